Background: an optimization exercise with open tools, aiming at small area, a short achievable clock period and few clock cycles per item. Do not read the settings as production practice.
At most, simulation tests tie the RTL to the original design; equivalence was not proved.
Order is by start time. A run may have started before the one above it ended, and the first run may already hold edits.
Some runs may be left out. An edit can pass the tests and still lose a function that they never use.
Function not checked in runs 2, 3, 5, 6 and 8 to 12: the RTL went through the layout flow alone.

==> config.mk <==
export PLATFORM = sky130hd
export DESIGN_NAME = temperature_calculator
export DESIGN_NICKNAME = temperature_calculator
export VERILOG_FILES = /design/flow/design.v
export SDC_FILE = /design/flow/constraint.sdc
export NUM_CORES = 4
export LEC_CHECK = 0
export CAP_MARGIN = 20
export CORE_MARGIN = 2
export CORE_UTILIZATION = 40
export SLEW_MARGIN = 20
==> constraint.sdc <==
create_clock -name core_clock -period 8.5 [get_ports {clk}]
set_input_delay 1.7000 -clock core_clock [delete_from_list [all_inputs] [get_ports {clk}]]
set_output_delay 1.7000 -clock core_clock [all_outputs]
set_load 0.01 [all_outputs]
==> design.v <==
module temperature_calculator #(
  parameter int DIV_CYCLES = 47
) (
  input  logic               clk,
  input  logic               rst_n,
  input  logic               start,
  input  logic [31:0]        tc_base,
  input  logic [7:0]         tc_ref,
  input  logic [15:0]        adc_data,
  output logic               busy,
  output logic               done,
  output logic               div_zero,
  output logic signed [31:0] tempc
);
  localparam logic [47:0] MAG_MAX = 48'h0000_7FFF_FFFF;
  typedef enum logic [1:0] {IDLE, MUL, DIV, OUT} state_t;
  state_t      state;
  logic [5:0]  cnt;
  logic [31:0] base_q;
  logic [7:0]  ref_q;
  logic [14:0] mag_q;
  logic        sign_q;
  logic [46:0] quo;
  logic [15:0] rem;
  logic [15:0] den;
  logic [16:0] rem_sh;
  logic        rem_ge;
  logic [47:0] mag_rnd;
  logic [30:0] mag_out;
  logic signed [31:0] tempc_nxt;
  logic        start_ok;
  assign start_ok = (state == IDLE) && start && !done;
  always_comb begin
    rem_sh = {rem, quo[46]};
    rem_ge = rem_sh >= {1'b0, den};
    mag_rnd = {1'b0, quo};
    if (div_zero)                mag_out = (mag_q == 15'd0) ? 31'd0 : 31'h7FFF_FFFF;
    else if (mag_rnd > MAG_MAX)  mag_out = 31'h7FFF_FFFF;
    else                         mag_out = mag_rnd[30:0];
    tempc_nxt = sign_q ? -$signed({1'b0, mag_out}) : $signed({1'b0, mag_out});
  end
  always_ff @(posedge clk) begin
    if (start_ok) begin
      base_q <= tc_base;
      ref_q  <= tc_ref;
      mag_q  <= adc_data[14:0];
      sign_q <= adc_data[15];
    end
    case (state)
      MUL: begin
        quo <= 47'(mag_q) * 47'(base_q);
        den <= 16'(ref_q) * 16'(ref_q);
        rem <= 16'd0;
      end
      DIV: begin
        if (rem_ge) begin
          rem <= 16'(rem_sh - {1'b0, den});
          quo <= {quo[45:0], 1'b1};
        end else begin
          rem <= rem_sh[15:0];
          quo <= {quo[45:0], 1'b0};
        end
      end
      default: ;
    endcase
  end
  always_ff @(posedge clk or negedge rst_n) begin
    if (!rst_n) begin
      state    <= IDLE;
      cnt      <= 6'd0;
      busy     <= 1'b0;
      done     <= 1'b0;
      div_zero <= 1'b0;
      tempc    <= 32'sd0;
    end else begin
      case (state)
        IDLE: begin
          done <= 1'b0;
          busy <= start_ok;
          if (start_ok) begin
            div_zero <= 1'b0;
            state    <= MUL;
          end
        end
        MUL: begin
          cnt <= 6'd0;
          if (ref_q == 8'd0) begin
            div_zero <= 1'b1;
            state    <= OUT;
          end else begin
            state <= DIV;
          end
        end
        DIV: begin
          cnt <= cnt + 6'd1;
          if (cnt == 6'(DIV_CYCLES - 1)) state <= OUT;
        end
        OUT: begin
          tempc <= tempc_nxt;
          done  <= 1'b1;
          state <= IDLE;
        end
        default: state <= IDLE;
      endcase
    end
  end
endmodule
==> run.sh <==
#!/bin/bash
# synth_recipe.tcl (not shown) runs the flow's synth.tcl, then flattens the netlist and writes it again
# the make line also repeats each setting of config.mk as NAME=value (left out here)
make -C /OpenROAD-flow-scripts/flow DESIGN_CONFIG=/design/flow/config.mk WORK_HOME=/design/flow/orfs CLKGATE_MAP_FILE= SYNTH_SCRIPT=/design/flow/synth_recipe.tcl finish
==> metrics.md, run 1 <==
| Metric | Value |
|---|---|
| Arr. time, crit path | `7960 ps` |
| Clock latency (worst-skew pair) | `500 ps` |
| Area contributors post-synth | `sky130_fd_sc_hd__fa_1, sky130_fd_sc_hd__edfxtp_1, sky130_fd_sc_hd__ha_1` |
| Most heavily used metal layer in global routing | `met2` |
| Most frequently used flop master after synthesis | `sky130_fd_sc_hd__edfxtp_1` |
| Shortest period the worst path allows | `7740 ps` |
| Ports placed on the boundary | `94` |
| Worst setup SP type | `flop` |
| Post-cts resize count | `0` |
| Layout Area Growth over Synthesis | `9.11%` |
| Total Routing Usage GR | `19.7%` |
| Final period util | `91.0%` |
| Drt via density | `5.18` |
| Clock sink count | `177` |
| Share of final-layout standard cells stronger than drive strength 1 | `3.44%` |
| Max-slew headroom at the worst pin | `24.4%` |
| Total Routed Length | `61100 microns` |
| Final Net Count | `3352` |
| Hold Path Cell Cnt | `1` |
| Met2 Use GR | `35.2%` |
| Final setup violation count | `0` |
| Initial drt markers | `1224` |
| Sequential standard cell area | `0.00510 sq mm` |
| Dominant combinational cell family by area after synthesis | `adder cells` |
| Biggest fanout along the worst timing path | `22` |
| Filler cell count in the final layout | `6115` |
| Complex-gate fraction of the synthesized area | `8.56%` |
| Fraction of registers with async set or reset after synthesis | `24.3%` |
| Required time at the worst-slack endpoint | `8720 ps` |
| Worst-case clock skew | `29.1 ps` |
| Length in cells of the worst reg-to-reg path | `19` |
| Hold Buf Count CTS | `0` |
| Top cells by count, synth | `sky130_fd_sc_hd__inv_1, sky130_fd_sc_hd__fa_1, sky130_fd_sc_hd__nand2_1` |
| Residual DRC | `0` |
| Sum Neg Setup Slack | `0 ps` |
| Total nets after synthesis | `3346` |
| Number of enable-type register cells in the synthesized netlist | `134` |
| Unique masters post-synth | `74` |
| Number of violations of the max-capacitance limit | `0` |
| Xor/xnor share of the synthesized area | `2.73%` |
| Worst hold path class | `reg -> reg` |
| Cts bufs inserted | `17` |
| Global-route wire length before repair | `104000 microns` |
| DR vias | `18500` |
| Syn_area_per_cell | `9.36 sq um` |
| Port-buffer cells | `93` |
| Clock buffer depth | `2` |
| Share of synthesized cell area in and, or, nand and nor gates | `16.9%` |
| Routing usage on met1 | `24.9%` |
| Average wire length per cell after detail routing | `17.1 microns` |
| Total of warnings raised by yosys | `1` |
| Slew of the pin with the lowest slew margin | `1130 ps` |
| Starting utilization of the core area | `40.4%` |
| Gp weighted congestion | `0.833` |
| Setup repair bufs after CTS | `0` |
| Clock Pin Slew Worst Setup and Hold Paths | `70 ps` |
| Vias in the first global route | `20500` |
| Number of antenna violations at the first check in global routing | `1` |
| HPWL after detailed placement | `48400 microns` |
| Most common cell in the netlist | `sky130_fd_sc_hd__inv_1` |
| Antenna viol nets, final | `0` |
| Final Max Tran Viols | `0` |
| Fraction of the mapped netlist area in adder cells | `40.6%` |
| Area fraction of the dominant cell type after synthesis | `32.6%` |
| Final Hold Violating Endpoints | `0` |
| Max Clk Rate | `129 MHz` |
| Area of the multi-input gates | `0.0178 sq mm` |
| Core region area | `0.0629 sq mm` |
| Die width | `256 microns` |
| Netlist area before placement | `0.0254 sq mm` |
| Flop and latch count out of synthesis | `177` |
| RSZ-0062 raised after global routing | `no` |
| DRT Pass-1 Iters | `8` |
| Maximum number of pins on one net before global-route repair | `98` |
| Number of rows in the core area | `92` |
| Biggest area consumer among synthesized cells | `sky130_fd_sc_hd__fa_1` |
| Sort of element at the end of the critical path | `flop` |
| Number of diodes | `0` |
| Run status | `complete, no violations` |
| Die Area | `0.0654 sq mm` |
| Met3 capacity usage during global routing | `2.32%` |
| Type of the worst setup path | `reg -> reg` |
| Height of the die | `256 microns` |
| Multiplexer area fraction after synthesis | `1.39%` |
| Grt total ovfl | `0` |
| Share of synthesized area occupied by flip-flops and latches | `20.1%` |
| H-tree levels | `4` |
| CTS tree | `done` |
| Root Driver | `sky130_fd_sc_hd__clkbuf_16` |
| Count of mapped cells out of synthesis | `2711` |
[final cells by class]
class	instances	share of cell area, %
clock buffer	17	1.54
inverter	517	7.01
sequential	177	18.4
timing repair buffer	122	4.27
clock inverter	15	0.547
multi-input combinational	1882	64.4
tap	846	3.82
[cell families after synthesis]
logic type / count (synthesis)
multiplexers: 33
XOR/XNOR: 79
flip-flops: 177
adder cells (fa/ha/maj): 576
AND/OR/NAND/NOR: 850
AO/OA/AOI/OAI: 344
buffers and inverters: 652
[through the flow]
stage	setup WS, ps	hold WS [ps]	cell area, sq um	utilization, %	instances
2_1_floorplan	2080	424	25400	-	2711
4_1_cts	891	523	27600	43.9	3571
5_1_grt	286	551	27700	44.0	3576
6_report	764	518	27700	44.0	3576
3_3_place_gp	1010	500	27000	43.0	3539
3_5_place_dp	980	505	27000	43.0	3539
[cell usage in the layout, fill, tap and decap left out, drive strengths merged, types with 30 or more instances in the layout]
cell and count:
buf 30, inv 523, a21oi 94, nand2 314, clkdlybuf4s50 92, o21ai 103
and2 289, xnor2 51, ha 163, edfxtp 134, dfrtp 43, nor2 102
fa 413
[worst paths after layout]
check	startpoint	endpoint	slack (ps)
min in group asynchronous	rst_n	tempc[7]$_DFFE_PN0P_	1380
worst max register to register	mag_q[6]$_DFFE_PP_	quo[46]$_DFFE_PP_	760
worst min-delay path	tempc[20]$_DFFE_PN0P_	tempc[20]$_DFFE_PN0P_	520
worst max-delay path	mag_q[6]$_DFFE_PP_	quo[46]$_DFFE_PP_	760
worst min register to register	tempc[20]$_DFFE_PN0P_	tempc[20]$_DFFE_PN0P_	520
max in group asynchronous	rst_n	cnt[2]$_DFFE_PN0P_	6490
[routing by layer]
| metal | up-vias | wire length, microns |
|---|---|---|
| met5 | - | 0 |
| met3 | 83 | 2170 |
| met4 | 0 | 1130 |
| met2 | 414 | 31200 |
| met1 | 9522 | 26600 |
| li1 | 8520 | - |
[worst max-delay path, stage by stage (launching register included)]
cell and delay, ps:
sky130_fd_sc_hd__edfxtp_1 1080, sky130_fd_sc_hd__nand2_1 220, sky130_fd_sc_hd__fa_1 570, sky130_fd_sc_hd__fa_1 530, sky130_fd_sc_hd__inv_1 60, sky130_fd_sc_hd__fa_1 550
sky130_fd_sc_hd__fa_1 420, sky130_fd_sc_hd__fa_1 520, sky130_fd_sc_hd__inv_1 60, sky130_fd_sc_hd__fa_1 480, sky130_fd_sc_hd__inv_1 50, sky130_fd_sc_hd__ha_1 400
sky130_fd_sc_hd__nand4_1 200, sky130_fd_sc_hd__nor2_1 220, sky130_fd_sc_hd__nor4b_1 570, sky130_fd_sc_hd__o41ai_1 210, sky130_fd_sc_hd__o41ai_1 680, sky130_fd_sc_hd__o22ai_1 220
sky130_fd_sc_hd__nor4b_1 310, sky130_fd_sc_hd__a211oi_1 80
[sequential cells by signal (all words and copies together), names as in the netlist]
register / flops
state: 2
quo: 47
ref_q: 8
tempc: 32
sign_q: 1
done: 1
base_q: 32
cnt: 6
busy: 1
div_zero: 1
den: 15
rem: 16
mag_q: 15
Testbench counts, summed over its fixed seeds: cycles 48,952, items 960.
Power of run 1 is left out: the tool's default activity adds up to more than one toggle a clock period on the data nets, which glitch-free logic cannot reach.
==> inputs of run 2 (changes only) <==
==> design.v (replaced) <==
module temperature_calculator (
  input  logic               clk,
  input  logic               rst_n,
  input  logic               start,
  input  logic [31:0]        tc_base,
  input  logic [7:0]         tc_ref,
  input  logic [15:0]        adc_data,
  output logic               busy,
  output logic               done,
  output logic               div_zero,
  output logic signed [31:0] tempc
);
  typedef enum logic [1:0] {S_SETUP, S_MUL, S_DIV} state_t;
  state_t      st;
  logic [31:0] p;      
  logic [15:0] r;      
  logic [17:0] x;      
  logic [16:0] m3;     
  logic [15:0] a;      
  logic [5:0]  kb;     
  logic [3:0]  cnt;    
  logic        sgn;
  logic        ovf;    
  logic        last;   
  assign tempc = p;
  function automatic logic [7:0] sq4(input logic [3:0] v);
    sq4 = 8'(v) * 8'(v);
  endfunction
  logic [5:0] bl_base;
  always_comb begin
    bl_base = 6'd0;
    for (int i = 0; i < 32; i++) if (tc_base[i]) bl_base = 6'(i + 1);
  end
  logic [4:0] bl_m, bl_d;
  logic [5:0] k_raw;
  logic [3:0] nst;
  logic [7:0] rf;
  assign rf = r[7:0];
  always_comb begin
    bl_m = 5'd0;
    for (int i = 0; i < 15; i++) if (x[i]) bl_m = 5'(i + 1);
    if      (rf >= 8'd182) bl_d = 5'd16;
    else if (rf >= 8'd128) bl_d = 5'd15;
    else if (rf >= 8'd91)  bl_d = 5'd14;
    else if (rf >= 8'd64)  bl_d = 5'd13;
    else if (rf >= 8'd46)  bl_d = 5'd12;
    else if (rf >= 8'd32)  bl_d = 5'd11;
    else if (rf >= 8'd23)  bl_d = 5'd10;
    else if (rf >= 8'd16)  bl_d = 5'd9;
    else if (rf >= 8'd12)  bl_d = 5'd8;
    else if (rf >= 8'd8)   bl_d = 5'd7;
    else if (rf >= 8'd6)   bl_d = 5'd6;
    else if (rf >= 8'd4)   bl_d = 5'd5;
    else if (rf >= 8'd3)   bl_d = 5'd4;
    else if (rf >= 8'd2)   bl_d = 5'd3;
    else                   bl_d = 5'd1;
    k_raw = kb + ((bl_m >= bl_d) ? 6'(bl_m + 5'd1 - bl_d) : 6'd0);
    if (k_raw > 6'd28)      nst = 4'd8;
    else                    nst = 4'((k_raw + 6'd3) >> 2);
  end
  logic [15:0] den_nxt;
  assign den_nxt = a + {3'd0, 8'(r[7:4]) * 8'(r[3:0]), 5'd0};
  logic [16:0] pp0, pp1;
  logic [18:0] s;
  always_comb begin
    case (p[1:0])
      2'd0: pp0 = 17'd0;
      2'd1: pp0 = {2'd0, x[14:0]};
      2'd2: pp0 = {1'd0, x[14:0], 1'b0};
      default: pp0 = m3;
    endcase
    case (p[3:2])
      2'd0: pp1 = 17'd0;
      2'd1: pp1 = {2'd0, x[14:0]};
      2'd2: pp1 = {1'd0, x[14:0], 1'b0};
      default: pp1 = m3;
    endcase
  end
  assign s = {4'b0, r[14:0]} + {2'b0, pp0} + {pp1, 2'b0};
  logic [17:0] t;
  logic [18:0] d1, d2, d3;
  assign t  = {r, p[31:30]};
  assign d1 = {1'b0, t} - {3'b0, a};
  assign d2 = {1'b0, t} - {2'b0, a, 1'b0};
  assign d3 = {1'b0, t} - {1'b0, x};
  logic [1:0]  dig;
  logic [15:0] rn;
  always_comb begin
    if (!d3[18])      begin dig = 2'd3; rn = d3[15:0]; end
    else if (!d2[18]) begin dig = 2'd2; rn = d2[15:0]; end
    else if (!d1[18]) begin dig = 2'd1; rn = d1[15:0]; end
    else              begin dig = 2'd0; rn = t[15:0];  end
  end
  logic [31:0] satval, fin;
  logic [29:0] pneg;
  logic        sat;
  assign satval = sgn ? 32'h8000_0001 : 32'h7FFF_FFFF;
  assign pneg   = ~p[29:0] + 30'd1;
  assign sat    = ovf || p[29];
  always_comb begin
    if (sat)            fin = satval;
    else if (!sgn)      fin = {p[29:0], dig};
    else if (d1[18])    fin = {pneg, 2'b00};                
    else                fin = {~p[29:0], 2'(~dig + 2'd1)};
  end
  logic start_ok;
  assign start_ok = start && !busy;
  always_ff @(posedge clk) begin
    if (start_ok) begin
      r   <= {8'd0, tc_ref};
      x   <= {3'd0, adc_data[14:0]};
      a   <= {sq4(tc_ref[7:4]), sq4(tc_ref[3:0])};
      kb  <= bl_base;
      sgn <= adc_data[15];
      ovf <= 1'b0;
      st  <= S_SETUP;
    end else if (busy && !done) begin
      case (st)
        S_SETUP: begin
          a   <= den_nxt;
          m3  <= {2'd0, x[14:0]} + {1'd0, x[14:0], 1'b0};
          kb  <= {2'd0, nst};
          cnt <= nst;
          r   <= 16'd0;
          st  <= S_MUL;
        end
        S_MUL: begin
          r   <= {1'b0, s[18:4]};
          cnt <= cnt - 4'd1;
          if (cnt == 4'd1) begin
            st   <= S_DIV;
            cnt  <= 4'({kb[3:0], 1'b0} - 5'd1);
            x    <= {1'b0, a, 1'b0} + {2'b0, a};
            last <= 1'b0;
          end
        end
        default: begin
          r    <= rn;
          cnt  <= cnt - 4'd1;
          last <= (cnt == 4'd1);
          ovf  <= ovf || (r >= a);
        end
      endcase
    end
  end
  always_ff @(posedge clk or negedge rst_n) begin
    if (!rst_n) begin
      busy     <= 1'b0;
      done     <= 1'b0;
      div_zero <= 1'b0;
      p        <= 32'd0;
    end else if (!busy) begin
      busy <= start;
      if (start) begin
        div_zero <= (tc_ref == 8'd0);
        p        <= tc_base;
        done     <= (tc_base == 32'd0) && (tc_ref != 8'd0);
      end
    end else if (done) begin
      busy <= 1'b0;
      done <= 1'b0;
    end else if (st == S_SETUP) begin
      if (div_zero) begin
        p    <= (x[14:0] == 15'd0) ? 32'd0 : satval;
        done <= 1'b1;
      end
    end else if (st == S_DIV) begin
      if (last) begin
        p    <= fin;
        done <= 1'b1;
      end else begin
        p <= {p[29:0], dig};
      end
    end else begin
      p <= {s[3:0], p[31:4]};
    end
  end
endmodule
==> run 2 against run 1 <==
  * Hold slack better by 29 ps
  * Clock skew down 14 ps
  * Sequential share of layout area up 1.1 points
==> metrics.md, run 2 <==
| Metric | Value |
|---|---|
| Run status | `complete, no violations` |
| Layout Area Growth over Synthesis | `13.4%` |
| Area fraction of the dominant cell type after synthesis | `15.5% (-17 points)` |
| Die width | `193 microns (-24%)` |
| Most frequently used flop master after synthesis | `sky130_fd_sc_hd__edfxtp_1` |
| Fraction of registers with async set or reset after synthesis | `30.2% (+5.9 points)` |
| Syn_area_per_cell | `7.85 sq um (-16%)` |
| Root Driver | `sky130_fd_sc_hd__clkbuf_16` |
| Max-slew headroom at the worst pin | `21.8% (-2.6 points)` |
| Core region area | `0.0355 sq mm (-44%)` |
| Biggest fanout along the worst timing path | `13 (-41%)` |
| Total nets after synthesis | `2090 (-38%)` |
| Internal reg-to-reg setup slack | `2960 ps (+2200 ps)` |
| Max Clk Rate | `181 MHz (+40%)` |
| Final setup violation count | `0 (unchanged)` |
| Clock buffer depth | `2 (unchanged)` |
| Commonest non-fill, non-tap cell in the layout | `sky130_fd_sc_hd__ha_1` |
| Number of enable-type register cells in the synthesized netlist | `67 (-50%)` |
| FF-to-FF Start | `r[3]$_DFFE_PP_` |
| Hold Path Origin | `x[17]$_SDFFE_PP0P_` |
| Residual DRC | `0 (unchanged)` |
| Crit path from | `r[3]$_DFFE_PP_` |
| Filler cell count in the final layout | `3521 (-42%)` |
| Die Area | `0.0374 sq mm (-43%)` |
| Total of warnings raised by yosys | `1 (unchanged)` |
| Clock Pin Slew Worst Setup and Hold Paths | `60 ps (about the same)` |
| Cts bufs inserted | `17 (unchanged)` |
| Final Net Count | `2147 (-36%)` |
| Worst-case clock skew | `14.6 ps (-14.5 ps)` |
| Flop and latch count out of synthesis | `116 (-34%)` |
| Sort of element at the end of the critical path | `flop` |
| Port-buffer cells | `93 (unchanged)` |
| DR vias | `14400 (-23%)` |
| Sequential standard cell area | `0.00317 sq mm (-38%)` |
| Most common cell in the netlist | `sky130_fd_sc_hd__ha_1` |
| Clock sink count | `116 (-34%)` |
| Number of diodes | `0 (unchanged)` |
| Height of the die | `193 microns (-24%)` |
| Share of final-layout standard cells stronger than drive strength 1 | `4.11% (+0.67 points)` |
| Registers with the most flip-flops | `p: 32 flops, x: 18 flops, m3: 17 flops` |
| Post-cts resize count | `0 (unchanged)` |
| Setup repair bufs after CTS | `0 (unchanged)` |
| Required time at the worst-slack endpoint | `8690 ps (-30 ps)` |
| Type of the worst setup path | `reg -> reg` |
| Arr. time, crit path | `5730 ps (-2230 ps)` |
| Gp weighted congestion | `0.941 (+13%)` |
| HPWL after detailed placement | `40600 microns (-16%)` |
| H-tree levels | `4 (unchanged)` |
| Average wire length per cell after detail routing | `22.2 microns (+30%)` |
| Grt total ovfl | `0 (unchanged)` |
| Maximum number of pins on one net before global-route repair | `61 (-38%)` |
| Final cell count without fillers | `2358 (-34%)` |
| RSZ-0062 raised after global routing | `no` |
| Starting utilization of the core area | `40.4% (+0.077 points)` |
| Highest-count cells in the layout ignoring fill and taps | `sky130_fd_sc_hd__ha_1, sky130_fd_sc_hd__a21oi_1, sky130_fd_sc_hd__nor2_1` |
| DRT Pass-1 Iters | `6 (-2)` |
| Final Max Tran Viols | `0 (unchanged)` |
| Shortest period the worst path allows | `5540 ps (-2200 ps)` |
| Number of instances in the placed design | `2326 (-34%)` |
| Number of rows in the core area | `69 (-25%)` |
| Slew of the pin with the lowest slew margin | `1170 ps (+38.4 ps)` |
| Final period util | `65.1% (-26 points)` |
| Number of violations of the max-capacitance limit | `0 (unchanged)` |
| Count of mapped cells out of synthesis | `1827 (-33%)` |
| Drt via density | `6.09 (+17%)` |
| Total Routed Length | `52400 microns (-14%)` |
| Top cells by count, synth | `sky130_fd_sc_hd__ha_1, sky130_fd_sc_hd__a21oi_1, sky130_fd_sc_hd__nor2_1` |
| Unique masters post-synth | `79 (+6.8%)` |
| Area of the multi-input gates | `0.0104 sq mm (-42%)` |
| Worst setup SP type | `flop` |
| Final Hold Violating Endpoints | `0 (unchanged)` |
| Area contributors post-synth | `sky130_fd_sc_hd__ha_1, sky130_fd_sc_hd__edfxtp_1, sky130_fd_sc_hd__a21oi_1` |
| Flip-flop count of the largest register, all copies and words added | `32 (-32%)` |
| Initial drt markers | `1408 (+15%)` |
| Netlist area before placement | `0.0143 sq mm (-43%)` |
| Number of antenna violations at the first check in global routing | `0 (-1)` |
| Sum Neg Setup Slack | `0 ps (unchanged)` |
| Clock latency (worst-skew pair) | `460 ps (-40 ps)` |
| Antenna viol nets, final | `0 (unchanged)` |
| Biggest area consumer among synthesized cells | `sky130_fd_sc_hd__ha_1` |
| Global-route wire length before repair | `81000 microns (-22%)` |
| Register with the highest flop count | `p` |
| Ports placed on the boundary | `94 (unchanged)` |
| End-of-flow core utilization | `45.8% (+1.8 points)` |
| CTS tree | `done` |
| Hold Buf Count CTS | `0 (unchanged)` |
| Worst hold path class | `reg -> reg` |
| Share of synthesized area occupied by flip-flops and latches | `22.1% (+2.0 points)` |
| Vias in the first global route | `13800 (-33%)` |
| Total Routing Usage GR | `27.6% (+8.0 points)` |
run 2: changes by cell type after synthesis, moves of 70 or more:
cell,change
sky130_fd_sc_hd__fa_1,-387
sky130_fd_sc_hd__inv_1,-383
sky130_fd_sc_hd__and2_1,-271
sky130_fd_sc_hd__nand2_1,-175
sky130_fd_sc_hd__a21oi_1,+83
sky130_fd_sc_hd__nor2_1,+70
run 2: final timing paths:
kind	endpoint	depth (start not counted)
worst max-delay path	cnt[1]$_DFFE_PP_	26
worst min-delay path	x[17]$_SDFFE_PP0P_	2
worst max register to register	cnt[1]$_DFFE_PP_	26
worst min register to register	x[17]$_SDFFE_PP0P_	2
max in group asynchronous	div_zero$_DFFE_PN0P_	1
min in group asynchronous	p[18]$_DFFE_PN0P_	1
run 2: critical path, stage by stage, from the launching register on:
cell and delay [ps]:
sky130_fd_sc_hd__edfxtp_1 640, sky130_fd_sc_hd__inv_1 240, sky130_fd_sc_hd__a21oi_1 180, sky130_fd_sc_hd__o21ai_0 90, sky130_fd_sc_hd__nand2_1 90, sky130_fd_sc_hd__a21oi_1 80, sky130_fd_sc_hd__o21ai_0 200, sky130_fd_sc_hd__a21oi_1 90
sky130_fd_sc_hd__a21oi_1 230, sky130_fd_sc_hd__inv_1 80, sky130_fd_sc_hd__ha_1 290, sky130_fd_sc_hd__inv_1 80, sky130_fd_sc_hd__a21oi_1 60, sky130_fd_sc_hd__o21a_1 170, sky130_fd_sc_hd__o211ai_1 200, sky130_fd_sc_hd__nor2b_1 410
sky130_fd_sc_hd__nand2b_1 220, sky130_fd_sc_hd__inv_1 60, sky130_fd_sc_hd__ha_1 260, sky130_fd_sc_hd__a21o_1 180, sky130_fd_sc_hd__a21oi_1 240, sky130_fd_sc_hd__o21bai_1 100, sky130_fd_sc_hd__a21oi_1 170, sky130_fd_sc_hd__xor2_1 100
sky130_fd_sc_hd__xnor2_1 320, sky130_fd_sc_hd__nor3_1 130, sky130_fd_sc_hd__a221o_1 360
run 2: kinds of logic (layout without fill, tap and decap cells):
logic type | count (synthesis) | count (layout) | share of synthesized area (%)
buffers and inverters | 209 | 279 | 5.57
AND/OR/NAND/NOR | 576 | 576 | 19.2
adder cells (fa/ha/maj) | 204 | 204 | 19.2
other | 1 | 1 | 0.0261
XOR/XNOR | 108 | 108 | 6.59
AO/OA/AOI/OAI | 606 | 606 | 26.9
flip-flops | 116 | 116 | 22.1
multiplexers | 7 | 7 | 0.506
run 2: stage by stage:
stage               hold slack, ps  area, sq um  worst slack (ps)
finish                         547        16300              2960
global route                   594        16300              2360
CTS                            551        16300              3070
detailed placement             541        15700              3090
global placement               528        15700              3220
floorplan                      444        14300              3800
run 2: metal layers:
| layer | global-route usage (%) | up-vias | wire length [microns] |
|---|---|---|---|
| met5 | 0 | - | 0 |
| met4 | 11.4 | 0 | 2050 |
| met3 | 3.52 | 94 | 3210 |
| met2 | 45.9 | 590 | 24600 |
| met1 | 36.3 | 6863 | 22500 |
| li1 | - | 6805 | - |
run 2: layout make-up:
type	count	share of cell area [%]
flip-flops and latches	116	19.5
inverters	135	3.12
well taps	461	3.55
repair buffers	112	6.57
clock inverters	8	0.292
multi-input cells	1502	63.9
clock buffers	24	3.09
Power of run 2 is left out for the same reason.
==> inputs of run 3 (changes only) <==
--- a/config.mk
+++ b/config.mk
@@ -10,2 +10,3 @@
 export CORE_UTILIZATION = 40
+export SETUP_SLACK_MARGIN = 5
 export SLEW_MARGIN = 20
==> run 3 against run 2 <==
  * Highest routed layer unchanged
  * Register-to-register slack improved by 980 ps
  * Routed wire length rose by 5.8%
  * Non-clock buffer count rose by 107
  * Core utilization rose by 5.8 points
==> metrics.md, run 3 <==
| Metric | Value |
|---|---|
| Run status | `complete, no violations` |
| CTS tree | `done` |
| Initial drt markers | `1549 (+10%)` |
| Residual DRC | `0 (unchanged)` |
| Register with the highest flop count | `p` |
| Total of warnings raised by yosys | `1 (unchanged)` |
| Total Routed Length | `55400 microns (+5.8%)` |
| Share of final-layout standard cells stronger than drive strength 1 | `17.7% (+14 points)` |
| Top cells by count, synth | `sky130_fd_sc_hd__ha_1, sky130_fd_sc_hd__a21oi_1, sky130_fd_sc_hd__nor2_1` |
| Worst-case clock skew | `15.8 ps (+1.28 ps)` |
| Gp weighted congestion | `0.937 (-0.39%)` |
| Required time at the worst-slack endpoint | `8700 ps (about the same)` |
| Biggest area consumer among synthesized cells | `sky130_fd_sc_hd__ha_1` |
| Number of rows in the core area | `69 (unchanged)` |
| Final setup violation count | `0 (unchanged)` |
| Ports placed on the boundary | `94 (unchanged)` |
| Area of the multi-input gates | `0.0115 sq mm (+11%)` |
| Count of mapped cells out of synthesis | `1827 (unchanged)` |
| HPWL after detailed placement | `40100 microns (-1.3%)` |
| Final Max Tran Viols | `0 (unchanged)` |
| Global-route wire length before repair | `84300 microns (+4.0%)` |
| Root Driver | `sky130_fd_sc_hd__clkbuf_16` |
| Fraction of registers with async set or reset after synthesis | `30.2% (unchanged)` |
| DR vias | `15100 (+5.1%)` |
| Slew of the pin with the lowest slew margin | `1050 ps (-126 ps)` |
| Area of all placed cells without fillers | `0.0183 sq mm (+13%)` |
| Core region area | `0.0355 sq mm (unchanged)` |
| Syn_area_per_cell | `7.85 sq um (unchanged)` |
| Area fraction of the dominant cell type after synthesis | `15.5% (unchanged)` |
| Final period util | `53.6% (-12 points)` |
| Biggest fanout along the worst timing path | `4 (-9)` |
| Total nets after synthesis | `2090 (unchanged)` |
| Hold Path End | `x[17]$_SDFFE_PP0P_` |
| Number of antenna violations at the first check in global routing | `0 (unchanged)` |
| Average wire length per cell after detail routing | `22.5 microns (+1.2%)` |
| Unique masters post-synth | `79 (unchanged)` |
| Maximum number of pins on one net before global-route repair | `52 (-15%)` |
| Length in cells of the worst reg-to-reg path | `25 (-3.8%)` |
| Worst hold path class | `reg -> reg` |
| Hold Path Origin | `x[17]$_SDFFE_PP0P_` |
| Registers with the most flip-flops | `p: 32 flops, x: 18 flops, m3: 17 flops` |
| FF-to-FF Start | `r[3]$_DFFE_PP_` |
| Type of the worst setup path | `reg -> reg` |
| Clock latency (worst-skew pair) | `450 ps (about the same)` |
| Netlist area before placement | `0.0143 sq mm (unchanged)` |
| Final Hold Violating Endpoints | `0 (unchanged)` |
| Starting utilization of the core area | `40.4% (unchanged)` |
| Area contributors post-synth | `sky130_fd_sc_hd__ha_1, sky130_fd_sc_hd__edfxtp_1, sky130_fd_sc_hd__a21oi_1` |
| Flop and latch count out of synthesis | `116 (unchanged)` |
| Hold Buf Count CTS | `0 (unchanged)` |
| Antenna viol nets, final | `0 (unchanged)` |
| Most frequently used flop master after synthesis | `sky130_fd_sc_hd__edfxtp_1` |
| Share of synthesized area occupied by flip-flops and latches | `22.1% (unchanged)` |
| DRT Pass-1 Iters | `6 (unchanged)` |
| Shortest period the worst path allows | `4560 ps (-979 ps)` |
| Final Net Count | `2255 (+5.0%)` |
| Vias in the first global route | `14500 (+5.1%)` |
| Die Area | `0.0374 sq mm (unchanged)` |
| RSZ-0062 raised after global routing | `yes` |
| Number of violations of the max-capacitance limit | `0 (unchanged)` |
| Number of diodes | `0 (unchanged)` |
| Sort of element at the end of the critical path | `flop` |
| Worst setup SP type | `flop` |
| Clock buffer depth | `2 (unchanged)` |
| Drt via density | `6.12 (+0.54%)` |
| Arr. time, crit path | `4760 ps (-970 ps)` |
| Total Routing Usage GR | `28.8% (+1.2 points)` |
| Max-slew headroom at the worst pin | `30.0% (+8.1 points)` |
| Worst reg2reg path endpoint | `cnt[1]$_DFFE_PP_` |
| Number of enable-type register cells in the synthesized netlist | `67 (unchanged)` |
| Filler cell count in the final layout | `3360 (-4.6%)` |
| Flip-flop count of the largest register, all copies and words added | `32 (unchanged)` |
| Clock sink count | `116 (unchanged)` |
| Height of the die | `193 microns (unchanged)` |
| Sum Neg Setup Slack | `0 ps (unchanged)` |
| Sequential standard cell area | `0.00318 sq mm (+0.24%)` |
| Port-buffer cells | `93 (unchanged)` |
| Die width | `193 microns (unchanged)` |
| Hold Path Cell Cnt | `2 (unchanged)` |
| Layout Area Growth over Synthesis | `27.7%` |
| H-tree levels | `4 (unchanged)` |
| Commonest non-fill, non-tap cell in the layout | `sky130_fd_sc_hd__nor2_1` |
| Most common cell in the netlist | `sky130_fd_sc_hd__ha_1` |
| Grt total ovfl | `0 (unchanged)` |
| Highest-count cells in the layout ignoring fill and taps | `sky130_fd_sc_hd__nor2_1, sky130_fd_sc_hd__ha_1, sky130_fd_sc_hd__a21oi_1` |
| Max Clk Rate | `219 MHz (+21%)` |
| Clock Pin Slew Worst Setup and Hold Paths | `70 ps (about the same)` |
| Internal reg-to-reg setup slack | `3940 ps (+980 ps)` |
| Post-detailed-placement cell area | `0.0159 sq mm (+1.2%)` |
| Cts bufs inserted | `17 (unchanged)` |
-- run 3: layer usage --
metal | track usage, % | wire length (microns) | vias up
met4 | 10.1 | 1850 | 0
li1 | - | - | 7017
met3 | 6.29 | 4530 | 100
met2 | 45.2 | 25000 | 677
met5 | 0 | 0 | -
met1 | 39.1 | 24000 | 7296
-- run 3: cell type report --
type,instances,area share [%]
Inverter,135,2.81
Timing Repair Buffer,219,11.0
Multi-Input combinational cell,1503,62.7
Clock buffer,24,2.70
Tap cell,461,3.15
Clock inverter,8,0.382
Sequential cell,116,17.3
-- run 3: worst max-delay path by stage --
stage                    from          endpoint  slack, ps  cells after the start
2_1_floorplan  r[2]$_DFFE_PP_  cnt[1]$_DFFE_PP_       4200                     25
3_3_place_gp   x[2]$_DFFE_PP_  cnt[1]$_DFFE_PP_       3580                     23
3_5_place_dp   r[3]$_DFFE_PP_  cnt[1]$_DFFE_PP_       3500                     26
4_1_cts        x[1]$_DFFE_PP_  cnt[1]$_DFFE_PP_       3910                     23
5_1_grt        x[1]$_DFFE_PP_  cnt[1]$_DFFE_PP_       3700                     27
6_report       r[3]$_DFFE_PP_  cnt[1]$_DFFE_PP_       3940                     25
-- run 3: what timing repair did --
action | CTS | global route
gates resized for setup | 131 | 91
setup buffers | 73 | 31
endpoints found under the setup margin | 99 | 53
gates cloned | 0 | 2
pin swaps | 72 | 59
-- run 3: worst max-delay path, stage by stage (launching register included) --
cell	delay, ps
sky130_fd_sc_hd__edfxtp_1	450
sky130_fd_sc_hd__buf_6	160
sky130_fd_sc_hd__and3_4	180
sky130_fd_sc_hd__o21ai_4	150
sky130_fd_sc_hd__nand2_2	80
sky130_fd_sc_hd__o21ai_1	140
sky130_fd_sc_hd__a21oi_1	100
sky130_fd_sc_hd__a21oi_2	160
sky130_fd_sc_hd__inv_1	60
sky130_fd_sc_hd__ha_1	300
sky130_fd_sc_hd__inv_2	80
sky130_fd_sc_hd__a21oi_2	60
sky130_fd_sc_hd__o21a_1	170
sky130_fd_sc_hd__o211ai_1	230
sky130_fd_sc_hd__nor2b_4	220
sky130_fd_sc_hd__nand2b_4	140
sky130_fd_sc_hd__inv_2	40
sky130_fd_sc_hd__ha_4	190
sky130_fd_sc_hd__a21o_1	160
sky130_fd_sc_hd__a21oi_2	160
sky130_fd_sc_hd__o21bai_1	90
sky130_fd_sc_hd__a21oi_2	140
sky130_fd_sc_hd__xor2_1	230
sky130_fd_sc_hd__xnor2_2	190
sky130_fd_sc_hd__nor3_2	90
sky130_fd_sc_hd__a221o_1	340
-- run 3: cells by family after synthesis --
kind of cell / count (synthesis) / share of synthesized area [%]
AO/OA/AOI/OAI: 606 / 26.9
multiplexers: 7 / 0.506
AND/OR/NAND/NOR: 576 / 19.2
XOR/XNOR: 108 / 6.59
other: 1 / 0.0261
buffers and inverters: 209 / 5.57
adder cells (fa/ha/maj): 204 / 19.2
flip-flops: 116 / 22.1
-- run 3: metrics by stage --
stage | utilization, % | worst slack, ps | cells | hold slack [ps]
finish | 51.6 | 3940 | 2466 | 496
global route | 51.6 | 3700 | 2466 | 525
CTS | 49.7 | 3910 | 2433 | 501
detailed placement | 44.8 | 3500 | 2328 | 491
global placement | 44.8 | 3580 | 2328 | 480
floorplan | - | 4200 | 1827 | 444
Power of run 3 is left out for the same reason.
==> inputs of run 4 (changes only) <==
==> design.v (replaced) <==
module temperature_calculator (
  input  logic               clk,
  input  logic               rst_n,
  input  logic               start,
  input  logic [31:0]        tc_base,
  input  logic [7:0]         tc_ref,
  input  logic [15:0]        adc_data,
  output logic               busy,
  output logic               done,
  output logic               div_zero,
  output logic signed [31:0] tempc
);
  logic [31:0] p;       
  logic [15:0] r;       
  logic [17:0] x;       
  logic [16:0] m3;      
  logic [15:0] a;       
  logic [7:0]  hl;      
  logic [5:0]  kb;      
  logic [3:0]  sh;      
  logic [3:0]  cnt;     
  logic        ph;      
  logic        first;   
  logic        last;    
  logic        sgn;
  logic        ovf;     
  assign tempc = p;
  logic [14:0] mag_in;
  logic [5:0]  bl_base;
  logic [3:0]  sref;
  logic [3:0]  rh_in, rl_in;
  logic        base_zero, ref_zero, mag_zero;
  logic [31:0] p_in;
  assign mag_in    = adc_data[14:0];
  assign rh_in     = tc_ref[7:4];
  assign rl_in     = tc_ref[3:0];
  assign base_zero = (tc_base == 32'd0);
  assign ref_zero  = (tc_ref == 8'd0);
  assign mag_zero  = (mag_in == 15'd0);
  always_comb begin
    bl_base = 6'd0;
    for (int i = 0; i < 32; i++) if (tc_base[i]) bl_base = 6'(i + 1);
    if      (tc_ref >= 8'd182) sref = 4'd0;
    else if (tc_ref >= 8'd128) sref = 4'd1;
    else if (tc_ref >= 8'd91)  sref = 4'd2;
    else if (tc_ref >= 8'd64)  sref = 4'd3;
    else if (tc_ref >= 8'd46)  sref = 4'd4;
    else if (tc_ref >= 8'd32)  sref = 4'd5;
    else if (tc_ref >= 8'd23)  sref = 4'd6;
    else if (tc_ref >= 8'd16)  sref = 4'd7;
    else if (tc_ref >= 8'd12)  sref = 4'd8;
    else if (tc_ref >= 8'd8)   sref = 4'd9;
    else if (tc_ref >= 8'd6)   sref = 4'd10;
    else if (tc_ref >= 8'd4)   sref = 4'd11;
    else if (tc_ref >= 8'd3)   sref = 4'd12;
    else if (tc_ref >= 8'd2)   sref = 4'd13;
    else                       sref = 4'd15;
    if (ref_zero)
      p_in = mag_zero ? 32'd0 : (adc_data[15] ? 32'h8000_0001 : 32'h7FFF_FFFF);
    else
      p_in = tc_base;
  end
  logic [16:0] pp0, pp1;
  logic [18:0] s;
  always_comb begin
    case (p[1:0])
      2'd0:    pp0 = 17'd0;
      2'd1:    pp0 = {2'd0, x[14:0]};
      2'd2:    pp0 = {1'd0, x[14:0], 1'b0};
      default: pp0 = m3;
    endcase
    case (p[3:2])
      2'd0:    pp1 = 17'd0;
      2'd1:    pp1 = {2'd0, x[14:0]};
      2'd2:    pp1 = {1'd0, x[14:0], 1'b0};
      default: pp1 = m3;
    endcase
  end
  assign s = {4'b0, r[14:0]} + {2'b0, pp0} + {pp1, 2'b0};
  logic [17:0] bsum;
  assign bsum = {2'd0, a} + (first ? {5'd0, hl, 5'd0} : {1'b0, a, 1'b0});
  logic [6:0] k_raw;
  logic [3:0] nst;
  assign k_raw = {1'b0, kb} + {3'd0, sh};
  always_comb begin
    if (k_raw > 7'd28)      nst = 4'd8;
    else if (k_raw <= 7'd8) nst = 4'd2;
    else                    nst = 4'((k_raw + 7'd3) >> 2);
  end
  logic [17:0] t;
  logic [18:0] d1, d2, d3;
  assign t  = {r, p[31:30]};
  assign d1 = {1'b0, t} - {3'b0, a};
  assign d2 = {1'b0, t} - {2'b0, a, 1'b0};
  assign d3 = {1'b0, t} - {1'b0, x};
  logic [1:0]  dig;
  logic [15:0] rn;
  always_comb begin
    if (!d3[18])      begin dig = 2'd3; rn = d3[15:0]; end
    else if (!d2[18]) begin dig = 2'd2; rn = d2[15:0]; end
    else if (!d1[18]) begin dig = 2'd1; rn = d1[15:0]; end
    else              begin dig = 2'd0; rn = t[15:0];  end
  end
  logic [31:0] satval, fin;
  logic [29:0] pneg;
  logic        sat;
  assign satval = sgn ? 32'h8000_0001 : 32'h7FFF_FFFF;
  assign pneg   = ~p[29:0] + 30'd1;
  assign sat    = ovf || p[29];
  always_comb begin
    if (sat)            fin = satval;
    else if (!sgn)      fin = {p[29:0], dig};
    else if (d1[18])    fin = {pneg, 2'b00};                
    else                fin = {~p[29:0], 2'(~dig + 2'd1)};
  end
  logic start_ok, run;
  assign start_ok = start && !busy;
  assign run      = busy && !done;
  always_ff @(posedge clk) begin
    if (start_ok) begin
      r     <= 16'd0;
      x     <= {3'd0, mag_in};
      m3    <= {2'd0, mag_in} + {1'd0, mag_in, 1'b0};
      a     <= {8'(rh_in) * 8'(rh_in), 8'(rl_in) * 8'(rl_in)};
      hl    <= 8'(rh_in) * 8'(rl_in);
      kb    <= bl_base;
      sh    <= sref;
      sgn   <= adc_data[15];
      ovf   <= 1'b0;
      ph    <= 1'b0;
      first <= 1'b1;
      cnt   <= 4'd0;
    end else if (run) begin
      if (!ph) begin
        r     <= {1'b0, s[18:4]};
        first <= 1'b0;
        cnt   <= cnt + 4'd1;
        if (first) begin
          a  <= bsum[15:0];
          kb <= {2'd0, nst};
        end else if (cnt + 4'd1 == kb[3:0]) begin
          ph   <= 1'b1;
          x    <= bsum;
          cnt  <= 4'({kb[3:0], 1'b0} - 5'd1);
          last <= 1'b0;
        end
      end else begin
        r    <= rn;
        cnt  <= cnt - 4'd1;
        last <= (cnt == 4'd1);
        ovf  <= ovf || (r >= a);
      end
    end
  end
  always_ff @(posedge clk or negedge rst_n) begin
    if (!rst_n) begin
      busy     <= 1'b0;
      done     <= 1'b0;
      div_zero <= 1'b0;
      p        <= 32'd0;
    end else if (!busy) begin
      busy <= start;
      if (start) begin
        div_zero <= ref_zero;
        p        <= p_in;
        done     <= base_zero || ref_zero;
      end
    end else if (done) begin
      busy <= 1'b0;
      done <= 1'b0;
    end else if (!ph) begin
      p <= {s[3:0], p[31:4]};
    end else if (last) begin
      p    <= fin;
      done <= 1'b1;
    end else begin
      p <= {p[29:0], dig};
    end
  end
endmodule
==> run 4 against run 3 <==
  * Still clean
  * Hold slack worse by 1.9 ps
  * Final cell count is 2.3% lower
  * Sequential share of layout area increased by 2.0 points
  * Maximum frequency rose by 23%
  * Die area up 0.52%
  * Sequential cell count is 13 higher
==> metrics.md, run 4 <==
| Metric | Value |
|---|---|
| Run status | `complete, no violations` |
| Total of warnings raised by yosys | `1 (unchanged)` |
| Max-slew headroom at the worst pin | `29.4% (-0.56 points)` |
| Die width | `194 microns (+0.26%)` |
| Most common cell in the netlist | `sky130_fd_sc_hd__o21ai_0` |
| Share of final-layout standard cells stronger than drive strength 1 | `13.9% (-3.8 points)` |
| Final period util | `43.8% (-9.9 points)` |
| Sort of element at the end of the critical path | `flop` |
| Antenna viol nets, final | `0 (unchanged)` |
| Complex-gate fraction of the synthesized area | `29.4% (+2.5 points)` |
| Syn_area_per_cell | `7.94 sq um (+1.1%)` |
| Initial drt markers | `1362 (-12%)` |
| Final Net Count | `2176 (-3.5%)` |
| Number of violations of the max-capacitance limit | `0 (unchanged)` |
| Clock sink count | `129 (+11%)` |
| Most frequently used flop master after synthesis | `sky130_fd_sc_hd__edfxtp_1` |
| Layout Area Growth over Synthesis | `23.4%` |
| Commonest non-fill, non-tap cell in the layout | `sky130_fd_sc_hd__nor2_1` |
| Height of the die | `194 microns (+0.26%)` |
| Largest stage delay on the critical path | `520 ps (+70 ps)` |
| Xor/xnor share of the synthesized area | `5.89% (-0.70 points)` |
| Number of diodes | `0 (unchanged)` |
| Gp weighted congestion | `0.920 (-1.8%)` |
| Final Hold Violating Endpoints | `0 (unchanged)` |
| Drt via density | `6.08 (-0.62%)` |
| Flip-flop count of the largest register, all copies and words added | `32 (unchanged)` |
| Clock latency (worst-skew pair) | `440 ps (about the same)` |
| Required time at the worst-slack endpoint | `8820 ps (+120 ps)` |
| Total Routed Length | `53400 microns (-3.7%)` |
| Ordered cell list for the critical path | `inv_2 > ha_4 > a22oi_2 > nor2_1 > a21oi_2 > fa_1 > inv_2 > fa_2 > a211oi_4 > o21ai_2 > a41o_1 > a21o_1 > nor2b_4 > xnor2_2 > nor2_2 > a221oi_2 > o31ai_1` |
| Fraction of the mapped netlist area in adder cells | `17.1% (-2.1 points)` |
| Average wire length per cell after detail routing | `22.1 microns (-1.4%)` |
| Cts bufs inserted | `17 (unchanged)` |
| Sum of buffers and inverters on the critical path | `2 (-2)` |
| Count of mapped cells out of synthesis | `1816 (-0.60%)` |
| Type of the worst setup path | `reg -> reg` |
| Vias in the first global route | `13900 (-3.7%)` |
| CTS tree | `done` |
| Slowest cell on the critical path | `sky130_fd_sc_hd__fa_1` |
| Number of enable-type register cells in the synthesized netlist | `68 (+1.5%)` |
| Root Driver | `sky130_fd_sc_hd__clkbuf_16` |
| Worst slack on hold paths | `495 ps (-1.87 ps)` |
| DRT Pass-1 Iters | `6 (unchanged)` |
| Global-route wire length before repair | `82200 microns (-2.4%)` |
| Total nets after synthesis | `2056 (-1.6%)` |
| Clock buffer depth | `2 (unchanged)` |
| End-of-flow core utilization | `50.0% (-1.6 points)` |
| Die Area | `0.0376 sq mm (+0.52%)` |
| Grt total ovfl | `0 (unchanged)` |
| Top cells by count, synth | `sky130_fd_sc_hd__o21ai_0, sky130_fd_sc_hd__nor2_1, sky130_fd_sc_hd__nand2_1` |
| Ports placed on the boundary | `94 (unchanged)` |
| Total Routing Usage GR | `27.8% (-1.1 points)` |
| Unique masters post-synth | `77 (-2.5%)` |
| Residual DRC | `0 (unchanged)` |
| Highest-count cells in the layout ignoring fill and taps | `sky130_fd_sc_hd__nor2_1, sky130_fd_sc_hd__nand2_1, sky130_fd_sc_hd__o21ai_0` |
| Core region area | `0.0356 sq mm (+0.24%)` |
| Biggest area consumer among synthesized cells | `sky130_fd_sc_hd__edfxtp_1` |
| Number of rows in the core area | `69 (unchanged)` |
| Final setup violation count | `0 (unchanged)` |
| Dominant combinational cell family by area after synthesis | `compound AO/OA/AOI/OAI gates` |
| Max Clk Rate | `269 MHz (+23%)` |
| Sum Neg Setup Slack | `0 ps (unchanged)` |
| Area contributors post-synth | `sky130_fd_sc_hd__edfxtp_1, sky130_fd_sc_hd__ha_1, sky130_fd_sc_hd__dfrtp_1` |
| Arr. time, crit path | `4040 ps (-720 ps)` |
| Port-buffer cells | `93 (unchanged)` |
| Critical Path Most Common Cell | `sky130_fd_sc_hd__inv_2` |
| Clock Pin Slew Worst Setup and Hold Paths | `60 ps (about the same)` |
| Maximum number of pins on one net before global-route repair | `67 (+29%)` |
| Biggest fanout along the worst timing path | `7 (+3)` |
| Netlist area before placement | `0.0144 sq mm (+0.53%)` |
| Multiplexer area fraction after synthesis | `1.02% (+0.52 points)` |
| Worst setup SP type | `flop` |
| Shortest period the worst path allows | `3720 ps (-838 ps)` |
| Number of antenna violations at the first check in global routing | `0 (unchanged)` |
| Share of synthesized area occupied by flip-flops and latches | `23.8% (+1.8 points)` |
| H-tree levels | `4 (unchanged)` |
| RSZ-0062 raised after global routing | `yes` |
| DR vias | `14700 (-2.9%)` |
| Flop and latch count out of synthesis | `129 (+11%)` |
| Slew of the pin with the lowest slew margin | `1050 ps (+8.37 ps)` |
| Delay-heaviest family, CP | `compound AO/OA/AOI/OAI gates` |
| Worst hold path class | `reg -> reg` |
| Area fraction of the dominant cell type after synthesis | `14.2% (-1.4 points)` |
| Share of synthesized cell area in and, or, nand and nor gates | `16.9% (-2.3 points)` |
| HPWL after detailed placement | `37400 microns (-6.7%)` |
| Hold Buf Count CTS | `0 (unchanged)` |
| Registers with the most flip-flops | `p: 32 flops, x: 18 flops, m3: 17 flops` |
| Starting utilization of the core area | `40.5% (+0.12 points)` |
| Worst-case clock skew | `14.8 ps (-1.06 ps)` |
| Register with the highest flop count | `p` |
| Fraction of registers with async set or reset after synthesis | `27.1% (-3.0 points)` |
| Final Max Tran Viols | `0 (unchanged)` |
-- run 4: cell types whose count changed in the layout (fill, tap and decap cells not counted), moves of 13 or more --
cell and change:
sky130_fd_sc_hd__o21ai_0 +43, sky130_fd_sc_hd__buf_4 -38, sky130_fd_sc_hd__nor3_1 -30, sky130_fd_sc_hd__clkdlybuf4s50_1 -27, sky130_fd_sc_hd__ha_1 -18, sky130_fd_sc_hd__a21oi_1 -15, sky130_fd_sc_hd__nand2_1 +15, sky130_fd_sc_hd__a211oi_1 +13
sky130_fd_sc_hd__a21o_1 +13, sky130_fd_sc_hd__nor2_1 -13
-- run 4: through the flow --
step | setup slack (ps) | cells | cell area (sq um)
6_report | 4780 | 2410 | 17800
5_1_grt | 4580 | 2410 | 17800
4_1_cts | 4800 | 2383 | 17300
3_5_place_dp | 3580 | 2309 | 16000
3_3_place_gp | 3750 | 2309 | 16000
2_1_floorplan | 4540 | 1816 | 14700
-- run 4: worst reg2reg max path, delay by kind of cell, from the launching register on --
kind / cells / cell delay (ps)
AOI/OAI and AO/OA: 8 / 1340
and+or+nand+nor: 3 / 330
adders and majority gates: 3 / 1150
buffers and inverters: 2 / 170
DFF: 1 / 470
xor gates and xnor gates: 1 / 150
-- run 4: final timing paths --
check / from / endpoint / slack, ps / depth (start not counted)
min in group asynchronous: rst_n / p[18]$_DFFE_PN0P_ / 1400 / 1
worst min register to register: x[16]$_SDFFE_PP0P_ / x[16]$_SDFFE_PP0P_ / 490 / 2
max in group asynchronous: rst_n / p[30]$_DFFE_PN0P_ / 6440 / 1
worst min-delay path: x[16]$_SDFFE_PP0P_ / x[16]$_SDFFE_PP0P_ / 490 / 2
worst max register to register: p[0]$_DFFE_PN0P_ / r[9]$_SDFFE_PP0P_ / 4780 / 17
worst max-delay path: p[0]$_DFFE_PN0P_ / r[9]$_SDFFE_PP0P_ / 4780 / 17
-- run 4: final cells by class --
type	count	area (sq um)
timing repair buffer	183	1900
fill	3374	17800
multi-input combinational	1461	10700
inverter	144	549
tap	461	577
sequential	129	3440
clock buffer	19	433
clock inverter	13	168
-- run 4: metal layers --
layer	up-vias	global-route usage [%]	part of all wire (%)
met1	6982	35.9	42
met5	-	0	0
met4	0	10.8	4.1
met2	661	46.6	47
met3	138	4.21	7.2
li1	6875	-	-
-- run 4: cells by family (layout without fill, tap and decap cells) --
family	count (synthesis)	count (layout)
fa+ha+maj	181	181
mux	14	14
buf+inv	226	359
compound gates	654	654
xor+xnor	97	97
simple gates	515	515
flops	129	129
-- run 4: repair_timing --
item | 4_1_cts | 5_1_grt
resized for setup | 169 | 79
setup buffers | 38 | 26
pin swaps | 55 | 47
cloned | 4 | 1
endpoints found under the setup margin | 74 | 87
Testbench counts for the RTL of run 4, summed over its fixed seeds: cycles 11,644, items 960.
Power of run 4 is not shown: the default activity estimate is doubtful for this run.
==> inputs of run 5 (changes only) <==
--- a/design.v
+++ b/design.v
@@ -1 +1,26 @@
+module tc_ks_add #(
+  parameter int W = 16
+) (
+  input  logic [W-1:0] a,
+  input  logic [W-1:0] b,
+  input  logic         ci,
+  output logic [W-1:0] s,
+  output logic         co
+);
+  logic [W-1:0] p0, g, p;
+  always_comb begin
+    p0 = a ^ b;
+    g  = a & b;
+    g[0] = g[0] | (p0[0] & ci);
+    p  = p0;
+    for (int d = 1; d < W; d = d * 2) begin
+      for (int i = W - 1; i >= d; i--) begin
+        g[i] = g[i] | (p[i] & g[i-d]);
+        p[i] = p[i] & p[i-d];
+      end
+    end
+    s = p0 ^ {g[W-2:0], ci};
+    co = g[W-1];
+  end
+endmodule
 module temperature_calculator (
@@ -21,4 +46,6 @@
   logic [3:0]  cnt;     
+  logic [2:0]  sa, sb;  
   logic        ph;      
   logic        first;   
+  logic        second;  
   logic        last;    
@@ -27,2 +54,5 @@
   assign tempc = p;
+  function automatic logic [2:0] onehot3(input logic [1:0] v);
+    onehot3 = {v == 2'd3, v == 2'd2, v == 2'd1};
+  endfunction
   logic [14:0] mag_in;
@@ -33,2 +63,3 @@
   logic [31:0] p_in;
+  logic [16:0] m3_in;
   assign mag_in    = adc_data[14:0];
@@ -39,2 +70,3 @@
   assign mag_zero  = (mag_in == 15'd0);
+  tc_ks_add #(.W(17)) u_m3 (.a({2'd0, mag_in}), .b({1'd0, mag_in, 1'b0}), .ci(1'b0), .s(m3_in), .co());
   always_comb begin
@@ -63,20 +95,20 @@
   logic [16:0] pp0, pp1;
-  logic [18:0] s;
-  always_comb begin
-    case (p[1:0])
-      2'd0:    pp0 = 17'd0;
-      2'd1:    pp0 = {2'd0, x[14:0]};
-      2'd2:    pp0 = {1'd0, x[14:0], 1'b0};
-      default: pp0 = m3;
-    endcase
-    case (p[3:2])
-      2'd0:    pp1 = 17'd0;
-      2'd1:    pp1 = {2'd0, x[14:0]};
-      2'd2:    pp1 = {1'd0, x[14:0], 1'b0};
-      default: pp1 = m3;
-    endcase
-  end
-  assign s = {4'b0, r[14:0]} + {2'b0, pp0} + {pp1, 2'b0};
+  logic [18:0] o1, o2, o3, cs, cc, s;
+  always_comb begin
+    for (int i = 0; i < 17; i++) begin
+      pp0[i] = (sa[0] & (i < 15 ? x[i] : 1'b0)) | (sa[1] & (i >= 1 && i < 16 ? x[i-1] : 1'b0))
+             | (sa[2] & m3[i]);
+      pp1[i] = (sb[0] & (i < 15 ? x[i] : 1'b0)) | (sb[1] & (i >= 1 && i < 16 ? x[i-1] : 1'b0))
+             | (sb[2] & m3[i]);
+    end
+    o1 = {4'b0, first ? 15'd0 : r[14:0]};
+    o2 = {2'b0, pp0};
+    o3 = {pp1, 2'b0};
+    cs = o1 ^ o2 ^ o3;
+    cc = (o1 & o2) | (o1 & o3) | (o2 & o3);
+  end
+  tc_ks_add #(.W(19)) u_mul (.a(cs), .b({cc[17:0], 1'b0}), .ci(1'b0), .s(s), .co());
   logic [17:0] bsum;
-  assign bsum = {2'd0, a} + (first ? {5'd0, hl, 5'd0} : {1'b0, a, 1'b0});
+  tc_ks_add #(.W(18)) u_b (.a({2'd0, a}), .b(second ? {5'd0, hl, 5'd0} : {1'b0, a, 1'b0}),
+                           .ci(1'b0), .s(bsum), .co());
   logic [6:0] k_raw;
@@ -85,5 +117,5 @@
   always_comb begin
-    if (k_raw > 7'd28)      nst = 4'd8;
-    else if (k_raw <= 7'd8) nst = 4'd2;
-    else                    nst = 4'((k_raw + 7'd3) >> 2);
+    if (k_raw > 7'd28)       nst = 4'd8;
+    else if (k_raw <= 7'd12) nst = 4'd3;
+    else                     nst = 4'((k_raw + 7'd3) >> 2);
   end
@@ -115,27 +147,35 @@
   end
-  logic start_ok, run;
-  assign start_ok = start && !busy;
-  assign run      = busy && !done;
+  logic run;
+  assign run = busy && !done;
   always_ff @(posedge clk) begin
-    if (start_ok) begin
-      r     <= 16'd0;
-      x     <= {3'd0, mag_in};
-      m3    <= {2'd0, mag_in} + {1'd0, mag_in, 1'b0};
-      a     <= {8'(rh_in) * 8'(rh_in), 8'(rl_in) * 8'(rl_in)};
-      hl    <= 8'(rh_in) * 8'(rl_in);
-      kb    <= bl_base;
-      sh    <= sref;
-      sgn   <= adc_data[15];
-      ovf   <= 1'b0;
-      ph    <= 1'b0;
-      first <= 1'b1;
-      cnt   <= 4'd0;
+    r <= ph ? rn : {1'b0, s[18:4]};
+  end
+  always_ff @(posedge clk) begin
+    if (!busy) begin
+      x      <= {3'd0, mag_in};
+      m3     <= m3_in;
+      a      <= {8'(rh_in) * 8'(rh_in), 8'(rl_in) * 8'(rl_in)};
+      hl     <= tc_ref;
+      kb     <= bl_base;
+      sh     <= sref;
+      sa     <= onehot3(tc_base[1:0]);
+      sb     <= onehot3(tc_base[3:2]);
+      sgn    <= adc_data[15];
+      ovf    <= 1'b0;
+      ph     <= 1'b0;
+      first  <= 1'b1;
+      second <= 1'b0;
+      cnt    <= 4'd0;
     end else if (run) begin
       if (!ph) begin
-        r     <= {1'b0, s[18:4]};
-        first <= 1'b0;
-        cnt   <= cnt + 4'd1;
+        first  <= 1'b0;
+        second <= first;
+        cnt    <= cnt + 4'd1;
+        sa     <= onehot3(p[5:4]);
+        sb     <= onehot3(p[7:6]);
         if (first) begin
+          hl <= 8'(hl[7:4]) * 8'(hl[3:0]);
+          kb <= {2'd0, nst};
+        end else if (second) begin
           a  <= bsum[15:0];
-          kb <= {2'd0, nst};
         end else if (cnt + 4'd1 == kb[3:0]) begin
@@ -147,3 +187,2 @@
       end else begin
-        r    <= rn;
         cnt  <= cnt - 4'd1;
==> flow/run.sh (new file) <==
#!/bin/bash
# Standard layout, with buf_4 port buffers and a larger setup repair margin.
export BUFFER_PORTS_ARGS="-buffer_cell sky130_fd_sc_hd__buf_4"
export SETUP_SLACK_MARGIN=6.0
bash standard.sh > standard_run.log 2>&1
==> standard.sh (new file) <==
#!/bin/bash
# synth_recipe.tcl (not shown) runs the flow's synth.tcl, then flattens the netlist and writes it again
# the make line also repeats each setting of config.mk as NAME=value (left out here)
make -C /OpenROAD-flow-scripts/flow DESIGN_CONFIG=/design/flow/config.mk WORK_HOME=/design/flow/orfs CLKGATE_MAP_FILE= SYNTH_SCRIPT=/design/flow/synth_recipe.tcl "${@:-finish}"
--- a/config.mk
+++ b/config.mk
@@ -10,3 +10,2 @@
 export CORE_UTILIZATION = 40
-export SETUP_SLACK_MARGIN = 5
 export SLEW_MARGIN = 20
removed: run.sh
==> run 5 against run 4 <==
  * Critical endpoint is now r[13]$_DFF_P_
  * Sequential cell count increased by 7
  * Clock-buffer cell count rose by 2
  * Sequential share of layout area fell by 1.5 points
  * Setup slack got worse by 260 ps
  * Non-clock buffer count grew 151
  * Synthesized cell count decreased by 2.2%
  * Still clean
  * Via count increased by 5.9%
  * Die area fell by 0.76%
  * Core utilization rose by 8.3 points
  * Synthesized area shrank 0.77%
  * Hold slack worse by 28 ps
==> metrics.md, run 5 <==
| Metric | Value |
|---|---|
| Drt via density | `6.14 (+0.97%)` |
| Biggest area consumer among synthesized cells | `sky130_fd_sc_hd__edfxtp_1` |
| Number of rows in the core area | `69 (unchanged)` |
| Max-slew headroom at the worst pin | `27.9% (-1.5 points)` |
| Worst reg2reg path endpoint | `r[13]$_DFF_P_` |
| Flip-flop count of the largest register, all copies and words added | `32 (unchanged)` |
| Type of the worst setup path | `reg -> reg` |
| Length in cells of the worst reg-to-reg path | `16 (-1)` |
| Antenna viol nets, final | `0 (unchanged)` |
| Initial drt markers | `1853 (+36%)` |
| Required time at the worst-slack endpoint | `8790 ps (-30 ps)` |
| Total of warnings raised by yosys | `4 (+3)` |
| Vias in the first global route | `14700 (+5.3%)` |
| Number of enable-type register cells in the synthesized netlist | `74 (+8.8%)` |
| Crit path from | `sa[0]$_DFFE_PP_` |
| Netlist area before placement | `0.0143 sq mm (-0.77%)` |
| Total Routed Length | `55900 microns (+4.8%)` |
| Clock latency (worst-skew pair) | `440 ps (about the same)` |
| Met1 Routed Length | `23500 microns (+5.1%)` |
| Global-route wire length before repair | `81900 microns (-0.37%)` |
| Slowest cell on the critical path | `sky130_fd_sc_hd__fa_2` |
| Clock buffer depth | `2 (unchanged)` |
| Height of the die | `193 microns (-0.38%)` |
| Hold Buf Count CTS | `0 (unchanged)` |
| Worst hold path class | `reg -> reg` |
| Final Max Tran Viols | `0 (unchanged)` |
| Clock sink count | `136 (+5.4%)` |
| Flop and latch count out of synthesis | `136 (+5.4%)` |
| Most frequently used flop master after synthesis | `sky130_fd_sc_hd__edfxtp_1` |
| Worst setup SP type | `flop` |
| Final setup violation count | `0 (unchanged)` |
| Final Hold Violating Endpoints | `0 (unchanged)` |
| Register with the highest flop count | `p` |
| Final cell count without fillers | `2527 (+4.9%)` |
| Shortest period the worst path allows | `3980 ps (+264 ps)` |
| Share of synthesized area occupied by flip-flops and latches | `25.4% (+1.6 points)` |
| Syn_area_per_cell | `8.06 sq um (+1.5%)` |
| Worst Setup EP | `r[13]$_DFF_P_` |
| Largest stage delay on the critical path | `420 ps (-100 ps)` |
| Sort of element at the end of the critical path | `flop` |
| Share of final-layout standard cells stronger than drive strength 1 | `35.2% (+21 points)` |
| Slew of the pin with the lowest slew margin | `1080 ps (+26.1 ps)` |
| Final period util | `46.9% (+3.1 points)` |
| Layout Area Growth over Synthesis | `44.3%` |
| DR vias | `15500 (+5.9%)` |
| Ports placed on the boundary | `94 (unchanged)` |
| Area contributors post-synth | `sky130_fd_sc_hd__edfxtp_1, sky130_fd_sc_hd__ha_1, sky130_fd_sc_hd__dfrtp_1` |
| Core region area | `0.0354 sq mm (-0.49%)` |
| Average wire length per cell after detail routing | `22.1 microns (about the same)` |
| Maximum number of pins on one net before global-route repair | `62 (-7.5%)` |
| Port-buffer cells | `93 (unchanged)` |
| Top cells by count, synth | `sky130_fd_sc_hd__nand2_1, sky130_fd_sc_hd__a21oi_1, sky130_fd_sc_hd__ha_1` |
| Number of violations of the max-capacitance limit | `0 (unchanged)` |
| Biggest fanout along the worst timing path | `7 (unchanged)` |
| Most common cell in the netlist | `sky130_fd_sc_hd__nand2_1` |
| Total Routing Usage GR | `28.5% (+0.74 points)` |
| Worst-case clock skew | `16.3 ps (+1.55 ps)` |
| Highest-count cells in the layout ignoring fill and taps | `sky130_fd_sc_hd__buf_4, sky130_fd_sc_hd__nand2_1, sky130_fd_sc_hd__nor2_1` |
| Max Clk Rate | `251 MHz (-6.6%)` |
| Final Net Count | `2290 (+5.2%)` |
| Arr. time, crit path | `4270 ps (+230 ps)` |
| Fraction of registers with async set or reset after synthesis | `25.7% (-1.4 points)` |
| Met2 layer wire length in the routed design | `26200 microns (+4.9%)` |
| DRT Pass-1 Iters | `7 (+1)` |
| CTS tree | `done` |
| Area fraction of the dominant cell type after synthesis | `15.5% (+1.4 points)` |
| Ordered cell list for the critical path | `buf_6 > buf_6 > a222oi_1 > inv_1 > ha_4 > ha_4 > fa_2 > a211oi_4 > o21ai_2 > a221oi_4 > a21oi_2 > a41o_1 > or4_4 > o311ai_2 > xor2_1 > o221ai_1` |
| Die width | `193 microns (-0.38%)` |
| Grt total ovfl | `0 (unchanged)` |
| Commonest non-fill, non-tap cell in the layout | `sky130_fd_sc_hd__buf_4` |
| Run status | `complete, no violations` |
| Top routing layer used | `met4` |
| HPWL after detailed placement | `35800 microns (-4.2%)` |
| Cts bufs inserted | `17 (unchanged)` |
| Met3 routed WL | `4240 microns (+11%)` |
| RSZ-0062 raised after global routing | `yes` |
| Unique masters post-synth | `82 (+6.5%)` |
| Number of instances in the placed design | `2259 (-2.2%)` |
| FF-to-FF Start | `sa[0]$_DFFE_PP_` |
| Sum Neg Setup Slack | `0 ps (unchanged)` |
| Total nets after synthesis | `2013 (-2.1%)` |
| Root Driver | `sky130_fd_sc_hd__clkbuf_16` |
| Registers with the most flip-flops | `p: 32 flops, x: 18 flops, m3: 17 flops` |
| Gp weighted congestion | `0.953 (+3.5%)` |
| Number of antenna violations at the first check in global routing | `0 (unchanged)` |
| H-tree levels | `4 (unchanged)` |
| Clock Pin Slew Worst Setup and Hold Paths | `60 ps (about the same)` |
| Count of mapped cells out of synthesis | `1776 (-2.2%)` |
| Die Area | `0.0373 sq mm (-0.76%)` |
| Internal reg-to-reg setup slack | `4520 ps (-260 ps)` |
| Residual DRC | `0 (unchanged)` |
| Number of diodes | `0 (unchanged)` |
| Starting utilization of the core area | `40.4% (-0.12 points)` |
==> run 5: cell count changes after synthesis, sizes merged, moves of 12 or more <==
cell	delta
o21ai	-24
o211ai	-13
nor3	+16
nor4	+12
a22oi	-29
a21o	-19
a211oi	-21
a222oi	+26
nor2b	+18
==> run 5: routing by layer <==
metal	GRT usage [%]	vias up
met5	0	-
met4	10.5	0
met1	37.6	7524
met3	4.85	163
met2	46.8	749
li1	-	7080
==> run 5: worst min-delay path by stage <==
stage,startpoint,to,cells past startpoint
after detailed placement,x[15]$_SDFFE_PN0P_,x[15]$_SDFFE_PN0P_,2
final,x[15]$_SDFFE_PN0P_,x[15]$_SDFFE_PN0P_,2
after global routing,x[15]$_SDFFE_PN0P_,x[15]$_SDFFE_PN0P_,2
after floorplan,x[15]$_SDFFE_PN0P_,x[15]$_SDFFE_PN0P_,2
after CTS,x[15]$_SDFFE_PN0P_,x[15]$_SDFFE_PN0P_,2
after global placement,x[15]$_SDFFE_PN0P_,x[15]$_SDFFE_PN0P_,2
==> run 5: logic make-up (layout without fill, tap and decap cells) <==
kind of cell               after synthesis  after routing  share of synthesized area, %
AOI/OAI and AO/OA                      567            568                          25.8
xor gates and xnor gates                95             95                          5.81
adders and majority gates              178            178                          16.9
buffers and inverters                  215            500                          5.67
DFF                                    136            136                          25.4
muxes                                   13             13                         0.935
and+or+nand+nor                        572            576                          19.5
==> run 5: area by class of cell <==
type	instances	area [sq um]
inverters	134	558
clock inverters	11	150
fillers	2960	14700
well taps	461	577
repair buffers	334	3300
multi-input cells	1430	11900
flip-flops and latches	136	3680
clock buffers	21	450
==> run 5: timing repair <==
action | CTS | global route
gates resized for setup | 314 | 203
gates cloned | 9 | 1
pin swaps | 156 | 158
setup endpoints to repair | 147 | 149
setup buffers | 155 | 71
==> run 5: worst max-delay path: cells and delay by family (launching register included) <==
kind,cells,cell delay (ps)
AOI/OAI and AO/OA,8,1560
adders and majority gates,3,840
buffers and inverters,3,420
and+or+nand+nor,1,420
DFF,1,380
xor gates and xnor gates,1,210
==> run 5: per-stage QoR <==
stage | utilization (%) | cell area [sq um] | worst slack, ps | hold WS [ps]
floorplan | - | 15100 | 4660 | 436
global placement | 45.1 | 16000 | 4240 | 447
detailed placement | 45.1 | 16000 | 4280 | 463
CTS | 54.2 | 19200 | 4470 | 471
global route | 58.3 | 20700 | 4390 | 488
finish | 58.3 | 20700 | 4520 | 467
Power of run 5 is not shown: the default activity estimate is doubtful for this run.
==> inputs of run 6 (changes only) <==
--- a/flow/run.sh
+++ b/flow/run.sh
@@ -3,3 +3,3 @@
 export BUFFER_PORTS_ARGS="-buffer_cell sky130_fd_sc_hd__buf_4"
-export SETUP_SLACK_MARGIN=6.0
+export SETUP_SLACK_MARGIN=5.5
 bash standard.sh > standard_run.log 2>&1
==> run 6 against run 5 <==
  * Core utilization down 4.6 points
  * Critical path depth down 1
  * Sequential share of layout area rose by 1.4 points
  * Synthesized cell count unchanged
  * Register-to-register slack better by 110 ps
  * Setup slack gained 110 ps
  * Routed wire length fell by 5.0%
  * Maximum frequency is 2.9% higher
  * Via count decreased by 4.4%
  * Global-route usage rose by 0.12 points
  * Final cell count shrank 3.4%
  * Critical path type unchanged
==> metrics.md, run 6 <==
| Metric | Value |
|---|---|
| Final Max Tran Viols | `0 (unchanged)` |
| Total Routing Usage GR | `28.6% (+0.12 points)` |
| Highest-count cells in the layout ignoring fill and taps | `sky130_fd_sc_hd__buf_4, sky130_fd_sc_hd__nand2_1, sky130_fd_sc_hd__nor2_1` |
| Clock sink count | `136 (unchanged)` |
| Final period util | `45.6% (-1.3 points)` |
| Drt via density | `6.08 (-1.0%)` |
| Commonest non-fill, non-tap cell in the layout | `sky130_fd_sc_hd__buf_4` |
| Post-detailed-placement cell area | `0.0157 sq mm (-1.6%)` |
| Worst-case clock skew | `20.8 ps (+4.44 ps)` |
| Number of rows in the core area | `69 (unchanged)` |
| Final Net Count | `2204 (-3.8%)` |
| Antenna viol nets, final | `0 (unchanged)` |
| Total Routed Length | `53200 microns (-5.0%)` |
| Max-slew headroom at the worst pin | `25.3% (-2.6 points)` |
| Most common cell in the netlist | `sky130_fd_sc_hd__nand2_1` |
| Delay-heaviest family, CP | `compound AO/OA/AOI/OAI gates` |
| Ports placed on the boundary | `94 (unchanged)` |
| Cts bufs inserted | `17 (unchanged)` |
| Count of mapped cells out of synthesis | `1776 (unchanged)` |
| Critical Path Most Common Cell | `sky130_fd_sc_hd__ha_4` |
| H-tree levels | `4 (unchanged)` |
| Root Driver | `sky130_fd_sc_hd__clkbuf_16` |
| Biggest fanout along the worst timing path | `7 (unchanged)` |
| Top cells by count, synth | `sky130_fd_sc_hd__nand2_1, sky130_fd_sc_hd__a21oi_1, sky130_fd_sc_hd__ha_1` |
| Die Area | `0.0373 sq mm (unchanged)` |
| Registers with the most flip-flops | `p: 32 flops, x: 18 flops, m3: 17 flops` |
| Register with the highest flop count | `p` |
| Worst slack on hold paths | `479 ps (+12.6 ps)` |
| Type of the worst setup path | `reg -> reg` |
| Residual DRC | `0 (unchanged)` |
| Clock buffer depth | `2 (unchanged)` |
| Biggest area consumer among synthesized cells | `sky130_fd_sc_hd__edfxtp_1` |
| Total of warnings raised by yosys | `4 (unchanged)` |
| Flop and latch count out of synthesis | `136 (unchanged)` |
| Hold Buf Count CTS | `0 (unchanged)` |
| Netlist area before placement | `0.0143 sq mm (unchanged)` |
| Slew of the pin with the lowest slew margin | `1110 ps (+27.3 ps)` |
| Number of violations of the max-capacitance limit | `0 (unchanged)` |
| Vias in the first global route | `14600 (-0.16%)` |
| Area contributors post-synth | `sky130_fd_sc_hd__edfxtp_1, sky130_fd_sc_hd__ha_1, sky130_fd_sc_hd__dfrtp_1` |
| Area fraction of the dominant cell type after synthesis | `15.5% (unchanged)` |
| Max Clk Rate | `258 MHz (+2.9%)` |
| RSZ-0062 raised after global routing | `yes` |
| Layout Area Growth over Synthesis | `33.0%` |
| Ordered cell list for the critical path | `buf_6 > a222oi_1 > inv_1 > ha_4 > ha_4 > fa_2 > a211oi_4 > o21ai_2 > a221oi_4 > a21oi_2 > a41o_1 > or4_4 > o311ai_4 > xor2_1 > o221ai_1` |
| Maximum number of pins on one net before global-route repair | `62 (unchanged)` |
| Worst hold path class | `reg -> reg` |
| CTS tree | `done` |
| Height of the die | `193 microns (unchanged)` |
| Largest stage delay on the critical path | `440 ps (+20 ps)` |
| Slowest cell on the critical path | `sky130_fd_sc_hd__or4_4` |
| Arr. time, crit path | `4180 ps (-90 ps)` |
| Clock latency (worst-skew pair) | `450 ps (about the same)` |
| Total nets after synthesis | `2013 (unchanged)` |
| Final setup violation count | `0 (unchanged)` |
| Share of final-layout standard cells stronger than drive strength 1 | `28.4% (-6.8 points)` |
| Grt total ovfl | `0 (unchanged)` |
| Run status | `complete, no violations` |
| Number of enable-type register cells in the synthesized netlist | `74 (unchanged)` |
| Port-buffer cells | `93 (unchanged)` |
| Global-route wire length before repair | `82400 microns (+0.60%)` |
| HPWL after detailed placement | `35900 microns (about the same)` |
| Fraction of registers with async set or reset after synthesis | `25.7% (unchanged)` |
| Share of synthesized area occupied by flip-flops and latches | `25.4% (unchanged)` |
| Die width | `193 microns (unchanged)` |
| DRT Pass-1 Iters | `8 (+1)` |
| Clock Pin Slew Worst Setup and Hold Paths | `60 ps (about the same)` |
| Flip-flop count of the largest register, all copies and words added | `32 (unchanged)` |
| Syn_area_per_cell | `8.06 sq um (unchanged)` |
| Unique masters post-synth | `82 (unchanged)` |
| Gp weighted congestion | `0.942 (-1.1%)` |
| Shortest period the worst path allows | `3870 ps (-111 ps)` |
| Most frequently used flop master after synthesis | `sky130_fd_sc_hd__edfxtp_1` |
| Required time at the worst-slack endpoint | `8800 ps (about the same)` |
| Initial drt markers | `1771 (-4.4%)` |
| Sort of element at the end of the critical path | `flop` |
| Starting utilization of the core area | `40.4% (unchanged)` |
| Number of diodes | `0 (unchanged)` |
| Sum Neg Setup Slack | `0 ps (unchanged)` |
| DR vias | `14800 (-4.4%)` |
| Sum of buffers and inverters on the critical path | `2 (-1)` |
| Area of all placed cells without fillers | `0.0190 sq mm (-7.8%)` |
| Number of instances in the placed design | `2260 (+0.044%)` |
| Number of antenna violations at the first check in global routing | `1 (+1)` |
| Worst setup SP type | `flop` |
| Average wire length per cell after detail routing | `21.8 microns (-1.6%)` |
| Final cell count without fillers | `2441 (-3.4%)` |
| Core region area | `0.0354 sq mm (unchanged)` |
| Final Hold Violating Endpoints | `0 (unchanged)` |
[run 6: worst reg2reg max path, cell delays in order (launching register included)]
cell,delay [ps]
sky130_fd_sc_hd__edfxtp_1,390
sky130_fd_sc_hd__buf_6,160
sky130_fd_sc_hd__a222oi_1,340
sky130_fd_sc_hd__inv_1,150
sky130_fd_sc_hd__ha_4,270
sky130_fd_sc_hd__ha_4,170
sky130_fd_sc_hd__fa_2,420
sky130_fd_sc_hd__a211oi_4,290
sky130_fd_sc_hd__o21ai_2,110
sky130_fd_sc_hd__a221oi_4,290
sky130_fd_sc_hd__a21oi_2,110
sky130_fd_sc_hd__a41o_1,200
sky130_fd_sc_hd__or4_4,440
sky130_fd_sc_hd__o311ai_4,80
sky130_fd_sc_hd__xor2_1,200
sky130_fd_sc_hd__o221ai_1,120
[run 6: worst paths after layout]
check	slack [ps]	from	end	cells after the start
worst max-delay path	4630	sa[0]$_DFFE_PP_	r[13]$_DFF_P_	15
worst min-delay path	480	x[15]$_SDFFE_PN0P_	x[15]$_SDFFE_PN0P_	2
worst max register to register	4630	sa[0]$_DFFE_PP_	r[13]$_DFF_P_	15
worst min register to register	480	x[15]$_SDFFE_PN0P_	x[15]$_SDFFE_PN0P_	2
max in group asynchronous	6870	rst_n	busy$_DFF_PN0_	1
min in group asynchronous	1230	rst_n	p[18]$_DFFE_PN0P_	1
[run 6: what timing repair did]
| action | in CTS | in global routing |
|---|---|---|
| pin swaps | 111 | 123 |
| gates cloned | 10 | 0 |
| gates resized for setup | 167 | 171 |
| setup buffers | 103 | 36 |
| setup endpoints to repair | 83 | 80 |
[run 6: layout make-up]
type,count,area [sq um]
clock buffers,18,429
clock inverters,14,204
fillers,3198,16400
inverters,134,531
multi-input cells,1431,11400
flip-flops and latches,136,3660
well taps,461,577
repair buffers,247,2200
[run 6: kinds of logic after synthesis]
| logic type | count (synthesis) | synth area share [%] |
|---|---|---|
| DFF | 136 | 25.4 |
| buffers and inverters | 215 | 5.67 |
| adders and majority gates | 178 | 16.9 |
| xor gates and xnor gates | 95 | 5.81 |
| and+or+nand+nor | 572 | 19.5 |
| AOI/OAI and AO/OA | 567 | 25.8 |
| muxes | 13 | 0.935 |
[run 6: stage by stage]
step           setup slack [ps]  util [%]
2_1_floorplan              4660         -
3_3_place_gp               4190      44.4
3_5_place_dp               4220      44.4
4_1_cts                    4530      51.0
5_1_grt                    4390      53.8
6_report                   4630      53.8
[run 6: layer usage]
layer | wire, microns | part of all wire [%] | vias to the layer above | global-route usage [%]
met4 | 2010 | 3.8 | 0 | 12.4
met5 | 0 | 0 | - | 0
met1 | 22700 | 43 | 7150 | 38.1
met3 | 4100 | 7.7 | 130 | 5.21
met2 | 24300 | 46 | 647 | 45.4
li1 | - | - | 6904 | -
Power of run 6 is not shown: default switching activity piles up to over one toggle a cycle in this logic, so the estimate is an artifact.
==> inputs of run 7 (changes only) <==
==> design.v: back to that of run 4 <==
==> flow/run.sh (replaced) <==
#!/bin/bash
# Standard layout with buf_4 port buffers; synthesis leaves adders to ABC (no full-adder extraction).
export BUFFER_PORTS_ARGS="-buffer_cell sky130_fd_sc_hd__buf_4"
export ADDER_MAP_FILE=
bash standard.sh > standard_run.log 2>&1
--- a/config.mk
+++ b/config.mk
@@ -10,2 +10,3 @@
 export CORE_UTILIZATION = 40
+export SETUP_SLACK_MARGIN = 5
 export SLEW_MARGIN = 20
==> run 7 against run 6 <==
  * First-iteration DRC count decreased by 21%
  * Final area decreased by 6.4%
  * Synthesized cell count increased by 3.3%
  * Routed wire length increased by 1.3%
  * Clock skew decreased by 10 ps
  * Sequential share of layout area increased by 0.22 points
  * Still clean
  * Largest cell class unchanged
  * Via count increased by 0.96%
==> metrics.md, run 7 <==
| Metric | Value |
|---|---|
| RSZ-0062 raised after global routing | `yes` |
| Clock sink count | `129 (-5.1%)` |
| Number of antenna violations at the first check in global routing | `0 (-1)` |
| Number of diodes | `0 (unchanged)` |
| Max-slew headroom at the worst pin | `29.3% (+4.0 points)` |
| Final setup violation count | `0 (unchanged)` |
| Post-detailed-placement cell area | `0.0148 sq mm (-5.8%)` |
| Cts bufs inserted | `17 (unchanged)` |
| Final Net Count | `2050 (-7.0%)` |
| Top cells by count, synth | `sky130_fd_sc_hd__nand2_1, sky130_fd_sc_hd__a21oi_1, sky130_fd_sc_hd__nor2_1` |
| Total of warnings raised by yosys | `1 (-3)` |
| Clock buffer depth | `2 (unchanged)` |
| Internal reg-to-reg setup slack | `4780 ps (+150 ps)` |
| Fraction of registers with async set or reset after synthesis | `27.1% (+1.4 points)` |
| Arr. time, crit path | `4060 ps (-120 ps)` |
| Worst-case clock skew | `10.4 ps (-10.4 ps)` |
| Type of the worst setup path | `reg -> reg` |
| Commonest non-fill, non-tap cell in the layout | `sky130_fd_sc_hd__buf_4` |
| Highest-count cells in the layout ignoring fill and taps | `sky130_fd_sc_hd__buf_4, sky130_fd_sc_hd__nand2_1, sky130_fd_sc_hd__nor2_1` |
| Die width | `190 microns (-1.5%)` |
| Flip-flop count of the largest register, all copies and words added | `32 (unchanged)` |
| Total Routed Length | `53800 microns (+1.3%)` |
| FF-to-FF Start | `p[0]$_DFFE_PN0P_` |
| Area of all placed cells without fillers | `0.0178 sq mm (-6.4%)` |
| Hold Path Origin | `x[17]$_SDFFE_PP0P_` |
| Antenna viol nets, final | `0 (unchanged)` |
| Biggest area consumer among synthesized cells | `sky130_fd_sc_hd__edfxtp_1` |
| CTS tree | `done` |
| Global-route wire length before repair | `80300 microns (-2.6%)` |
| Vias in the first global route | `14000 (-4.5%)` |
| Share of synthesized area occupied by flip-flops and latches | `24.8% (-0.67 points)` |
| Drt via density | `6.09 (+0.23%)` |
| Initial drt markers | `1402 (-21%)` |
| Unique masters post-synth | `94 (+15%)` |
| Starting utilization of the core area | `40.4% (about the same)` |
| Core region area | `0.0344 sq mm (-2.9%)` |
| DR vias | `15000 (+0.96%)` |
| Syn_area_per_cell | `7.57 sq um (-6.0%)` |
| Average wire length per cell after detail routing | `21.9 microns (+0.54%)` |
| Port-buffer cells | `93 (unchanged)` |
| Clock latency (worst-skew pair) | `450 ps (about the same)` |
| Number of violations of the max-capacitance limit | `0 (unchanged)` |
| Registers with the most flip-flops | `p: 32 flops, x: 18 flops, m3: 17 flops` |
| Area fraction of the dominant cell type after synthesis | `14.7% (-0.82 points)` |
| Share of final-layout standard cells stronger than drive strength 1 | `29.0% (+0.61 points)` |
| Register with the highest flop count | `p` |
| Sum Neg Setup Slack | `0 ps (unchanged)` |
| Area contributors post-synth | `sky130_fd_sc_hd__edfxtp_1, sky130_fd_sc_hd__xnor2_1, sky130_fd_sc_hd__dfrtp_1` |
| H-tree levels | `4 (unchanged)` |
| Filler cell count in the final layout | `3248 (+1.6%)` |
| Max Clk Rate | `269 MHz (+4.1%)` |
| Netlist area before placement | `0.0139 sq mm (-3.0%)` |
| Grt total ovfl | `0 (unchanged)` |
| Flop and latch count out of synthesis | `129 (-5.1%)` |
| Maximum number of pins on one net before global-route repair | `63 (+1.6%)` |
| Residual DRC | `0 (unchanged)` |
| Worst hold path class | `reg -> reg` |
| Most frequently used flop master after synthesis | `sky130_fd_sc_hd__edfxtp_1` |
| Number of rows in the core area | `68 (-1.4%)` |
| Layout Area Growth over Synthesis | `28.3%` |
| Gp weighted congestion | `0.922 (-2.2%)` |
| Slew of the pin with the lowest slew margin | `1060 ps (-48.1 ps)` |
| Final period util | `43.8% (-1.8 points)` |
| Number of enable-type register cells in the synthesized netlist | `68 (-8.1%)` |
| Required time at the worst-slack endpoint | `8840 ps (+40 ps)` |
| Count of mapped cells out of synthesis | `1834 (+3.3%)` |
| Total nets after synthesis | `1893 (-6.0%)` |
| Hold Path Cell Cnt | `2 (unchanged)` |
| Most common cell in the netlist | `sky130_fd_sc_hd__nand2_1` |
| Final Max Tran Viols | `0 (unchanged)` |
| Die Area | `0.0362 sq mm (-2.9%)` |
| Sort of element at the end of the critical path | `flop` |
| Root Driver | `sky130_fd_sc_hd__clkbuf_16` |
| Run status | `complete, no violations` |
| Worst reg2reg path endpoint | `r[14]$_SDFFE_PP0P_` |
| Length in cells of the worst reg-to-reg path | `14 (-1)` |
| Ports placed on the boundary | `94 (unchanged)` |
| Worst setup SP type | `flop` |
| Biggest fanout along the worst timing path | `6 (-1)` |
| HPWL after detailed placement | `35200 microns (-2.0%)` |
| Clock Pin Slew Worst Setup and Hold Paths | `70 ps (about the same)` |
| DRT Pass-1 Iters | `7 (-1)` |
| Shortest period the worst path allows | `3720 ps (-154 ps)` |
| Total Routing Usage GR | `28.6% (about the same)` |
| Height of the die | `190 microns (-1.5%)` |
| Final Hold Violating Endpoints | `0 (unchanged)` |
| Hold Path End | `x[17]$_SDFFE_PP0P_` |
-- run 7: cell types whose count changed in the layout (fill, tap and decap cells not counted), moves of 24 or more --
| cell | change |
|---|---|
| sky130_fd_sc_hd__maj3_2 | +29 |
| sky130_fd_sc_hd__mux2_2 | +24 |
| sky130_fd_sc_hd__a21oi_1 | +34 |
| sky130_fd_sc_hd__maj3_1 | +32 |
| sky130_fd_sc_hd__buf_4 | +50 |
| sky130_fd_sc_hd__nand2_1 | +69 |
| sky130_fd_sc_hd__ha_1 | -130 |
| sky130_fd_sc_hd__xnor2_1 | +62 |
| sky130_fd_sc_hd__a222oi_1 | -26 |
| sky130_fd_sc_hd__inv_1 | -64 |
-- run 7: critical path, cell delays in order, from the launching register on --
cell                        delay (ps)
sky130_fd_sc_hd__dfrtp_4           500
sky130_fd_sc_hd__buf_12            150
sky130_fd_sc_hd__buf_6             140
sky130_fd_sc_hd__mux2_4            320
sky130_fd_sc_hd__a22oi_4           210
sky130_fd_sc_hd__xnor3_2           390
sky130_fd_sc_hd__mux2i_1           220
sky130_fd_sc_hd__a32oi_2           150
sky130_fd_sc_hd__o31ai_4           420
sky130_fd_sc_hd__a2bb2oi_2         120
sky130_fd_sc_hd__maj3_2            370
sky130_fd_sc_hd__o21ai_2           150
sky130_fd_sc_hd__a21o_1            170
sky130_fd_sc_hd__mux2i_2           260
sky130_fd_sc_hd__a211oi_2           50
-- run 7: stage by stage --
stage | worst slack, ps | util, % | cells | hold slack [ps]
floorplan | 4700 | - | 1834 | 486
global placement | 3940 | 43.1 | 2261 | 511
detailed placement | 3760 | 43.1 | 2261 | 515
CTS | 4860 | 48.9 | 2404 | 524
global route | 4730 | 51.8 | 2459 | 559
finish | 4780 | 51.8 | 2459 | 519
-- run 7: routing by layer --
metal / vias to the layer above / GRT usage [%] / share of wire, %
met5: - / 0 / 0
met4: 0 / 18.9 / 6.3
met3: 185 / 4.27 / 7.3
met2: 729 / 45.4 / 46
met1: 7115 / 36.1 / 41
li1: 6945 / - / -
-- run 7: area by class of cell --
type | instances | area, sq um | area share, %
Timing Repair inverter | 1 | 5.00 | 0.0281
Sequential cell | 129 | 3470 | 19.5
Inverter | 62 | 262 | 1.47
Clock inverter | 8 | 82.6 | 0.463
Tap cell | 455 | 569 | 3.20
Multi-Input combinational cell | 1500 | 10500 | 59.1
Timing Repair Buffer | 280 | 2360 | 13.3
Clock buffer | 24 | 546 | 3.06
-- run 7: how the worst max path moves through the flow --
stage | start | end | slack (ps) | depth (start not counted)
after floorplan | adc_data[1] | p[1]$_DFFE_PN0P_ | 4700 | 11
after global placement | tc_ref[7] | p[3]$_DFFE_PN0P_ | 3940 | 10
after detailed placement | tc_ref[7] | p[3]$_DFFE_PN0P_ | 3760 | 10
after CTS | p[2]$_DFFE_PN0P_ | r[9]$_SDFFE_PP0P_ | 4860 | 15
after global routing | p[0]$_DFFE_PN0P_ | r[14]$_SDFFE_PP0P_ | 4730 | 14
final | p[0]$_DFFE_PN0P_ | r[14]$_SDFFE_PP0P_ | 4780 | 14
-- run 7: logic make-up after synthesis --
family | share of synthesized area (%)
XOR/XNOR | 12.5
adder cells (fa/ha/maj) | 4.40
AO/OA/AOI/OAI | 27.5
flip-flops | 24.8
buffers and inverters | 6.07
AND/OR/NAND/NOR | 20.2
multiplexers | 4.63
-- run 7: repair_timing --
action	in CTS	in global routing
hold buffers	0	0
cloned	2	2
gates resized for setup	127	156
pin swaps	63	71
setup buffers	109	53
endpoints found under the setup margin	62	60
Testbench counts for the RTL of run 7, summed over its fixed seeds: cycles 11,644, items 960.
Power of run 7 is not shown: the default activity estimate is doubtful for this run.
==> inputs of run 8 (changes only) <==
--- a/design.v
+++ b/design.v
@@ -23,2 +23,3 @@
   logic        first;   
+  logic        second;  
   logic        last;    
@@ -78,5 +79,5 @@
   end
-  assign s = {4'b0, r[14:0]} + {2'b0, pp0} + {pp1, 2'b0};
+  assign s = {4'b0, first ? 15'd0 : r[14:0]} + {2'b0, pp0} + {pp1, 2'b0};
   logic [17:0] bsum;
-  assign bsum = {2'd0, a} + (first ? {5'd0, hl, 5'd0} : {1'b0, a, 1'b0});
+  assign bsum = {2'd0, a} + (second ? {5'd0, hl, 5'd0} : {1'b0, a, 1'b0});
   logic [6:0] k_raw;
@@ -86,3 +87,3 @@
     if (k_raw > 7'd28)      nst = 4'd8;
-    else if (k_raw <= 7'd8) nst = 4'd2;
+    else if (k_raw <= 7'd12) nst = 4'd3;
     else                    nst = 4'((k_raw + 7'd3) >> 2);
@@ -119,4 +120,6 @@
   always_ff @(posedge clk) begin
+    r <= ph ? rn : {1'b0, s[18:4]};
+  end
+  always_ff @(posedge clk) begin
     if (start_ok) begin
-      r     <= 16'd0;
       x     <= {3'd0, mag_in};
@@ -124,3 +127,4 @@
       a     <= {8'(rh_in) * 8'(rh_in), 8'(rl_in) * 8'(rl_in)};
-      hl    <= 8'(rh_in) * 8'(rl_in);
+      hl    <= tc_ref;
+      second <= 1'b0;
       kb    <= bl_base;
@@ -134,8 +138,10 @@
       if (!ph) begin
-        r     <= {1'b0, s[18:4]};
-        first <= 1'b0;
-        cnt   <= cnt + 4'd1;
+        first  <= 1'b0;
+        second <= first;
+        cnt    <= cnt + 4'd1;
         if (first) begin
+          hl <= 8'(hl[7:4]) * 8'(hl[3:0]);
+          kb <= {2'd0, nst};
+        end else if (second) begin
           a  <= bsum[15:0];
-          kb <= {2'd0, nst};
         end else if (cnt + 4'd1 == kb[3:0]) begin
@@ -147,3 +153,2 @@
       end else begin
-        r    <= rn;
         cnt  <= cnt - 4'd1;
==> flow/run.sh (replaced) <==
#!/bin/bash
# Standard layout with buf_4 port buffers.
export BUFFER_PORTS_ARGS="-buffer_cell sky130_fd_sc_hd__buf_4"
bash standard.sh > standard_run.log 2>&1
==> run 8 against run 7 <==
  * Clock-buffer cell count down 4
  * Synthesized area up 3.9%
  * Still clean on timing, DRC and antenna
  * Setup slack worse by 65 ps
==> metrics.md, run 8 <==
| Metric | Value |
|---|---|
| Run status | `complete, no violations` |
| Final Max Tran Viols | `0 (unchanged)` |
| Final Net Count | `2138 (+4.3%)` |
| Xor/xnor share of the synthesized area | `5.10% (-7.4 points)` |
| Share of synthesized area occupied by flip-flops and latches | `24.0% (-0.78 points)` |
| Ports placed on the boundary | `94 (unchanged)` |
| Drt via density | `6.17 (+1.3%)` |
| Total Routed Length | `53100 microns (-1.4%)` |
| Port-buffer cells | `93 (unchanged)` |
| Share of synthesized cell area in and, or, nand and nor gates | `18.8% (-1.4 points)` |
| Maximum number of pins on one net before global-route repair | `63 (unchanged)` |
| Area contributors post-synth | `sky130_fd_sc_hd__edfxtp_1, sky130_fd_sc_hd__ha_1, sky130_fd_sc_hd__dfrtp_1` |
| Multiplexer area fraction after synthesis | `1.25% (-3.4 points)` |
| Die width | `194 microns (+1.9%)` |
| Worst-case clock skew | `15.7 ps (+5.38 ps)` |
| End-of-flow core utilization | `49.1% (-2.7 points)` |
| Core region area | `0.0356 sq mm (+3.5%)` |
| Max Clk Rate | `264 MHz (-1.7%)` |
| Final period util | `44.5% (+0.76 points)` |
| HPWL after detailed placement | `38100 microns (+8.3%)` |
| RSZ-0062 raised after global routing | `yes` |
| Number of violations of the max-capacitance limit | `0 (unchanged)` |
| Max-slew headroom at the worst pin | `21.8% (-7.5 points)` |
| Height of the die | `194 microns (+1.9%)` |
| Commonest non-fill, non-tap cell in the layout | `sky130_fd_sc_hd__nand2_1` |
| Dominant combinational cell family by area after synthesis | `compound AO/OA/AOI/OAI gates` |
| Complex-gate fraction of the synthesized area | `28.7% (+1.2 points)` |
| Arr. time, crit path | `4110 ps (+50 ps)` |
| Worst hold path class | `reg -> reg` |
| Die Area | `0.0376 sq mm (+3.8%)` |
| Number of rows in the core area | `69 (+1.5%)` |
| Starting utilization of the core area | `40.6% (+0.15 points)` |
| Biggest area consumer among synthesized cells | `sky130_fd_sc_hd__edfxtp_1` |
| H-tree levels | `4 (unchanged)` |
| Clock sink count | `130 (+0.78%)` |
| Fraction of registers with async set or reset after synthesis | `26.9% (-0.21 points)` |
| Count of mapped cells out of synthesis | `1790 (-2.4%)` |
| Registers with the most flip-flops | `p: 32 flops, x: 18 flops, m3: 17 flops` |
| Slew of the pin with the lowest slew margin | `1160 ps (+100 ps)` |
| Total of warnings raised by yosys | `1 (unchanged)` |
| Top cells by count, synth | `sky130_fd_sc_hd__a21oi_1, sky130_fd_sc_hd__o21ai_0, sky130_fd_sc_hd__nand2_1` |
| Grt total ovfl | `0 (unchanged)` |
| Worst setup SP type | `flop` |
| Total nets after synthesis | `2030 (+7.2%)` |
| Highest-count cells in the layout ignoring fill and taps | `sky130_fd_sc_hd__nand2_1, sky130_fd_sc_hd__buf_4, sky130_fd_sc_hd__a21oi_1` |
| Sort of element at the end of the critical path | `flop` |
| Clock Pin Slew Worst Setup and Hold Paths | `60 ps (about the same)` |
| Global-route wire length before repair | `79600 microns (-0.92%)` |
| Final setup violation count | `0 (unchanged)` |
| Share of final-layout standard cells stronger than drive strength 1 | `18.7% (-10 points)` |
| Netlist area before placement | `0.0144 sq mm (+3.9%)` |
| Required time at the worst-slack endpoint | `8830 ps (about the same)` |
| Cts bufs inserted | `17 (unchanged)` |
| Initial drt markers | `1761 (+26%)` |
| CTS tree | `done` |
| Antenna viol nets, final | `0 (unchanged)` |
| Most frequently used flop master after synthesis | `sky130_fd_sc_hd__edfxtp_1` |
| Flop and latch count out of synthesis | `130 (+0.78%)` |
| Number of enable-type register cells in the synthesized netlist | `68 (unchanged)` |
| Fraction of the mapped netlist area in adder cells | `17.1% (+13 points)` |
| Sum Neg Setup Slack | `0 ps (unchanged)` |
| Root Driver | `sky130_fd_sc_hd__clkbuf_16` |
| Flip-flop count of the largest register, all copies and words added | `32 (unchanged)` |
| Residual DRC | `0 (unchanged)` |
| Total Routing Usage GR | `27.0% (-1.6 points)` |
| Clock latency (worst-skew pair) | `450 ps (about the same)` |
| Register with the highest flop count | `p` |
| DRT Pass-1 Iters | `6 (-1)` |
| Average wire length per cell after detail routing | `22.4 microns (+2.2%)` |
| Biggest fanout along the worst timing path | `4 (-2)` |
| Area fraction of the dominant cell type after synthesis | `14.2% (-0.55 points)` |
| Layout Area Growth over Synthesis | `21.2%` |
| DR vias | `14600 (-2.3%)` |
| Type of the worst setup path | `reg -> reg` |
| Clock buffer depth | `2 (unchanged)` |
| Vias in the first global route | `13600 (-3.0%)` |
| Syn_area_per_cell | `8.06 sq um (+6.4%)` |
| Shortest period the worst path allows | `3780 ps (+64.6 ps)` |
| Final Hold Violating Endpoints | `0 (unchanged)` |
| Number of antenna violations at the first check in global routing | `1 (+1)` |
| Unique masters post-synth | `87 (-7.4%)` |
| Gp weighted congestion | `0.929 (+0.82%)` |
-- run 8: changes by cell type in the layout (fill, tap and decap cells not counted), sizes merged, moves of 45 or more --
cell   change
buf      -114
ha       +155
inv       +45
maj3      -61
nand2     -67
xnor2     -74
-- run 8: metrics by stage --
step	area, sq um	cells	hold WS (ps)	worst slack [ps]
final	17500	2373	476	4720
after global routing	17500	2372	492	4590
after CTS	16800	2339	476	4770
after detailed placement	15700	2278	468	3530
after global placement	15700	2278	461	3570
after floorplan	14700	1790	442	4750
-- run 8: path summary, 6_finish.rpt --
check | start | cells after the start | to | slack, ps
max | p[1]$_DFFE_PN0P_ | 16 | r[9]$_DFF_P_ | 4720
min | x[16]$_SDFFE_PP0P_ | 2 | x[16]$_SDFFE_PP0P_ | 480
max reg2reg | p[1]$_DFFE_PN0P_ | 16 | r[9]$_DFF_P_ | 4720
min reg2reg | x[16]$_SDFFE_PP0P_ | 2 | x[16]$_SDFFE_PP0P_ | 480
max in group asynchronous | rst_n | 1 | p[3]$_DFFE_PN0P_ | 6840
min in group asynchronous | rst_n | 1 | p[17]$_DFFE_PN0P_ | 1230
-- run 8: layout make-up --
type,count,area [sq um]
Clock inverter,12,134
Clock buffer,20,447
Inverter,105,407
Multi-Input combinational cell,1473,10900
Timing Repair Buffer,171,1540
Fill cell,3438,18100
Tap cell,461,577
Antenna cell,1,2.50
Sequential cell,130,3470
-- run 8: cells by family after synthesis --
kind of cell,Yosys count
AO/OA/AOI/OAI,638
AND/OR/NAND/NOR,552
buffers and inverters,188
adder cells (fa/ha/maj),181
flip-flops,130
XOR/XNOR,84
multiplexers,17
-- run 8: routing by layer --
| metal | global-route usage [%] | part of all wire [%] |
|---|---|---|
| met5 | 0 | 0 |
| met3 | 5.83 | 9.5 |
| met2 | 42.4 | 44 |
| met4 | 8.22 | 3.2 |
| met1 | 37.1 | 43 |
-- run 8: what timing repair did --
action                     CTS  global route
resized for setup           61            91
cloned                       3             3
hold buffers                 0             0
pin swaps                   32            63
setup buffers               26            30
setup endpoints to repair   56            59
-- run 8: worst max-delay path: stages, from the launching register on --
cell,delay (ps)
sky130_fd_sc_hd__dfrtp_2,460
sky130_fd_sc_hd__inv_2,100
sky130_fd_sc_hd__ha_4,160
sky130_fd_sc_hd__a22oi_1,90
sky130_fd_sc_hd__o21ai_1,250
sky130_fd_sc_hd__ha_1,310
sky130_fd_sc_hd__ha_4,200
sky130_fd_sc_hd__fa_2,370
sky130_fd_sc_hd__a211o_1,300
sky130_fd_sc_hd__a21o_1,200
sky130_fd_sc_hd__a31o_2,260
sky130_fd_sc_hd__a211o_1,340
sky130_fd_sc_hd__nand2_2,80
sky130_fd_sc_hd__buf_4,110
sky130_fd_sc_hd__xor2_1,150
sky130_fd_sc_hd__nor2_1,50
sky130_fd_sc_hd__a31o_2,230
Power of run 8 is not shown: default switching activity piles up to over one toggle a cycle in this logic, so the estimate is an artifact.
==> inputs of run 9 (changes only) <==
--- a/design.v
+++ b/design.v
@@ -26,3 +26,2 @@
   logic        sgn;
-  logic        ovf;     
   assign tempc = p;
@@ -109,3 +108,3 @@
   assign pneg   = ~p[29:0] + 30'd1;
-  assign sat    = ovf || p[29];
+  assign sat    = p[29];
   always_comb begin
@@ -132,3 +131,2 @@
       sgn   <= adc_data[15];
-      ovf   <= 1'b0;
       ph    <= 1'b0;
@@ -155,3 +153,2 @@
         last <= (cnt == 4'd1);
-        ovf  <= ovf || (r >= a);
       end
==> run 9 against run 8 <==
  * Still clean
  * Routed wire length down 3.2%
  * Global-route usage is 0.72 points lower
  * Sequential share of layout area is 0.29 points higher
  * Synthesized area hardly changed
  * First-iteration DRC count is 9.1% lower
  * Final cell count is 0.59% lower
  * Via count down 1.1%
  * Synthesized cell count down 0.56%
  * Critical endpoint is now r[13]$_DFF_P_
  * Largest cell class unchanged
==> metrics.md, run 9 <==
| Metric | Value |
|---|---|
| Area fraction of the dominant cell type after synthesis | `14.2% (about the same)` |
| Length in cells of the worst reg-to-reg path | `14 (-2)` |
| Final Hold Violating Endpoints | `0 (unchanged)` |
| Hold Path Origin | `div_zero$_DFFE_PN0P_` |
| Port-buffer cells | `93 (unchanged)` |
| Worst-case clock skew | `13.9 ps (-1.85 ps)` |
| DRT Pass-1 Iters | `7 (+1)` |
| CTS tree | `done` |
| Total of warnings raised by yosys | `1 (unchanged)` |
| Syn_area_per_cell | `8.10 sq um (+0.51%)` |
| Initial drt markers | `1601 (-9.1%)` |
| Total Routed Length | `51400 microns (-3.2%)` |
| Layout Area Growth over Synthesis | `18.8%` |
| Flop and latch count out of synthesis | `129 (-0.77%)` |
| Internal reg-to-reg setup slack | `4760 ps (+40 ps)` |
| Max-slew headroom at the worst pin | `34.3% (+12 points)` |
| Fraction of registers with async set or reset after synthesis | `27.1% (+0.21 points)` |
| Number of violations of the max-capacitance limit | `0 (unchanged)` |
| Ports placed on the boundary | `94 (unchanged)` |
| Clock buffer depth | `2 (unchanged)` |
| Cts bufs inserted | `17 (unchanged)` |
| Final setup violation count | `0 (unchanged)` |
| Run status | `complete, no violations` |
| Clock Pin Slew Worst Setup and Hold Paths | `70 ps (about the same)` |
| Flip-flop count of the largest register, all copies and words added | `32 (unchanged)` |
| Sum Neg Setup Slack | `0 ps (unchanged)` |
| Commonest non-fill, non-tap cell in the layout | `sky130_fd_sc_hd__nand2_1` |
| Count of mapped cells out of synthesis | `1780 (-0.56%)` |
| Highest-count cells in the layout ignoring fill and taps | `sky130_fd_sc_hd__nand2_1, sky130_fd_sc_hd__buf_4, sky130_fd_sc_hd__nor2_1` |
| Unique masters post-synth | `101 (+16%)` |
| Total Routing Usage GR | `26.2% (-0.72 points)` |
| Height of the die | `194 microns (about the same)` |
| Most frequently used flop master after synthesis | `sky130_fd_sc_hd__edfxtp_1` |
| Residual DRC | `0 (unchanged)` |
| Average wire length per cell after detail routing | `21.8 microns (-2.6%)` |
| Slowest cell on the critical path | `sky130_fd_sc_hd__dfrtp_2` |
| Root Driver | `sky130_fd_sc_hd__clkbuf_16` |
| H-tree levels | `4 (unchanged)` |
| Hold Path End | `div_zero$_DFFE_PN0P_` |
| Area contributors post-synth | `sky130_fd_sc_hd__edfxtp_1, sky130_fd_sc_hd__ha_1, sky130_fd_sc_hd__dfrtp_1` |
| Shortest period the worst path allows | `3740 ps (-39.7 ps)` |
| FF-to-FF Start | `p[1]$_DFFE_PN0P_` |
| Number of diodes | `0 (-1)` |
| Arr. time, crit path | `4100 ps (about the same)` |
| Biggest area consumer among synthesized cells | `sky130_fd_sc_hd__edfxtp_1` |
| Registers with the most flip-flops | `p: 32 flops, x: 18 flops, m3: 17 flops` |
| Final period util | `44.0% (-0.47 points)` |
| Hold Buf Count CTS | `0 (unchanged)` |
| Gp weighted congestion | `0.942 (+1.3%)` |
| Drt via density | `6.13 (-0.54%)` |
| Register with the highest flop count | `p` |
| Final Max Tran Viols | `0 (unchanged)` |
| Die width | `194 microns (about the same)` |
| RSZ-0062 raised after global routing | `yes` |
| Hold Path Cell Cnt | `2 (unchanged)` |
| Antenna viol nets, final | `0 (unchanged)` |
| HPWL after detailed placement | `37600 microns (-1.2%)` |
| Starting utilization of the core area | `40.5% (about the same)` |
| Required time at the worst-slack endpoint | `8860 ps (+30 ps)` |
| Clock latency (worst-skew pair) | `440 ps (about the same)` |
| Final Net Count | `2109 (-1.4%)` |
| Total nets after synthesis | `2004 (-1.3%)` |
| Worst reg2reg path endpoint | `r[13]$_DFF_P_` |
| Sort of element at the end of the critical path | `flop` |
| Global-route wire length before repair | `78000 microns (-2.0%)` |
| Maximum number of pins on one net before global-route repair | `54 (-14%)` |
| Grt total ovfl | `0 (unchanged)` |
| Biggest fanout along the worst timing path | `8 (+4)` |
| Number of antenna violations at the first check in global routing | `1 (unchanged)` |
| Die Area | `0.0376 sq mm (about the same)` |
| Vias in the first global route | `13400 (-1.2%)` |
| Share of final-layout standard cells stronger than drive strength 1 | `16.6% (-2.0 points)` |
| Worst hold path class | `reg -> reg` |
| Largest stage delay on the critical path | `480 ps (+20 ps)` |
| Number of enable-type register cells in the synthesized netlist | `68 (unchanged)` |
| Share of synthesized area occupied by flip-flops and latches | `23.8% (-0.13 points)` |
| Number of rows in the core area | `69 (unchanged)` |
| Slew of the pin with the lowest slew margin | `982 ps (-179 ps)` |
| Clock sink count | `129 (-0.77%)` |
| Type of the worst setup path | `reg -> reg` |
| Worst setup SP type | `flop` |
| Ordered cell list for the critical path | `inv_4 > ha_4 > a22oi_2 > o21ai_2 > fa_1 > fa_2 > a211o_1 > a2111oi_4 > or3_4 > a21boi_2 > o311a_1 > nand4_1 > o211ai_1 > nor3_1` |
| DR vias | `14500 (-1.1%)` |
| Max Clk Rate | `267 MHz (+1.1%)` |
| Core region area | `0.0356 sq mm (unchanged)` |
| Most common cell in the netlist | `sky130_fd_sc_hd__nand2_1` |
| Netlist area before placement | `0.0144 sq mm (about the same)` |
| Top cells by count, synth | `sky130_fd_sc_hd__nand2_1, sky130_fd_sc_hd__o21ai_0, sky130_fd_sc_hd__ha_1` |
==> run 9: cell count changes in the layout (fill, tap and decap cells not counted), sizes merged, moves of 11 or more <==
cell	change
a21o	-13
a21oi	-36
ha	-16
inv	+15
nand2	+11
o211ai	+11
o21ai	-17
or3	-12
==> run 9: stage by stage <==
| stage | setup WS [ps] | hold WS, ps | instance area [sq um] | util [%] | instances |
|---|---|---|---|---|---|
| 3_3_place_gp | 3380 | 464 | 15500 | 43.7 | 2267 |
| 3_5_place_dp | 3320 | 473 | 15500 | 43.7 | 2267 |
| 6_report | 4760 | 487 | 17100 | 48.1 | 2359 |
| 4_1_cts | 4830 | 486 | 16700 | 46.9 | 2330 |
| 5_1_grt | 4670 | 531 | 17100 | 48.1 | 2359 |
| 2_1_floorplan | 4990 | 441 | 14500 | - | 1780 |
==> run 9: worst max-delay path by stage <==
stage                     startpoint           endpoint  slack (ps)  cells after the start
floorplan           p[1]$_DFFE_PN0P_      r[13]$_DFF_P_        4990                     15
global placement               start  p[27]$_DFFE_PN0P_        3380                     13
detailed placement             start  p[27]$_DFFE_PN0P_        3320                     13
CTS                 p[1]$_DFFE_PN0P_      r[13]$_DFF_P_        4830                     14
global route        p[1]$_DFFE_PN0P_      r[13]$_DFF_P_        4670                     15
finish              p[1]$_DFFE_PN0P_      r[13]$_DFF_P_        4760                     14
==> run 9: worst max-delay path: cells and delay by family (launching register included) <==
kind / cells / cell delay (ps)
and+or+nand+nor: 3 / 450
buffers and inverters: 1 / 100
adders and majority gates: 3 / 1060
DFF: 1 / 480
AOI/OAI and AO/OA: 7 / 1550
==> run 9: cell type report <==
type,instances,area [sq um]
fillers,3507,18400
inverters,117,452
repair buffers,169,1470
clock buffers,18,439
well taps,461,577
flip-flops and latches,129,3450
clock inverters,14,106
multi-input cells,1451,10600
==> run 9: logic make-up (layout without fill, tap and decap cells) <==
kind of cell               after synthesis  count (layout)  synth area share (%)
and+or+nand+nor                        567             567                  19.4
muxes                                   21              21                  1.55
DFF                                    129             129                  23.8
buffers and inverters                  200             318                  5.56
adders and majority gates              165             165                  15.7
AOI/OAI and AO/OA                      611             611                  28.7
xor gates and xnor gates                87              87                  5.28
==> run 9: layer usage <==
metal	global-route usage (%)	routed length (microns)	share of wire, %
met5	0	61	0.12
met3	4.85	4060	7.9
met1	37.9	23500	46
met4	6.48	913	1.8
met2	40.4	22900	45
==> run 9: what timing repair did <==
item                       4_1_cts  5_1_grt
setup buffers                   29       26
gates resized for setup         59       46
pin swaps                       23       45
setup endpoints to repair       41       29
gates cloned                     2        3
Power of run 9 is not shown: the default activity estimate is doubtful for this run.
==> inputs of run 10 (changes only) <==
--- a/design.v
+++ b/design.v
@@ -23,3 +23,2 @@
   logic        first;   
-  logic        second;  
   logic        last;    
@@ -78,5 +77,5 @@
   end
-  assign s = {4'b0, first ? 15'd0 : r[14:0]} + {2'b0, pp0} + {pp1, 2'b0};
+  assign s = {4'b0, r[14:0]} + {2'b0, pp0} + {pp1, 2'b0};
   logic [17:0] bsum;
-  assign bsum = {2'd0, a} + (second ? {5'd0, hl, 5'd0} : {1'b0, a, 1'b0});
+  assign bsum = {2'd0, a} + (first ? {5'd0, hl, 5'd0} : {1'b0, a, 1'b0});
   logic [6:0] k_raw;
@@ -86,3 +85,3 @@
     if (k_raw > 7'd28)      nst = 4'd8;
-    else if (k_raw <= 7'd12) nst = 4'd3;
+    else if (k_raw <= 7'd8) nst = 4'd2;
     else                    nst = 4'((k_raw + 7'd3) >> 2);
@@ -119,6 +118,4 @@
   always_ff @(posedge clk) begin
-    r <= ph ? rn : {1'b0, s[18:4]};
-  end
-  always_ff @(posedge clk) begin
     if (start_ok) begin
+      r     <= 16'd0;
       x     <= {3'd0, mag_in};
@@ -126,4 +123,3 @@
       a     <= {8'(rh_in) * 8'(rh_in), 8'(rl_in) * 8'(rl_in)};
-      hl    <= tc_ref;
-      second <= 1'b0;
+      hl    <= 8'(rh_in) * 8'(rl_in);
       kb    <= bl_base;
@@ -136,10 +132,8 @@
       if (!ph) begin
-        first  <= 1'b0;
-        second <= first;
-        cnt    <= cnt + 4'd1;
+        r     <= {1'b0, s[18:4]};
+        first <= 1'b0;
+        cnt   <= cnt + 4'd1;
         if (first) begin
-          hl <= 8'(hl[7:4]) * 8'(hl[3:0]);
+          a  <= bsum[15:0];
           kb <= {2'd0, nst};
-        end else if (second) begin
-          a  <= bsum[15:0];
         end else if (cnt + 4'd1 == kb[3:0]) begin
@@ -151,2 +145,3 @@
       end else begin
+        r    <= rn;
         cnt  <= cnt - 4'd1;
--- a/config.mk
+++ b/config.mk
@@ -10,2 +10,3 @@
 export CORE_UTILIZATION = 40
+export CTS_BUF_LIST = sky130_fd_sc_hd__clkbuf_4 sky130_fd_sc_hd__clkbuf_8
 export SETUP_SLACK_MARGIN = 5
==> run 10 against run 9 <==
  * Critical path type unchanged
  * Synthesized area shrank 2.4%
  * Highest routed layer is now met4
  * First-iteration DRC count grew 5.2%
  * Hold slack worse by 15 ps
==> metrics.md, run 10 <==
| Metric | Value |
|---|---|
| Sum Neg Setup Slack | `0 ps (unchanged)` |
| Maximum number of pins on one net before global-route repair | `64 (+19%)` |
| Commonest non-fill, non-tap cell in the layout | `sky130_fd_sc_hd__buf_4` |
| Die width | `192 microns (-1.2%)` |
| Max Clk Rate | `263 MHz (-1.7%)` |
| Final Net Count | `2138 (+1.4%)` |
| Clock latency (worst-skew pair) | `480 ps (+40 ps)` |
| Number of violations of the max-capacitance limit | `0 (unchanged)` |
| Worst setup SP type | `flop` |
| Total of warnings raised by yosys | `1 (unchanged)` |
| Number of antenna violations at the first check in global routing | `0 (-1)` |
| DR vias | `14400 (-0.44%)` |
| Flop and latch count out of synthesis | `128 (-0.78%)` |
| Ports placed on the boundary | `94 (unchanged)` |
| Biggest area consumer among synthesized cells | `sky130_fd_sc_hd__edfxtp_1` |
| Area fraction of the dominant cell type after synthesis | `14.5% (+0.34 points)` |
| Initial drt markers | `1685 (+5.2%)` |
| Count of mapped cells out of synthesis | `1785 (+0.28%)` |
| Number of enable-type register cells in the synthesized netlist | `68 (unchanged)` |
| Total nets after synthesis | `2009 (+0.25%)` |
| RSZ-0062 raised after global routing | `yes` |
| Type of the worst setup path | `reg -> reg` |
| Final setup violation count | `0 (unchanged)` |
| Unique masters post-synth | `82 (-19%)` |
| Registers with the most flip-flops | `p: 32 flops, x: 18 flops, m3: 17 flops` |
| Die Area | `0.0367 sq mm (-2.3%)` |
| Worst hold path class | `reg -> reg` |
| Number of diodes | `0 (unchanged)` |
| Grt total ovfl | `0 (unchanged)` |
| Height of the die | `192 microns (-1.2%)` |
| Share of final-layout standard cells stronger than drive strength 1 | `19.5% (+2.8 points)` |
| CTS tree | `done` |
| Cts bufs inserted | `17 (unchanged)` |
| Global-route wire length before repair | `76700 microns (-1.7%)` |
| Top cells by count, synth | `sky130_fd_sc_hd__a21oi_1, sky130_fd_sc_hd__o21ai_0, sky130_fd_sc_hd__inv_1` |
| Total Routing Usage GR | `26.9% (+0.63 points)` |
| Hold Path End | `x[17]$_SDFFE_PP0P_` |
| Total Routed Length | `50900 microns (-0.86%)` |
| Worst-case clock skew | `19.9 ps (+5.98 ps)` |
| Number of rows in the core area | `68 (-1.4%)` |
| H-tree levels | `4 (unchanged)` |
| Arr. time, crit path | `4190 ps (+90 ps)` |
| Final Max Tran Viols | `0 (unchanged)` |
| Area contributors post-synth | `sky130_fd_sc_hd__edfxtp_1, sky130_fd_sc_hd__ha_1, sky130_fd_sc_hd__dfrtp_1` |
| Internal reg-to-reg setup slack | `4690 ps (-60 ps)` |
| Highest-count cells in the layout ignoring fill and taps | `sky130_fd_sc_hd__buf_4, sky130_fd_sc_hd__a21oi_1, sky130_fd_sc_hd__o21ai_0` |
| Core region area | `0.0346 sq mm (-2.6%)` |
| Shortest period the worst path allows | `3810 ps (+64.0 ps)` |
| Share of synthesized area occupied by flip-flops and latches | `24.3% (+0.43 points)` |
| Biggest fanout along the worst timing path | `6 (-2)` |
| HPWL after detailed placement | `35600 microns (-5.4%)` |
| Layout Area Growth over Synthesis | `22.4%` |
| Crit path from | `p[0]$_DFFE_PN0P_` |
| Gp weighted congestion | `0.938 (-0.37%)` |
| Residual DRC | `0 (unchanged)` |
| Max-slew headroom at the worst pin | `24.2% (-10 points)` |
| Clock Pin Slew Worst Setup and Hold Paths | `90 ps (+20 ps)` |
| Drt via density | `6.05 (-1.4%)` |
| Port-buffer cells | `93 (unchanged)` |
| DRT Pass-1 Iters | `6 (-1)` |
| Hold Path Origin | `x[17]$_SDFFE_PP0P_` |
| Average wire length per cell after detail routing | `21.4 microns (-1.8%)` |
| Starting utilization of the core area | `40.7% (+0.12 points)` |
| Largest stage delay on the critical path | `550 ps (+70 ps)` |
| Required time at the worst-slack endpoint | `8880 ps (+20 ps)` |
| Run status | `complete, no violations` |
| Vias in the first global route | `13400 (+0.075%)` |
| Netlist area before placement | `0.0141 sq mm (-2.4%)` |
| Clock buffer depth | `2 (unchanged)` |
| Most frequently used flop master after synthesis | `sky130_fd_sc_hd__edfxtp_1` |
| Final Hold Violating Endpoints | `0 (unchanged)` |
| Hold Buf Count CTS | `0 (unchanged)` |
| Antenna viol nets, final | `0 (unchanged)` |
| Worst reg2reg path endpoint | `r[13]$_SDFFE_PP0P_` |
| Length in cells of the worst reg-to-reg path | `19 (+5)` |
| Sort of element at the end of the critical path | `flop` |
| Clock sink count | `128 (-0.78%)` |
| Register with the highest flop count | `p` |
| Syn_area_per_cell | `7.89 sq um (-2.6%)` |
| FF-to-FF Start | `p[0]$_DFFE_PN0P_` |
| Flip-flop count of the largest register, all copies and words added | `32 (unchanged)` |
| Most common cell in the netlist | `sky130_fd_sc_hd__a21oi_1` |
| Final period util | `44.8% (+0.75 points)` |
| Slowest cell on the critical path | `sky130_fd_sc_hd__fa_1` |
| Root Driver | `sky130_fd_sc_hd__clkbuf_8` |
| Hold Path Cell Cnt | `2 (unchanged)` |
| Ordered cell list for the critical path | `inv_2 > ha_4 > buf_12 > buf_6 > a22oi_2 > nor2_2 > a21oi_2 > fa_1 > inv_2 > ha_4 > or3_4 > nor2_2 > o211ai_1 > a41o_1 > a21oi_2 > o21ai_1 > xor2_1 > o221ai_1 > a221oi_1` |
| Slew of the pin with the lowest slew margin | `1130 ps (+151 ps)` |
| Fraction of registers with async set or reset after synthesis | `27.3% (+0.21 points)` |
==> run 10: worst max path at each step <==
stage | endpoint | slack [ps] | cells past startpoint
CTS | r[13]$_SDFFE_PP0P_ | 4790 | 17
detailed placement | p[20]$_DFFE_PN0P_ | 3970 | 11
floorplan | hl[7]$_DFFE_PP_ | 4540 | 11
finish | r[13]$_SDFFE_PP0P_ | 4690 | 19
global placement | p[20]$_DFFE_PN0P_ | 4010 | 11
global route | r[13]$_SDFFE_PP0P_ | 4550 | 19
==> run 10: final cells by class <==
class | count | area (sq um)
clock inverters | 14 | 239
flip-flops and latches | 128 | 3430
multi-input cells | 1422 | 10400
fillers | 3302 | 17400
well taps | 455 | 569
inverters | 145 | 554
clock buffers | 17 | 234
repair inverters | 1 | 7.51
repair buffers | 199 | 1820
==> run 10: kinds of logic (layout without fill, tap and decap cells) <==
| logic type | count (synthesis) | in the layout | synth area share [%] |
|---|---|---|---|
| muxes | 18 | 18 | 1.31 |
| adders and majority gates | 165 | 165 | 16.0 |
| AOI/OAI and AO/OA | 614 | 614 | 27.8 |
| xor gates and xnor gates | 93 | 93 | 5.79 |
| and+or+nand+nor | 532 | 532 | 18.5 |
| buffers and inverters | 235 | 376 | 6.32 |
| DFF | 128 | 128 | 24.3 |
==> run 10: metrics by stage <==
stage | hold WS (ps) | cells | worst slack (ps) | instance area, sq um | utilization (%)
2_1_floorplan | 444 | 1785 | 4540 | 14400 | -
3_3_place_gp | 458 | 2266 | 4010 | 15400 | 44.4
3_5_place_dp | 462 | 2266 | 3970 | 15400 | 44.4
4_1_cts | 474 | 2338 | 4790 | 16500 | 47.8
5_1_grt | 504 | 2381 | 4550 | 17200 | 49.8
6_report | 472 | 2381 | 4690 | 17200 | 49.8
==> run 10: critical path, delay by kind of cell, from the launching register on <==
kind	cells	cell delay, ps
compound gates	8	1150
fa+ha+maj	3	930
simple gates	3	640
flops	1	460
buf+inv	4	380
xor+xnor	1	150
==> run 10: what timing repair did <==
action | in CTS | in global routing
cloned | 1 | 4
endpoints found under the setup margin | 50 | 44
pin swaps | 35 | 53
setup buffers | 40 | 39
gates resized for setup | 85 | 74
==> run 10: metal layers <==
metal	routed length (microns)	GRT usage [%]	vias to the layer above
met5	0	0	-
met4	1270	7.87	0
met3	3980	4.26	90
met2	23900	44.5	663
met1	21800	36.1	6898
li1	-	-	6754
Power of run 10 is not shown: the default activity estimate is doubtful for this run.
==> inputs of run 11 (changes only) <==
--- a/design.v
+++ b/design.v
@@ -23,2 +23,4 @@
   logic        first;   
+  logic        fdiv;    
+  logic [3:0]  bm;      
   logic        last;    
@@ -28,2 +30,3 @@
   logic [5:0]  bl_base;
+  logic [3:0]  bl_mag;
   logic [3:0]  sref;
@@ -41,2 +44,4 @@
     for (int i = 0; i < 32; i++) if (tc_base[i]) bl_base = 6'(i + 1);
+    bl_mag = 4'd0;
+    for (int i = 0; i < 15; i++) if (mag_in[i]) bl_mag = 4'(i + 1);
     if      (tc_ref >= 8'd182) sref = 4'd0;
@@ -82,3 +87,5 @@
   logic [3:0] nst;
-  assign k_raw = {1'b0, kb} + {3'd0, sh};
+  logic [4:0] msh;
+  assign msh   = {1'b0, bm} + {1'b0, sh};
+  assign k_raw = {1'b0, kb} + ((msh > 5'd15) ? {2'd0, msh - 5'd15} : 7'd0);
   always_comb begin
@@ -88,2 +95,4 @@
   end
+  logic sat_early;
+  assign sat_early = ({1'b0, kb} + {2'd0, msh}) >= 7'd49;
   logic [17:0] t;
@@ -106,2 +115,4 @@
   assign satval = sgn ? 32'h8000_0001 : 32'h7FFF_FFFF;
+  logic sat_first;
+  assign sat_first = fdiv && !d2[18];
   assign pneg   = ~p[29:0] + 30'd1;
@@ -125,2 +136,4 @@
       kb    <= bl_base;
+      bm    <= bl_mag;
+      fdiv  <= 1'b0;
       sh    <= sref;
@@ -140,2 +153,3 @@
           ph   <= 1'b1;
+          fdiv <= (kb[3:0] == 4'd8);
           x    <= bsum;
@@ -146,2 +160,3 @@
         r    <= rn;
+        fdiv <= 1'b0;
         cnt  <= cnt - 4'd1;
@@ -168,3 +183,11 @@
     end else if (!ph) begin
-      p <= {s[3:0], p[31:4]};
+      if (first && sat_early) begin
+        p    <= satval;
+        done <= 1'b1;
+      end else begin
+        p <= {s[3:0], p[31:4]};
+      end
+    end else if (sat_first) begin
+      p    <= satval;
+      done <= 1'b1;
     end else if (last) begin
==> run 11 against run 10 <==
  * Critical path depth shrank 2
  * Via count increased by 15%
  * Final cell count increased by 12%
  * Clock skew decreased by 3.1 ps
  * Setup slack improved by 120 ps
  * Sequential cell count rose by 5
  * Still clean
  * Critical path type unchanged
  * Critical endpoint unchanged
  * Final area is 13% higher
  * Synthesized cell count increased by 11%
  * Highest routed layer unchanged
  * Non-clock buffer count grew 46
  * Sequential share of layout area decreased by 1.6 points
==> metrics.md, run 11 <==
| Metric | Value |
|---|---|
| Run status | `complete, no violations` |
| Syn_area_per_cell | `7.91 sq um (+0.23%)` |
| Antenna viol nets, final | `0 (unchanged)` |
| Number of violations of the max-capacitance limit | `0 (unchanged)` |
| DRT Pass-1 Iters | `7 (+1)` |
| Gp weighted congestion | `0.939 (about the same)` |
| Clock Pin Slew Worst Setup and Hold Paths | `100 ps (about the same)` |
| Final Hold Violating Endpoints | `0 (unchanged)` |
| Ports placed on the boundary | `94 (unchanged)` |
| Share of synthesized area occupied by flip-flops and latches | `22.8% (-1.5 points)` |
| Grt total ovfl | `0 (unchanged)` |
| Arr. time, crit path | `4050 ps (-140 ps)` |
| Initial drt markers | `1719 (+2.0%)` |
| Flip-flop count of the largest register, all copies and words added | `32 (unchanged)` |
| Fraction of registers with async set or reset after synthesis | `26.3% (-1.0 points)` |
| Biggest fanout along the worst timing path | `8 (+2)` |
| Register with the highest flop count | `p` |
| Count of mapped cells out of synthesis | `1975 (+11%)` |
| Cts bufs inserted | `17 (unchanged)` |
| Die width | `202 microns (+5.2%)` |
| Worst-case clock skew | `16.7 ps (-3.14 ps)` |
| Worst slack on hold paths | `481 ps (+9.50 ps)` |
| Share of final-layout standard cells stronger than drive strength 1 | `23.6% (+4.1 points)` |
| Worst hold path class | `reg -> reg` |
| Highest-count cells in the layout ignoring fill and taps | `sky130_fd_sc_hd__buf_4, sky130_fd_sc_hd__o21ai_0, sky130_fd_sc_hd__nand2_1` |
| Residual DRC | `0 (unchanged)` |
| Layout Area Growth over Synthesis | `25.0%` |
| Final cell count without fillers | `2667 (+12%)` |
| DR vias | `16500 (+15%)` |
| Clock latency (worst-skew pair) | `490 ps (about the same)` |
| Total Routed Length | `58500 microns (+15%)` |
| Shortest period the worst path allows | `3680 ps (-124 ps)` |
| Total of warnings raised by yosys | `1 (unchanged)` |
| Sort of element at the end of the critical path | `flop` |
| Worst setup SP type | `flop` |
| Height of the die | `202 microns (+5.2%)` |
| Biggest area consumer among synthesized cells | `sky130_fd_sc_hd__edfxtp_1` |
| Ordered cell list for the critical path | `inv_2 > ha_4 > buf_6 > a22oi_2 > nor2_1 > a21oi_2 > fa_1 > inv_2 > ha_4 > a211oi_4 > o21ai_2 > a211oi_4 > o311ai_2 > a21oi_2 > xnor2_1 > a221oi_1 > o21ai_1` |
| Final Net Count | `2382 (+11%)` |
| Die Area | `0.0406 sq mm (+11%)` |
| Sum Neg Setup Slack | `0 ps (unchanged)` |
| Unique masters post-synth | `83 (+1.2%)` |
| Flop and latch count out of synthesis | `133 (+3.9%)` |
| Most frequently used flop master after synthesis | `sky130_fd_sc_hd__edfxtp_1` |
| Slew of the pin with the lowest slew margin | `1050 ps (-79.7 ps)` |
| Root Driver | `sky130_fd_sc_hd__clkbuf_8` |
| Hold Buf Count CTS | `0 (unchanged)` |
| Number of antenna violations at the first check in global routing | `0 (unchanged)` |
| Largest stage delay on the critical path | `560 ps (about the same)` |
| Area fraction of the dominant cell type after synthesis | `13.8% (-0.66 points)` |
| Number of diodes | `0 (unchanged)` |
| Total Routing Usage GR | `27.1% (+0.24 points)` |
| Global-route wire length before repair | `87100 microns (+14%)` |
| Most common cell in the netlist | `sky130_fd_sc_hd__o21ai_0` |
| Required time at the worst-slack endpoint | `8870 ps (about the same)` |
| Area contributors post-synth | `sky130_fd_sc_hd__edfxtp_1, sky130_fd_sc_hd__ha_1, sky130_fd_sc_hd__o21ai_0` |
| Netlist area before placement | `0.0156 sq mm (+11%)` |
| Vias in the first global route | `15000 (+12%)` |
| Starting utilization of the core area | `40.5% (-0.16 points)` |
| Port-buffer cells | `93 (unchanged)` |
| Number of instances in the placed design | `2505 (+11%)` |
| Clock sink count | `133 (+3.9%)` |
| Final Max Tran Viols | `0 (unchanged)` |
| Number of enable-type register cells in the synthesized netlist | `72 (+5.9%)` |
| Number of rows in the core area | `72 (+5.9%)` |
| CTS tree | `done` |
| Core region area | `0.0386 sq mm (+11%)` |
| Clock buffer depth | `2 (unchanged)` |
| Type of the worst setup path | `reg -> reg` |
| H-tree levels | `4 (unchanged)` |
| Total nets after synthesis | `2221 (+11%)` |
| Drt via density | `6.20 (+2.5%)` |
| RSZ-0062 raised after global routing | `yes` |
| Average wire length per cell after detail routing | `21.9 microns (+2.6%)` |
| Slowest cell on the critical path | `sky130_fd_sc_hd__fa_1` |
| Max Clk Rate | `271 MHz (+3.4%)` |
| Top cells by count, synth | `sky130_fd_sc_hd__o21ai_0, sky130_fd_sc_hd__nand2_1, sky130_fd_sc_hd__ha_1` |
| Maximum number of pins on one net before global-route repair | `66 (+3.1%)` |
| HPWL after detailed placement | `41100 microns (+16%)` |
| Max-slew headroom at the worst pin | `28.0% (+3.8 points)` |
| Commonest non-fill, non-tap cell in the layout | `sky130_fd_sc_hd__buf_4` |
| Final setup violation count | `0 (unchanged)` |
| Final period util | `43.3% (-1.5 points)` |
| Registers with the most flip-flops | `p: 32 flops, x: 18 flops, m3: 17 flops` |
[run 11: cell count changes after synthesis, sizes merged, moves of 9 or more]
| cell | delta |
|---|---|
| o21ai | +36 |
| ha | +20 |
| a21oi | -10 |
| o311ai | +9 |
| clkbuf | +11 |
| nor2 | +14 |
| o21a | +9 |
| a211oi | +13 |
| o211ai | +23 |
| nand2 | +19 |
[run 11: logic make-up (layout without fill, tap and decap cells)]
logic type / count (synthesis) / after routing / share of synthesized area, %
compound gates: 743 / 743 / 31.2
fa+ha+maj: 187 / 187 / 16.3
buf+inv: 252 / 426 / 6.84
flops: 133 / 133 / 22.8
mux: 9 / 9 / 0.593
xor+xnor: 91 / 91 / 5.10
simple gates: 560 / 560 / 17.1
[run 11: worst max-delay path, delay by kind of cell, from the launching register on]
family	cells	cell delay, ps
AO/OA/AOI/OAI	9	1550
adder cells (fa/ha/maj)	3	1050
AND/OR/NAND/NOR	1	150
flip-flops	1	470
XOR/XNOR	1	70
buffers and inverters	3	280
[run 11: cell type report]
class / count / area [sq um]
clock buffer: 17 / 234
clock inverter: 15 / 109
fill: 3737 / 19000
inverter: 149 / 568
multi-input combinational: 1590 / 12200
sequential: 133 / 3560
tap: 518 / 648
timing repair buffer: 245 / 2170
[run 11: repair_timing]
| action | in CTS | in global routing |
|---|---|---|
| endpoints found under the setup margin | 55 | 85 |
| gates resized for setup | 81 | 189 |
| pin swaps | 44 | 120 |
| cloned | 0 | 3 |
| setup buffers | 59 | 68 |
[run 11: worst paths after layout]
path	end	cells after the start	slack, ps	startpoint
worst min-delay path	x[15]$_SDFFE_PP0P_	2	480	x[15]$_SDFFE_PP0P_
max in group asynchronous	busy$_DFF_PN0_	1	6900	rst_n
min in group asynchronous	p[13]$_DFFE_PN0P_	1	1170	rst_n
worst max-delay path	r[13]$_SDFFE_PP0P_	17	4820	p[0]$_DFFE_PN0P_
worst max register to register	r[13]$_SDFFE_PP0P_	17	4820	p[0]$_DFFE_PN0P_
worst min register to register	x[15]$_SDFFE_PP0P_	2	480	x[15]$_SDFFE_PP0P_
[run 11: per-layer routing]
layer	global-route usage [%]	vias up	share of wire [%]
li1	-	7624	-
met1	37.3	7985	42
met2	43.0	783	46
met3	4.42	149	7.7
met4	9.66	0	3.4
met5	0	-	0
[run 11: metrics by stage]
stage / instance area, sq um / util (%) / setup slack (ps)
2_1_floorplan: 16000 / - / 4540
3_3_place_gp: 16900 / 43.8 / 4130
3_5_place_dp: 16900 / 43.8 / 4040
4_1_cts: 18100 / 46.9 / 4880
5_1_grt: 19500 / 50.6 / 4670
6_report: 19500 / 50.6 / 4820
Power of run 11 is not shown: the default activity estimate is doubtful for this run.
==> inputs of run 12 (changes only) <==
--- a/config.mk
+++ b/config.mk
@@ -9,3 +9,3 @@
 export CORE_MARGIN = 2
-export CORE_UTILIZATION = 40
+export CORE_UTILIZATION = 60
 export CTS_BUF_LIST = sky130_fd_sc_hd__clkbuf_4 sky130_fd_sc_hd__clkbuf_8
==> run 12 against run 11 <==
  * Via count grew 1.3%
  * Clock skew is 22 ps higher
  * Critical path depth increased by 1
  * Hold slack better by 8.9 ps
  * Maximum frequency decreased by 3.3%
  * Final cell count shrank 7.8%
  * Register-to-register slack got worse by 130 ps
  * Routed wire length decreased by 3.6%
  * Global-route usage rose by 12 points
  * Sequential share of layout area up 0.55 points
  * Die area is 33% lower
  * Critical endpoint is now r[14]$_SDFFE_PP0P_
  * Highest routed layer unchanged
==> metrics.md, run 12 <==
| Metric | Value |
|---|---|
| Largest stage delay on the critical path | `520 ps (-40 ps)` |
| Starting utilization of the core area | `60.4% (+20 points)` |
| Gp weighted congestion | `0.931 (-0.76%)` |
| Area fraction of the dominant cell type after synthesis | `13.8% (unchanged)` |
| Maximum number of pins on one net before global-route repair | `67 (+1.5%)` |
| RSZ-0062 raised after global routing | `yes` |
| Top cells by count, synth | `sky130_fd_sc_hd__o21ai_0, sky130_fd_sc_hd__nand2_1, sky130_fd_sc_hd__ha_1` |
| Register with the highest flop count | `p` |
| Internal reg-to-reg setup slack | `4690 ps (-130 ps)` |
| Final Max Tran Viols | `0 (unchanged)` |
| Max Clk Rate | `263 MHz (-3.3%)` |
| Final Hold Violating Endpoints | `0 (unchanged)` |
| Cts bufs inserted | `17 (unchanged)` |
| Unique masters post-synth | `83 (unchanged)` |
| Clock sink count | `133 (unchanged)` |
| Number of enable-type register cells in the synthesized netlist | `72 (unchanged)` |
| Setup ws final | `4690 ps (-125 ps)` |
| Worst reg2reg path endpoint | `r[14]$_SDFFE_PP0P_` |
| Delay-heaviest family, CP | `compound AO/OA/AOI/OAI gates` |
| Total nets after synthesis | `2221 (unchanged)` |
| Worst hold path class | `reg -> reg` |
| Final setup violation count | `0 (unchanged)` |
| Share of final-layout standard cells stronger than drive strength 1 | `22.0% (-1.6 points)` |
| Number of rows in the core area | `59 (-18%)` |
| HPWL after detailed placement | `38900 microns (-5.5%)` |
| Total Routing Usage GR | `39.3% (+12 points)` |
| Flip-flop count of the largest register, all copies and words added | `32 (unchanged)` |
| Clock Pin Slew Worst Setup and Hold Paths | `100 ps (about the same)` |
| Pre-CTS setup slack | `4080 ps (+44.7 ps)` |
| Worst-case clock skew | `38.4 ps (+21.6 ps)` |
| Commonest non-fill, non-tap cell in the layout | `sky130_fd_sc_hd__buf_4` |
| Total of warnings raised by yosys | `1 (unchanged)` |
| Global-route wire length before repair | `82700 microns (-5.1%)` |
| Shortest period the worst path allows | `3810 ps (+125 ps)` |
| Grt total ovfl | `0 (unchanged)` |
| Final period util | `44.8% (+1.5 points)` |
| Highest-count cells in the layout ignoring fill and taps | `sky130_fd_sc_hd__buf_4, sky130_fd_sc_hd__o21ai_0, sky130_fd_sc_hd__nand2_1` |
| Worst Setup EP | `r[14]$_SDFFE_PP0P_` |
| Count of mapped cells out of synthesis | `1975 (unchanged)` |
| Root Driver | `sky130_fd_sc_hd__clkbuf_8` |
| Syn_area_per_cell | `7.91 sq um (unchanged)` |
| CTS tree | `done` |
| Vias in the first global route | `14900 (-0.57%)` |
| Port-buffer cells | `93 (unchanged)` |
| Area contributors post-synth | `sky130_fd_sc_hd__edfxtp_1, sky130_fd_sc_hd__ha_1, sky130_fd_sc_hd__o21ai_0` |
| Initial drt markers | `2215 (+29%)` |
| Fraction of registers with async set or reset after synthesis | `26.3% (unchanged)` |
| Number of antenna violations at the first check in global routing | `0 (unchanged)` |
| Clock buffer depth | `2 (unchanged)` |
| Arr. time, crit path | `4190 ps (+140 ps)` |
| Biggest area consumer among synthesized cells | `sky130_fd_sc_hd__edfxtp_1` |
| Netlist area before placement | `0.0156 sq mm (unchanged)` |
| Type of the worst setup path | `reg -> reg` |
| Layout Area Growth over Synthesis | `21.5%` |
| Registers with the most flip-flops | `p: 32 flops, x: 18 flops, m3: 17 flops` |
| Number of violations of the max-capacitance limit | `0 (unchanged)` |
| Drt via density | `6.81 (+9.9%)` |
| Sum Neg Setup Slack | `0 ps (unchanged)` |
| DRT Pass-1 Iters | `6 (-1)` |
| End-of-flow core utilization | `73.4% (+23 points)` |
| Biggest fanout along the worst timing path | `7 (-1)` |
| Most frequently used flop master after synthesis | `sky130_fd_sc_hd__edfxtp_1` |
| Ordered cell list for the critical path | `inv_2 > ha_4 > buf_6 > a22oi_2 > nor2_1 > a21oi_2 > fa_1 > inv_2 > ha_4 > nor3_4 > nand2_1 > o211ai_1 > o21ai_2 > a221oi_2 > buf_4 > o21ai_1 > xor2_1 > a221oi_1` |
| Residual DRC | `0 (unchanged)` |
| Max-slew headroom at the worst pin | `29.8% (+1.8 points)` |
| Core region area | `0.0258 sq mm (-33%)` |
| Total Routed Length | `56400 microns (-3.6%)` |
| Worst setup SP type | `flop` |
| Sort of element at the end of the critical path | `flop` |
| Ports placed on the boundary | `94 (unchanged)` |
| Final Net Count | `2356 (-1.1%)` |
| Worst slack on hold paths | `490 ps (+8.94 ps)` |
| Length in cells of the worst reg-to-reg path | `18 (+1)` |
| H-tree levels | `4 (unchanged)` |
| Slew of the pin with the lowest slew margin | `1050 ps (-2.46 ps)` |
| Sum of buffers and inverters on the critical path | `4 (+1)` |
| Share of synthesized area occupied by flip-flops and latches | `22.8% (unchanged)` |
| Slowest cell on the critical path | `sky130_fd_sc_hd__fa_1` |
| Flop and latch count out of synthesis | `133 (unchanged)` |
| Die width | `165 microns (-18%)` |
| DR vias | `16800 (+1.3%)` |
| Antenna viol nets, final | `0 (unchanged)` |
| Most common cell in the netlist | `sky130_fd_sc_hd__o21ai_0` |
| Required time at the worst-slack endpoint | `8880 ps (about the same)` |
| Height of the die | `165 microns (-18%)` |
| Total stage count of the critical path | `18 (+1)` |
| Clock latency (worst-skew pair) | `490 ps (about the same)` |
| Crit path from | `p[1]$_DFFE_PN0P_` |
| FF-to-FF Start | `p[1]$_DFFE_PN0P_` |
| Run status | `complete, no violations` |
| Die Area | `0.0273 sq mm (-33%)` |
| Average wire length per cell after detail routing | `22.9 microns (+4.5%)` |
run 12: changes by cell type in the layout (fill, tap and decap cells not counted), sizes merged:
cell,before,now
clkinvlp,7,4
a21o,38,41
bufbuf,0,1
inv,149,153
diode,0,1
buf,243,215
bufinv,0,2
clkinv,8,5
clkbuf,19,17
run 12: cell type report:
cell class / count / area (sq um)
inverter: 149 / 576
clock inverter: 15 / 166
clock buffer: 17 / 234
sequential: 133 / 3570
multi-input combinational: 1593 / 12200
fill: 2038 / 6870
tap: 335 / 419
antenna: 1 / 2.50
timing repair buffer: 216 / 1850
run 12: logic make-up (layout without fill, tap and decap cells):
group / after synthesis / count (layout) / share of synthesized area (%)
compound gates: 743 / 746 / 31.2
simple gates: 560 / 560 / 17.1
buf+inv: 252 / 397 / 6.84
fa+ha+maj: 187 / 187 / 16.3
flops: 133 / 133 / 22.8
xor+xnor: 91 / 91 / 5.10
mux: 9 / 9 / 0.593
other cells: 0 / 1 / 0
run 12: worst min-delay path by stage:
stage | from | to | slack, ps | depth (start not counted)
after floorplan | x[17]$_SDFFE_PP0P_ | x[17]$_SDFFE_PP0P_ | 440 | 2
after global placement | x[16]$_SDFFE_PP0P_ | x[16]$_SDFFE_PP0P_ | 460 | 2
after detailed placement | div_zero$_DFFE_PN0P_ | div_zero$_DFFE_PN0P_ | 480 | 2
after CTS | x[15]$_SDFFE_PP0P_ | x[15]$_SDFFE_PP0P_ | 500 | 2
after global routing | div_zero$_DFFE_PN0P_ | div_zero$_DFFE_PN0P_ | 510 | 2
final | x[15]$_SDFFE_PP0P_ | x[15]$_SDFFE_PP0P_ | 490 | 2
run 12: worst min-delay path, stage by stage (launching register included):
cell                      delay [ps]
sky130_fd_sc_hd__dfxtp_1         320
sky130_fd_sc_hd__nand3_1          60
sky130_fd_sc_hd__o21ai_0          70
run 12: repair_timing:
| action | 4_1_cts | 5_1_grt |
|---|---|---|
| pin swaps | 43 | 70 |
| endpoints found under the setup margin | 55 | 91 |
| resized for setup | 123 | 121 |
| endpoints found under the hold margin | 0 | 0 |
| gates cloned | 2 | 2 |
| hold buffers | 0 | 0 |
| setup buffers | 55 | 44 |
run 12: through the flow:
step | instances | cell area, sq um
finish | 2459 | 19000
global route | 2458 | 19000
CTS | 2412 | 18000
detailed placement | 2323 | 16700
global placement | 2323 | 16700
floorplan | 1975 | 16000
run 12: layer usage:
layer / track usage (%) / part of all wire (%)
met1: 53.6 / 41
met2: 60.6 / 44
met3: 9.29 / 11
met4: 14.9 / 4.0
met5: 0 / 0
Power of run 12 is not shown: the default activity estimate is doubtful for this run.
==> inputs of run 13 (changes only) <==
--- a/design.v
+++ b/design.v
@@ -23,6 +23,5 @@
   logic        first;   
-  logic        fdiv;    
-  logic [3:0]  bm;      
   logic        last;    
   logic        sgn;
+  logic        ovf;     
   assign tempc = p;
@@ -30,3 +29,2 @@
   logic [5:0]  bl_base;
-  logic [3:0]  bl_mag;
   logic [3:0]  sref;
@@ -44,4 +42,2 @@
     for (int i = 0; i < 32; i++) if (tc_base[i]) bl_base = 6'(i + 1);
-    bl_mag = 4'd0;
-    for (int i = 0; i < 15; i++) if (mag_in[i]) bl_mag = 4'(i + 1);
     if      (tc_ref >= 8'd182) sref = 4'd0;
@@ -87,5 +83,3 @@
   logic [3:0] nst;
-  logic [4:0] msh;
-  assign msh   = {1'b0, bm} + {1'b0, sh};
-  assign k_raw = {1'b0, kb} + ((msh > 5'd15) ? {2'd0, msh - 5'd15} : 7'd0);
+  assign k_raw = {1'b0, kb} + {3'd0, sh};
   always_comb begin
@@ -95,4 +89,2 @@
   end
-  logic sat_early;
-  assign sat_early = ({1'b0, kb} + {2'd0, msh}) >= 7'd49;
   logic [17:0] t;
@@ -115,6 +107,4 @@
   assign satval = sgn ? 32'h8000_0001 : 32'h7FFF_FFFF;
-  logic sat_first;
-  assign sat_first = fdiv && !d2[18];
   assign pneg   = ~p[29:0] + 30'd1;
-  assign sat    = p[29];
+  assign sat    = ovf || p[29];
   always_comb begin
@@ -136,6 +126,5 @@
       kb    <= bl_base;
-      bm    <= bl_mag;
-      fdiv  <= 1'b0;
       sh    <= sref;
       sgn   <= adc_data[15];
+      ovf   <= 1'b0;
       ph    <= 1'b0;
@@ -153,3 +142,2 @@
           ph   <= 1'b1;
-          fdiv <= (kb[3:0] == 4'd8);
           x    <= bsum;
@@ -160,5 +148,5 @@
         r    <= rn;
-        fdiv <= 1'b0;
         cnt  <= cnt - 4'd1;
         last <= (cnt == 4'd1);
+        ovf  <= ovf || (r >= a);
       end
@@ -183,11 +171,3 @@
     end else if (!ph) begin
-      if (first && sat_early) begin
-        p    <= satval;
-        done <= 1'b1;
-      end else begin
-        p <= {s[3:0], p[31:4]};
-      end
-    end else if (sat_first) begin
-      p    <= satval;
-      done <= 1'b1;
+      p <= {s[3:0], p[31:4]};
     end else if (last) begin
--- a/config.mk
+++ b/config.mk
@@ -9,3 +9,3 @@
 export CORE_MARGIN = 2
-export CORE_UTILIZATION = 60
+export CORE_UTILIZATION = 40
 export CTS_BUF_LIST = sky130_fd_sc_hd__clkbuf_4 sky130_fd_sc_hd__clkbuf_8
==> run 13 against run 12 <==
  * Still clean on timing, DRC and antenna
  * Via count down 14%
  * Hold slack better by 20 ps
  * Critical path depth did not move
  * Maximum frequency increased by 4.0%
  * Synthesized area is 7.6% lower
  * Clock-buffer cell count is 2 higher
  * Final cell count shrank 3.0%
  * Final area fell by 11%
  * Critical endpoint is now r[11]$_SDFFE_PP0P_
==> metrics.md, run 13 <==
| Metric | Value |
|---|---|
| Final setup violation count | `0 (unchanged)` |
| Flop and latch count out of synthesis | `129 (-3.0%)` |
| Commonest non-fill, non-tap cell in the layout | `sky130_fd_sc_hd__o21ai_0` |
| Share of synthesized area occupied by flip-flops and latches | `23.8% (+1.1 points)` |
| Biggest area consumer among synthesized cells | `sky130_fd_sc_hd__edfxtp_1` |
| Worst hold path class | `reg -> reg` |
| Average wire length per cell after detail routing | `21.6 microns (-6.0%)` |
| Area fraction of the dominant cell type after synthesis | `14.2% (+0.31 points)` |
| Global-route wire length before repair | `79000 microns (-4.4%)` |
| CTS tree | `done` |
| Share of final-layout standard cells stronger than drive strength 1 | `15.8% (-6.2 points)` |
| Ports placed on the boundary | `94 (unchanged)` |
| Run status | `complete, no violations` |
| Netlist area before placement | `0.0144 sq mm (-7.6%)` |
| Number of enable-type register cells in the synthesized netlist | `68 (-5.6%)` |
| Number of violations of the max-capacitance limit | `0 (unchanged)` |
| Max-slew headroom at the worst pin | `27.6% (-2.2 points)` |
| Worst setup SP type | `flop` |
| Grt total ovfl | `0 (unchanged)` |
| Slew of the pin with the lowest slew margin | `1080 ps (+31.3 ps)` |
| Ordered cell list for the critical path | `inv_2 > ha_4 > buf_4 > a22oi_2 > nor2_2 > a21oi_2 > fa_1 > inv_1 > ha_4 > or2_4 > a21o_1 > a41o_1 > a21o_1 > a31oi_1 > xor2_1 > o21ai_0 > o21ai_0 > o21ai_0` |
| FF-to-FF Start | `p[0]$_DFFE_PN0P_` |
| Antenna viol nets, final | `0 (unchanged)` |
| Root Driver | `sky130_fd_sc_hd__clkbuf_8` |
| Fraction of registers with async set or reset after synthesis | `27.1% (+0.82 points)` |
| Biggest fanout along the worst timing path | `7 (unchanged)` |
| Most frequently used flop master after synthesis | `sky130_fd_sc_hd__edfxtp_1` |
| Initial drt markers | `1381 (-38%)` |
| Number of rows in the core area | `69 (+17%)` |
| Hold Path Origin | `x[16]$_SDFFE_PP0P_` |
| Max Clk Rate | `273 MHz (+4.0%)` |
| Total Routing Usage GR | `26.6% (-13 points)` |
| Most common cell in the netlist | `sky130_fd_sc_hd__o21ai_0` |
| Final Hold Violating Endpoints | `0 (unchanged)` |
| Final Max Tran Viols | `0 (unchanged)` |
| Clock Pin Slew Worst Setup and Hold Paths | `90 ps (about the same)` |
| Worst-case clock skew | `17.3 ps (-21.0 ps)` |
| Highest-count cells in the layout ignoring fill and taps | `sky130_fd_sc_hd__o21ai_0, sky130_fd_sc_hd__nand2_1, sky130_fd_sc_hd__nor2_1` |
| RSZ-0062 raised after global routing | `yes` |
| Die Area | `0.0376 sq mm (+38%)` |
| HPWL after detailed placement | `37600 microns (-3.4%)` |
| Length in cells of the worst reg-to-reg path | `18 (unchanged)` |
| Count of mapped cells out of synthesis | `1816 (-8.1%)` |
| Die width | `194 microns (+17%)` |
| Height of the die | `194 microns (+17%)` |
| Required time at the worst-slack endpoint | `8860 ps (-20 ps)` |
| Maximum number of pins on one net before global-route repair | `68 (+1.5%)` |
| Slowest cell on the critical path | `sky130_fd_sc_hd__fa_1` |
| Hold Path Cell Cnt | `2 (unchanged)` |
| DR vias | `14500 (-14%)` |
| Registers with the most flip-flops | `p: 32 flops, x: 18 flops, m3: 17 flops` |
| Vias in the first global route | `13700 (-8.0%)` |
| DRT Pass-1 Iters | `5 (-1)` |
| Hold Path End | `x[16]$_SDFFE_PP0P_` |
| Flip-flop count of the largest register, all copies and words added | `32 (unchanged)` |
| Clock buffer depth | `2 (unchanged)` |
| Clock sink count | `129 (-3.0%)` |
| Syn_area_per_cell | `7.94 sq um (+0.45%)` |
| H-tree levels | `4 (unchanged)` |
| Number of diodes | `0 (-1)` |
| Critical Path Most Common Cell | `sky130_fd_sc_hd__o21ai_0` |
| Number of antenna violations at the first check in global routing | `0 (unchanged)` |
| Area contributors post-synth | `sky130_fd_sc_hd__edfxtp_1, sky130_fd_sc_hd__ha_1, sky130_fd_sc_hd__dfrtp_1` |
| Gp weighted congestion | `0.923 (-0.91%)` |
| Total nets after synthesis | `2056 (-7.4%)` |
| Shortest period the worst path allows | `3660 ps (-148 ps)` |
| Clock latency (worst-skew pair) | `500 ps (about the same)` |
| Top cells by count, synth | `sky130_fd_sc_hd__o21ai_0, sky130_fd_sc_hd__nor2_1, sky130_fd_sc_hd__nand2_1` |
| Internal reg-to-reg setup slack | `4840 ps (+150 ps)` |
| Layout Area Growth over Synthesis | `17.1%` |
| Starting utilization of the core area | `40.5% (-20 points)` |
| Final Net Count | `2151 (-8.7%)` |
| Final period util | `43.1% (-1.7 points)` |
| Type of the worst setup path | `reg -> reg` |
| Largest stage delay on the critical path | `540 ps (+20 ps)` |
| Unique masters post-synth | `77 (-7.2%)` |
| Total of warnings raised by yosys | `1 (unchanged)` |
| Drt via density | `6.07 (-11%)` |
| Worst reg2reg path endpoint | `r[11]$_SDFFE_PP0P_` |
| Port-buffer cells | `93 (unchanged)` |
| Arr. time, crit path | `4020 ps (-170 ps)` |
| Core region area | `0.0356 sq mm (+38%)` |
| Residual DRC | `0 (unchanged)` |
| Cts bufs inserted | `17 (unchanged)` |
| Sum Neg Setup Slack | `0 ps (unchanged)` |
| Sort of element at the end of the critical path | `flop` |
| Total Routed Length | `51400 microns (-8.8%)` |
| Register with the highest flop count | `p` |
-- run 13: cell count changes after synthesis, moves of 8 or more --
| cell | change |
|---|---|
| sky130_fd_sc_hd__xnor2_1 | +10 |
| sky130_fd_sc_hd__nor4_1 | -11 |
| sky130_fd_sc_hd__clkbuf_8 | -10 |
| sky130_fd_sc_hd__nor3_1 | -13 |
| sky130_fd_sc_hd__a211oi_1 | -14 |
| sky130_fd_sc_hd__and2_1 | -8 |
| sky130_fd_sc_hd__a21o_1 | +13 |
| sky130_fd_sc_hd__clkbuf_1 | -12 |
| sky130_fd_sc_hd__o21ai_0 | -28 |
| sky130_fd_sc_hd__nand2b_1 | +10 |
-- run 13: worst max-delay path by stage --
stage                                 from            endpoint  depth (start not counted)
after CTS                 p[1]$_DFFE_PN0P_  r[10]$_SDFFE_PP0P_                         17
after global routing      p[1]$_DFFE_PN0P_  r[14]$_SDFFE_PP0P_                         19
after global placement           tc_ref[4]   p[13]$_DFFE_PN0P_                         10
after detailed placement         tc_ref[4]   p[13]$_DFFE_PN0P_                         10
final                     p[0]$_DFFE_PN0P_  r[11]$_SDFFE_PP0P_                         18
after floorplan                  tc_ref[6]     hl[7]$_DFFE_PP_                         11
-- run 13: critical path, delay by kind of cell, from the launching register on --
| kind | cells | cell delay [ps] |
|---|---|---|
| compound gates | 9 | 1250 |
| xor+xnor | 1 | 180 |
| fa+ha+maj | 3 | 970 |
| buf+inv | 3 | 300 |
| flops | 1 | 480 |
| simple gates | 2 | 340 |
-- run 13: through the flow --
step / hold WS, ps / cells / area [sq um] / util, % / worst slack (ps)
finish: 511 / 2385 / 16900 / 47.5 / 4840
global route: 510 / 2385 / 16900 / 47.5 / 4660
CTS: 505 / 2374 / 16700 / 46.8 / 4890
detailed placement: 496 / 2308 / 15700 / 44.2 / 4100
global placement: 461 / 2308 / 15700 / 44.2 / 4130
floorplan: 442 / 1816 / 14700 / - / 4540
-- run 13: metal layers --
| layer | part of all wire [%] | track usage, % |
|---|---|---|
| met5 | 0 | 0 |
| met4 | 4.9 | 12.8 |
| met3 | 6.1 | 4.38 |
| met2 | 46 | 43.2 |
| met1 | 43 | 34.5 |
-- run 13: timing repair --
| item | CTS | global route |
|---|---|---|
| hold buffers | 0 | 0 |
| setup buffers | 34 | 11 |
| endpoints found under the setup margin | 48 | 49 |
| gates resized for setup | 55 | 37 |
| pin swaps | 20 | 15 |
-- run 13: layout make-up --
cell class              instances  area (sq um)
clock inverters                13           160
well taps                     461           577
repair buffers                158          1340
inverters                     144           543
clock buffers                  19           249
fillers                      3457         18700
flip-flops and latches        129          3440
multi-input cells            1461         10600
-- run 13: cell families after synthesis --
kind of cell    after synthesis  synth area share, %
compound gates              654                 29.4
simple gates                515                 16.9
buf+inv                     226                 5.93
fa+ha+maj                   181                 17.1
flops                       129                 23.8
xor+xnor                     97                 5.89
mux                          14                 1.02
Testbench counts for the RTL of run 13, summed over its fixed seeds: cycles 11,644, items 960.
Power of run 13 is not shown: the default activity estimate is doubtful for this run.
==> inputs of run 14 (changes only) <==
--- a/design.v
+++ b/design.v
@@ -23,5 +23,6 @@
   logic        first;   
+  logic        fdiv;    
+  logic        satf;    
   logic        last;    
   logic        sgn;
-  logic        ovf;     
   assign tempc = p;
@@ -89,2 +90,4 @@
   end
+  logic sat_early;
+  assign sat_early = (x[14] && k_raw >= 7'd34) || (x[13] && k_raw >= 7'd35);
   logic [17:0] t;
@@ -108,3 +111,3 @@
   assign pneg   = ~p[29:0] + 30'd1;
-  assign sat    = ovf || p[29];
+  assign sat    = p[29] || satf;
   always_comb begin
@@ -126,5 +129,6 @@
       kb    <= bl_base;
+      fdiv  <= 1'b0;
+      satf  <= 1'b0;
       sh    <= sref;
       sgn   <= adc_data[15];
-      ovf   <= 1'b0;
       ph    <= 1'b0;
@@ -140,4 +144,10 @@
           kb <= {2'd0, nst};
+          if (sat_early) begin
+            ph   <= 1'b1;
+            satf <= 1'b1;
+            last <= 1'b1;
+          end
         end else if (cnt + 4'd1 == kb[3:0]) begin
           ph   <= 1'b1;
+          fdiv <= (kb[3:0] == 4'd8);
           x    <= bsum;
@@ -149,4 +159,5 @@
         cnt  <= cnt - 4'd1;
-        last <= (cnt == 4'd1);
-        ovf  <= ovf || (r >= a);
+        fdiv <= 1'b0;
+        satf <= fdiv && !d2[18];
+        last <= (cnt == 4'd1) || (fdiv && !d2[18]);
       end
==> run 14 against run 13 <==
  * Still clean on timing, DRC and antenna
  * Critical path depth is the same
  * Via count is 2.7% lower
  * Setup slack lost 110 ps
  * Synthesized cell count is 2.2% lower
  * Core utilization grew 0.66 points
  * Clock-buffer cell count increased by 6
  * Maximum frequency is 2.9% lower
  * Synthesized area fell by 2.5%
==> metrics.md, run 14 <==
| Metric | Value |
|---|---|
| Share of final-layout standard cells stronger than drive strength 1 | `17.1% (+1.3 points)` |
| Sum Neg Setup Slack | `0 ps (unchanged)` |
| Maximum number of pins on one net before global-route repair | `59 (-13%)` |
| Ports placed on the boundary | `94 (unchanged)` |
| Max-slew headroom at the worst pin | `21.1% (-6.5 points)` |
| RSZ-0062 raised after global routing | `yes` |
| Shortest period the worst path allows | `3770 ps (+109 ps)` |
| Initial drt markers | `1362 (-1.4%)` |
| Arr. time, crit path | `4170 ps (+150 ps)` |
| H-tree levels | `4 (unchanged)` |
| Final period util | `44.4% (+1.3 points)` |
| Biggest area consumer among synthesized cells | `sky130_fd_sc_hd__edfxtp_1` |
| Unique masters post-synth | `88 (+14%)` |
| Antenna viol nets, final | `0 (unchanged)` |
| Syn_area_per_cell | `7.91 sq um (-0.35%)` |
| Die Area | `0.0367 sq mm (-2.5%)` |
| Number of antenna violations at the first check in global routing | `0 (unchanged)` |
| Filler cell count in the final layout | `3432 (-0.72%)` |
| Residual DRC | `0 (unchanged)` |
| DRT Pass-1 Iters | `6 (+1)` |
| Run status | `complete, no violations` |
| Hold Path Cell Cnt | `2 (unchanged)` |
| Registers with the most flip-flops | `p: 32 flops, x: 18 flops, m3: 17 flops` |
| Most frequently used flop master after synthesis | `sky130_fd_sc_hd__edfxtp_1` |
| Grt total ovfl | `0 (unchanged)` |
| Slew of the pin with the lowest slew margin | `1170 ps (+86.6 ps)` |
| Sort of element at the end of the critical path | `flop` |
| Worst setup SP type | `flop` |
| Highest-count cells in the layout ignoring fill and taps | `sky130_fd_sc_hd__nand2_1, sky130_fd_sc_hd__nor2_1, sky130_fd_sc_hd__buf_4` |
| Total Routed Length | `49300 microns (-4.2%)` |
| Total Routing Usage GR | `26.9% (+0.23 points)` |
| Biggest fanout along the worst timing path | `6 (-1)` |
| Commonest non-fill, non-tap cell in the layout | `sky130_fd_sc_hd__nand2_1` |
| Clock buffer depth | `2 (unchanged)` |
| Netlist area before placement | `0.0141 sq mm (-2.5%)` |
| Top cells by count, synth | `sky130_fd_sc_hd__nand2_1, sky130_fd_sc_hd__a21oi_1, sky130_fd_sc_hd__nor2_1` |
| Max Clk Rate | `265 MHz (-2.9%)` |
| Most common cell in the netlist | `sky130_fd_sc_hd__nand2_1` |
| Area fraction of the dominant cell type after synthesis | `14.5% (+0.37 points)` |
| Layout Area Growth over Synthesis | `18.4%` |
| Final Hold Violating Endpoints | `0 (unchanged)` |
| Number of enable-type register cells in the synthesized netlist | `68 (unchanged)` |
| Length in cells of the worst reg-to-reg path | `18 (unchanged)` |
| Clock Pin Slew Worst Setup and Hold Paths | `90 ps (about the same)` |
| CTS tree | `done` |
| Sequential standard cell area | `0.00346 sq mm (+0.62%)` |
| Number of violations of the max-capacitance limit | `0 (unchanged)` |
| DR vias | `14100 (-2.7%)` |
| Number of diodes | `0 (unchanged)` |
| Clock sink count | `130 (+0.78%)` |
| Final Net Count | `2091 (-2.8%)` |
| Worst hold path class | `reg -> reg` |
| Starting utilization of the core area | `40.7% (+0.14 points)` |
| Required time at the worst-slack endpoint | `8900 ps (+40 ps)` |
| Global-route wire length before repair | `76300 microns (-3.5%)` |
| Register with the highest flop count | `p` |
| Worst-case clock skew | `24.5 ps (+7.12 ps)` |
| Flip-flop count of the largest register, all copies and words added | `32 (unchanged)` |
| Clock latency (worst-skew pair) | `490 ps (about the same)` |
| Count of mapped cells out of synthesis | `1776 (-2.2%)` |
| Total of warnings raised by yosys | `1 (unchanged)` |
| Share of synthesized area occupied by flip-flops and latches | `24.6% (+0.76 points)` |
| Root Driver | `sky130_fd_sc_hd__clkbuf_8` |
| Gp weighted congestion | `0.921 (-0.23%)` |
| Type of the worst setup path | `reg -> reg` |
| Vias in the first global route | `13200 (-3.5%)` |
| Port-buffer cells | `93 (unchanged)` |
| Core region area | `0.0345 sq mm (-2.9%)` |
| Final setup violation count | `0 (unchanged)` |
| Final Max Tran Viols | `0 (unchanged)` |
| Area contributors post-synth | `sky130_fd_sc_hd__edfxtp_1, sky130_fd_sc_hd__ha_1, sky130_fd_sc_hd__dfrtp_1` |
| Flop and latch count out of synthesis | `130 (+0.78%)` |
| Drt via density | `6.03 (-0.63%)` |
| Die width | `191 microns (-1.3%)` |
| Hold Buf Count CTS | `0 (unchanged)` |
| Average wire length per cell after detail routing | `21.1 microns (-2.1%)` |
| Total nets after synthesis | `2000 (-2.7%)` |
| Fraction of registers with async set or reset after synthesis | `26.9% (-0.21 points)` |
| Area of the multi-input gates | `0.0102 sq mm (-3.2%)` |
| Cts bufs inserted | `17 (unchanged)` |
| Number of rows in the core area | `68 (-1.4%)` |
| Height of the die | `191 microns (-1.3%)` |
| HPWL after detailed placement | `36500 microns (-2.8%)` |
-- run 14: layer usage --
layer,vias to the layer above,wire length [microns],GRT usage [%]
li1,6660,-,-
met4,0,1350,9.11
met1,6707,22400,38.8
met5,-,0,0
met3,76,3920,3.98
met2,645,21600,40.7
-- run 14: cell type report --
cell class | instances | area share (%)
flip-flops and latches | 130 | 20.8
inverters | 143 | 3.29
multi-input cells | 1412 | 61.5
clock inverters | 7 | 0.797
clock buffers | 25 | 1.81
well taps | 455 | 3.42
repair buffers | 163 | 8.33
-- run 14: logic make-up (layout without fill, tap and decap cells) --
group / count (synthesis) / in the layout / synth area share, %
and+or+nand+nor: 518 / 518 / 17.4
AOI/OAI and AO/OA: 632 / 632 / 29.1
muxes: 11 / 11 / 0.819
xor gates and xnor gates: 86 / 86 / 5.36
DFF: 130 / 130 / 24.6
adders and majority gates: 165 / 165 / 16.0
buffers and inverters: 234 / 338 / 6.69
-- run 14: worst paths after layout --
check | start | end | slack, ps
min in group asynchronous | rst_n | p[4]$_DFFE_PN0P_ | 1180
max in group asynchronous | rst_n | p[1]$_DFFE_PN0P_ | 6940
min | x[16]$_SDFFE_PP0P_ | x[16]$_SDFFE_PP0P_ | 460
max | p[0]$_DFFE_PN0P_ | r[13]$_SDFFE_PP0P_ | 4730
min reg2reg | x[16]$_SDFFE_PP0P_ | x[16]$_SDFFE_PP0P_ | 460
max reg2reg | p[0]$_DFFE_PN0P_ | r[13]$_SDFFE_PP0P_ | 4730
-- run 14: timing repair --
item,in CTS,in global routing
setup buffers,30,18
endpoints found under the setup margin,33,41
gates cloned,0,1
pin swaps,27,21
resized for setup,52,67
-- run 14: stage by stage --
step	area (sq um)	utilization, %	hold slack, ps	worst slack [ps]	cells
finish	16600	48.2	455	4730	2335
global route	16600	48.2	481	4560	2335
CTS	16200	46.8	461	4810	2316
detailed placement	15300	44.2	452	4300	2254
global placement	15300	44.2	449	4350	2254
floorplan	14400	-	437	4520	1776
-- run 14: critical path, stage by stage, from the launching register on --
cell and delay, ps:
sky130_fd_sc_hd__dfrtp_2 500, sky130_fd_sc_hd__inv_4 90, sky130_fd_sc_hd__ha_4 190, sky130_fd_sc_hd__buf_12 120
sky130_fd_sc_hd__a22oi_2 50, sky130_fd_sc_hd__nor2_2 120, sky130_fd_sc_hd__a21oi_2 50, sky130_fd_sc_hd__fa_1 550
sky130_fd_sc_hd__inv_2 50, sky130_fd_sc_hd__ha_4 220, sky130_fd_sc_hd__a21o_1 160, sky130_fd_sc_hd__a21o_1 160
sky130_fd_sc_hd__a21oi_2 150, sky130_fd_sc_hd__o21a_1 180, sky130_fd_sc_hd__a21boi_2 70, sky130_fd_sc_hd__o311a_1 330
sky130_fd_sc_hd__o21ai_2 180, sky130_fd_sc_hd__mux2_4 320, sky130_fd_sc_hd__a211oi_2 170
Testbench counts for the RTL of run 14, summed over its fixed seeds: cycles 10,650, items 960.
Power of run 14 is not shown: the default activity estimate is doubtful for this run.
==> inputs of run 15 (changes only) <==
--- a/design.v
+++ b/design.v
@@ -23,2 +23,4 @@
   logic        first;   
+  logic        second;  
+  logic [2:0]  sa, sb;  
   logic        fdiv;    
@@ -28,2 +30,5 @@
   assign tempc = p;
+  function automatic logic [2:0] onehot3(input logic [1:0] v);
+    onehot3 = {v == 2'd3, v == 2'd2, v == 2'd1};
+  endfunction
   logic [14:0] mag_in;
@@ -66,14 +71,6 @@
   always_comb begin
-    case (p[1:0])
-      2'd0:    pp0 = 17'd0;
-      2'd1:    pp0 = {2'd0, x[14:0]};
-      2'd2:    pp0 = {1'd0, x[14:0], 1'b0};
-      default: pp0 = m3;
-    endcase
-    case (p[3:2])
-      2'd0:    pp1 = 17'd0;
-      2'd1:    pp1 = {2'd0, x[14:0]};
-      2'd2:    pp1 = {1'd0, x[14:0], 1'b0};
-      default: pp1 = m3;
-    endcase
+    pp0 = ({17{sa[0]}} & {2'd0, x[14:0]}) | ({17{sa[1]}} & {1'd0, x[14:0], 1'b0})
+        | ({17{sa[2]}} & m3);
+    pp1 = ({17{sb[0]}} & {2'd0, x[14:0]}) | ({17{sb[1]}} & {1'd0, x[14:0], 1'b0})
+        | ({17{sb[2]}} & m3);
   end
@@ -81,3 +78,3 @@
   logic [17:0] bsum;
-  assign bsum = {2'd0, a} + (first ? {5'd0, hl, 5'd0} : {1'b0, a, 1'b0});
+  assign bsum = {2'd0, a} + (second ? {5'd0, hl, 5'd0} : {1'b0, a, 1'b0});
   logic [6:0] k_raw;
@@ -87,3 +84,3 @@
     if (k_raw > 7'd28)      nst = 4'd8;
-    else if (k_raw <= 7'd8) nst = 4'd2;
+    else if (k_raw <= 7'd12) nst = 4'd3;
     else                    nst = 4'((k_raw + 7'd3) >> 2);
@@ -127,4 +124,7 @@
       a     <= {8'(rh_in) * 8'(rh_in), 8'(rl_in) * 8'(rl_in)};
-      hl    <= 8'(rh_in) * 8'(rl_in);
+      hl    <= tc_ref;
+      second <= 1'b0;
       kb    <= bl_base;
+      sa    <= onehot3(tc_base[1:0]);
+      sb    <= onehot3(tc_base[3:2]);
       fdiv  <= 1'b0;
@@ -139,6 +139,9 @@
         r     <= {1'b0, s[18:4]};
-        first <= 1'b0;
-        cnt   <= cnt + 4'd1;
+        first  <= 1'b0;
+        second <= first;
+        cnt    <= cnt + 4'd1;
+        sa    <= onehot3(p[5:4]);
+        sb    <= onehot3(p[7:6]);
         if (first) begin
-          a  <= bsum[15:0];
+          hl <= 8'(hl[7:4]) * 8'(hl[3:0]);
           kb <= {2'd0, nst};
@@ -149,2 +152,4 @@
           end
+        end else if (second) begin
+          a  <= bsum[15:0];
         end else if (cnt + 4'd1 == kb[3:0]) begin
==> run 15 against run 14 <==
  * Register-to-register slack better by 60 ps
  * Global-route usage up 0.33 points
  * Sequential cell count up 7
  * Synthesized area up 3.7%
  * Via count up 4.9%
  * Final cell count up 2.4%
==> metrics.md, run 15 <==
| Metric | Value |
|---|---|
| Run status | `complete, no violations` |
| Sort of element at the end of the critical path | `flop` |
| Type of the worst setup path | `reg -> reg` |
| Fraction of registers with async set or reset after synthesis | `25.5% (-1.4 points)` |
| Die width | `195 microns (+1.8%)` |
| Ports placed on the boundary | `94 (unchanged)` |
| Biggest fanout along the worst timing path | `3 (-3)` |
| Total of warnings raised by yosys | `1 (unchanged)` |
| Final Max Tran Viols | `0 (unchanged)` |
| Slew of the pin with the lowest slew margin | `1020 ps (-153 ps)` |
| Area contributors post-synth | `sky130_fd_sc_hd__edfxtp_1, sky130_fd_sc_hd__ha_1, sky130_fd_sc_hd__dfrtp_1` |
| Residual DRC | `0 (unchanged)` |
| Number of antenna violations at the first check in global routing | `1 (+1)` |
| Hold Path Cell Cnt | `2 (unchanged)` |
| Top cells by count, synth | `sky130_fd_sc_hd__nand2_1, sky130_fd_sc_hd__nor2_1, sky130_fd_sc_hd__inv_1` |
| HPWL after detailed placement | `37600 microns (+3.0%)` |
| Shortest period the worst path allows | `3710 ps (-57.4 ps)` |
| Most frequently used flop master after synthesis | `sky130_fd_sc_hd__edfxtp_1` |
| Final Net Count | `2137 (+2.2%)` |
| Clock buffer depth | `2 (unchanged)` |
| Number of rows in the core area | `69 (+1.5%)` |
| RSZ-0062 raised after global routing | `yes` |
| Number of enable-type register cells in the synthesized netlist | `74 (+8.8%)` |
| Cts bufs inserted | `17 (unchanged)` |
| H-tree levels | `4 (unchanged)` |
| Highest-count cells in the layout ignoring fill and taps | `sky130_fd_sc_hd__nand2_1, sky130_fd_sc_hd__buf_4, sky130_fd_sc_hd__nor2_1` |
| Biggest area consumer among synthesized cells | `sky130_fd_sc_hd__edfxtp_1` |
| Max Clk Rate | `269 MHz (+1.5%)` |
| Share of synthesized area occupied by flip-flops and latches | `25.1% (+0.50 points)` |
| Global-route wire length before repair | `80700 microns (+5.8%)` |
| Worst-case clock skew | `30.1 ps (+5.66 ps)` |
| Met3 capacity usage during global routing | `5.92% (+1.9 points)` |
| Height of the die | `195 microns (+1.8%)` |
| Required time at the worst-slack endpoint | `8960 ps (+60 ps)` |
| Grt total ovfl | `0 (unchanged)` |
| Final period util | `43.7% (-0.68 points)` |
| Share of final-layout standard cells stronger than drive strength 1 | `15.9% (-1.2 points)` |
| Hold Path End | `x[17]$_SDFFE_PP0P_` |
| Number of instances in the placed design | `2306 (+2.3%)` |
| Final setup violation count | `0 (unchanged)` |
| Port-buffer cells | `93 (unchanged)` |
| Starting utilization of the core area | `40.8% (+0.078 points)` |
| Vias in the first global route | `14200 (+7.1%)` |
| Antenna viol nets, final | `0 (unchanged)` |
| Clock sink count | `137 (+5.4%)` |
| DR vias | `14800 (+4.9%)` |
| Commonest non-fill, non-tap cell in the layout | `sky130_fd_sc_hd__nand2_1` |
| Flop and latch count out of synthesis | `137 (+5.4%)` |
| Total nets after synthesis | `2045 (+2.3%)` |
| Filler cell count in the final layout | `3561 (+3.8%)` |
| Gp weighted congestion | `0.956 (+3.8%)` |
| Total Routing Usage GR | `27.2% (+0.33 points)` |
| Setup ws final | `4790 ps (+57.4 ps)` |
| Clock Pin Slew Worst Setup and Hold Paths | `110 ps (+20 ps)` |
| FF-to-FF Start | `x[1]$_DFFE_PP_` |
| Sum Neg Setup Slack | `0 ps (unchanged)` |
| Most heavily used metal layer in global routing | `met2` |
| CTS tree | `done` |
| Initial drt markers | `1654 (+21%)` |
| Syn_area_per_cell | `7.99 sq um (+0.99%)` |
| Count of mapped cells out of synthesis | `1823 (+2.6%)` |
| Drt via density | `6.19 (+2.5%)` |
| Netlist area before placement | `0.0146 sq mm (+3.7%)` |
| Root Driver | `sky130_fd_sc_hd__clkbuf_8` |
| Pre-CTS setup slack | `3950 ps (-352 ps)` |
| Hold Path Origin | `x[17]$_SDFFE_PP0P_` |
| Final Hold Violating Endpoints | `0 (unchanged)` |
| Layout Area Growth over Synthesis | `17.1%` |
| Worst reg2reg path endpoint | `r[14]$_SDFFE_PP0P_` |
| Register with the highest flop count | `p` |
| DRT Pass-1 Iters | `7 (+1)` |
| Worst slack on hold paths | `488 ps (+32.5 ps)` |
| Routing usage on met1 | `36.5% (-2.3 points)` |
| Worst setup SP type | `flop` |
| Max-slew headroom at the worst pin | `32.0% (+11 points)` |
| Met2 Use GR | `42.1% (+1.4 points)` |
| Die Area | `0.0380 sq mm (+3.6%)` |
| Flip-flop count of the largest register, all copies and words added | `32 (unchanged)` |
| Hold Buf Count CTS | `0 (unchanged)` |
| Worst hold path class | `reg -> reg` |
| Most common cell in the netlist | `sky130_fd_sc_hd__nand2_1` |
| Registers with the most flip-flops | `p: 32 flops, x: 18 flops, m3: 17 flops` |
| Number of violations of the max-capacitance limit | `0 (unchanged)` |
| Length in cells of the worst reg-to-reg path | `14 (-4)` |
| Area fraction of the dominant cell type after synthesis | `15.2% (+0.72 points)` |
| Arr. time, crit path | `4170 ps (about the same)` |
| Core region area | `0.0357 sq mm (+3.5%)` |
| Final cell count without fillers | `2390 (+2.4%)` |
| Unique masters post-synth | `77 (-13%)` |
| Internal reg-to-reg setup slack | `4790 ps (+60 ps)` |
| Maximum number of pins on one net before global-route repair | `71 (+20%)` |
| Total Routed Length | `52600 microns (+6.7%)` |
| Average wire length per cell after detail routing | `22.0 microns (+4.3%)` |
| Clock latency (worst-skew pair) | `510 ps (+20 ps)` |
==> run 15: cell types whose count changed in the layout (fill, tap and decap cells not counted), sizes merged, moves of 13 or more <==
cell and change:
a21oi -13, a211o +13, a211oi +16, o211ai -14, o21ai -17, a22oi -20
o221ai -14, nand3 +22, a222oi +29
==> run 15: timing repair <==
item / in CTS / in global routing
gates cloned: 3 / 1
endpoints found under the setup margin: 51 / 60
pin swaps: 22 / 50
gates resized for setup: 49 / 55
setup buffers: 34 / 13
==> run 15: per-layer routing <==
metal	share of wire [%]	vias to the layer above
li1	-	6905
met1	43	7076
met2	44	684
met3	8.5	117
met4	4.1	2
met5	0.032	-
==> run 15: area by class of cell <==
| cell class | count | area [sq um] | area share, % |
|---|---|---|---|
| diodes | 1 | 2.50 | 0.0147 |
| clock buffers | 18 | 241 | 1.41 |
| clock inverters | 14 | 218 | 1.28 |
| inverters | 148 | 562 | 3.29 |
| multi-input cells | 1449 | 10500 | 61.6 |
| flip-flops and latches | 137 | 3670 | 21.5 |
| well taps | 461 | 577 | 3.38 |
| repair buffers | 161 | 1290 | 7.56 |
| repair inverters | 1 | 5.00 | 0.0293 |
==> run 15: worst max path at each step <==
stage                     from                 end  slack [ps]  cells after the start
6_report        x[1]$_DFFE_PP_  r[14]$_SDFFE_PP0P_        4790                     14
5_1_grt        sa[0]$_DFFE_PP_  r[13]$_SDFFE_PP0P_        4570                     14
4_1_cts         x[1]$_DFFE_PP_  r[14]$_SDFFE_PP0P_        4820                     14
3_5_place_dp             start   p[18]$_DFFE_PN0P_        3950                     13
3_3_place_gp             start   p[18]$_DFFE_PN0P_        3990                     13
2_1_floorplan      adc_data[0]    m3[15]$_DFFE_PP_        4970                     12
==> run 15: cells by family after synthesis <==
family          Yosys count  synth area share, %
fa+ha+maj               163                 15.3
mux                      13                0.927
flops                   137                 25.1
buf+inv                 239                 6.27
xor+xnor                 86                 5.17
compound gates          619                 28.5
simple gates            566                 18.7
==> run 15: stage by stage <==
stage               area [sq um]  util (%)
floorplan                  14700         -
global placement           15800      44.1
detailed placement         15800      44.1
CTS                        16700      46.7
global route               17100      47.8
finish                     17100      47.8
==> run 15: worst max-delay path: stages, from the launching register on <==
cell	delay (ps)
sky130_fd_sc_hd__edfxtp_1	430
sky130_fd_sc_hd__buf_6	150
sky130_fd_sc_hd__a222oi_1	470
sky130_fd_sc_hd__fa_1	490
sky130_fd_sc_hd__inv_2	100
sky130_fd_sc_hd__ha_4	210
sky130_fd_sc_hd__a211o_1	310
sky130_fd_sc_hd__a2111oi_4	330
sky130_fd_sc_hd__o21ba_4	200
sky130_fd_sc_hd__o21bai_4	80
sky130_fd_sc_hd__a21oi_2	170
sky130_fd_sc_hd__o21ai_2	80
sky130_fd_sc_hd__a31oi_1	170
sky130_fd_sc_hd__xor2_1	250
sky130_fd_sc_hd__o221a_2	230
Testbench counts for the RTL of run 15, summed over its fixed seeds: cycles 10,650, items 960.
Power of run 15 is not shown: default switching activity piles up to over one toggle a cycle in this logic, so the estimate is an artifact.
==> inputs of run 16 (changes only) <==
--- a/design.v
+++ b/design.v
@@ -23,3 +23,2 @@
   logic        first;   
-  logic        second;  
   logic [2:0]  sa, sb;  
@@ -78,3 +77,3 @@
   logic [17:0] bsum;
-  assign bsum = {2'd0, a} + (second ? {5'd0, hl, 5'd0} : {1'b0, a, 1'b0});
+  assign bsum = {2'd0, a} + (first ? {5'd0, hl, 5'd0} : {1'b0, a, 1'b0});
   logic [6:0] k_raw;
@@ -84,3 +83,3 @@
     if (k_raw > 7'd28)      nst = 4'd8;
-    else if (k_raw <= 7'd12) nst = 4'd3;
+    else if (k_raw <= 7'd8) nst = 4'd2;
     else                    nst = 4'((k_raw + 7'd3) >> 2);
@@ -124,4 +123,3 @@
       a     <= {8'(rh_in) * 8'(rh_in), 8'(rl_in) * 8'(rl_in)};
-      hl    <= tc_ref;
-      second <= 1'b0;
+      hl    <= 8'(rh_in) * 8'(rl_in);
       kb    <= bl_base;
@@ -139,5 +137,4 @@
         r     <= {1'b0, s[18:4]};
-        first  <= 1'b0;
-        second <= first;
-        cnt    <= cnt + 4'd1;
+        first <= 1'b0;
+        cnt   <= cnt + 4'd1;
         sa    <= onehot3(p[5:4]);
@@ -145,3 +142,3 @@
         if (first) begin
-          hl <= 8'(hl[7:4]) * 8'(hl[3:0]);
+          a  <= bsum[15:0];
           kb <= {2'd0, nst};
@@ -152,4 +149,2 @@
           end
-        end else if (second) begin
-          a  <= bsum[15:0];
         end else if (cnt + 4'd1 == kb[3:0]) begin
==> run 16 against run 15 <==
  * Hold slack got worse by 17 ps
  * Register-to-register slack gained 80 ps
  * Critical endpoint unchanged
  * Non-clock buffer count increased by 10
  * Synthesized cell count decreased by 2.7%
  * Still clean on timing, DRC and antenna
  * Clock skew is 5.7 ps lower
==> metrics.md, run 16 <==
| Metric | Value |
|---|---|
| Sum Neg Setup Slack | `0 ps (unchanged)` |
| Final Max Tran Viols | `0 (unchanged)` |
| Register with the highest flop count | `p` |
| Antenna viol nets, final | `0 (unchanged)` |
| Die Area | `0.0373 sq mm (-1.8%)` |
| Total Routed Length | `50200 microns (-4.6%)` |
| Unique masters post-synth | `76 (-1.3%)` |
| Registers with the most flip-flops | `p: 32 flops, x: 18 flops, m3: 17 flops` |
| Final Hold Violating Endpoints | `0 (unchanged)` |
| Average wire length per cell after detail routing | `21.3 microns (-3.0%)` |
| Share of synthesized area occupied by flip-flops and latches | `25.4% (+0.34 points)` |
| Most common cell in the netlist | `sky130_fd_sc_hd__nor2_1` |
| Required time at the worst-slack endpoint | `8890 ps (-70 ps)` |
| CTS tree | `done` |
| Slew of the pin with the lowest slew margin | `1070 ps (+50.3 ps)` |
| Shortest period the worst path allows | `3640 ps (-75.6 ps)` |
| Slowest cell on the critical path | `sky130_fd_sc_hd__fa_1` |
| Top cells by count, synth | `sky130_fd_sc_hd__nor2_1, sky130_fd_sc_hd__a21oi_1, sky130_fd_sc_hd__inv_1` |
| Biggest fanout along the worst timing path | `5 (+2)` |
| Number of violations of the max-capacitance limit | `0 (unchanged)` |
| Sort of element at the end of the critical path | `flop` |
| Drt via density | `6.15 (-0.62%)` |
| Filler cell count in the final layout | `3476 (-2.4%)` |
| Total nets after synthesis | `1995 (-2.4%)` |
| Number of rows in the core area | `69 (unchanged)` |
| Fraction of registers with async set or reset after synthesis | `25.7% (+0.19 points)` |
| Cts bufs inserted | `17 (unchanged)` |
| Global-route wire length before repair | `75800 microns (-6.0%)` |
| Total Routing Usage GR | `26.3% (-0.86 points)` |
| Number of enable-type register cells in the synthesized netlist | `74 (unchanged)` |
| Ordered cell list for the critical path | `buf_6 > buf_6 > a222oi_1 > fa_1 > inv_2 > ha_4 > a2111oi_4 > o21ai_1 > or3b_4 > o211ai_1 > a21oi_2 > o21ai_2 > a31oi_2 > xor2_1 > a221o_1` |
| Flop and latch count out of synthesis | `136 (-0.73%)` |
| Final setup violation count | `0 (unchanged)` |
| Vias in the first global route | `13300 (-6.3%)` |
| Max-slew headroom at the worst pin | `28.8% (-3.3 points)` |
| Worst hold path class | `reg -> reg` |
| Critical Path Most Common Cell | `sky130_fd_sc_hd__buf_6` |
| Port-buffer cells | `93 (unchanged)` |
| Layout Area Growth over Synthesis | `18.7%` |
| Largest stage delay on the critical path | `510 ps (+20 ps)` |
| Clock buffer depth | `2 (unchanged)` |
| Grt total ovfl | `0 (unchanged)` |
| RSZ-0062 raised after global routing | `yes` |
| Total of warnings raised by yosys | `1 (unchanged)` |
| Clock Pin Slew Worst Setup and Hold Paths | `90 ps (-20 ps)` |
| Clock sink count | `136 (-0.73%)` |
| DR vias | `14500 (-2.2%)` |
| Biggest area consumer among synthesized cells | `sky130_fd_sc_hd__edfxtp_1` |
| H-tree levels | `4 (unchanged)` |
| Number of diodes | `0 (-1)` |
| Final Net Count | `2099 (-1.8%)` |
| Count of mapped cells out of synthesis | `1774 (-2.7%)` |
| Type of the worst setup path | `reg -> reg` |
| Initial drt markers | `1724 (+4.2%)` |
| Flip-flop count of the largest register, all copies and words added | `32 (unchanged)` |
| Residual DRC | `0 (unchanged)` |
| Core region area | `0.0354 sq mm (-0.97%)` |
| HPWL after detailed placement | `36500 microns (-3.0%)` |
| Area contributors post-synth | `sky130_fd_sc_hd__edfxtp_1, sky130_fd_sc_hd__ha_1, sky130_fd_sc_hd__dfrtp_1` |
| Ports placed on the boundary | `94 (unchanged)` |
| Die width | `193 microns (-0.92%)` |
| Gp weighted congestion | `0.963 (+0.73%)` |
| Most frequently used flop master after synthesis | `sky130_fd_sc_hd__edfxtp_1` |
| Syn_area_per_cell | `8.06 sq um (+0.85%)` |
| Area fraction of the dominant cell type after synthesis | `15.5% (+0.29 points)` |
| Maximum number of pins on one net before global-route repair | `61 (-14%)` |
| Max Clk Rate | `275 MHz (+2.1%)` |
| Arr. time, crit path | `4020 ps (-150 ps)` |
| Root Driver | `sky130_fd_sc_hd__clkbuf_8` |
| Worst-case clock skew | `24.4 ps (-5.69 ps)` |
| Highest-count cells in the layout ignoring fill and taps | `sky130_fd_sc_hd__nor2_1, sky130_fd_sc_hd__buf_4, sky130_fd_sc_hd__a21oi_1` |
| Share of final-layout standard cells stronger than drive strength 1 | `17.0% (+1.1 points)` |
| Final period util | `42.8% (-0.89 points)` |
| Starting utilization of the core area | `40.4% (-0.37 points)` |
| Run status | `complete, no violations` |
| Worst setup SP type | `flop` |
| Netlist area before placement | `0.0143 sq mm (-1.9%)` |
| Commonest non-fill, non-tap cell in the layout | `sky130_fd_sc_hd__nor2_1` |
| DRT Pass-1 Iters | `8 (+1)` |
| Height of the die | `193 microns (-0.92%)` |
| Number of antenna violations at the first check in global routing | `1 (unchanged)` |
| Hold Buf Count CTS | `0 (unchanged)` |
| Clock latency (worst-skew pair) | `500 ps (about the same)` |
[run 16: cell count changes after synthesis, moves of 9 or more]
cell / delta
sky130_fd_sc_hd__a21o_1: -11
sky130_fd_sc_hd__a21oi_1: +19
sky130_fd_sc_hd__nand2_1: -32
sky130_fd_sc_hd__o221ai_1: +9
sky130_fd_sc_hd__nor4_1: -9
sky130_fd_sc_hd__nor2_1: +21
sky130_fd_sc_hd__and2_1: +10
sky130_fd_sc_hd__xor2_1: -11
sky130_fd_sc_hd__nand3_1: -22
sky130_fd_sc_hd__o21ai_0: -32
sky130_fd_sc_hd__nor2b_1: -10
sky130_fd_sc_hd__xnor2_1: +10
[run 16: final timing paths]
check,from,to,slack [ps],cells past startpoint
setup / recovery,sa[0]$_DFFE_PP_,r[14]$_SDFFE_PP0P_,4860,15
hold / removal,x[16]$_SDFFE_PP0P_,x[16]$_SDFFE_PP0P_,470,2
setup reg to reg,sa[0]$_DFFE_PP_,r[14]$_SDFFE_PP0P_,4860,15
hold reg to reg,x[16]$_SDFFE_PP0P_,x[16]$_SDFFE_PP0P_,470,2
max in group asynchronous,rst_n,done$_DFFE_PN0P_,6910,1
min in group asynchronous,rst_n,p[17]$_DFFE_PN0P_,1170,1
[run 16: what timing repair did]
action,in CTS,in global routing
pin swaps,40,49
gates cloned,0,1
gates resized for setup,70,66
setup endpoints to repair,62,48
setup buffers,38,18
[run 16: per-layer routing]
| metal | GRT usage [%] | wire [microns] |
|---|---|---|
| met1 | 37.8 | 22700 |
| met2 | 40.9 | 22600 |
| met3 | 4.29 | 3920 |
| met4 | 7.05 | 952 |
| met5 | 0 | 0 |
[run 16: layout make-up]
cell class | count | area, sq um | share of cell area [%]
Clock buffer | 20 | 263 | 1.55
Clock inverter | 12 | 125 | 0.737
Inverter | 145 | 544 | 3.21
Multi-Input combinational cell | 1407 | 10400 | 61.0
Sequential cell | 136 | 3640 | 21.4
Tap cell | 461 | 577 | 3.40
Timing Repair Buffer | 171 | 1470 | 8.64
[run 16: worst max-delay path: cells and delay by family (launching register included)]
family          cells  cell delay [ps]
xor+xnor            1              150
fa+ha+maj           2              710
buf+inv             3              360
flops               1              440
simple gates        1              400
compound gates      8             1490
[run 16: logic make-up (layout without fill, tap and decap cells)]
kind of cell	count (synthesis)	after routing	synth area share [%]
simple gates	554	554	18.8
xor+xnor	85	85	5.21
flops	136	136	25.4
fa+ha+maj	162	162	15.5
buf+inv	231	348	6.08
compound gates	585	585	27.5
mux	21	21	1.55
[run 16: through the flow]
step	hold WS, ps	worst slack, ps	instance area, sq um	cells	utilization [%]
2_1_floorplan	442	4540	14500	1774	-
3_3_place_gp	462	4090	15500	2262	43.9
3_5_place_dp	467	4120	15500	2262	43.9
4_1_cts	480	4940	16500	2332	46.6
5_1_grt	510	4720	17000	2352	48.0
6_report	471	4860	17000	2352	48.0
Testbench counts for the RTL of run 16, summed over its fixed seeds: cycles 10,650, items 960.
Power of run 16 is left out for the same reason.
==> inputs of run 17 (changes only) <==
--- a/design.v
+++ b/design.v
@@ -23,2 +23,3 @@
   logic        first;   
+  logic        second;  
   logic [2:0]  sa, sb;  
@@ -77,3 +78,3 @@
   logic [17:0] bsum;
-  assign bsum = {2'd0, a} + (first ? {5'd0, hl, 5'd0} : {1'b0, a, 1'b0});
+  assign bsum = {2'd0, a} + (second ? {5'd0, hl, 5'd0} : {1'b0, a, 1'b0});
   logic [6:0] k_raw;
@@ -83,3 +84,3 @@
     if (k_raw > 7'd28)      nst = 4'd8;
-    else if (k_raw <= 7'd8) nst = 4'd2;
+    else if (k_raw <= 7'd12) nst = 4'd3;
     else                    nst = 4'((k_raw + 7'd3) >> 2);
@@ -123,3 +124,4 @@
       a     <= {8'(rh_in) * 8'(rh_in), 8'(rl_in) * 8'(rl_in)};
-      hl    <= 8'(rh_in) * 8'(rl_in);
+      hl    <= tc_ref;
+      second <= 1'b0;
       kb    <= bl_base;
@@ -137,4 +139,5 @@
         r     <= {1'b0, s[18:4]};
-        first <= 1'b0;
-        cnt   <= cnt + 4'd1;
+        first  <= 1'b0;
+        second <= first;
+        cnt    <= cnt + 4'd1;
         sa    <= onehot3(p[5:4]);
@@ -142,3 +145,3 @@
         if (first) begin
-          a  <= bsum[15:0];
+          hl <= 8'(hl[7:4]) * 8'(hl[3:0]);
           kb <= {2'd0, nst};
@@ -149,2 +152,4 @@
           end
+        end else if (second) begin
+          a  <= bsum[15:0];
         end else if (cnt + 4'd1 == kb[3:0]) begin
==> flow/run.sh (replaced) <==
#!/bin/bash
# Standard layout with buf_4 port buffers and a setup repair margin of 5.5 ns.
export BUFFER_PORTS_ARGS="-buffer_cell sky130_fd_sc_hd__buf_4"
export SETUP_SLACK_MARGIN=5.5
bash standard.sh > standard_run.log 2>&1
--- a/config.mk
+++ b/config.mk
@@ -11,3 +11,2 @@
 export CTS_BUF_LIST = sky130_fd_sc_hd__clkbuf_4 sky130_fd_sc_hd__clkbuf_8
-export SETUP_SLACK_MARGIN = 5
 export SLEW_MARGIN = 20
==> run 17 against run 16 <==
  * Still clean on timing, DRC and antenna
  * Maximum frequency decreased by 5.4%
  * Synthesized area rose by 1.9%
  * Register-to-register slack got worse by 210 ps
  * Clock skew decreased by 8.6 ps
  * Hold slack got worse by 4.1 ps
  * Critical path depth fell by 2
  * Setup slack got worse by 210 ps
  * Synthesized cell count rose by 2.8%
  * Routed wire length increased by 13%
  * Global-route usage up 2.9 points
  * Sequential cell count rose by 1
  * Final cell count up 6.5%
  * Critical endpoint unchanged
==> metrics.md, run 17 <==
| Metric | Value |
|---|---|
| HPWL after detailed placement | `37400 microns (+2.5%)` |
| End-of-flow core utilization | `53.6% (+5.6 points)` |
| Final Max Tran Viols | `0 (unchanged)` |
| Syn_area_per_cell | `7.99 sq um (-0.84%)` |
| Hold Buf Count CTS | `0 (unchanged)` |
| Worst hold path class | `reg -> reg` |
| Clock sink count | `137 (+0.74%)` |
| Biggest area consumer among synthesized cells | `sky130_fd_sc_hd__edfxtp_1` |
| Area fraction of the dominant cell type after synthesis | `15.2% (-0.29 points)` |
| Final setup violation count | `0 (unchanged)` |
| Top cells by count, synth | `sky130_fd_sc_hd__nand2_1, sky130_fd_sc_hd__nor2_1, sky130_fd_sc_hd__inv_1` |
| Number of violations of the max-capacitance limit | `0 (unchanged)` |
| Worst-case clock skew | `15.8 ps (-8.65 ps)` |
| Required time at the worst-slack endpoint | `8970 ps (+80 ps)` |
| Gp weighted congestion | `0.925 (-3.9%)` |
| Clock Pin Slew Worst Setup and Hold Paths | `110 ps (+20 ps)` |
| Clock buffer depth | `2 (unchanged)` |
| Sort of element at the end of the critical path | `flop` |
| Count of mapped cells out of synthesis | `1823 (+2.8%)` |
| Area contributors post-synth | `sky130_fd_sc_hd__edfxtp_1, sky130_fd_sc_hd__ha_1, sky130_fd_sc_hd__dfrtp_1` |
| Vias in the first global route | `14900 (+12%)` |
| Average wire length per cell after detail routing | `22.6 microns (+6.0%)` |
| Die width | `195 microns (+0.93%)` |
| Worst setup SP type | `flop` |
| Grt total ovfl | `0 (unchanged)` |
| CTS tree | `done` |
| Layout Area Growth over Synthesis | `31.4%` |
| Largest stage delay on the critical path | `570 ps (+60 ps)` |
| RSZ-0062 raised after global routing | `yes` |
| Number of antenna violations at the first check in global routing | `0 (-1)` |
| Register with the highest flop count | `p` |
| Global-route wire length before repair | `86300 microns (+14%)` |
| Residual DRC | `0 (unchanged)` |
| Hold Path Cell Cnt | `2 (unchanged)` |
| Number of rows in the core area | `69 (unchanged)` |
| Port-buffer cells | `93 (unchanged)` |
| Height of the die | `195 microns (+0.93%)` |
| Total of warnings raised by yosys | `1 (unchanged)` |
| Root Driver | `sky130_fd_sc_hd__clkbuf_8` |
| Ordered cell list for the critical path | `a222oi_1 > fa_1 > inv_2 > ha_4 > a211o_4 > a2111oi_4 > o21ba_4 > o21bai_4 > a21oi_2 > o21ai_2 > a31oi_1 > xor2_1 > o221a_2` |
| Cts bufs inserted | `17 (unchanged)` |
| H-tree levels | `4 (unchanged)` |
| Flop and latch count out of synthesis | `137 (+0.74%)` |
| DRT Pass-1 Iters | `11 (+3)` |
| Total nets after synthesis | `2045 (+2.5%)` |
| Most frequently used flop master after synthesis | `sky130_fd_sc_hd__edfxtp_1` |
| Initial drt markers | `1733 (+0.52%)` |
| Number of diodes | `0 (unchanged)` |
| Run status | `complete, no violations` |
| Drt via density | `6.23 (+1.4%)` |
| Most common cell in the netlist | `sky130_fd_sc_hd__nand2_1` |
| Type of the worst setup path | `reg -> reg` |
| Arr. time, crit path | `4310 ps (+290 ps)` |
| Setup ws final | `4650 ps (-209 ps)` |
| Biggest fanout along the worst timing path | `3 (-2)` |
| Die Area | `0.0380 sq mm (+1.9%)` |
| Shortest period the worst path allows | `3850 ps (+209 ps)` |
| Final Hold Violating Endpoints | `0 (unchanged)` |
| Filler cell count in the final layout | `3360 (-3.3%)` |
| Flip-flop count of the largest register, all copies and words added | `32 (unchanged)` |
| Total Routing Usage GR | `29.2% (+2.9 points)` |
| Area of all placed cells without fillers | `0.0191 sq mm (+13%)` |
| Core region area | `0.0357 sq mm (+0.98%)` |
| Registers with the most flip-flops | `p: 32 flops, x: 18 flops, m3: 17 flops` |
| Netlist area before placement | `0.0146 sq mm (+1.9%)` |
| Final Net Count | `2254 (+7.4%)` |
| Number of enable-type register cells in the synthesized netlist | `74 (unchanged)` |
| Slew of the pin with the lowest slew margin | `1320 ps (+254 ps)` |
| Max-slew headroom at the worst pin | `11.7% (-17 points)` |
| Clock latency (worst-skew pair) | `520 ps (+20 ps)` |
| Maximum number of pins on one net before global-route repair | `71 (+16%)` |
| Pre-CTS setup slack | `3880 ps (-243 ps)` |
| Share of synthesized area occupied by flip-flops and latches | `25.1% (-0.34 points)` |
| Post-detailed-placement cell area | `0.0160 sq mm (+2.8%)` |
| Share of final-layout standard cells stronger than drive strength 1 | `28.7% (+12 points)` |
| DR vias | `15600 (+8.0%)` |
| Commonest non-fill, non-tap cell in the layout | `sky130_fd_sc_hd__buf_4` |
| Highest-count cells in the layout ignoring fill and taps | `sky130_fd_sc_hd__buf_4, sky130_fd_sc_hd__nand2_1, sky130_fd_sc_hd__nor2_1` |
| Length in cells of the worst reg-to-reg path | `13 (-2)` |
| Final period util | `45.2% (+2.5 points)` |
| Ports placed on the boundary | `94 (unchanged)` |
| Fraction of registers with async set or reset after synthesis | `25.5% (-0.19 points)` |
| Starting utilization of the core area | `40.8% (+0.37 points)` |
| Antenna viol nets, final | `0 (unchanged)` |
| Max Clk Rate | `260 MHz (-5.4%)` |
| Unique masters post-synth | `77 (+1.3%)` |
| Total Routed Length | `56700 microns (+13%)` |
| Sum Neg Setup Slack | `0 ps (unchanged)` |
| Slowest cell on the critical path | `sky130_fd_sc_hd__a222oi_1` |
==> run 17: area by class of cell <==
| cell class | instances | area, sq um | share of cell area (%) |
|---|---|---|---|
| clock buffer | 17 | 234 | 1.22 |
| sequential | 137 | 3680 | 19.2 |
| multi-input combinational | 1450 | 11400 | 59.7 |
| timing repair inverter | 1 | 5.00 | 0.0261 |
| timing repair buffer | 277 | 2470 | 12.9 |
| inverter | 148 | 571 | 2.98 |
| tap | 461 | 577 | 3.01 |
| clock inverter | 15 | 180 | 0.941 |
==> run 17: what timing repair did <==
action | CTS | global route
setup endpoints to repair | 121 | 115
gates cloned | 10 | 0
pin swaps | 140 | 96
gates resized for setup | 206 | 105
setup buffers | 128 | 34
==> run 17: through the flow <==
step                hold slack, ps  std cells
global placement               463       2302
detailed placement             472       2302
finish                         467       2506
global route                   502       2506
floorplan                      442       1823
CTS                            471       2472
==> run 17: path summary, 6_finish.rpt <==
| kind | startpoint | end | slack [ps] |
|---|---|---|---|
| setup reg to reg | x[2]$_DFFE_PP_ | r[14]$_SDFFE_PP0P_ | 4650 |
| max in group asynchronous | rst_n | p[20]$_DFFE_PN0P_ | 6930 |
| min in group asynchronous | rst_n | p[19]$_DFFE_PN0P_ | 1160 |
| hold / removal | x[16]$_SDFFE_PP0P_ | x[16]$_SDFFE_PP0P_ | 470 |
| setup / recovery | x[2]$_DFFE_PP_ | r[14]$_SDFFE_PP0P_ | 4650 |
| hold reg to reg | x[16]$_SDFFE_PP0P_ | x[16]$_SDFFE_PP0P_ | 470 |
==> run 17: layer usage <==
metal,vias up,GRT usage [%],routed length (microns)
li1,7154,-,-
met2,762,45.9,25700
met5,-,0,0
met3,152,6.40,4990
met4,0,14.1,2550
met1,7548,38.1,23400
==> run 17: cell families (layout without fill, tap and decap cells) <==
group | count (synthesis) | in the layout | synth area share, %
buffers and inverters | 239 | 458 | 6.27
adder cells (fa/ha/maj) | 163 | 163 | 15.3
AO/OA/AOI/OAI | 619 | 621 | 28.5
multiplexers | 13 | 13 | 0.927
AND/OR/NAND/NOR | 566 | 567 | 18.7
XOR/XNOR | 86 | 86 | 5.17
flip-flops | 137 | 137 | 25.1
==> run 17: critical path, delay by kind of cell (launching register included) <==
family	cells	cell delay [ps]
compound gates	9	2140
xor+xnor	1	310
fa+ha+maj	2	730
buf+inv	1	100
flops	1	500
Testbench counts for the RTL of run 17, summed over its fixed seeds: cycles 10,650, items 960.
Power of run 17 is left out for the same reason.
==> inputs of run 18 (changes only) <==
--- a/design.v
+++ b/design.v
@@ -23,3 +23,2 @@
   logic        first;   
-  logic        second;  
   logic [2:0]  sa, sb;  
@@ -76,5 +75,5 @@
   end
-  assign s = {4'b0, r[14:0]} + {2'b0, pp0} + {pp1, 2'b0};
+  assign s = {4'b0, first ? 15'd0 : r[14:0]} + {2'b0, pp0} + {pp1, 2'b0};
   logic [17:0] bsum;
-  assign bsum = {2'd0, a} + (second ? {5'd0, hl, 5'd0} : {1'b0, a, 1'b0});
+  assign bsum = {2'd0, a} + (first ? {5'd0, hl, 5'd0} : {1'b0, a, 1'b0});
   logic [6:0] k_raw;
@@ -84,3 +83,3 @@
     if (k_raw > 7'd28)      nst = 4'd8;
-    else if (k_raw <= 7'd12) nst = 4'd3;
+    else if (k_raw <= 7'd8) nst = 4'd2;
     else                    nst = 4'((k_raw + 7'd3) >> 2);
@@ -119,4 +118,6 @@
   always_ff @(posedge clk) begin
+    r <= ph ? rn : {1'b0, s[18:4]};
+  end
+  always_ff @(posedge clk) begin
     if (start_ok) begin
-      r     <= 16'd0;
       x     <= {3'd0, mag_in};
@@ -124,4 +125,3 @@
       a     <= {8'(rh_in) * 8'(rh_in), 8'(rl_in) * 8'(rl_in)};
-      hl    <= tc_ref;
-      second <= 1'b0;
+      hl    <= 8'(rh_in) * 8'(rl_in);
       kb    <= bl_base;
@@ -138,6 +138,4 @@
       if (!ph) begin
-        r     <= {1'b0, s[18:4]};
-        first  <= 1'b0;
-        second <= first;
-        cnt    <= cnt + 4'd1;
+        first <= 1'b0;
+        cnt   <= cnt + 4'd1;
         sa    <= onehot3(p[5:4]);
@@ -145,3 +143,3 @@
         if (first) begin
-          hl <= 8'(hl[7:4]) * 8'(hl[3:0]);
+          a  <= bsum[15:0];
           kb <= {2'd0, nst};
@@ -152,4 +150,2 @@
           end
-        end else if (second) begin
-          a  <= bsum[15:0];
         end else if (cnt + 4'd1 == kb[3:0]) begin
@@ -162,3 +158,2 @@
       end else begin
-        r    <= rn;
         cnt  <= cnt - 4'd1;
==> flow/run.sh (replaced) <==
#!/bin/bash
# Standard layout with buf_4 port buffers.
export BUFFER_PORTS_ARGS="-buffer_cell sky130_fd_sc_hd__buf_4"
bash standard.sh > standard_run.log 2>&1
--- a/config.mk
+++ b/config.mk
@@ -11,2 +11,3 @@
 export CTS_BUF_LIST = sky130_fd_sc_hd__clkbuf_4 sky130_fd_sc_hd__clkbuf_8
+export SETUP_SLACK_MARGIN = 5
 export SLEW_MARGIN = 20
==> run 18 against run 17 <==
  * Still clean
  * Global-route usage shrank 3.6 points
  * Maximum frequency is 7.9% higher
  * Synthesized cell count shrank 6.3%
  * Sequential cell count shrank 1
  * Final area fell by 13%
  * Core utilization is 5.4 points lower
  * Clock-buffer cell count is 3 higher
  * First-iteration DRC count is 12% lower
  * Non-clock buffer count fell by 110
  * Synthesized area down 3.6%
  * Final cell count shrank 9.2%
  * Critical endpoint is now p[19]$_DFFE_PN0P_
==> metrics.md, run 18 <==
| Metric | Value |
|---|---|
| Clock Pin Slew Worst Setup and Hold Paths | `90 ps (-20 ps)` |
| Worst-case clock skew | `19.7 ps (+3.86 ps)` |
| Clock latency (worst-skew pair) | `490 ps (-30 ps)` |
| Slew of the pin with the lowest slew margin | `901 ps (-419 ps)` |
| Area contributors post-synth | `sky130_fd_sc_hd__edfxtp_1, sky130_fd_sc_hd__ha_1, sky130_fd_sc_hd__dfrtp_1` |
| Area fraction of the dominant cell type after synthesis | `15.8% (+0.58 points)` |
| Number of antenna violations at the first check in global routing | `0 (unchanged)` |
| Biggest fanout along the worst timing path | `8 (+5)` |
| Commonest non-fill, non-tap cell in the layout | `sky130_fd_sc_hd__buf_4` |
| Unique masters post-synth | `83 (+7.8%)` |
| Register with the highest flop count | `p` |
| Total of warnings raised by yosys | `1 (unchanged)` |
| DRT Pass-1 Iters | `9 (-2)` |
| Residual DRC | `0 (unchanged)` |
| Height of the die | `191 microns (-1.8%)` |
| Internal reg-to-reg setup slack | `4940 ps (+280 ps)` |
| Grt total ovfl | `0 (unchanged)` |
| Gp weighted congestion | `0.935 (+1.1%)` |
| Antenna viol nets, final | `0 (unchanged)` |
| CTS tree | `done` |
| Cts bufs inserted | `17 (unchanged)` |
| Final setup violation count | `0 (unchanged)` |
| Initial drt markers | `1518 (-12%)` |
| Most frequently used flop master after synthesis | `sky130_fd_sc_hd__edfxtp_1` |
| Port-buffer cells | `93 (unchanged)` |
| Fraction of registers with async set or reset after synthesis | `25.7% (+0.19 points)` |
| Count of mapped cells out of synthesis | `1708 (-6.3%)` |
| Hold Path Cell Cnt | `2 (unchanged)` |
| Total Routing Usage GR | `25.6% (-3.6 points)` |
| Share of final-layout standard cells stronger than drive strength 1 | `16.9% (-12 points)` |
| Die width | `191 microns (-1.8%)` |
| Starting utilization of the core area | `40.6% (-0.12 points)` |
| Flip-flop count of the largest register, all copies and words added | `32 (unchanged)` |
| Clock buffer depth | `2 (unchanged)` |
| Worst hold path class | `reg -> reg` |
| Max-slew headroom at the worst pin | `39.5% (+28 points)` |
| Total nets after synthesis | `1929 (-5.7%)` |
| Maximum number of pins on one net before global-route repair | `65 (-8.5%)` |
| Share of synthesized area occupied by flip-flops and latches | `25.9% (+0.81 points)` |
| Required time at the worst-slack endpoint | `8860 ps (-110 ps)` |
| HPWL after detailed placement | `35300 microns (-5.7%)` |
| Max Clk Rate | `281 MHz (+7.9%)` |
| Sort of element at the end of the critical path | `flop` |
| Number of violations of the max-capacitance limit | `0 (unchanged)` |
| Registers with the most flip-flops | `p: 32 flops, x: 18 flops, m3: 17 flops` |
| Die Area | `0.0366 sq mm (-3.6%)` |
| Biggest area consumer among synthesized cells | `sky130_fd_sc_hd__edfxtp_1` |
| Average wire length per cell after detail routing | `21.0 microns (-7.3%)` |
| Sum Neg Setup Slack | `0 ps (unchanged)` |
| Run status | `complete, no violations` |
| DR vias | `13800 (-11%)` |
| Area of all placed cells without fillers | `0.0166 sq mm (-13%)` |
| Filler cell count in the final layout | `3389 (+0.86%)` |
| Core region area | `0.0345 sq mm (-3.4%)` |
| Highest-count cells in the layout ignoring fill and taps | `sky130_fd_sc_hd__buf_4, sky130_fd_sc_hd__a21oi_1, sky130_fd_sc_hd__inv_1, sky130_fd_sc_hd__ha_1, sky130_fd_sc_hd__nand2_1` |
| Final period util | `41.9% (-3.3 points)` |
| Number of rows in the core area | `68 (-1.4%)` |
| Drt via density | `6.08 (-2.5%)` |
| Shortest period the worst path allows | `3560 ps (-283 ps)` |
| Syn_area_per_cell | `8.22 sq um (+2.8%)` |
| Root Driver | `sky130_fd_sc_hd__clkbuf_8` |
| Length in cells of the worst reg-to-reg path | `8 (-5)` |
| Vias in the first global route | `12900 (-14%)` |
| Number of enable-type register cells in the synthesized netlist | `74 (unchanged)` |
| Hold Buf Count CTS | `0 (unchanged)` |
| Worst setup SP type | `flop` |
| Arr. time, crit path | `3920 ps (-390 ps)` |
| Most common cell in the netlist | `sky130_fd_sc_hd__a21oi_1` |
| Final Net Count | `2027 (-10%)` |
| Flop and latch count out of synthesis | `136 (-0.73%)` |
| Layout Area Growth over Synthesis | `18.4%` |
| Type of the worst setup path | `reg -> reg` |
| RSZ-0062 raised after global routing | `yes` |
| H-tree levels | `4 (unchanged)` |
| Post-detailed-placement cell area | `0.0152 sq mm (-4.9%)` |
| Ports placed on the boundary | `94 (unchanged)` |
| Netlist area before placement | `0.0140 sq mm (-3.6%)` |
| Final Hold Violating Endpoints | `0 (unchanged)` |
| Total Routed Length | `47700 microns (-16%)` |
| Clock sink count | `136 (-0.73%)` |
| Global-route wire length before repair | `73400 microns (-15%)` |
| Final Max Tran Viols | `0 (unchanged)` |
| Top cells by count, synth | `sky130_fd_sc_hd__a21oi_1, sky130_fd_sc_hd__ha_1, sky130_fd_sc_hd__inv_1` |
run 18: changes by cell type in the layout (fill, tap and decap cells not counted), sizes merged, moves of 13 or more:
cell / previous run / this run
buf: 275 / 167
inv: 155 / 135
nand2: 170 / 126
nand3: 48 / 33
nor2: 150 / 112
o31ai: 11 / 25
or3: 13 / 26
run 18: path summary, 6_finish.rpt:
check	startpoint	end
worst max-delay path	p[9]$_DFFE_PN0P_	p[19]$_DFFE_PN0P_
worst min-delay path	x[16]$_SDFFE_PP0P_	x[16]$_SDFFE_PP0P_
worst max register to register	p[9]$_DFFE_PN0P_	p[19]$_DFFE_PN0P_
worst min register to register	x[16]$_SDFFE_PP0P_	x[16]$_SDFFE_PP0P_
max in group asynchronous	rst_n	p[9]$_DFFE_PN0P_
min in group asynchronous	rst_n	p[24]$_DFFE_PN0P_
run 18: cell families (layout without fill, tap and decap cells):
logic type	Yosys count	in the layout	share of synthesized area, %
buffers and inverters	222	333	5.95
adder cells (fa/ha/maj)	162	162	15.8
AND/OR/NAND/NOR	489	489	17.4
AO/OA/AOI/OAI	597	597	28.5
multiplexers	7	7	0.526
other	0	1	0
flip-flops	136	136	25.9
XOR/XNOR	95	95	5.93
run 18: layout make-up:
type                       count  area [sq um]  area share (%)
antenna                        1          2.50          0.0151
timing repair buffer         167          1380            8.31
sequential                   136          3650            21.9
tap                          455           569            3.42
clock inverter                12           199            1.20
clock buffer                  20           263            1.58
multi-input combinational   1350         10100            60.5
inverter                     134           505            3.04
run 18: routing by layer:
metal | up-vias | global-route usage (%) | share of wire [%]
li1 | 6545 | - | -
met5 | - | 0 | 0
met1 | 6647 | 36.2 | 44
met2 | 575 | 40.1 | 46
met4 | 0 | 7.40 | 2.0
met3 | 60 | 4.37 | 8.0
run 18: stage by stage:
| step | utilization, % | worst slack [ps] | std cells | hold slack, ps |
|---|---|---|---|---|
| 6_report | 48.1 | 4940 | 2275 | 475 |
| 3_3_place_gp | 44.0 | 4200 | 2183 | 452 |
| 4_1_cts | 46.6 | 4950 | 2242 | 474 |
| 2_1_floorplan | - | 4490 | 1708 | 437 |
| 3_5_place_dp | 44.0 | 4190 | 2183 | 463 |
| 5_1_grt | 48.1 | 4810 | 2274 | 520 |
run 18: repair_timing:
item,CTS,global route
resized for setup,49,67
setup buffers,27,32
setup endpoints to repair,58,68
pin swaps,19,56
run 18: worst max-delay path, cell delays in order, from the launching register on:
cell and delay [ps]:
sky130_fd_sc_hd__dfrtp_2 460, sky130_fd_sc_hd__or3_4 410, sky130_fd_sc_hd__or3_4 380, sky130_fd_sc_hd__or4_4 470
sky130_fd_sc_hd__or4_4 480, sky130_fd_sc_hd__or4_4 600, sky130_fd_sc_hd__or4_1 430, sky130_fd_sc_hd__o21ai_1 130
sky130_fd_sc_hd__o21ai_1 70
Testbench counts for the RTL of run 18, summed over its fixed seeds: cycles 10,650, items 960.
Power of run 18 is left out for the same reason.
==> inputs of run 19 (changes only) <==
--- a/design.v
+++ b/design.v
@@ -23,2 +23,3 @@
   logic        first;   
+  logic        second;  
   logic [2:0]  sa, sb;  
@@ -77,3 +78,3 @@
   logic [17:0] bsum;
-  assign bsum = {2'd0, a} + (first ? {5'd0, hl, 5'd0} : {1'b0, a, 1'b0});
+  assign bsum = {2'd0, a} + (second ? {5'd0, hl, 5'd0} : {1'b0, a, 1'b0});
   logic [6:0] k_raw;
@@ -83,3 +84,3 @@
     if (k_raw > 7'd28)      nst = 4'd8;
-    else if (k_raw <= 7'd8) nst = 4'd2;
+    else if (k_raw <= 7'd12) nst = 4'd3;
     else                    nst = 4'((k_raw + 7'd3) >> 2);
@@ -125,3 +126,4 @@
       a     <= {8'(rh_in) * 8'(rh_in), 8'(rl_in) * 8'(rl_in)};
-      hl    <= 8'(rh_in) * 8'(rl_in);
+      hl    <= tc_ref;
+      second <= 1'b0;
       kb    <= bl_base;
@@ -138,4 +140,5 @@
       if (!ph) begin
-        first <= 1'b0;
-        cnt   <= cnt + 4'd1;
+        first  <= 1'b0;
+        second <= first;
+        cnt    <= cnt + 4'd1;
         sa    <= onehot3(p[5:4]);
@@ -143,3 +146,3 @@
         if (first) begin
-          a  <= bsum[15:0];
+          hl <= 8'(hl[7:4]) * 8'(hl[3:0]);
           kb <= {2'd0, nst};
@@ -150,2 +153,4 @@
           end
+        end else if (second) begin
+          a  <= bsum[15:0];
         end else if (cnt + 4'd1 == kb[3:0]) begin
==> run 19 against run 18 <==
  * Global-route usage rose by 0.77 points
  * Hold slack better by 10 ps
  * Die area is 3.4% higher
  * Register-to-register slack lost 290 ps
  * Setup slack lost 290 ps
  * First-iteration DRC count rose by 9.2%
  * Via count is 5.7% higher
  * Maximum frequency is 7.5% lower
  * Synthesized cell count rose by 5.2%
  * Critical path type unchanged
==> metrics.md, run 19 <==
| Metric | Value |
|---|---|
| Core region area | `0.0357 sq mm (+3.2%)` |
| Crit path from | `sa[0]$_DFFE_PP_` |
| Height of the die | `195 microns (+1.7%)` |
| Final Hold Violating Endpoints | `0 (unchanged)` |
| Worst-case clock skew | `21.2 ps (+1.54 ps)` |
| DR vias | `14600 (+5.7%)` |
| Number of enable-type register cells in the synthesized netlist | `74 (unchanged)` |
| H-tree levels | `4 (unchanged)` |
| Final Net Count | `2104 (+3.8%)` |
| Die Area | `0.0379 sq mm (+3.4%)` |
| Residual DRC | `0 (unchanged)` |
| Shortest period the worst path allows | `3850 ps (+289 ps)` |
| Gp weighted congestion | `0.952 (+1.7%)` |
| Total stage count of the critical path | `12 (+4)` |
| Clock buffer depth | `2 (unchanged)` |
| Number of violations of the max-capacitance limit | `0 (unchanged)` |
| Hold Buf Count CTS | `0 (unchanged)` |
| CTS tree | `done` |
| Critical Path Most Common Cell | `sky130_fd_sc_hd__fa_2` |
| Slowest cell on the critical path | `sky130_fd_sc_hd__fa_2` |
| Antenna viol nets, final | `0 (unchanged)` |
| Clock latency (worst-skew pair) | `520 ps (+30 ps)` |
| Highest-count cells in the layout ignoring fill and taps | `sky130_fd_sc_hd__nand2_1, sky130_fd_sc_hd__nor2_1, sky130_fd_sc_hd__a21oi_1` |
| Arr. time, crit path | `4210 ps (+290 ps)` |
| Biggest area consumer among synthesized cells | `sky130_fd_sc_hd__edfxtp_1` |
| Required time at the worst-slack endpoint | `8860 ps (about the same)` |
| Starting utilization of the core area | `40.7% (+0.10 points)` |
| RSZ-0062 raised after global routing | `yes` |
| Worst reg2reg path endpoint | `r[13]$_DFF_P_` |
| Max-slew headroom at the worst pin | `43.7% (+4.1 points)` |
| Cts bufs inserted | `17 (unchanged)` |
| Top cells by count, synth | `sky130_fd_sc_hd__nand2_1, sky130_fd_sc_hd__nor2_1, sky130_fd_sc_hd__a21oi_1` |
| Area contributors post-synth | `sky130_fd_sc_hd__edfxtp_1, sky130_fd_sc_hd__ha_1, sky130_fd_sc_hd__dfrtp_1` |
| Max Clk Rate | `260 MHz (-7.5%)` |
| Slew of the pin with the lowest slew margin | `823 ps (-77.4 ps)` |
| Ports placed on the boundary | `94 (unchanged)` |
| Worst hold path class | `reg -> reg` |
| Registers with the most flip-flops | `p: 32 flops, x: 18 flops, m3: 17 flops` |
| Biggest fanout along the worst timing path | `3 (-5)` |
| Hold Path Origin | `x[17]$_SDFFE_PP0P_` |
| DRT Pass-1 Iters | `14 (+5)` |
| Drt via density | `6.20 (+2.0%)` |
| Flop and latch count out of synthesis | `137 (+0.74%)` |
| Layout Area Growth over Synthesis | `16.3%` |
| Run status | `complete, no violations` |
| Grt total ovfl | `0 (unchanged)` |
| Sequential standard cell area | `0.00367 sq mm (+0.58%)` |
| Clock Pin Slew Worst Setup and Hold Paths | `100 ps (about the same)` |
| Count of mapped cells out of synthesis | `1796 (+5.2%)` |
| Area of the multi-input gates | `0.0105 sq mm (+4.7%)` |
| Flip-flop count of the largest register, all copies and words added | `32 (unchanged)` |
| Total Routed Length | `51200 microns (+7.3%)` |
| Port-buffer cells | `93 (unchanged)` |
| Die width | `195 microns (+1.7%)` |
| Delay-heaviest family, CP | `compound AO/OA/AOI/OAI gates` |
| Most frequently used flop master after synthesis | `sky130_fd_sc_hd__edfxtp_1` |
| Total nets after synthesis | `2018 (+4.6%)` |
| Global-route wire length before repair | `78100 microns (+6.5%)` |
| Fraction of registers with async set or reset after synthesis | `25.5% (-0.19 points)` |
| Maximum number of pins on one net before global-route repair | `73 (+12%)` |
| Total Routing Usage GR | `26.4% (+0.77 points)` |
| Number of antenna violations at the first check in global routing | `1 (+1)` |
| Type of the worst setup path | `reg -> reg` |
| Root Driver | `sky130_fd_sc_hd__clkbuf_8` |
| Share of final-layout standard cells stronger than drive strength 1 | `15.3% (-1.6 points)` |
| Most common cell in the netlist | `sky130_fd_sc_hd__nand2_1` |
| Commonest non-fill, non-tap cell in the layout | `sky130_fd_sc_hd__nand2_1` |
| Largest stage delay on the critical path | `500 ps (-100 ps)` |
| Share of synthesized area occupied by flip-flops and latches | `25.2% (-0.73 points)` |
| Netlist area before placement | `0.0145 sq mm (+3.5%)` |
| Sort of element at the end of the critical path | `flop` |
| Sum of buffers and inverters on the critical path | `1 (+1)` |
| HPWL after detailed placement | `37400 microns (+6.2%)` |
| Worst setup SP type | `flop` |
| Initial drt markers | `1658 (+9.2%)` |
| Total of warnings raised by yosys | `1 (unchanged)` |
| Clock sink count | `137 (+0.74%)` |
| Area fraction of the dominant cell type after synthesis | `15.3% (-0.53 points)` |
| Number of rows in the core area | `69 (+1.5%)` |
| Internal reg-to-reg setup slack | `4650 ps (-290 ps)` |
| Average wire length per cell after detail routing | `21.7 microns (+3.6%)` |
| Ordered cell list for the critical path | `a222oi_1 > inv_1 > fa_2 > fa_2 > a211oi_4 > o21ai_2 > a311o_1 > a31o_2 > a21o_1 > a31oi_1 > xor2_1 > o22ai_1` |
| Final period util | `45.3% (+3.4 points)` |
| Worst Setup EP | `r[13]$_DFF_P_` |
| Vias in the first global route | `13500 (+4.8%)` |
| Register with the highest flop count | `p` |
| Sum Neg Setup Slack | `0 ps (unchanged)` |
| Filler cell count in the final layout | `3537 (+4.4%)` |
| Final setup violation count | `0 (unchanged)` |
| Unique masters post-synth | `84 (+1.2%)` |
| FF-to-FF Start | `sa[0]$_DFFE_PP_` |
| Length in cells of the worst reg-to-reg path | `12 (+4)` |
| Syn_area_per_cell | `8.09 sq um (-1.6%)` |
| Final Max Tran Viols | `0 (unchanged)` |
-- run 19: cell types whose count changed in the layout (fill, tap and decap cells not counted), sizes merged, moves of 9 or more --
cell	delta
nor2	+46
nand2	+33
o21ai	-18
or3	-17
buf	-16
a21oi	+15
a21boi	-12
mux2	+11
nor4	+11
or4	-11
a2111oi	+9
a211oi	+9
a31oi	+9
and3	+9
-- run 19: metal layers --
layer | share of wire, % | track usage, %
met5 | 0 | 0
met4 | 3.1 | 10.1
met3 | 9.0 | 5.21
met2 | 45 | 41.1
met1 | 43 | 36.2
-- run 19: kinds of logic after synthesis --
logic type	Yosys count	synth area share, %
compound gates	587	26.8
xor+xnor	90	5.53
fa+ha+maj	163	15.4
buf+inv	213	5.51
flops	137	25.2
mux	22	1.64
simple gates	584	19.9
-- run 19: cell type report --
type / count / area share [%]
Antenna cell: 1 / 0.0148
Clock inverter: 15 / 1.25
Sequential cell: 137 / 21.7
Clock buffer: 17 / 1.38
Multi-Input combinational cell: 1447 / 62.3
Timing Repair Buffer: 152 / 7.05
Inverter: 127 / 2.84
Tap cell: 461 / 3.41
-- run 19: worst min-delay path by stage --
stage | endpoint | slack [ps] | depth (start not counted)
floorplan | x[17]$_SDFFE_PP0P_ | 440 | 2
global placement | x[16]$_SDFFE_PP0P_ | 470 | 2
detailed placement | x[17]$_SDFFE_PP0P_ | 470 | 2
CTS | x[17]$_SDFFE_PP0P_ | 490 | 2
global route | x[17]$_SDFFE_PP0P_ | 510 | 2
finish | x[17]$_SDFFE_PP0P_ | 490 | 2
-- run 19: tightest hold or removal path, delay by kind of cell (launching register included) --
family          cells  cell delay (ps)
compound gates      1               70
buf+inv             1               70
flops               1              300
-- run 19: timing repair --
| item | in CTS | in global routing |
|---|---|---|
| setup buffers | 29 | 14 |
| endpoints found under the setup margin | 52 | 37 |
| pin swaps | 23 | 36 |
| gates cloned | 1 | 0 |
| resized for setup | 47 | 42 |
-- run 19: metrics by stage --
step	util [%]	cells	cell area [sq um]	setup slack, ps	hold WS (ps)
floorplan	-	1796	14600	5000	442
global placement	43.9	2280	15700	3880	468
detailed placement	43.9	2280	15700	3760	470
CTS	46.5	2342	16600	4760	486
global route	47.4	2356	16900	4560	514
finish	47.4	2357	16900	4650	485
Testbench counts for the RTL of run 19, summed over its fixed seeds: cycles 10,650, items 960.
Power of run 19 is left out for the same reason.
==> inputs of run 20 (changes only) <==
--- a/design.v
+++ b/design.v
@@ -23,3 +23,2 @@
   logic        first;   
-  logic        second;  
   logic [2:0]  sa, sb;  
@@ -78,3 +77,3 @@
   logic [17:0] bsum;
-  assign bsum = {2'd0, a} + (second ? {5'd0, hl, 5'd0} : {1'b0, a, 1'b0});
+  assign bsum = {2'd0, a} + (first ? {5'd0, hl, 5'd0} : {1'b0, a, 1'b0});
   logic [6:0] k_raw;
@@ -84,3 +83,3 @@
     if (k_raw > 7'd28)      nst = 4'd8;
-    else if (k_raw <= 7'd12) nst = 4'd3;
+    else if (k_raw <= 7'd8) nst = 4'd2;
     else                    nst = 4'((k_raw + 7'd3) >> 2);
@@ -126,4 +125,3 @@
       a     <= {8'(rh_in) * 8'(rh_in), 8'(rl_in) * 8'(rl_in)};
-      hl    <= tc_ref;
-      second <= 1'b0;
+      hl    <= 8'(rh_in) * 8'(rl_in);
       kb    <= bl_base;
@@ -140,5 +138,4 @@
       if (!ph) begin
-        first  <= 1'b0;
-        second <= first;
-        cnt    <= cnt + 4'd1;
+        first <= 1'b0;
+        cnt   <= cnt + 4'd1;
         sa    <= onehot3(p[5:4]);
@@ -146,3 +143,3 @@
         if (first) begin
-          hl <= 8'(hl[7:4]) * 8'(hl[3:0]);
+          a  <= bsum[15:0];
           kb <= {2'd0, nst};
@@ -153,4 +150,2 @@
           end
-        end else if (second) begin
-          a  <= bsum[15:0];
         end else if (cnt + 4'd1 == kb[3:0]) begin
--- a/config.mk
+++ b/config.mk
@@ -11,2 +11,3 @@
 export CTS_BUF_LIST = sky130_fd_sc_hd__clkbuf_4 sky130_fd_sc_hd__clkbuf_8
+export PLACE_DENSITY = 0.75
 export SETUP_SLACK_MARGIN = 5
==> run 20 against run 19 <==
  * Sequential cell count is 1 lower
  * Largest cell class unchanged
  * Critical path type is now in -> reg
  * Still clean
  * Via count is 1.3% lower
  * Global-route usage is 1.3 points lower
  * First-iteration DRC count is 16% higher
  * Maximum frequency is 5.4% higher
  * Clock skew is 1.7 ps lower
  * Sequential share of layout area is 0.20 points higher
==> metrics.md, run 20 <==
| Metric | Value |
|---|---|
| Run status | `complete, no violations` |
| Count of mapped cells out of synthesis | `1708 (-4.9%)` |
| Ordered cell list for the critical path | `buf_12 > ha_4 > a21o_1 > a21oi_2 > nand2b_4 > a21boi_2 > o41a_1 > a2111oi_4 > o31ai_1 > a21o_1 > a21o_1` |
| Flip-flop count of the largest register, all copies and words added | `32 (unchanged)` |
| Dominant combinational cell family by area after synthesis | `compound AO/OA/AOI/OAI gates` |
| RSZ-0062 raised after global routing | `yes` |
| Biggest fanout along the worst timing path | `4 (+1)` |
| Total Routing Usage GR | `25.1% (-1.3 points)` |
| Layout Area Growth over Synthesis | `18.5%` |
| Top cells by count, synth | `sky130_fd_sc_hd__a21oi_1, sky130_fd_sc_hd__ha_1, sky130_fd_sc_hd__inv_1` |
| Type of the worst setup path | `in -> reg` |
| Drt via density | `6.29 (+1.4%)` |
| Biggest area consumer among synthesized cells | `sky130_fd_sc_hd__edfxtp_1` |
| Starting utilization of the core area | `40.6% (-0.10 points)` |
| Slowest cell on the critical path | `sky130_fd_sc_hd__o41a_1` |
| Number of antenna violations at the first check in global routing | `0 (-1)` |
| Gp weighted congestion | `0.994 (+4.4%)` |
| Sort of element at the end of the critical path | `flop` |
| Critical Path Most Common Cell | `sky130_fd_sc_hd__a21o_1` |
| Largest stage delay on the critical path | `390 ps (-110 ps)` |
| Commonest non-fill, non-tap cell in the layout | `sky130_fd_sc_hd__buf_4` |
| Average wire length per cell after detail routing | `20.8 microns (-4.0%)` |
| Area fraction of the dominant cell type after synthesis | `15.8% (+0.53 points)` |
| DRT Pass-1 Iters | `7 (-7)` |
| Highest-count cells in the layout ignoring fill and taps | `sky130_fd_sc_hd__buf_4, sky130_fd_sc_hd__a21oi_1, sky130_fd_sc_hd__inv_1, sky130_fd_sc_hd__ha_1, sky130_fd_sc_hd__nand2_1` |
| Height of the die | `191 microns (-1.7%)` |
| Unique masters post-synth | `83 (-1.2%)` |
| Clock latency (worst-skew pair) | `470 ps (-50 ps)` |
| Clock sink count | `136 (-0.73%)` |
| Worst setup SP type | `primary input` |
| Total nets after synthesis | `1929 (-4.4%)` |
| Area of all placed cells without fillers | `0.0166 sq mm (-1.5%)` |
| Shortest period the worst path allows | `3660 ps (-196 ps)` |
| Global-route wire length before repair | `73100 microns (-6.4%)` |
| Final Max Tran Viols | `0 (unchanged)` |
| Most common cell in the netlist | `sky130_fd_sc_hd__a21oi_1` |
| Number of violations of the max-capacitance limit | `0 (unchanged)` |
| Fraction of the mapped netlist area in adder cells | `15.8% (+0.39 points)` |
| Number of rows in the core area | `68 (-1.4%)` |
| Multiplexer area fraction after synthesis | `0.526% (-1.1 points)` |
| Worst hold path class | `reg -> reg` |
| Worst slack on hold paths | `460 ps (-25.8 ps)` |
| Final Hold Violating Endpoints | `0 (unchanged)` |
| Worst-case clock skew | `19.5 ps (-1.70 ps)` |
| H-tree levels | `4 (unchanged)` |
| Slew of the pin with the lowest slew margin | `1020 ps (+198 ps)` |
| HPWL after detailed placement | `34200 microns (-8.6%)` |
| Complex-gate fraction of the synthesized area | `28.5% (+1.7 points)` |
| Clock Pin Slew Worst Setup and Hold Paths | `80 ps (-20 ps)` |
| CTS tree | `done` |
| Xor/xnor share of the synthesized area | `5.93% (+0.40 points)` |
| Vias in the first global route | `13500 (-0.089%)` |
| Final setup violation count | `0 (unchanged)` |
| Most frequently used flop master after synthesis | `sky130_fd_sc_hd__edfxtp_1` |
| Netlist area before placement | `0.0140 sq mm (-3.4%)` |
| Fraction of registers with async set or reset after synthesis | `25.7% (+0.19 points)` |
| DR vias | `14400 (-1.3%)` |
| Pre-CTS setup slack | `4090 ps (+330 ps)` |
| Grt total ovfl | `0 (unchanged)` |
| Post-detailed-placement cell area | `0.0152 sq mm (-3.1%)` |
| Die Area | `0.0366 sq mm (-3.3%)` |
| Total of warnings raised by yosys | `1 (unchanged)` |
| Root Driver | `sky130_fd_sc_hd__clkbuf_8` |
| Number of enable-type register cells in the synthesized netlist | `74 (unchanged)` |
| Cts bufs inserted | `17 (unchanged)` |
| Total Routed Length | `47800 microns (-6.5%)` |
| Register with the highest flop count | `p` |
| Port-buffer cells | `93 (unchanged)` |
| Area contributors post-synth | `sky130_fd_sc_hd__edfxtp_1, sky130_fd_sc_hd__ha_1, sky130_fd_sc_hd__dfrtp_1` |
| Initial drt markers | `1928 (+16%)` |
| Clock buffer depth | `2 (unchanged)` |
| Core region area | `0.0345 sq mm (-3.1%)` |
| Final period util | `43.0% (-2.3 points)` |
| Required time at the worst-slack endpoint | `8720 ps (-140 ps)` |
| Share of synthesized cell area in and, or, nand and nor gates | `17.4% (-2.6 points)` |
| Share of final-layout standard cells stronger than drive strength 1 | `16.7% (+1.4 points)` |
| Die width | `191 microns (-1.7%)` |
| Share of synthesized area occupied by flip-flops and latches | `25.9% (+0.73 points)` |
| Final Net Count | `2046 (-2.8%)` |
| Max-slew headroom at the worst pin | `31.9% (-12 points)` |
| Maximum number of pins on one net before global-route repair | `66 (-9.6%)` |
| Syn_area_per_cell | `8.22 sq um (+1.6%)` |
| Max Clk Rate | `273 MHz (+5.4%)` |
| Arr. time, crit path | `3880 ps (-330 ps)` |
| Residual DRC | `0 (unchanged)` |
| Flop and latch count out of synthesis | `136 (-0.73%)` |
| Registers with the most flip-flops | `p: 32 flops, x: 18 flops, m3: 17 flops` |
| Hold Buf Count CTS | `0 (unchanged)` |
| Sum Neg Setup Slack | `0 ps (unchanged)` |
| Ports placed on the boundary | `94 (unchanged)` |
| Setup ws final | `4840 ps (+196 ps)` |
| Antenna viol nets, final | `0 (unchanged)` |
==> run 20: cell types whose count changed in the layout (fill, tap and decap cells not counted), moves of 11 or more <==
cell / delta
sky130_fd_sc_hd__o21ai_1: +46
sky130_fd_sc_hd__nor2_1: -42
sky130_fd_sc_hd__nand2_1: -36
sky130_fd_sc_hd__o21ai_0: -28
sky130_fd_sc_hd__buf_4: +25
sky130_fd_sc_hd__a21oi_1: -21
sky130_fd_sc_hd__or3_1: +15
sky130_fd_sc_hd__mux2_2: -11
==> run 20: path summary, 6_finish.rpt <==
kind                                     from  depth (start not counted)            endpoint  slack (ps)
max                               adc_data[1]                         11    m3[16]$_DFFE_PP_        4840
min                        x[16]$_SDFFE_PP0P_                          2  x[16]$_SDFFE_PP0P_         460
max reg2reg                   sa[0]$_DFFE_PP_                         13       r[14]$_DFF_P_        4930
min reg2reg                x[16]$_SDFFE_PP0P_                          2  x[16]$_SDFFE_PP0P_         460
max in group asynchronous               rst_n                          1    p[8]$_DFFE_PN0P_        6930
min in group asynchronous               rst_n                          1   p[17]$_DFFE_PN0P_        1180
==> run 20: kinds of logic after synthesis <==
family | Yosys count
AOI/OAI and AO/OA | 597
muxes | 7
adders and majority gates | 162
xor gates and xnor gates | 95
DFF | 136
buffers and inverters | 222
and+or+nand+nor | 489
==> run 20: timing repair <==
| item | in CTS | in global routing |
|---|---|---|
| pin swaps | 20 | 38 |
| resized for setup | 62 | 43 |
| setup buffers | 33 | 45 |
| cloned | 0 | 1 |
| endpoints found under the setup margin | 85 | 45 |
==> run 20: cell type report <==
| cell class | instances | area [sq um] |
|---|---|---|
| clock buffer | 18 | 248 |
| multi-input combinational | 1351 | 10000 |
| antenna | 2 | 5.00 |
| tap | 455 | 569 |
| clock inverter | 14 | 136 |
| fill | 3256 | 17900 |
| timing repair buffer | 185 | 1520 |
| sequential | 136 | 3650 |
| inverter | 134 | 505 |
==> run 20: stage by stage <==
step                cells  util (%)
floorplan            1708         -
global placement     2182      43.9
detailed placement   2182      43.9
CTS                  2247      46.6
global route         2293      48.2
finish               2295      48.2
==> run 20: layer usage <==
| layer | part of all wire (%) | global-route usage [%] | up-vias |
|---|---|---|---|
| met4 | 3.4 | 9.56 | 0 |
| li1 | - | - | 6576 |
| met2 | 47 | 40.8 | 837 |
| met3 | 9.8 | 4.31 | 135 |
| met1 | 40 | 33.3 | 6880 |
| met5 | 0 | 0 | - |
==> run 20: worst max-delay path, delay by kind of cell <==
family	cells	cell delay [ps]
adders and majority gates	1	230
and+or+nand+nor	1	160
buffers and inverters	1	110
AOI/OAI and AO/OA	8	1670
Testbench counts for the RTL of run 20, summed over its fixed seeds: cycles 10,650, items 960.
Power of run 20 is left out for the same reason.
==> inputs of run 21 (changes only) <==
--- a/config.mk
+++ b/config.mk
@@ -11,4 +11,3 @@
 export CTS_BUF_LIST = sky130_fd_sc_hd__clkbuf_4 sky130_fd_sc_hd__clkbuf_8
-export PLACE_DENSITY = 0.75
-export SETUP_SLACK_MARGIN = 5
+export SETUP_SLACK_MARGIN = 4.8
 export SLEW_MARGIN = 20
==> run 21 against run 20 <==
  * Sequential share of layout area rose by 0.81 points
  * Global-route usage rose by 0.72 points
  * Clock-buffer cell count fell by 1
  * First-iteration DRC count fell by 37%
  * Critical endpoint is now p[26]$_DFFE_PN0P_
  * Highest routed layer is now met5
==> metrics.md, run 21 <==
| Metric | Value |
|---|---|
| Run status | `complete, no violations` |
| Register with the highest flop count | `p` |
| Share of synthesized area occupied by flip-flops and latches | `25.9% (unchanged)` |
| Clock buffer depth | `2 (unchanged)` |
| Slowest cell on the critical path | `sky130_fd_sc_hd__or4_1` |
| Number of antenna violations at the first check in global routing | `2 (+2)` |
| DR vias | `13700 (-5.1%)` |
| Flop and latch count out of synthesis | `136 (unchanged)` |
| Final Max Tran Viols | `0 (unchanged)` |
| Worst setup SP type | `flop` |
| Antenna viol nets, final | `0 (unchanged)` |
| Total of warnings raised by yosys | `1 (unchanged)` |
| Area fraction of the dominant cell type after synthesis | `15.8% (unchanged)` |
| Starting utilization of the core area | `40.6% (unchanged)` |
| Most common cell in the netlist | `sky130_fd_sc_hd__a21oi_1` |
| Number of enable-type register cells in the synthesized netlist | `74 (unchanged)` |
| Residual DRC | `0 (unchanged)` |
| Fraction of registers with async set or reset after synthesis | `25.7% (unchanged)` |
| HPWL after detailed placement | `35700 microns (+4.2%)` |
| DRT Pass-1 Iters | `7 (unchanged)` |
| CTS tree | `done` |
| Max Clk Rate | `276 MHz (+0.89%)` |
| Hold Path End | `x[16]$_SDFFE_PP0P_` |
| RSZ-0062 raised after global routing | `yes` |
| Shortest period the worst path allows | `3620 ps (-32.3 ps)` |
| FF-to-FF Start | `p[8]$_DFFE_PN0P_` |
| Core region area | `0.0345 sq mm (unchanged)` |
| Length in cells of the worst reg-to-reg path | `9 (-4)` |
| H-tree levels | `4 (unchanged)` |
| Maximum number of pins on one net before global-route repair | `65 (-1.5%)` |
| Global-route wire length before repair | `73600 microns (+0.68%)` |
| Number of diodes | `0 (-2)` |
| Syn_area_per_cell | `8.22 sq um (unchanged)` |
| Share of final-layout standard cells stronger than drive strength 1 | `13.1% (-3.6 points)` |
| Count of mapped cells out of synthesis | `1708 (unchanged)` |
| Final Net Count | `2000 (-2.2%)` |
| Post-detailed-placement cell area | `0.0152 sq mm (about the same)` |
| Worst-case clock skew | `20.6 ps (+1.09 ps)` |
| Number of violations of the max-capacitance limit | `0 (unchanged)` |
| Slew of the pin with the lowest slew margin | `998 ps (-23.6 ps)` |
| Ordered cell list for the critical path | `or3_4 > or3_4 > or4_4 > or4_4 > nor3_4 > nand4_1 > or4_1 > o21ai_1 > o21ai_1` |
| Drt via density | `6.09 (-3.1%)` |
| Height of the die | `191 microns (unchanged)` |
| Clock latency (worst-skew pair) | `490 ps (+20 ps)` |
| Vias in the first global route | `13000 (-3.9%)` |
| Hold Path Cell Cnt | `2 (unchanged)` |
| Setup ws final | `4880 ps (+32.3 ps)` |
| Cts bufs inserted | `17 (unchanged)` |
| Worst hold path class | `reg -> reg` |
| Sort of element at the end of the critical path | `flop` |
| Die Area | `0.0366 sq mm (unchanged)` |
| Total stage count of the critical path | `9 (-2)` |
| Root Driver | `sky130_fd_sc_hd__clkbuf_8` |
| Type of the worst setup path | `reg -> reg` |
| Registers with the most flip-flops | `p: 32 flops, x: 18 flops, m3: 17 flops` |
| Pre-CTS setup slack | `4300 ps (+209 ps)` |
| Hold Path Origin | `x[16]$_SDFFE_PP0P_` |
| Die width | `191 microns (unchanged)` |
| Ports placed on the boundary | `94 (unchanged)` |
| Arr. time, crit path | `3980 ps (+100 ps)` |
| Most frequently used flop master after synthesis | `sky130_fd_sc_hd__edfxtp_1` |
| Number of rows in the core area | `68 (unchanged)` |
| Sum of buffers and inverters on the critical path | `0 (-1)` |
| Biggest fanout along the worst timing path | `8 (+4)` |
| Area contributors post-synth | `sky130_fd_sc_hd__edfxtp_1, sky130_fd_sc_hd__ha_1, sky130_fd_sc_hd__dfrtp_1` |
| Area of all placed cells without fillers | `0.0160 sq mm (-3.6%)` |
| Unique masters post-synth | `83 (unchanged)` |
| Final period util | `42.6% (-0.38 points)` |
| Highest-count cells in the layout ignoring fill and taps | `sky130_fd_sc_hd__buf_4, sky130_fd_sc_hd__a21oi_1, sky130_fd_sc_hd__ha_1` |
| Max-slew headroom at the worst pin | `33.0% (+1.1 points)` |
| Average wire length per cell after detail routing | `21.1 microns (+1.1%)` |
| Commonest non-fill, non-tap cell in the layout | `sky130_fd_sc_hd__buf_4` |
| Internal reg-to-reg setup slack | `4880 ps (-50 ps)` |
| Initial drt markers | `1214 (-37%)` |
| Top cells by count, synth | `sky130_fd_sc_hd__a21oi_1, sky130_fd_sc_hd__ha_1, sky130_fd_sc_hd__inv_1` |
| Flip-flop count of the largest register, all copies and words added | `32 (unchanged)` |
| Delay-heaviest family, CP | `simple AND/OR/NAND/NOR gates` |
| Clock Pin Slew Worst Setup and Hold Paths | `90 ps (about the same)` |
| Biggest area consumer among synthesized cells | `sky130_fd_sc_hd__edfxtp_1` |
| Total Routed Length | `47400 microns (-1.0%)` |
| Final setup violation count | `0 (unchanged)` |
| Gp weighted congestion | `0.927 (-6.7%)` |
| Hold Buf Count CTS | `0 (unchanged)` |
| Netlist area before placement | `0.0140 sq mm (unchanged)` |
| Total Routing Usage GR | `25.8% (+0.72 points)` |
| Final Hold Violating Endpoints | `0 (unchanged)` |
| Required time at the worst-slack endpoint | `8850 ps (+130 ps)` |
| Worst reg2reg path endpoint | `p[26]$_DFFE_PN0P_` |
| Port-buffer cells | `93 (unchanged)` |
| Grt total ovfl | `0 (unchanged)` |
| Clock sink count | `136 (unchanged)` |
| Total nets after synthesis | `1929 (unchanged)` |
| Largest stage delay on the critical path | `510 ps (+120 ps)` |
| Sum Neg Setup Slack | `0 ps (unchanged)` |
| Layout Area Growth over Synthesis | `14.2%` |
-- run 21: what timing repair did --
item,in CTS,in global routing
pin swaps,4,13
gates cloned,0,0
setup buffers,19,12
gates resized for setup,11,30
setup endpoints to repair,41,40
-- run 21: worst max-delay path by stage --
stage | endpoint | from | slack, ps
floorplan | hl[7]$_DFFE_PP_ | tc_ref[1] | 4490
global placement | p[25]$_DFFE_PN0P_ | tc_ref[4] | 4290
detailed placement | p[25]$_DFFE_PN0P_ | tc_ref[4] | 4300
CTS | p[21]$_DFFE_PN0P_ | a[2]$_DFFE_PP_ | 4750
global route | r[11]$_DFF_P_ | sb[0]$_DFFE_PP_ | 4730
finish | p[26]$_DFFE_PN0P_ | p[8]$_DFFE_PN0P_ | 4880
-- run 21: worst min-delay path, cell delays in order, from the launching register on --
cell                      delay [ps]
sky130_fd_sc_hd__dfxtp_1         320
sky130_fd_sc_hd__nand3_1          60
sky130_fd_sc_hd__o21ai_1          50
-- run 21: per-stage QoR --
stage               hold slack (ps)  instances  utilization [%]
global placement                451       2184             44.0
global route                    509       2247             46.4
floorplan                       437       1708                -
CTS                             470       2235             45.7
finish                          466       2247             46.4
detailed placement              456       2184             44.0
-- run 21: metal layers --
| layer | vias to the layer above | GRT usage, % | wire, microns |
|---|---|---|---|
| met4 | 4 | 6.78 | 850 |
| met3 | 63 | 5.34 | 3890 |
| met5 | - | 0 | 27 |
| met1 | 6606 | 35.6 | 20800 |
| met2 | 522 | 41.0 | 21800 |
| li1 | 6498 | - | - |
-- run 21: cells by family after synthesis --
logic type | after synthesis | share of synthesized area [%]
AOI/OAI and AO/OA | 597 | 28.5
xor gates and xnor gates | 95 | 5.93
adders and majority gates | 162 | 15.8
buffers and inverters | 222 | 5.95
DFF | 136 | 25.9
muxes | 7 | 0.526
and+or+nand+nor | 489 | 17.4
-- run 21: cell type report --
class                   count  area (sq um)
clock inverters            15           193
flip-flops and latches    136          3640
well taps                 455           569
repair buffers            140          1080
multi-input cells        1350          9820
inverters                 134           503
clock buffers              17           234
fillers                  3459         18500
Power of run 21 is left out for the same reason.
==> inputs of run 22 (changes only) <==
--- a/design.v
+++ b/design.v
@@ -78,5 +78,6 @@
   assign bsum = {2'd0, a} + (first ? {5'd0, hl, 5'd0} : {1'b0, a, 1'b0});
-  logic [6:0] k_raw;
+  logic [6:0] ks, k_raw;
   logic [3:0] nst;
-  assign k_raw = {1'b0, kb} + {3'd0, sh};
+  assign ks    = {1'b0, kb} + {3'd0, sh};
+  assign k_raw = (x[14] || sh == 4'd0) ? ks : ks - 7'd1;
   always_comb begin
@@ -87,3 +88,3 @@
   logic sat_early;
-  assign sat_early = (x[14] && k_raw >= 7'd34) || (x[13] && k_raw >= 7'd35);
+  assign sat_early = (x[14] && ks >= 7'd34) || (x[13] && ks >= 7'd35) || (x[12] && ks >= 7'd36);
   logic [17:0] t;
--- a/config.mk
+++ b/config.mk
@@ -11,3 +11,3 @@
 export CTS_BUF_LIST = sky130_fd_sc_hd__clkbuf_4 sky130_fd_sc_hd__clkbuf_8
-export SETUP_SLACK_MARGIN = 4.8
+export SETUP_SLACK_MARGIN = 5
 export SLEW_MARGIN = 20
==> run 22 against run 21 <==
  * Via count grew 5.5%
  * Hold slack gained 5.8 ps
  * Core utilization increased by 1.2 points
  * Synthesized cell count up 4.3%
  * Setup slack lost 69 ps
  * Final area is 5.4% higher
  * Sequential share of layout area down 1.1 points
  * Maximum frequency decreased by 1.9%
  * Clock skew fell by 3.9 ps
  * Global-route usage rose by 0.62 points
  * Sequential cell count unchanged
==> metrics.md, run 22 <==
| Metric | Value |
|---|---|
| Run status | `complete, no violations` |
| Die width | `193 microns (+1.1%)` |
| Shortest period the worst path allows | `3690 ps (+69.5 ps)` |
| Die Area | `0.0374 sq mm (+2.1%)` |
| Worst-case clock skew | `16.7 ps (-3.87 ps)` |
| CTS tree | `done` |
| Initial drt markers | `1727 (+42%)` |
| Commonest non-fill, non-tap cell in the layout | `sky130_fd_sc_hd__nor2_1` |
| Final setup violation count | `0 (unchanged)` |
| Most common cell in the netlist | `sky130_fd_sc_hd__nor2_1` |
| Most frequently used flop master after synthesis | `sky130_fd_sc_hd__edfxtp_1` |
| Starting utilization of the core area | `40.4% (-0.22 points)` |
| Layout Area Growth over Synthesis | `17.9%` |
| Sequential standard cell area | `0.00365 sq mm (+0.10%)` |
| Number of rows in the core area | `69 (+1.5%)` |
| Gp weighted congestion | `0.942 (+1.6%)` |
| Number of antenna violations at the first check in global routing | `1 (-1)` |
| HPWL after detailed placement | `36800 microns (+3.1%)` |
| Port-buffer cells | `93 (unchanged)` |
| Registers with the most flip-flops | `p: 32 flops, x: 18 flops, m3: 17 flops` |
| H-tree levels | `4 (unchanged)` |
| Grt total ovfl | `0 (unchanged)` |
| Flop and latch count out of synthesis | `136 (unchanged)` |
| Global-route wire length before repair | `78600 microns (+6.7%)` |
| Top cells by count, synth | `sky130_fd_sc_hd__nor2_1, sky130_fd_sc_hd__o21ai_0, sky130_fd_sc_hd__ha_1` |
| Total nets after synthesis | `2006 (+4.0%)` |
| Type of the worst setup path | `in -> reg` |
| Sum Neg Setup Slack | `0 ps (unchanged)` |
| Height of the die | `193 microns (+1.1%)` |
| Area contributors post-synth | `sky130_fd_sc_hd__edfxtp_1, sky130_fd_sc_hd__ha_1, sky130_fd_sc_hd__dfrtp_1` |
| Maximum number of pins on one net before global-route repair | `72 (+11%)` |
| Delay-heaviest family, CP | `adder cells` |
| Internal reg-to-reg setup slack | `4850 ps (-30 ps)` |
| Share of synthesized area occupied by flip-flops and latches | `25.4% (-0.55 points)` |
| Drt via density | `6.12 (+0.43%)` |
| Number of enable-type register cells in the synthesized netlist | `74 (unchanged)` |
| Antenna viol nets, final | `0 (unchanged)` |
| Ports placed on the boundary | `94 (unchanged)` |
| Cts bufs inserted | `17 (unchanged)` |
| Final Max Tran Viols | `0 (unchanged)` |
| Final Hold Violating Endpoints | `0 (unchanged)` |
| Netlist area before placement | `0.0143 sq mm (+2.2%)` |
| Final period util | `43.5% (+0.82 points)` |
| Slew of the pin with the lowest slew margin | `977 ps (-20.3 ps)` |
| Biggest area consumer among synthesized cells | `sky130_fd_sc_hd__edfxtp_1` |
| Area fraction of the dominant cell type after synthesis | `15.5% (-0.34 points)` |
| Flip-flop count of the largest register, all copies and words added | `32 (unchanged)` |
| Number of violations of the max-capacitance limit | `0 (unchanged)` |
| Clock Pin Slew Worst Setup and Hold Paths | `80 ps (about the same)` |
| Register with the highest flop count | `p` |
| Unique masters post-synth | `79 (-4.8%)` |
| Largest stage delay on the critical path | `530 ps (+20 ps)` |
| DR vias | `14400 (+5.5%)` |
| Total Routing Usage GR | `26.4% (+0.62 points)` |
| Biggest fanout along the worst timing path | `2 (-6)` |
| Slowest cell on the critical path | `sky130_fd_sc_hd__fa_1` |
| Total of warnings raised by yosys | `1 (unchanged)` |
| Required time at the worst-slack endpoint | `8740 ps (-110 ps)` |
| Count of mapped cells out of synthesis | `1782 (+4.3%)` |
| Filler cell count in the final layout | `3476 (+0.49%)` |
| Total Routed Length | `50600 microns (+6.9%)` |
| Clock buffer depth | `2 (unchanged)` |
| Fraction of registers with async set or reset after synthesis | `25.7% (unchanged)` |
| Clock latency (worst-skew pair) | `500 ps (about the same)` |
| Sum of buffers and inverters on the critical path | `3 (+3)` |
| Ordered cell list for the critical path | `buf_8 > and2_4 > fa_1 > inv_1 > fa_1 > inv_2 > ha_4 > a21o_1 > a21oi_2 > o21bai_1 > a21oi_2 > xnor2_1` |
| Area of the multi-input gates | `0.0104 sq mm (+5.6%)` |
| Share of final-layout standard cells stronger than drive strength 1 | `16.5% (+3.5 points)` |
| Clock sink count | `136 (unchanged)` |
| Core region area | `0.0355 sq mm (+2.7%)` |
| RSZ-0062 raised after global routing | `yes` |
| Max-slew headroom at the worst pin | `34.8% (+1.8 points)` |
| Highest-count cells in the layout ignoring fill and taps | `sky130_fd_sc_hd__nor2_1, sky130_fd_sc_hd__buf_4, sky130_fd_sc_hd__o21ai_0` |
| Worst hold path class | `reg -> reg` |
| DRT Pass-1 Iters | `8 (+1)` |
| Average wire length per cell after detail routing | `21.4 microns (+1.7%)` |
| Syn_area_per_cell | `8.05 sq um (-2.1%)` |
| Vias in the first global route | `13700 (+5.7%)` |
| Residual DRC | `0 (unchanged)` |
| Sort of element at the end of the critical path | `flop` |
| Max Clk Rate | `271 MHz (-1.9%)` |
| Root Driver | `sky130_fd_sc_hd__clkbuf_8` |
| Worst setup SP type | `primary input` |
| Number of diodes | `0 (unchanged)` |
| Final Net Count | `2111 (+5.6%)` |
| Arr. time, crit path | `3930 ps (-50 ps)` |
-- run 22: cell count changes in the layout (fill, tap and decap cells not counted), sizes merged, moves of 11 or more --
cell   before  now
o22ai       7   20
nor4        9   23
nor2      112  167
nand2     126  137
o21ai     131  154
buf       140  172
o31ai      25   11
-- run 22: metrics by stage --
| stage | instance area (sq um) | instances | hold WS (ps) | util [%] | setup slack [ps] |
|---|---|---|---|---|---|
| 2_1_floorplan | 14500 | 1782 | 441 | - | 4400 |
| 3_3_place_gp | 15500 | 2262 | 464 | 43.7 | 3990 |
| 3_5_place_dp | 15500 | 2262 | 465 | 43.8 | 4150 |
| 4_1_cts | 16500 | 2335 | 477 | 46.5 | 4770 |
| 5_1_grt | 16900 | 2361 | 485 | 47.6 | 4540 |
| 6_report | 16900 | 2361 | 472 | 47.6 | 4810 |
-- run 22: final timing paths --
kind / start / to / cells after the start
min reg2reg: x[17]$_SDFFE_PP0P_ / x[17]$_SDFFE_PP0P_ / 2
max reg2reg: sa[0]$_DFFE_PP_ / r[13]$_DFF_P_ / 15
min in group asynchronous: rst_n / p[14]$_DFFE_PN0P_ / 1
min: x[17]$_SDFFE_PP0P_ / x[17]$_SDFFE_PP0P_ / 2
max: tc_ref[2] / hl[7]$_DFFE_PP_ / 12
max in group asynchronous: rst_n / p[6]$_DFFE_PN0P_ / 1
-- run 22: final cells by class --
cell class                 instances  area share, %
multi-input combinational       1425           61.3
sequential                       136           21.6
timing repair buffer             173           8.24
tap                              461           3.41
inverter                         134           3.02
clock buffer                      23           1.72
clock inverter                     9          0.733
-- run 22: cells by family (layout without fill, tap and decap cells) --
| group | count (synthesis) | count (layout) | share of synthesized area [%] |
|---|---|---|---|
| mux | 12 | 12 | 0.855 |
| compound gates | 597 | 598 | 27.6 |
| xor+xnor | 98 | 98 | 5.98 |
| flops | 136 | 136 | 25.4 |
| buf+inv | 222 | 339 | 5.86 |
| simple gates | 552 | 552 | 18.7 |
| fa+ha+maj | 165 | 165 | 15.7 |
-- run 22: metal layers --
layer | up-vias | GRT usage (%) | share of wire, %
li1 | 6772 | - | -
met1 | 7004 | 35.7 | 44
met4 | 2 | 9.27 | 2.8
met3 | 82 | 4.92 | 7.2
met2 | 589 | 42.3 | 46
met5 | - | 0 | 0.022
-- run 22: what timing repair did --
| action | 4_1_cts | 5_1_grt |
|---|---|---|
| endpoints found under the setup margin | 65 | 77 |
| setup buffers | 39 | 26 |
| pin swaps | 34 | 37 |
| hold buffers | 0 | 0 |
| gates resized for setup | 45 | 57 |
| gates cloned | 2 | 0 |
-- run 22: tightest hold or removal path, delay by kind of cell, from the launching register on --
family	cells	cell delay, ps
buf+inv	1	60
compound gates	1	60
flops	1	300
Testbench counts for the RTL of run 22, summed over its fixed seeds: cycles 10,545, items 960.
Power of run 22 is left out for the same reason.
==> inputs of run 23 (changes only) <==
--- a/design.v
+++ b/design.v
@@ -78,6 +78,5 @@
   assign bsum = {2'd0, a} + (first ? {5'd0, hl, 5'd0} : {1'b0, a, 1'b0});
-  logic [6:0] ks, k_raw;
+  logic [6:0] k_raw;
   logic [3:0] nst;
-  assign ks    = {1'b0, kb} + {3'd0, sh};
-  assign k_raw = (x[14] || sh == 4'd0) ? ks : ks - 7'd1;
+  assign k_raw = {1'b0, kb} + {3'd0, sh};
   always_comb begin
@@ -88,3 +87,3 @@
   logic sat_early;
-  assign sat_early = (x[14] && ks >= 7'd34) || (x[13] && ks >= 7'd35) || (x[12] && ks >= 7'd36);
+  assign sat_early = (x[14] && k_raw >= 7'd34) || (x[13] && k_raw >= 7'd35);
   logic [17:0] t;
--- a/config.mk
+++ b/config.mk
@@ -11,3 +11,3 @@
 export CTS_BUF_LIST = sky130_fd_sc_hd__clkbuf_4 sky130_fd_sc_hd__clkbuf_8
-export SETUP_SLACK_MARGIN = 5
+export SETUP_SLACK_MARGIN = 4.5
 export SLEW_MARGIN = 20
==> run 23 against run 22 <==
  * Setup slack worse by 190 ps
  * Non-clock buffer count decreased by 53
  * Final cell count fell by 5.7%
  * Sequential cell count unchanged
  * Routed wire length is 8.6% lower
  * Final area fell by 7.2%
  * Clock-buffer cell count decreased by 5
  * Largest cell class unchanged
  * Die area shrank 2.1%
  * Synthesized cell count is 4.2% lower
  * Still clean
==> metrics.md, run 23 <==
| Metric | Value |
|---|---|
| Syn_area_per_cell | `8.22 sq um (+2.1%)` |
| Final Max Tran Viols | `0 (unchanged)` |
| Most frequently used flop master after synthesis | `sky130_fd_sc_hd__edfxtp_1` |
| Flop and latch count out of synthesis | `136 (unchanged)` |
| RSZ-0062 raised after global routing | `no` |
| Root Driver | `sky130_fd_sc_hd__clkbuf_8` |
| Global-route wire length before repair | `72400 microns (-7.9%)` |
| Area contributors post-synth | `sky130_fd_sc_hd__edfxtp_1, sky130_fd_sc_hd__ha_1, sky130_fd_sc_hd__dfrtp_1` |
| Flip-flop count of the largest register, all copies and words added | `32 (unchanged)` |
| Hold Buf Count CTS | `0 (unchanged)` |
| Max Clk Rate | `257 MHz (-5.0%)` |
| Antenna viol nets, final | `0 (unchanged)` |
| Biggest fanout along the worst timing path | `4 (+2)` |
| Drt via density | `6.07 (-0.84%)` |
| Shortest period the worst path allows | `3890 ps (+194 ps)` |
| Residual DRC | `0 (unchanged)` |
| Highest-count cells in the layout ignoring fill and taps | `sky130_fd_sc_hd__a21oi_1, sky130_fd_sc_hd__ha_1, sky130_fd_sc_hd__inv_1` |
| Biggest area consumer among synthesized cells | `sky130_fd_sc_hd__edfxtp_1` |
| Netlist area before placement | `0.0140 sq mm (-2.1%)` |
| Worst setup SP type | `primary input` |
| Starting utilization of the core area | `40.6% (+0.22 points)` |
| HPWL after detailed placement | `35400 microns (-3.9%)` |
| Unique masters post-synth | `83 (+5.1%)` |
| Clock latency (worst-skew pair) | `470 ps (-30 ps)` |
| Required time at the worst-slack endpoint | `8720 ps (-20 ps)` |
| Total nets after synthesis | `1929 (-3.8%)` |
| Fraction of the mapped netlist area in adder cells | `15.8% (+0.073 points)` |
| Maximum number of pins on one net before global-route repair | `66 (-8.3%)` |
| Fraction of registers with async set or reset after synthesis | `25.7% (unchanged)` |
| Register with the highest flop count | `p` |
| Complex-gate fraction of the synthesized area | `28.5% (+0.97 points)` |
| Sum Neg Setup Slack | `0 ps (unchanged)` |
| Average wire length per cell after detail routing | `20.8 microns (-3.1%)` |
| Share of synthesized area occupied by flip-flops and latches | `25.9% (+0.55 points)` |
| Final setup violation count | `0 (unchanged)` |
| Total of warnings raised by yosys | `1 (unchanged)` |
| Slew of the pin with the lowest slew margin | `1000 ps (+26.0 ps)` |
| Setup ws final | `4610 ps (-194 ps)` |
| Worst hold path class | `reg -> reg` |
| Final period util | `45.7% (+2.3 points)` |
| H-tree levels | `4 (unchanged)` |
| Final Net Count | `1980 (-6.2%)` |
| DR vias | `13500 (-6.5%)` |
| Cts bufs inserted | `17 (unchanged)` |
| Die width | `191 microns (-1.0%)` |
| DRT Pass-1 Iters | `6 (-2)` |
| Area fraction of the dominant cell type after synthesis | `15.8% (+0.34 points)` |
| Number of enable-type register cells in the synthesized netlist | `74 (unchanged)` |
| Dominant combinational cell family by area after synthesis | `compound AO/OA/AOI/OAI gates` |
| Most common cell in the netlist | `sky130_fd_sc_hd__a21oi_1` |
| Grt total ovfl | `0 (unchanged)` |
| Total Routing Usage GR | `25.3% (-1.1 points)` |
| Total Routed Length | `46200 microns (-8.6%)` |
| Xor/xnor share of the synthesized area | `5.93% (-0.058 points)` |
| CTS tree | `done` |
| Final Hold Violating Endpoints | `0 (unchanged)` |
| Initial drt markers | `1471 (-15%)` |
| Clock buffer depth | `2 (unchanged)` |
| Die Area | `0.0366 sq mm (-2.1%)` |
| Max-slew headroom at the worst pin | `32.9% (-2.0 points)` |
| Gp weighted congestion | `0.935 (-0.67%)` |
| Clock Pin Slew Worst Setup and Hold Paths | `90 ps (about the same)` |
| Number of violations of the max-capacitance limit | `0 (unchanged)` |
| Top cells by count, synth | `sky130_fd_sc_hd__a21oi_1, sky130_fd_sc_hd__ha_1, sky130_fd_sc_hd__inv_1` |
| Port-buffer cells | `93 (unchanged)` |
| Type of the worst setup path | `in -> reg` |
| Pre-CTS setup slack | `4150 ps (+0.0700 ps)` |
| Number of antenna violations at the first check in global routing | `0 (-1)` |
| Layout Area Growth over Synthesis | `11.7%` |
| Count of mapped cells out of synthesis | `1708 (-4.2%)` |
| Arr. time, crit path | `4110 ps (+180 ps)` |
| Core region area | `0.0345 sq mm (-2.6%)` |
| Commonest non-fill, non-tap cell in the layout | `sky130_fd_sc_hd__a21oi_1` |
| Share of synthesized cell area in and, or, nand and nor gates | `17.4% (-1.3 points)` |
| Sort of element at the end of the critical path | `flop` |
| Number of rows in the core area | `68 (-1.4%)` |
| Clock sink count | `136 (unchanged)` |
| Worst-case clock skew | `16.5 ps (-0.171 ps)` |
| Vias in the first global route | `12700 (-7.6%)` |
| Share of final-layout standard cells stronger than drive strength 1 | `10.4% (-6.1 points)` |
| Registers with the most flip-flops | `p: 32 flops, x: 18 flops, m3: 17 flops` |
| Height of the die | `191 microns (-1.0%)` |
| Ports placed on the boundary | `94 (unchanged)` |
| Run status | `complete, no violations` |
| Number of diodes | `0 (unchanged)` |
| Multiplexer area fraction after synthesis | `0.526% (-0.33 points)` |
-- run 23: cell types whose count changed after synthesis, sizes merged, moves of 8 or more --
cell,change
nor2,-55
o21ai,-22
nor4,-14
o31ai,+14
o22ai,-13
nand2,-11
a2111oi,-9
a21boi,+9
a22o,-9
or4,+9
a22oi,+8
nand2b,-8
-- run 23: layer usage --
metal / share of wire [%] / track usage [%] / wire (microns) / up-vias
li1: - / - / - / 6431
met1: 46 / 36.4 / 21400 / 6538
met2: 45 / 39.2 / 20800 / 497
met3: 6.9 / 4.13 / 3210 / 48
met4: 1.8 / 6.51 / 828 / 0
met5: 0 / 0 / 0 / -
-- run 23: kinds of logic after synthesis --
group                      after synthesis
AOI/OAI and AO/OA                      597
xor gates and xnor gates                95
adders and majority gates              162
buffers and inverters                  222
DFF                                    136
muxes                                    7
and+or+nand+nor                        489
-- run 23: area by class of cell --
class                           instances  area, sq um
Clock inverter                         14          175
Clock buffer                           18          241
Multi-Input combinational cell       1350         9650
Tap cell                              455          569
Fill cell                            3488        18900
Sequential cell                       136         3640
Timing Repair Buffer                  120          901
Inverter                              134          503
-- run 23: repair_timing --
item / 4_1_cts / 5_1_grt
pin swaps: 0 / 1
setup buffers: 0 / 11
setup endpoints to repair: 2 / 32
resized for setup: 1 / 4
-- run 23: path summary, 6_finish.rpt --
check                                   startpoint                  to  slack (ps)  depth (start not counted)
min in group asynchronous                    rst_n   p[17]$_DFFE_PN0P_        1190                          1
worst min register to register  x[16]$_SDFFE_PP0P_  x[16]$_SDFFE_PP0P_         460                          2
worst min-delay path            x[16]$_SDFFE_PP0P_  x[16]$_SDFFE_PP0P_         460                          2
worst max register to register    p[7]$_DFFE_PN0P_   p[25]$_DFFE_PN0P_        4660                          8
max in group asynchronous                    rst_n    p[4]$_DFFE_PN0P_        6950                          1
worst max-delay path                   adc_data[1]    m3[16]$_DFFE_PP_        4610                         11
-- run 23: metrics by stage --
step                cells  utilization [%]  cell area [sq um]  hold slack [ps]
floorplan            1708                -              14200              437
global placement     2184             43.9              15200              452
detailed placement   2184             43.9              15200              451
CTS                  2216             45.1              15600              463
global route         2227             45.4              15700              494
finish               2227             45.4              15700              463
-- run 23: worst max-delay path, stage by stage --
cell and delay, ps:
sky130_fd_sc_hd__buf_4 130, sky130_fd_sc_hd__ha_1 280, sky130_fd_sc_hd__a21o_1 190, sky130_fd_sc_hd__a21oi_1 210
sky130_fd_sc_hd__nand2b_1 140, sky130_fd_sc_hd__a21boi_1 90, sky130_fd_sc_hd__o41a_1 420, sky130_fd_sc_hd__a2111oi_4 420
sky130_fd_sc_hd__o31ai_1 130, sky130_fd_sc_hd__a21o_1 210, sky130_fd_sc_hd__a21o_1 180
Testbench counts for the RTL of run 23, summed over its fixed seeds: cycles 10,650, items 960.
Power of run 23 is left out for the same reason.
==> inputs of run 24 (changes only) <==
--- a/design.v
+++ b/design.v
@@ -78,5 +78,6 @@
   assign bsum = {2'd0, a} + (first ? {5'd0, hl, 5'd0} : {1'b0, a, 1'b0});
-  logic [6:0] k_raw;
+  logic [6:0] ks, k_raw;
   logic [3:0] nst;
-  assign k_raw = {1'b0, kb} + {3'd0, sh};
+  assign ks    = {1'b0, kb} + {3'd0, sh};
+  assign k_raw = (x[14] || sh == 4'd0) ? ks : ks - 7'd1;
   always_comb begin
@@ -87,3 +88,3 @@
   logic sat_early;
-  assign sat_early = (x[14] && k_raw >= 7'd34) || (x[13] && k_raw >= 7'd35);
+  assign sat_early = (x[14] && ks >= 7'd34) || (x[13] && ks >= 7'd35) || (x[12] && ks >= 7'd36);
   logic [17:0] t;
--- a/config.mk
+++ b/config.mk
@@ -11,3 +11,3 @@
 export CTS_BUF_LIST = sky130_fd_sc_hd__clkbuf_4 sky130_fd_sc_hd__clkbuf_8
-export SETUP_SLACK_MARGIN = 4.5
+export SETUP_SLACK_MARGIN = 4.8
 export SLEW_MARGIN = 20
==> run 24 against run 23 <==
  * Still clean on timing, DRC and antenna
  * Maximum frequency grew 5.1%
  * Critical path depth grew 1
  * Final cell count grew 4.3%
  * Clock-buffer cell count grew 1
  * Synthesized cell count grew 4.3%
  * Critical path type unchanged
==> metrics.md, run 24 <==
| Metric | Value |
|---|---|
| Run status | `complete, no violations` |
| Sum Neg Setup Slack | `0 ps (unchanged)` |
| RSZ-0062 raised after global routing | `yes` |
| Clock buffer depth | `2 (unchanged)` |
| Flop and latch count out of synthesis | `136 (unchanged)` |
| Commonest non-fill, non-tap cell in the layout | `sky130_fd_sc_hd__nor2_1` |
| Final Max Tran Viols | `0 (unchanged)` |
| Slowest cell on the critical path | `sky130_fd_sc_hd__fa_1` |
| Root Driver | `sky130_fd_sc_hd__clkbuf_8` |
| Arr. time, crit path | `3950 ps (-160 ps)` |
| Hold Buf Count CTS | `0 (unchanged)` |
| Total Routing Usage GR | `25.9% (+0.60 points)` |
| Most common cell in the netlist | `sky130_fd_sc_hd__nor2_1` |
| Max Clk Rate | `270 MHz (+5.1%)` |
| Number of antenna violations at the first check in global routing | `1 (+1)` |
| Register with the highest flop count | `p` |
| Clock latency (worst-skew pair) | `510 ps (+40 ps)` |
| Delay-heaviest family, CP | `adder cells` |
| Registers with the most flip-flops | `p: 32 flops, x: 18 flops, m3: 17 flops` |
| Ports placed on the boundary | `94 (unchanged)` |
| Final cell count without fillers | `2322 (+4.3%)` |
| Count of mapped cells out of synthesis | `1782 (+4.3%)` |
| Number of rows in the core area | `69 (+1.5%)` |
| Total nets after synthesis | `2006 (+4.0%)` |
| Syn_area_per_cell | `8.05 sq um (-2.1%)` |
| Port-buffer cells | `93 (unchanged)` |
| H-tree levels | `4 (unchanged)` |
| Worst-case clock skew | `23.2 ps (+6.67 ps)` |
| Shortest period the worst path allows | `3700 ps (-188 ps)` |
| Ordered cell list for the critical path | `buf_6 > and2_4 > fa_1 > inv_1 > fa_1 > inv_2 > ha_4 > a21o_1 > a21oi_2 > o21bai_1 > a21oi_1 > xnor2_1` |
| Vias in the first global route | `13500 (+5.9%)` |
| Global-route wire length before repair | `76800 microns (+6.2%)` |
| Biggest area consumer among synthesized cells | `sky130_fd_sc_hd__edfxtp_1` |
| Filler cell count in the final layout | `3481 (-0.20%)` |
| Initial drt markers | `1583 (+7.6%)` |
| HPWL after detailed placement | `37500 microns (+6.1%)` |
| Worst hold path class | `reg -> reg` |
| Final Hold Violating Endpoints | `0 (unchanged)` |
| Sum of buffers and inverters on the critical path | `3 (+2)` |
| Clock Pin Slew Worst Setup and Hold Paths | `80 ps (about the same)` |
| Drt via density | `6.14 (+1.2%)` |
| Share of synthesized area occupied by flip-flops and latches | `25.4% (-0.55 points)` |
| End-of-flow core utilization | `46.2% (+0.82 points)` |
| DR vias | `14300 (+5.5%)` |
| Height of the die | `193 microns (+1.1%)` |
| Required time at the worst-slack endpoint | `8750 ps (+30 ps)` |
| Number of enable-type register cells in the synthesized netlist | `74 (unchanged)` |
| Total Routed Length | `50100 microns (+8.4%)` |
| Layout Area Growth over Synthesis | `14.3%` |
| Total of warnings raised by yosys | `1 (unchanged)` |
| Flip-flop count of the largest register, all copies and words added | `32 (unchanged)` |
| Unique masters post-synth | `79 (-4.8%)` |
| Die width | `193 microns (+1.1%)` |
| Die Area | `0.0374 sq mm (+2.1%)` |
| Number of instances in the placed design | `2263 (+3.6%)` |
| Core region area | `0.0355 sq mm (+2.7%)` |
| Clock sink count | `136 (unchanged)` |
| Maximum number of pins on one net before global-route repair | `72 (+9.1%)` |
| Number of violations of the max-capacitance limit | `0 (unchanged)` |
| Average wire length per cell after detail routing | `21.6 microns (+3.9%)` |
| Largest stage delay on the critical path | `530 ps (+110 ps)` |
| Gp weighted congestion | `0.914 (-2.3%)` |
| Number of diodes | `0 (unchanged)` |
| Type of the worst setup path | `in -> reg` |
| Setup ws final | `4800 ps (+188 ps)` |
| Final period util | `43.5% (-2.2 points)` |
| Area contributors post-synth | `sky130_fd_sc_hd__edfxtp_1, sky130_fd_sc_hd__ha_1, sky130_fd_sc_hd__dfrtp_1` |
| CTS tree | `done` |
| Pre-CTS setup slack | `4180 ps (+33.5 ps)` |
| Final Net Count | `2072 (+4.6%)` |
| Sort of element at the end of the critical path | `flop` |
| Share of final-layout standard cells stronger than drive strength 1 | `13.3% (+2.9 points)` |
| Worst setup SP type | `primary input` |
| Max-slew headroom at the worst pin | `36.2% (+3.3 points)` |
| Fraction of registers with async set or reset after synthesis | `25.7% (unchanged)` |
| Most frequently used flop master after synthesis | `sky130_fd_sc_hd__edfxtp_1` |
| Netlist area before placement | `0.0143 sq mm (+2.2%)` |
| Residual DRC | `0 (unchanged)` |
| Cts bufs inserted | `17 (unchanged)` |
| Final setup violation count | `0 (unchanged)` |
| Slew of the pin with the lowest slew margin | `957 ps (-46.5 ps)` |
| Starting utilization of the core area | `40.4% (-0.22 points)` |
| Top cells by count, synth | `sky130_fd_sc_hd__nor2_1, sky130_fd_sc_hd__o21ai_0, sky130_fd_sc_hd__ha_1` |
| Antenna viol nets, final | `0 (unchanged)` |
| Biggest fanout along the worst timing path | `10 (+6)` |
| Grt total ovfl | `0 (unchanged)` |
| Highest-count cells in the layout ignoring fill and taps | `sky130_fd_sc_hd__nor2_1, sky130_fd_sc_hd__o21ai_0, sky130_fd_sc_hd__nand2_1` |
| Area fraction of the dominant cell type after synthesis | `15.5% (-0.34 points)` |
| DRT Pass-1 Iters | `8 (+2)` |
| Critical Path Most Common Cell | `sky130_fd_sc_hd__fa_1` |
run 24: cell types whose count changed after synthesis, sizes merged, moves of 9 or more:
cell / before / now
a21boi: 14 / 5
o22ai: 7 / 20
o31ai: 25 / 11
or4: 14 / 5
nor2: 112 / 167
nor4: 9 / 23
a2111oi: 2 / 11
nand2: 126 / 137
a22o: 5 / 14
o21ai: 131 / 153
run 24: kinds of logic (layout without fill, tap and decap cells):
group           after synthesis  count (layout)  synth area share, %
compound gates              597             597                 27.6
xor+xnor                     98              98                 5.98
fa+ha+maj                   165             165                 15.7
buf+inv                     222             301                 5.86
flops                       136             136                 25.4
mux                          12              12                0.855
simple gates                552             552                 18.7
run 24: what timing repair did:
item,in CTS,in global routing
gates resized for setup,18,42
setup buffers,18,9
endpoints found under the setup margin,40,41
pin swaps,8,30
run 24: worst min-delay path: cells and delay by family (launching register included):
kind,cells,cell delay (ps)
flip-flops,1,320
AND/OR/NAND/NOR,1,50
AO/OA/AOI/OAI,1,60
run 24: final timing paths:
path | from | to | slack, ps | depth (start not counted)
worst min-delay path | x[15]$_SDFFE_PP0P_ | x[15]$_SDFFE_PP0P_ | 480 | 2
max in group asynchronous | rst_n | p[6]$_DFFE_PN0P_ | 6960 | 1
worst max-delay path | tc_ref[2] | hl[7]$_DFFE_PP_ | 4800 | 12
min in group asynchronous | rst_n | p[22]$_DFFE_PN0P_ | 1170 | 1
worst min register to register | x[15]$_SDFFE_PP0P_ | x[15]$_SDFFE_PP0P_ | 480 | 2
worst max register to register | sa[0]$_DFFE_PP_ | r[14]$_DFF_P_ | 4890 | 14
run 24: per-layer routing:
| metal | up-vias | routed length (microns) | track usage (%) |
|---|---|---|---|
| li1 | 6689 | - | - |
| met1 | 6894 | 22300 | 35.6 |
| met2 | 607 | 23100 | 42.0 |
| met3 | 72 | 3820 | 4.32 |
| met4 | 0 | 883 | 6.90 |
| met5 | - | 0 | 0 |
run 24: cell type report:
cell class                      instances  area, sq um  share of cell area [%]
Clock inverter                         13          200                    1.22
Tap cell                              461          577                    3.52
Clock buffer                           19          262                    1.59
Timing Repair Buffer                  135         1050                    6.43
Multi-Input combinational cell       1424        10200                    61.9
Inverter                              134          503                    3.07
Sequential cell                       136         3650                    22.2
run 24: metrics by stage:
| step | instance area (sq um) | hold slack, ps |
|---|---|---|
| after global placement | 15500 | 463 |
| final | 16400 | 478 |
| after global routing | 16400 | 510 |
| after detailed placement | 15500 | 472 |
| after floorplan | 14400 | 441 |
| after CTS | 16100 | 484 |
Testbench counts for the RTL of run 24, summed over its fixed seeds: cycles 10,545, items 960.
Power of run 24 is left out for the same reason.

## separate check: timing with driven ports
Ports are ideal in the flow. The routed layouts listed here were re-timed in OpenROAD. Step 1: set_driving_cell puts a clkbuf_16 on clk and a buf_2 on each other input, an assumption about the parent block. Step 2, shift: input delay + t, output delay - t, t = (earliest + latest rising clock arrival at the registers) / 2. This alone moves slack from input paths to output paths. Slacks: no drivers / after step 1 / after step 2; pairs: no drivers / after step 1.
run | t (ns) | setup WS [ns] | worst setup path after step 2 | pins driven straight from the clock port
run 1 | 0.538 | 0.764 / 0.764 / 0.764 | register to register | 1
run 2 | 0.502 | 2.963 / 2.963 / 2.963 | register to register | 1
run 3 | 0.498 | 3.942 / 3.942 / 3.942 | register to register | 1
run 4 | 0.488 | 4.779 / 4.779 / 4.449 | input to register | 1
run 5 | 0.489 | 4.516 / 4.516 / 4.341 | input to register | 1
run 6 | 0.491 | 4.627 / 4.627 / 4.510 | input to register | 1
run 7 | 0.501 | 4.781 / 4.781 / 4.532 | input to register | 1
run 8 | 0.493 | 4.716 / 4.716 / 4.516 | input to register | 1
run 9 | 0.485 | 4.756 / 4.756 / 4.591 | input to register | 1
run 10 | 0.514 | 4.692 / 4.692 / 4.408 | input to register | 1
run 11 | 0.524 | 4.816 / 4.816 / 4.474 | input to register | 1
run 12 | 0.518 | 4.691 / 4.691 / 4.466 | input to register | 1
run 13 | 0.543 | 4.839 / 4.839 / 4.462 | input to register | 1
run 14 | 0.529 | 4.730 / 4.730 / 4.446 | input to register | 1
run 15 | 0.538 | 4.787 / 4.787 / 4.556 | input to register | 1
run 16 | 0.534 | 4.863 / 4.863 / 4.443 | input to register | 1
run 17 | 0.566 | 4.654 / 4.654 / 4.654 | register to register | 1
run 18 | 0.529 | 4.936 / 4.936 / 4.451 | input to register | 1
run 19 | 0.553 | 4.647 / 4.647 / 4.554 | input to register | 1
run 20 | 0.512 | 4.843 / 4.842 / 4.331 | input to register | 1
run 21 | 0.528 | 4.875 / 4.875 / 4.359 | input to register | 1
run 22 | 0.536 | 4.806 / 4.815 / 4.279 | input to register | 1
run 23 | 0.512 | 4.611 / 4.636 / 4.125 | input to register | 1
run 24 | 0.546 | 4.799 / 4.816 / 4.270 | input to register | 1
After both steps every run listed still meets setup and hold. For run 24, which loses most, drivers alone change the setup slack by +0.017 ns; drivers and shift together by -0.529 ns.
